Context: an optimization exercise on an open-source flow, tuned for a short achievable clock period and few clock cycles. The choices shown serve that exercise and are no tape-out recipe. At most, simulation tests tie the RTL to the original design; equivalence was not proved. Runs are listed by start time; runs that overlapped did not see each other's results, and the first one shown may already differ from the original design. The series may have gaps, and a smaller design here may also do less where the tests do not look. No functional check of the RTL was part of run 5. No activity file was given, so power comes from the tool's default toggle rates.

[flow/design.v]
package core_pkg;
  localparam logic [5:0] OP_RTYPE = 6'b000000;
  localparam logic [5:0] OP_ADDI  = 6'b001000;
  localparam logic [5:0] OP_LW    = 6'b100011;
  localparam logic [5:0] OP_SW    = 6'b101011;
  localparam logic [5:0] OP_BEQ   = 6'b000100;
  localparam logic [5:0] OP_BNE   = 6'b000101;
  localparam logic [5:0] OP_J     = 6'b000010;
  localparam logic [5:0] FN_ADD   = 6'b100000;
  localparam logic [5:0] FN_SUB   = 6'b100010;
  localparam logic [5:0] FN_AND   = 6'b100100;
  localparam logic [5:0] FN_OR    = 6'b100101;
  localparam logic [5:0] FN_SLT   = 6'b101010;
  localparam logic [5:0] FN_SLL   = 6'b000000;
  localparam logic [5:0] FN_SRL   = 6'b000010;
  typedef enum logic [2:0] {FETCH, DECODE, EXEC, MEM, WB, HALT} state_t;
  typedef enum logic [2:0] {ALU_ADD, ALU_SUB, ALU_AND, ALU_OR, ALU_SLT, ALU_SLL, ALU_SRL} alu_op_t;
endpackage
import core_pkg::*;
module core_alu (
  input  core_pkg::alu_op_t op,
  input  logic [31:0] a,
  input  logic [31:0] b,
  input  logic [4:0]  shamt,
  output logic [31:0] y
);
  always_comb
    y = op == ALU_SUB ? a - b
      : op == ALU_AND ? a & b
      : op == ALU_OR  ? a | b
      : op == ALU_SLT ? {31'd0, $signed(a) < $signed(b)}
      : op == ALU_SLL ? b << shamt
      : op == ALU_SRL ? b >> shamt
      : a + b;
endmodule
import core_pkg::*;
module multicycle_core #(
  parameter int                ADDR_W   = 32,
  parameter logic [ADDR_W-1:0] RESET_PC = '0
) (
  input  logic              clk,
  input  logic              rst,
  output logic              imem_req,
  output logic [ADDR_W-1:0] imem_addr,
  input  logic              imem_ready,
  input  logic [31:0]       imem_rdata,
  output logic              dmem_req,
  output logic              dmem_we,
  output logic [ADDR_W-1:0] dmem_addr,
  output logic [31:0]       dmem_wdata,
  input  logic              dmem_ready,
  input  logic [31:0]       dmem_rdata,
  output logic [ADDR_W-1:0] pc_out,
  output logic [31:0]       alu_result,
  output logic              retire,
  output logic              halted
);
  localparam bit SHIFT_EN = 1'b1;
  core_pkg::state_t state, state_n;
  core_pkg::alu_op_t alu_op;
  logic [31:0] ir, a_q, b_q, mdr, simm, alu_b, alu_y, pc4_w;
  logic [31:0] regs [32];
  logic [ADDR_W-1:0] pc, tgt, pc4, jtgt;
  logic [5:0] op, fn;
  logic [4:0] rs, rt, rd, sh, wa;
  logic is_r, is_br, is_mem, legal, taken;
  assign op = ir[31:26];
  assign rs = ir[25:21];
  assign rt = ir[20:16];
  assign rd = ir[15:11];
  assign sh = ir[10:6];
  assign fn = ir[5:0];
  assign simm = {{16{ir[15]}}, ir[15:0]};
  assign is_r = op == OP_RTYPE;
  assign is_br = op == OP_BEQ || op == OP_BNE || op == OP_J;
  assign is_mem = op == OP_LW || op == OP_SW;
  assign wa = is_r ? rd : rt;
  assign pc4_w = 32'(pc) + 32'd4;
  assign pc4 = ADDR_W'(pc4_w);
  assign jtgt = ADDR_W'({pc4_w[31:28], ir[25:0], 2'b00});
  assign taken = op == OP_BEQ ? a_q == b_q : a_q != b_q;
  assign legal = is_r ? (fn == FN_ADD || fn == FN_SUB || fn == FN_AND || fn == FN_OR || fn == FN_SLT || (SHIFT_EN && (fn == FN_SLL || fn == FN_SRL)))
                      : op == OP_ADDI || op == OP_LW || op == OP_SW || op == OP_BEQ || op == OP_BNE || op == OP_J;
  assign alu_op = !is_r ? ALU_ADD
                : fn == FN_SUB ? ALU_SUB
                : fn == FN_AND ? ALU_AND
                : fn == FN_OR  ? ALU_OR
                : fn == FN_SLT ? ALU_SLT
                : fn == FN_SLL ? ALU_SLL
                : fn == FN_SRL ? ALU_SRL
                : ALU_ADD;
  assign alu_b = is_r ? b_q : simm;
  core_alu u_alu (.op(alu_op), .a(a_q), .b(alu_b), .shamt(sh), .y(alu_y));
  assign imem_req = state == FETCH;
  assign imem_addr = pc;
  assign dmem_req = state == MEM;
  assign dmem_we = state == MEM && op == OP_SW;
  assign dmem_addr = alu_result[ADDR_W-1:0];
  assign dmem_wdata = b_q;
  assign pc_out = pc;
  assign halted = state == HALT;
  always_ff @(posedge clk or negedge rst)
    if (!rst) state <= FETCH;
    else state <= state_n;
  always_comb begin
    state_n = state;
    case (state)
      FETCH:   state_n = imem_ready ? DECODE : FETCH;
      DECODE:  state_n = legal ? EXEC : HALT;
      EXEC:    state_n = is_mem ? MEM : is_br ? FETCH : WB;
      MEM:     state_n = !dmem_ready ? MEM : op == OP_LW ? WB : FETCH;
      WB:      state_n = FETCH;
      default: state_n = state;
    endcase
  end
  always_ff @(posedge clk or negedge rst) begin
    if (!rst) begin
      pc <= RESET_PC;
      ir <= '0;
      a_q <= '0;
      b_q <= '0;
      mdr <= '0;
      tgt <= '0;
      alu_result <= '0;
      retire <= 1'b0;
      for (int i = 0; i < 32; i++) regs[i] <= '0;
    end else begin
      retire <= 1'b0;
      case (state)
        FETCH: if (imem_ready) ir <= imem_rdata;
        DECODE: begin
          a_q <= regs[rs];
          b_q <= regs[rt];
          tgt <= pc4 + ADDR_W'({simm[29:0], 2'b00});
        end
        EXEC: begin
          alu_result <= alu_y;
          if (is_br) begin
            pc <= op == OP_J ? jtgt : taken ? tgt : pc4;
            retire <= 1'b1;
          end
        end
        MEM: if (dmem_ready) begin
          mdr <= dmem_rdata;
          if (op == OP_SW) begin
            pc <= pc4;
            retire <= 1'b1;
          end
        end
        WB: begin
          if (wa != 5'd0) regs[wa] <= op == OP_LW ? mdr : alu_result;
          pc <= pc4;
          retire <= 1'b1;
        end
        default: ;
      endcase
    end
  end
endmodule
[flow/run.sh]
#!/bin/bash
# synth_recipe.tcl (not shown) runs the flow's synth.tcl, then flattens the netlist and writes it again
# the make line also repeats each setting of config.mk as NAME=value (left out here)
make -C /OpenROAD-flow-scripts/flow DESIGN_CONFIG=/design/flow/config.mk WORK_HOME=/design/flow/orfs CLKGATE_MAP_FILE= SYNTH_SCRIPT=/design/flow/synth_recipe.tcl finish
[flow/config.mk]
export PLATFORM = sky130hd
export DESIGN_NAME = multicycle_core
export DESIGN_NICKNAME = multicycle_core
export VERILOG_FILES = /design/flow/design.v
export SDC_FILE = /design/flow/constraint.sdc
export NUM_CORES = 4
export LEC_CHECK = 0
export CAP_MARGIN = 20
export CORE_MARGIN = 2
export CORE_UTILIZATION = 30
export PLACE_DENSITY = 0.45
export SLEW_MARGIN = 20
[flow/constraint.sdc]
create_clock -name core_clock -period 6.0 [get_ports {clk}]
set_input_delay 1.2000 -clock core_clock [delete_from_list [all_inputs] [get_ports {clk}]]
set_output_delay 1.2000 -clock core_clock [all_outputs]
set_load 0.01 [all_outputs]
==> out/results.ini, run 1 <==
[outcome]
outcome = finished clean

[worst_setup_path]
slowest_stage = or4_4
arrival_ns = 6.33
critical-path-max-stage-delay_ns = 0.67
path_depth = 18
end_kind = flop
ff2ff_path_depth = 18
worstPathRequired_ns = 6.72
cp_max_fo = 21
critPathBufInv = 4
critPathTopFamily = compound AO/OA/AOI/OAI gates
crit_chain = or4_4, nor2_8, buf_4, buf_4, a21oi_1, ha_2, nand2b_1, a21oi_1, nor4_1, o21ai_0, buf_4, o41a_1, o41ai_1, buf_4, nor3_1, nor3_1, xor2_1, a221o_1
crit_type = reg2reg
cp-start-kind = flop
crit_top_cell = buf_4

[synthesis]
synth_compound_area_share_pct = 27.5
synthDistinctLibCells = 78
synth_seq_cells = 1252
synthSimpleGateAreaFrac_pct = 12.7
ys.flop_type = dfrtp_1
syn_inst = 7543
synthMuxAreaShare_pct = 4.05
syn_avg_cell_area_um2 = 9.03
synth_edf_count = 0
synth_xor_area_share_pct = 1.76
netlist_area_mm2 = 0.0681
synth_top_area_share_pct = 46.0
yosysWarnings = 3
synth_area_leaders = dfrtp_1, o21ai_0, a21oi_1
async_flop_share_pct = 100
synth_comb_area_leader = compound AO/OA/AOI/OAI gates
synth_fa_ha_area_share_pct = 2.57
synth_top_area_cell = dfrtp_1
ys_seq_area_share_pct = 46.0

[placement]
placed_cells = 10313
routabilityCongestion = 1.02
io_buffers = 232
dp_hpwl_mm = 258

[global_route]
grt_max_degree = 143
grt_pass1_vias = 63525
antenna_found_initial = 26
grt_overflow = 0
grt_usage_pct = 33.5
grt_pass1_wl_mm = 542

[timing]
period_minus_slack_ns = 5.61
max_freq_mhz = 178
fin_tns_setup_ns = 0
finalSetupViolations = 0
finClkSkew_ns = 0.0509
tightest_slew_ns = 1.27
hold_viol_final = 0
rsz0062_at_grt = false
relSlewSlack_pct = 14.9
fin_crit_sh_pct = 93.4
maxSlewViolCount = 0

[floorplanning]
initial_utilization_pct = 30.2
fp.dieW_um = 481
die_area_mm2 = 0.231
pin_count = 233
die_h_um = 481
core-area_mm2 = 0.225
placementRows = 174

[detailed_routing]
antenna_left = 0
drt_iter0_drc = 9955
wl_per_cell_um = 37.4
vias = 67515
drc = 0
via_per_inst = 6.37
wl_mm = 396
firstDrtPassIters = 9

[clock_tree]
cts_hold_buf = 0
htreeDepth = 4
clk_pin_slew_ns = 0.06
clock_path_buffers = 3
cts_sinks = 1252
cts-root-buf = clkbuf_16
cts_made_buffers = 150
cts_tree = done
cts_setup_buffers = 0
clk_latency_ns = 0.85

[finish]
fin_cells = 10595
layout_commonest_cell = dfrtp_1
area_delta_synth_final_pct = 17.9
drive_gt1_share_pct = 11.4
num-nets-final = 7682
regArea_mm2 = 0.0313
multi_input_area_mm2 = 0.0342
mostFrequentLayoutCells = dfrtp_1, nand2_1, o21ai_0
n_fill_cell = 22749

[job]
drv_cap = 0

[min_path]
hold_path_class = in2async

## sequential cells by signal (all words and copies together) (netlist names)
register / flops
retire: 1
b_q: 32
ir: 32
mdr: 32
alu_result: 32
a_q: 32
pc: 32
state: 3
tgt: 32
regs: 1024
## layer usage
metal,part of all wire (%),track usage (%),vias to the layer above
met3,11,9.15,1435
met5,0.13,0.124,-
met4,6.9,18.9,28
met1,39,43.1,33608
met2,43,50.5,4881
li1,-,-,27563
## cell type report
cell class                 instances  area share [%]
clock buffer                     213            5.38
sequential                      1252            39.0
multi-input combinational       5395            42.6
antenna                           10          0.0312
inverter                         115           0.537
timing repair buffer             562            6.68
tap                             2992            4.66
clock inverter                    56            1.10
## cells in the mapped netlist (29+ instances only)
cell,n
nand2b_1,29
buf_4,66
a31oi_1,38
xnor2_1,85
mux2i_1,96
a221oi_1,351
inv_1,114
nand3_1,102
clkbuf_1,647
a211oi_1,30
o21ai_0,749
o32ai_1,65
mux4_2,40
a21o_1,32
nor3_1,52
a21oi_1,743
nand2_1,834
a22oi_1,329
mux2_2,75
ha_1,135
xor2_1,52
dfrtp_1,1252
buf_1,45
a22o_1,322
nor2_1,759
nand4_1,145
## path summary, 6_finish.rpt
kind                        startpoint        endpoint  slack [ns]
max                             ir[29]  alu_result[31]        0.39
min in group core_clock    regs[0][21]     regs[0][21]        0.41
min                                rst         tgt[10]        0.27
max in group asynchronous          rst    regs[15][17]        4.08
max reg2reg                     ir[29]  alu_result[31]        0.39
min reg2reg                regs[0][21]     regs[0][21]        0.41
## repair_timing
action / in CTS / in global routing
endpoints found under the setup margin: 0 / 1
hold endpoints to repair: 0 / 0
resized for setup: 0 / 2
## kinds of logic after synthesis
kind of cell             count (synthesis)
flip-flops                            1252
adder cells (fa/ha/maj)                138
XOR/XNOR                               137
AND/OR/NAND/NOR                       2045
buffers and inverters                  896
AO/OA/AOI/OAI                         2860
multiplexers                           215
## through the flow
stage	hold slack [ns]	worst slack, ns	utilization, %	instance area (um2)
2_1_floorplan	0.439	0.904	-	68100
3_3_place_gp	0.388	0.425	33.3	74900
3_5_place_dp	0.392	0.425	33.3	75000
4_1_cts	0.311	0.390	35.6	80200
5_1_grt	0.307	0.0516	35.6	80300
6_report	0.267	0.393	35.7	80300
Testbench counts, summed over its fixed seeds: cycles 117,363.
Power of run 1 is not shown: the default activity estimate is doubtful for this run.
==> inputs of run 2 (changes only) <==
==> flow/design.v (replaced) <==
package core_pkg;
  localparam logic [5:0] OP_RTYPE = 6'b000000;
  localparam logic [5:0] OP_ADDI  = 6'b001000;
  localparam logic [5:0] OP_LW    = 6'b100011;
  localparam logic [5:0] OP_SW    = 6'b101011;
  localparam logic [5:0] OP_BEQ   = 6'b000100;
  localparam logic [5:0] OP_BNE   = 6'b000101;
  localparam logic [5:0] OP_J     = 6'b000010;
  localparam logic [5:0] FN_ADD   = 6'b100000;
  localparam logic [5:0] FN_SUB   = 6'b100010;
  localparam logic [5:0] FN_AND   = 6'b100100;
  localparam logic [5:0] FN_OR    = 6'b100101;
  localparam logic [5:0] FN_SLT   = 6'b101010;
  localparam logic [5:0] FN_SLL   = 6'b000000;
  localparam logic [5:0] FN_SRL   = 6'b000010;
  localparam int S_ADD = 0;
  localparam int S_SUB = 1;
  localparam int S_AND = 2;
  localparam int S_OR  = 3;
  localparam int S_SLT = 4;
  localparam int S_SLL = 5;
  localparam int S_SRL = 6;
endpackage
import core_pkg::*;
module core_alu (
  input  logic [6:0]  sel,
  input  logic [31:0] a,
  input  logic [31:0] b,
  input  logic [31:0] b_add,
  input  logic [4:0]  shamt,
  output logic [31:0] y
);
  logic [31:0] sum, diff;
  logic lt;
  assign sum = a + b_add;
  assign diff = a - b;
  assign lt = (a[31] ^ b[31]) ? a[31] : diff[31];
  always_comb
    y = ({32{sel[S_ADD]}} & sum)
      | ({32{sel[S_SUB]}} & diff)
      | ({32{sel[S_AND]}} & (a & b))
      | ({32{sel[S_OR]}}  & (a | b))
      | ({32{sel[S_SLT]}} & {31'd0, lt})
      | ({32{sel[S_SLL]}} & (b << shamt))
      | ({32{sel[S_SRL]}} & (b >> shamt));
endmodule
import core_pkg::*;
module multicycle_core #(
  parameter int                ADDR_W   = 32,
  parameter logic [ADDR_W-1:0] RESET_PC = '0
) (
  input  logic              clk,
  input  logic              rst,
  output logic              imem_req,
  output logic [ADDR_W-1:0] imem_addr,
  input  logic              imem_ready,
  input  logic [31:0]       imem_rdata,
  output logic              dmem_req,
  output logic              dmem_we,
  output logic [ADDR_W-1:0] dmem_addr,
  output logic [31:0]       dmem_wdata,
  input  logic              dmem_ready,
  input  logic [31:0]       dmem_rdata,
  output logic [ADDR_W-1:0] pc_out,
  output logic [31:0]       alu_result,
  output logic              retire,
  output logic              halted
);
  localparam bit SHIFT_EN = 1'b1;
  logic [31:0] pc, redir_pc;
  logic req_q, redir_pend, stop_q;
  logic d_valid;
  logic [31:0] d_ir, d_pc, d_pc4;
  logic e_valid, e_halt, e_fa, e_fb, e_useimm, e_rwe, e_load, e_store, e_br, e_beq, e_pred;
  logic [6:0] e_sel;
  logic [4:0] e_sh, e_wa;
  logic [31:0] e_a, e_b, e_imm, e_npc, e_altpc, e_pc;
  logic m_valid, m_halt, m_req, m_we, m_load, m_rwe;
  logic [4:0] m_wa;
  logic [31:0] m_res, m_wdata, m_npc, m_pc;
  logic [31:0] rf [1:31];
  logic retire_q, halted_q;
  logic [31:0] pc_out_q, alu_q;
  logic m_busy, halt_wait, stall_all, pc_free, f_fire;
  assign pc_free = !req_q || imem_ready;
  assign f_fire = req_q && imem_ready;
  assign m_busy = m_valid && m_req && !dmem_ready;
  assign halt_wait = m_valid && m_halt && !pc_free;
  assign stall_all = m_busy || halt_wait || halted_q;
  logic [31:0] a_v, b_v, b_add, alu_y;
  logic eq, taken, mispred, flush_e;
  assign a_v = e_fa ? m_res : e_a;
  assign b_v = e_fb ? m_res : e_b;
  assign b_add = e_useimm ? e_imm : b_v;
  core_alu u_alu (.sel(e_sel), .a(a_v), .b(b_v), .b_add(b_add), .shamt(e_sh), .y(alu_y));
  assign eq = a_v == b_v;
  assign taken = e_beq ? eq : !eq;
  assign mispred = e_valid && e_br && (taken != e_pred);
  assign flush_e = mispred && !stall_all;
  logic [5:0] op, fn;
  logic [4:0] rs, rt, rd, sh, wa;
  logic [31:0] simm, d_target, d_jt, rs_val, rt_val, wb_data;
  logic is_r, is_addi, is_lw, is_sw, is_beq, is_bne, is_j, is_shift, legal;
  logic uses_rs, uses_rt, rwe, brx, pred, lu_stall, d_adv, d_redirect, d_halt, wb_en;
  assign op = d_ir[31:26];
  assign rs = d_ir[25:21];
  assign rt = d_ir[20:16];
  assign rd = d_ir[15:11];
  assign sh = d_ir[10:6];
  assign fn = d_ir[5:0];
  assign simm = {{16{d_ir[15]}}, d_ir[15:0]};
  assign is_r = op == OP_RTYPE;
  assign is_addi = op == OP_ADDI;
  assign is_lw = op == OP_LW;
  assign is_sw = op == OP_SW;
  assign is_beq = op == OP_BEQ;
  assign is_bne = op == OP_BNE;
  assign is_j = op == OP_J;
  assign is_shift = is_r && (fn == FN_SLL || fn == FN_SRL);
  assign legal = is_r ? (fn == FN_ADD || fn == FN_SUB || fn == FN_AND || fn == FN_OR || fn == FN_SLT || (SHIFT_EN && is_shift))
                      : is_addi || is_lw || is_sw || is_beq || is_bne || is_j;
  assign uses_rs = !is_j && !is_shift;
  assign uses_rt = is_r || is_sw || is_beq || is_bne;
  assign wa = is_r ? rd : rt;
  assign rwe = (is_r || is_addi || is_lw) && wa != 5'd0;
  assign brx = (is_beq || is_bne) && d_ir[15:0] != 16'd0;
  assign pred = is_bne ? rs != rt : rs == rt;
  assign d_target = d_pc4 + {simm[29:0], 2'b00};
  assign d_jt = {d_pc4[31:28], d_ir[25:0], 2'b00};
  assign wb_en = m_valid && m_rwe;
  assign wb_data = m_load ? dmem_rdata : m_res;
  assign rs_val = rs == 5'd0 ? 32'd0 : (wb_en && m_wa == rs) ? wb_data : rf[rs];
  assign rt_val = rt == 5'd0 ? 32'd0 : (wb_en && m_wa == rt) ? wb_data : rf[rt];
  assign lu_stall = e_valid && e_load && e_rwe && ((uses_rs && rs == e_wa) || (uses_rt && rt == e_wa));
  assign d_adv = d_valid && !stall_all && !flush_e && !lu_stall;
  assign d_redirect = d_adv && legal && brx && pred;
  assign d_halt = d_adv && !legal;
  logic take, d_open, redirect_now;
  logic [31:0] redirect_pc, pc4;
  assign pc4 = pc + 32'd4;
  assign redirect_now = flush_e || d_redirect;
  assign redirect_pc = flush_e ? e_altpc : d_target;
  assign d_open = !stall_all && !flush_e && (!d_valid || d_adv);
  assign take = d_open && f_fire && !d_redirect && !d_halt && !redir_pend && !stop_q;
  assign imem_req = req_q;
  assign imem_addr = pc;
  assign dmem_req = m_req;
  assign dmem_we = m_we;
  assign dmem_addr = m_res;
  assign dmem_wdata = m_wdata;
  assign pc_out = pc_out_q;
  assign alu_result = alu_q;
  assign retire = retire_q;
  assign halted = halted_q;
  always_ff @(posedge clk or negedge rst) begin
    if (!rst) begin
      pc <= RESET_PC;
      redir_pc <= '0;
      req_q <= 1'b1;
      redir_pend <= 1'b0;
      stop_q <= 1'b0;
    end else begin
      if (redirect_now) begin
        if (pc_free) begin
          pc <= redirect_pc;
          redir_pend <= 1'b0;
        end else begin
          redir_pend <= 1'b1;
          redir_pc <= redirect_pc;
        end
      end else if (redir_pend) begin
        if (pc_free) begin
          pc <= redir_pc;
          redir_pend <= 1'b0;
        end
      end else if (take) begin
        pc <= imem_rdata[31:26] == OP_J ? {pc4[31:28], imem_rdata[25:0], 2'b00} : pc4;
      end
      if (d_halt) stop_q <= 1'b1;
      if ((stop_q || d_halt) && pc_free) req_q <= 1'b0;
    end
  end
  always_ff @(posedge clk or negedge rst) begin
    if (!rst) begin
      d_valid <= 1'b0;
      d_ir <= '0;
      d_pc <= '0;
      d_pc4 <= '0;
    end else if (!stall_all) begin
      if (flush_e) d_valid <= 1'b0;
      else if (!d_valid || d_adv) begin
        d_valid <= take;
        if (take) begin
          d_ir <= imem_rdata;
          d_pc <= pc;
          d_pc4 <= pc4;
        end
      end
    end
  end
  always_ff @(posedge clk or negedge rst) begin
    if (!rst) begin
      e_valid <= 1'b0;
      e_halt <= 1'b0;
      e_fa <= 1'b0;
      e_fb <= 1'b0;
      e_useimm <= 1'b0;
      e_rwe <= 1'b0;
      e_load <= 1'b0;
      e_store <= 1'b0;
      e_br <= 1'b0;
      e_beq <= 1'b0;
      e_pred <= 1'b0;
      e_sel <= '0;
      e_sh <= '0;
      e_wa <= '0;
      e_a <= '0;
      e_b <= '0;
      e_imm <= '0;
      e_npc <= '0;
      e_altpc <= '0;
      e_pc <= '0;
    end else if (!stall_all) begin
      e_valid <= d_adv;
      e_halt <= !legal;
      e_fa <= e_valid && e_rwe && e_wa == rs;
      e_fb <= e_valid && e_rwe && e_wa == rt;
      e_useimm <= !is_r;
      e_rwe <= d_adv && legal && rwe;
      e_load <= d_adv && legal && is_lw;
      e_store <= d_adv && legal && is_sw;
      e_br <= d_adv && legal && brx;
      e_beq <= is_beq;
      e_pred <= pred;
      e_sel[S_ADD] <= !is_r || fn == FN_ADD;
      e_sel[S_SUB] <= is_r && fn == FN_SUB;
      e_sel[S_AND] <= is_r && fn == FN_AND;
      e_sel[S_OR]  <= is_r && fn == FN_OR;
      e_sel[S_SLT] <= is_r && fn == FN_SLT;
      e_sel[S_SLL] <= is_r && fn == FN_SLL;
      e_sel[S_SRL] <= is_r && fn == FN_SRL;
      e_sh <= sh;
      e_wa <= wa;
      e_a <= rs_val;
      e_b <= rt_val;
      e_imm <= simm;
      e_npc <= is_j ? d_jt : (brx && pred) ? d_target : d_pc4;
      e_altpc <= pred ? d_pc4 : d_target;
      e_pc <= d_pc;
    end
  end
  always_ff @(posedge clk or negedge rst) begin
    if (!rst) begin
      m_valid <= 1'b0;
      m_halt <= 1'b0;
      m_req <= 1'b0;
      m_we <= 1'b0;
      m_load <= 1'b0;
      m_rwe <= 1'b0;
      m_wa <= '0;
      m_res <= '0;
      m_wdata <= '0;
      m_npc <= '0;
      m_pc <= '0;
    end else if (!stall_all) begin
      m_valid <= e_valid;
      m_halt <= e_valid && e_halt;
      m_req <= e_load || e_store;
      m_we <= e_store;
      m_load <= e_load;
      m_rwe <= e_rwe;
      m_wa <= e_wa;
      m_res <= alu_y;
      m_wdata <= b_v;
      m_npc <= mispred ? e_altpc : e_npc;
      m_pc <= e_pc;
    end
  end
  always_ff @(posedge clk or negedge rst) begin
    if (!rst) begin
      for (int i = 1; i < 32; i++) rf[i] <= '0;
    end else if (!stall_all && m_rwe) begin
      rf[m_wa] <= wb_data;
    end
  end
  always_ff @(posedge clk or negedge rst) begin
    if (!rst) begin
      retire_q <= 1'b0;
      halted_q <= 1'b0;
      pc_out_q <= '0;
      alu_q <= '0;
    end else if (!stall_all) begin
      retire_q <= m_valid && !m_halt;
      if (m_valid) begin
        pc_out_q <= m_halt ? m_pc : m_npc;
        alu_q <= m_res;
      end
      if (m_valid && m_halt) halted_q <= 1'b1;
    end else begin
      retire_q <= 1'b0;
    end
  end
endmodule
==> run 2 against run 1 <==
  * Global-route usage down 3.8 points
  * Wire length grew 5.8%
  * Register-to-register slack worse by 0.06 ns
  * Clock-buffer cell count is 53 higher
  * Synthesized area grew 19%
  * Highest routed layer unchanged
==> out/results.ini, run 2 <==
[worst_setup_path]
end_kind = flop
worstPathRequired_ns = 6.62  ; -0.10 ns
crit_chain = buf_4, mux2i_1, ha_1, nor3_1, nand4_1, nor3_1, buf_4, xnor2_1, nand4_1, nand2_1, buf_4, nand2b_2, buf_4, nand2_1, o21ai_0
critPathBufInv = 4  ; unchanged
arrival_ns = 6.29  ; -0.04 ns
cp_max_fo = 49  ; +130%
cp-start-kind = flop
critPathTopFamily = simple AND/OR/NAND/NOR gates
critical-path-max-stage-delay_ns = 0.76  ; +0.09 ns
rrSetupSlack_ns = 0.33  ; -0.06 ns
slowest_stage = nor3_1
crit_top_cell = buf_4
crit_type = reg2reg

[detailed_routing]
via_per_inst = 6.07  ; -4.8%
antenna_left = 0  ; unchanged
wl_mm = 420  ; +5.8%
vias = 77159  ; +14%
drc = 0  ; unchanged
drt_iter0_drc = 11048  ; +11%
wl_per_cell_um = 33.0  ; -12%
firstDrtPassIters = 13  ; +4

[finish]
area_delta_synth_final_pct = 17.7
num-nets-final = 9227  ; +20%
multi_input_area_mm2 = 0.0398  ; +16%
largest_reg_flops = 992  ; -3.1%
regArea_mm2 = 0.0390  ; +24%
mostFrequentLayoutCells = dfrtp_1, nand2_1, nor2_1
layout_commonest_cell = dfrtp_1
top_register = rf
fin_cells = 12722  ; +20%
drive_gt1_share_pct = 9.92  ; -1.5 points
n_fill_cell = 27448  ; +21%

[floorplanning]
core-area_mm2 = 0.270  ; +20%
die_area_mm2 = 0.275  ; +19%
placementRows = 191  ; +9.8%
die_h_um = 524  ; +9.1%
fp.dieW_um = 524  ; +9.1%
initial_utilization_pct = 30.1  ; -0.16 points
pin_count = 233  ; unchanged

[clock_tree]
cts_hold_buf = 0  ; unchanged
ctsResizeCount = 0  ; unchanged
clk_latency_ns = 0.90  ; +0.05 ns
clk_pin_slew_ns = 0.06  ; about the same
cts-root-buf = clkbuf_16
clock_path_buffers = 4  ; +1
cts_tree = done
cts_sinks = 1556  ; +24%
cts_made_buffers = 186  ; +24%
cts_setup_buffers = 0  ; unchanged
htreeDepth = 4  ; unchanged

[placement]
dp_hpwl_mm = 263  ; +2.2%
placed_cells = 12378  ; +20%
io_buffers = 232  ; unchanged
routabilityCongestion = 0.995  ; -2.0%

[job]
drv_cap = 0  ; unchanged

[global_route]
antenna_found_initial = 19  ; -27%
grt_pass1_wl_mm = 584  ; +7.7%
grt_pass1_vias = 73446  ; +16%
grt_overflow = 0  ; unchanged
grt_usage_pct = 29.7  ; -3.8 points
grt_max_degree = 166  ; +16%

[synthesis]
ys.flop_type = dfrtp_1
synth_top_area_share_pct = 47.9  ; +1.9 points
ys_seq_area_share_pct = 47.9  ; +2.0 points
async_flop_share_pct = 100  ; unchanged
synth_seq_cells = 1556  ; +24%
netlist_area_mm2 = 0.0812  ; +19%
synthDistinctLibCells = 77  ; -1.3%
yosys-top-cells-count = dfrtp_1, nand2_1, nor2_1
yosysWarnings = 3  ; unchanged
syn_avg_cell_area_um2 = 9.00  ; -0.38%
synth_most_common_cell = dfrtp_1
synth_area_leaders = dfrtp_1, a22oi_1, nand2_1
synth_edf_count = 0  ; unchanged
syn_inst = 9026  ; +20%
synth_top_area_cell = dfrtp_1

[timing]
relSlewSlack_pct = 18.1  ; +3.3 points
rsz0062_at_grt = false
finClkSkew_ns = 0.135  ; +0.0840 ns
fin_crit_sh_pct = 94.5  ; +1.1 points
maxSlewViolCount = 0  ; unchanged
max_freq_mhz = 176  ; -1.1%
finalSetupViolations = 0  ; unchanged
fin_tns_setup_ns = 0  ; unchanged
period_minus_slack_ns = 5.67  ; +0.0639 ns
whs_ns = 0.254  ; -0.0125 ns
hold_viol_final = 0  ; unchanged
tightest_slew_ns = 1.22  ; -0.0492 ns

[min_path]
hold_path_class = in2async

[outcome]
outcome = finished clean

==> run 2: routing by layer <==
metal,global-route usage [%],vias to the layer above,share of wire (%)
met5,0.121,-,0.041
met4,14.9,12,5.8
met3,8.65,1333,11
met2,44.6,4875,43
met1,38.7,38317,41
li1,-,32622,-
==> run 2: metrics by stage <==
step	utilization (%)	cell area [um2]	worst slack, ns
final	35.4	95600	0.330
after global routing	35.4	95600	0.0715
after CTS	35.4	95500	0.221
after detailed placement	33.1	89300	0.219
after global placement	33.1	89300	0.166
after floorplan	-	81200	0.997
==> run 2: path summary, 6_finish.rpt <==
path	startpoint	to	depth (start not counted)
worst min-delay path	rst	pc_out_q[10]	1
worst max-delay path	e_fb	redir_pc[24]	15
min in group core_clock	e_pc[2]	m_pc[2]	2
max in group asynchronous	rst	rf[21][15]	2
worst min register to register	e_pc[2]	m_pc[2]	2
worst max register to register	e_fb	redir_pc[24]	15
==> run 2: cells by family (layout without fill, tap and decap cells) <==
kind of cell | Yosys count | in the layout | share of synthesized area [%]
and+or+nand+nor | 2809 | 2809 | 14.6
adders and majority gates | 160 | 160 | 2.50
AOI/OAI and AO/OA | 3054 | 3054 | 23.9
other | 0 | 11 | 0
muxes | 390 | 390 | 5.29
buffers and inverters | 933 | 1048 | 4.37
xor gates and xnor gates | 124 | 124 | 1.35
DFF | 1556 | 1556 | 47.9
==> run 2: cell type report <==
class,count,area share [%]
repair buffers,568,5.84
well taps,3570,4.67
clock buffers,266,5.63
diodes,11,0.0288
clock inverters,64,0.829
inverters,150,0.589
multi-input cells,6537,41.7
flip-flops and latches,1556,40.7
==> run 2: worst reg2reg max path, stage by stage, from the launching register on <==
cell and delay [ns]:
dfrtp_2 0.63, buf_4 0.36, mux2i_1 0.57, ha_1 0.43, nor3_1 0.76, nand4_1 0.37
nor3_1 0.57, buf_4 0.22, xnor2_1 0.15, nand4_1 0.26, nand2_1 0.21, buf_4 0.32
nand2b_2 0.08, buf_4 0.30, nand2_1 0.16, o21ai_0 0.08
Testbench counts for the RTL of run 2, summed over its fixed seeds: cycles 35,418.
Power of run 2 is not shown: the default activity estimate is doubtful for this run.
==> inputs of run 3 (changes only) <==
==> flow/design.v (replaced) <==
package core_pkg;
  localparam logic [5:0] OP_RTYPE = 6'b000000;
  localparam logic [5:0] OP_ADDI  = 6'b001000;
  localparam logic [5:0] OP_LW    = 6'b100011;
  localparam logic [5:0] OP_SW    = 6'b101011;
  localparam logic [5:0] OP_BEQ   = 6'b000100;
  localparam logic [5:0] OP_BNE   = 6'b000101;
  localparam logic [5:0] OP_J     = 6'b000010;
  localparam logic [5:0] FN_ADD   = 6'b100000;
  localparam logic [5:0] FN_SUB   = 6'b100010;
  localparam logic [5:0] FN_AND   = 6'b100100;
  localparam logic [5:0] FN_OR    = 6'b100101;
  localparam logic [5:0] FN_SLT   = 6'b101010;
  localparam logic [5:0] FN_SLL   = 6'b000000;
  localparam logic [5:0] FN_SRL   = 6'b000010;
  localparam int S_ADD = 0;
  localparam int S_SUB = 1;
  localparam int S_AND = 2;
  localparam int S_OR  = 3;
  localparam int S_SLT = 4;
  localparam int S_SLL = 5;
  localparam int S_SRL = 6;
endpackage
import core_pkg::*;
module core_alu (
  input  logic [31:0] a,
  input  logic [31:0] b,
  input  logic [31:0] bn,
  input  logic [31:0] ao,
  input  logic [31:0] bo,
  input  logic [4:0]  shamt,
  output logic [223:0] r
);
  function automatic logic [31:0] ks_add(input logic [31:0] x, input logic [31:0] z, input logic cin);
    logic [31:0] g, p, gg, pp, gn, pn;
    g = x & z;
    p = x ^ z;
    gg = g;
    gg[0] = g[0] | (p[0] & cin);
    pp = p;
    for (int d = 1; d < 32; d = d * 2) begin
      gn = gg;
      pn = pp;
      for (int i = d; i < 32; i++) begin
        gn[i] = gg[i] | (pp[i] & gg[i-d]);
        pn[i] = pp[i] & pp[i-d];
      end
      gg = gn;
      pp = pn;
    end
    ks_add = p ^ {gg[30:0], cin};
  endfunction
  logic [31:0] diff;
  assign diff = ks_add(a, bn, 1'b1);
  assign r[32*S_ADD +: 32] = ks_add(a, b, 1'b0);
  assign r[32*S_SUB +: 32] = diff;
  assign r[32*S_AND +: 32] = ao & bo;
  assign r[32*S_OR +: 32] = ao | bo;
  assign r[32*S_SLT +: 32] = {31'd0, (ao[31] ^ bo[31]) ? ao[31] : diff[31]};
  assign r[32*S_SLL +: 32] = bo << shamt;
  assign r[32*S_SRL +: 32] = bo >> shamt;
endmodule
import core_pkg::*;
module multicycle_core #(
  parameter int                ADDR_W   = 32,
  parameter logic [ADDR_W-1:0] RESET_PC = '0
) (
  input  logic              clk,
  input  logic              rst,
  output logic              imem_req,
  output logic [ADDR_W-1:0] imem_addr,
  input  logic              imem_ready,
  input  logic [31:0]       imem_rdata,
  output logic              dmem_req,
  output logic              dmem_we,
  output logic [ADDR_W-1:0] dmem_addr,
  output logic [31:0]       dmem_wdata,
  input  logic              dmem_ready,
  input  logic [31:0]       dmem_rdata,
  output logic [ADDR_W-1:0] pc_out,
  output logic [31:0]       alu_result,
  output logic              retire,
  output logic              halted
);
  localparam bit SHIFT_EN = 1'b1;
  localparam int NB = 8;   
  logic [29:0] pc, rp;
  logic req_q, pend, stop_q;
  logic [NB-1:0] bt_v;
  localparam int TW = 14;   
  logic [TW-1:0] bt_pc [NB];
  logic [29:0] bt_tgt [NB];
  logic [2:0] bt_ptr;   
  logic bw_en;
  logic [29:0] bw_pc, bw_tgt;
  logic d_valid, d_btb, d_bthit, d_legal, d_ptaken, d_same, d_zcase, d_brx;
  logic [4:0] d_zr;
  logic d_zfa, d_zmb, d_rz, d_rk;
  logic [31:0] d_rs_oh, d_rt_oh;   
  logic [31:0] d_ir;
  logic [29:0] d_target;   
  logic [16:0] d_lo;
  logic [31:0] d_nimm;   
  logic [29:0] d_pc, d_pc4, d_btgt;
  logic e_valid, e_halt, e_rwe, e_load, e_store, e_br, e_beq, e_pred, e_btb, e_bad, e_misp;
  logic [6:0] e_sel;
  logic [4:0] e_sh, e_wa;
  logic [31:0] e_a, e_b, e_bn, e_st;
  logic [31:0] e_ao, e_bo;
  logic [29:0] e_npc, e_altpc, e_pc, e_tgt, e_seq, e_pc4, e_btgt;
  logic e_dir, e_zk, e_zero;   
  logic m_valid, m_halt, m_req, m_we, m_load, m_rwe, m_mis, m_late;
  logic [4:0] m_wa;
  logic [31:0] m_res, m_wdata;
  logic [29:0] m_npc, m_redir, m_pc;
  logic [31:0] rf [1:31];
  logic [31:0] rz;   
  logic [31:0] rk;
  logic retire_q, halted_q;
  logic [29:0] pc_out_q;
  logic [31:0] alu_q;
  logic m_busy, m_kill, pc_free, f_fire;
  logic [29:0] m_next;
  assign pc_free = !req_q || imem_ready;
  assign f_fire = req_q && imem_ready;
  assign m_busy = m_req && !dmem_ready;
  assign m_next = m_mis ? m_redir : m_npc;
  assign m_kill = m_busy || (m_valid && m_late);
  logic [31:0] alu_y;
  logic [223:0] alu_r;
  function automatic logic [31:0] pick(input logic [6:0] s, input logic [223:0] r,
                                       input logic de, input logic [31:0] d);
    pick = {32{de}} & d;
    for (int k = 0; k < 7; k++) pick = pick | ({32{s[k]}} & r[32*k +: 32]);
  endfunction
  logic eq, taken, mispred, mis_late, flush_e;
  logic [29:0] e_redir;
  core_alu u_alu (.a(e_a), .b(e_b), .bn(e_bn), .ao(e_ao), .bo(e_bo), .shamt(e_sh), .r(alu_r));
  assign alu_y = pick(e_sel, alu_r, 1'b0, 32'd0);
  assign eq = e_ao == e_bo;
  assign taken = e_beq ? eq : !eq;
  assign e_npc = e_dir ? e_tgt : e_seq;
  assign e_altpc = e_dir ? e_pc4 : e_tgt;
  assign e_bad = e_btb && e_dir && e_btgt != e_tgt;
  assign mis_late = e_valid && ((e_br && (taken != e_pred)) || (e_bad && !e_misp));
  assign mispred = (e_valid && e_misp) || mis_late;
  assign flush_e = e_valid && e_misp && !m_kill;
  assign e_redir = !e_misp && e_bad && (!e_br || taken) ? e_tgt : e_altpc;
  logic [5:0] op, fn;
  logic [4:0] rs, rt, rd, sh, wa;
  logic [31:0] simm, rs_val, rt_val, wb_data, b_val;
  logic [29:0] d_jt, d_seq;
  logic [13:0] d_hip, d_him;
  assign d_hip = d_pc[29:16] + 14'd1;
  assign d_him = d_pc[29:16] - 14'd1;
  assign d_target = {d_ir[15] ? (d_lo[16] ? d_pc[29:16] : d_him) : (d_lo[16] ? d_hip : d_pc[29:16]), d_lo[15:0]};
  logic is_r, is_addi, is_lw, is_sw, is_beq, is_bne, is_j, is_shift, legal;
  logic uses_rs, uses_rt, rwe, brx, pred, ptaken, lu_stall, d_adv, d_redirect, d_halt, wb_en;
  logic fa, fb, bt_ins, d_res, d_eq, dir;
  assign op = d_ir[31:26];
  assign rs = d_ir[25:21];
  assign rt = d_ir[20:16];
  assign rd = d_ir[15:11];
  assign sh = d_ir[10:6];
  assign fn = d_ir[5:0];
  assign simm = {{16{d_ir[15]}}, d_ir[15:0]};
  assign is_r = op == OP_RTYPE;
  assign is_addi = op == OP_ADDI;
  assign is_lw = op == OP_LW;
  assign is_sw = op == OP_SW;
  assign is_beq = op == OP_BEQ;
  assign is_bne = op == OP_BNE;
  assign is_j = op == OP_J;
  assign is_shift = is_r && (fn == FN_SLL || fn == FN_SRL);
  assign legal = d_legal;
  assign uses_rs = !is_j && !is_shift;
  assign uses_rt = is_r || is_sw || is_beq || is_bne;
  assign wa = is_r ? rd : rt;
  assign rwe = (is_r || is_addi || is_lw) && wa != 5'd0;
  assign brx = d_brx;
  assign pred = is_bne ? rs != rt : rs == rt;
  assign ptaken = d_ptaken;
  assign d_jt = {d_pc4[29:26], d_ir[25:0]};
  assign d_seq = is_j ? d_jt : d_pc4;
  assign wb_en = m_valid && m_rwe;
  assign wb_data = m_load ? dmem_rdata : m_res;
  function automatic logic [31:0] rf_read(input logic [31:0] oh);
    rf_read = '0;
    for (int i = 1; i < 32; i++) rf_read = rf_read | ({32{oh[i]}} & rf[i]);
  endfunction
  assign rs_val = (wb_en && m_wa == rs && rs != 5'd0) ? wb_data : rf_read(d_rs_oh);
  assign rt_val = (wb_en && m_wa == rt && rt != 5'd0) ? wb_data : rf_read(d_rt_oh);
  assign fa = e_valid && e_rwe && e_wa == rs;
  assign fb = e_valid && e_rwe && e_wa == rt;
  assign b_val = pick(fb ? e_sel : 7'd0, alu_r, !fb, rt_val);
  logic use_imm;
  assign use_imm = !(is_r || is_beq || is_bne);
  logic [4:0] zr;
  logic zfa, zmb;
  assign zr = d_zr;
  assign zfa = d_zfa;
  assign zmb = d_zmb;
  function automatic logic [3:0] zflags(input logic [4:0] z);
    logic zm, rzv, rkv;
    zm = (m_valid && m_halt) ? (m_valid && m_rwe && m_wa == z) : (e_rwe && e_wa == z);
    rzv = (wb_en && m_wa == z) ? m_res == 32'd0 : rz[z];
    rkv = (wb_en && m_wa == z) ? !m_load : rk[z];
    zflags = {d_valid && !lu_stall && d_legal && rwe && wa == z, zm, rzv, rkv};
  endfunction
  logic [3:0] zf_f, zf_d;
  logic zfa_n, zmb_n, rz_n, rk_n;
  assign zf_f = zflags(f_zr);
  assign zf_d = zflags(d_zr);
  assign {zfa_n, zmb_n, rz_n, rk_n} = d_load ? zf_f : {1'b0, zf_d[2:0]};
  always_comb begin
    d_res = 1'b0;
    d_eq = 1'b0;
    if (d_same) begin
      d_res = 1'b1;
      d_eq = 1'b1;
    end else if (d_zcase) begin
      if (zfa) begin
        d_res = e_zk;
        d_eq = e_zero;
      end else if (zmb) begin
        d_res = !m_load;
        d_eq = m_res == 32'd0;
      end else begin
        d_res = d_rk;
        d_eq = d_rz;
      end
    end
    if (!brx) d_res = 1'b0;
  end
  assign dir = d_res ? (is_beq ? d_eq : !d_eq) : ptaken;
  assign lu_stall = e_valid && e_load && e_rwe && ((uses_rs && rs == e_wa) || (uses_rt && rt == e_wa));
  assign d_adv = d_valid && !m_kill && !flush_e && !lu_stall;
  assign d_redirect = d_valid && d_legal && (dir != d_btb) && !flush_e;
  assign d_halt = d_adv && !d_legal;
  logic eqk, eq_pre;
  assign eqk = !fa && !fb && !(wb_en && m_load && ((m_wa == rs && rs != 5'd0) || (m_wa == rt && rt != 5'd0)));
  assign eq_pre = rs_val == rt_val;
  assign bt_ins = d_valid && d_legal && dir && !d_btb;
  logic [5:0] f_op, f_fn;
  logic f_r, f_shift, f_legal, f_ptaken;
  assign f_op = imem_rdata[31:26];
  assign f_fn = imem_rdata[5:0];
  assign f_r = f_op == OP_RTYPE;
  assign f_shift = f_fn == FN_SLL || f_fn == FN_SRL;
  assign f_legal = f_r ? (f_fn == FN_ADD || f_fn == FN_SUB || f_fn == FN_AND || f_fn == FN_OR || f_fn == FN_SLT || (SHIFT_EN && f_shift))
                       : f_op == OP_ADDI || f_op == OP_LW || f_op == OP_SW || f_op == OP_BEQ || f_op == OP_BNE || f_op == OP_J;
  function automatic logic [16:0] ks16(input logic [15:0] x, input logic [15:0] z, input logic cin);
    logic [15:0] g, p, gg, pp, gn, pn;
    g = x & z;
    p = x ^ z;
    gg = g;
    gg[0] = g[0] | (p[0] & cin);
    pp = p;
    for (int d = 1; d < 16; d = d * 2) begin
      gn = gg;
      pn = pp;
      for (int i = d; i < 16; i++) begin
        gn[i] = gg[i] | (pp[i] & gg[i-d]);
        pn[i] = pp[i] & pp[i-d];
      end
      gg = gn;
      pp = pn;
    end
    ks16 = {gg[15], p ^ {gg[14:0], cin}};
  endfunction
  logic [16:0] f_lo;
  assign f_lo = ks16(pc[15:0], imem_rdata[15:0], 1'b1);
  logic f_same, f_zcase;
  logic [4:0] f_zr;
  assign f_same = imem_rdata[25:21] == imem_rdata[20:16];
  assign f_zcase = imem_rdata[25:21] == 5'd0 || imem_rdata[20:16] == 5'd0;
  assign f_zr = imem_rdata[20:16] == 5'd0 ? imem_rdata[25:21] : imem_rdata[20:16];
  logic f_brx;
  assign f_brx = (f_op == OP_BEQ || f_op == OP_BNE) && imem_rdata[15:0] != 16'd0;
  assign f_ptaken = f_brx && (f_op == OP_BNE ? !f_same : f_same);
  logic take, redirect_now, bt_hit;
  logic [29:0] redirect_pc, pc4, bt_out;
  always_comb begin
    bt_hit = 1'b0;
    bt_out = '0;
    for (int i = 0; i < NB; i++)
      if (bt_v[i] && bt_pc[i] == pc[TW-1:0]) begin
        bt_hit = 1'b1;
        bt_out = bt_out | bt_tgt[i];
      end
  end
  assign pc4 = pc + 30'd1;
  assign redirect_now = m_kill || flush_e || d_redirect;
  assign redirect_pc = m_kill ? m_next : flush_e ? e_altpc : dir ? d_target : d_seq;
  assign take = !m_kill && !flush_e && (!d_valid || d_adv) && f_fire && !d_redirect && !d_halt && !pend && !stop_q;
  assign imem_req = req_q;
  assign imem_addr = {pc, 2'b00};
  assign dmem_req = m_req;
  assign dmem_we = m_we;
  assign dmem_addr = m_res;
  assign dmem_wdata = m_wdata;
  assign pc_out = {pc_out_q, 2'b00};
  assign alu_result = alu_q;
  assign retire = retire_q;
  assign halted = halted_q;
  always_ff @(posedge clk or negedge rst) begin
    if (!rst) begin
      pc <= RESET_PC[31:2];
      rp <= '0;
      req_q <= 1'b1;
      pend <= 1'b0;
      stop_q <= 1'b0;
    end else begin
      if (redirect_now) rp <= redirect_pc;
      pend <= !pc_free && (pend || redirect_now);
      if (pc_free) begin
        if (redirect_now) pc <= redirect_pc;
        else if (pend) pc <= rp;
        else if (take) pc <= bt_hit ? bt_out : imem_rdata[31:26] == OP_J ? {pc4[29:26], imem_rdata[25:0]} : pc4;
      end
      if (m_kill) stop_q <= 1'b0;
      else if (d_halt) stop_q <= 1'b1;
      if (m_valid && m_halt && pc_free) req_q <= 1'b0;
    end
  end
  always_ff @(posedge clk or negedge rst) begin
    if (!rst) begin
      bt_v <= '0;
      bt_ptr <= '0;
    end else if (bw_en) begin
      bt_v[bt_ptr] <= 1'b1;
      bt_ptr <= bt_ptr + 1'b1;
    end
  end
  always_ff @(posedge clk) begin
    if (bw_en) begin
      bt_pc[bt_ptr] <= bw_pc[TW-1:0];
      bt_tgt[bt_ptr] <= bw_tgt;
    end
  end
  always_ff @(posedge clk or negedge rst) begin
    if (!rst) bw_en <= 1'b0;
    else bw_en <= bt_ins;
  end
  always_ff @(posedge clk) begin
    bw_pc <= d_pc;
    bw_tgt <= d_target;
  end
  logic d_load;
  assign d_load = !(d_valid && lu_stall);
  always_ff @(posedge clk or negedge rst) begin
    if (!rst) begin
      d_valid <= 1'b0;
      d_btb <= 1'b0;
      d_bthit <= 1'b0;
      d_legal <= 1'b0;
      d_ptaken <= 1'b0;
      d_brx <= 1'b0;
      d_same <= 1'b0;
      d_zcase <= 1'b0;
      d_zr <= '0;
      d_zfa <= 1'b0;
      d_zmb <= 1'b0;
      d_rz <= 1'b0;
      d_rk <= 1'b0;
      d_rs_oh <= '0;
      d_rt_oh <= '0;
    end else begin
      if (m_kill || flush_e) d_valid <= 1'b0;
      else if (!d_valid || d_adv) d_valid <= take;
      d_zfa <= zfa_n;
      d_zmb <= zmb_n;
      d_rz <= rz_n;
      d_rk <= rk_n;
      if (d_load) begin
        d_btb <= bt_hit;
        d_bthit <= bt_hit;
        d_legal <= f_legal;
        d_ptaken <= f_ptaken;
        d_brx <= f_brx;
        d_same <= f_same;
        d_zcase <= f_zcase;
        d_zr <= f_zr;
        d_rs_oh <= 32'd1 << imem_rdata[25:21];
        d_rt_oh <= 32'd1 << imem_rdata[20:16];
      end else if (d_redirect) begin
        d_btb <= dir;
      end
    end
  end
  always_ff @(posedge clk or negedge rst) begin
    if (!rst) begin
      d_ir <= '0;
      d_pc <= '0;
      d_pc4 <= '0;
      d_btgt <= '0;
      d_lo <= '0;
      d_nimm <= '0;
    end else if (d_load) begin
      d_ir <= imem_rdata;
      d_pc <= pc;
      d_pc4 <= pc4;
      d_btgt <= bt_out;
      d_lo <= f_lo;
      d_nimm <= -{{16{imem_rdata[15]}}, imem_rdata[15:0]};
    end
  end
  always_ff @(posedge clk or negedge rst) begin
    if (!rst) begin
      e_valid <= 1'b0;
      e_halt <= 1'b0;
      e_rwe <= 1'b0;
      e_load <= 1'b0;
      e_store <= 1'b0;
      e_br <= 1'b0;
      e_misp <= 1'b0;
      e_btb <= 1'b0;
    end else begin
      e_valid <= d_adv;
      e_halt <= !legal;
      e_rwe <= d_adv && legal && rwe;
      e_load <= d_adv && legal && is_lw;
      e_store <= d_adv && legal && is_sw;
      e_br <= d_adv && legal && brx && !d_res && !eqk;
      e_misp <= d_adv && legal && brx && !d_res && eqk && ((is_beq ? eq_pre : !eq_pre) != ptaken);
      e_btb <= d_adv && legal && d_bthit && d_btb;
    end
  end
  always_ff @(posedge clk or negedge rst) begin
    if (!rst) begin
      e_beq <= 1'b0;
      e_pred <= 1'b0;
      e_sel <= '0;
      e_sh <= '0;
      e_wa <= '0;
      e_dir <= 1'b0;
      e_btgt <= '0;
      e_zk <= 1'b0;
      e_zero <= 1'b0;
      e_tgt <= '0;
      e_seq <= '0;
      e_pc4 <= '0;
      e_pc <= '0;
    end else begin
      e_beq <= is_beq;
      e_pred <= pred;
      e_sel[S_ADD] <= !is_r || fn == FN_ADD;
      e_sel[S_SUB] <= is_r && fn == FN_SUB;
      e_sel[S_AND] <= is_r && fn == FN_AND;
      e_sel[S_OR]  <= is_r && fn == FN_OR;
      e_sel[S_SLT] <= is_r && fn == FN_SLT;
      e_sel[S_SLL] <= is_r && fn == FN_SLL;
      e_sel[S_SRL] <= is_r && fn == FN_SRL;
      e_sh <= sh;
      e_wa <= wa;
      e_dir <= dir;
      e_btgt <= d_btgt;
      e_zk <= is_addi && !fa && !(wb_en && m_load && m_wa == rs && rs != 5'd0);
      e_zero <= rs_val == d_nimm;
      e_tgt <= d_target;
      e_seq <= d_seq;
      e_pc4 <= d_pc4;
      e_pc <= d_pc;
    end
  end
  logic [6:0] sa, sb;
  logic ha, hb, mo;
  assign mo = !(is_r && (fn == FN_ADD || fn == FN_SUB));
  assign sa = fa ? e_sel : 7'd0;
  assign ha = !fa;
  assign sb = fb ? e_sel : 7'd0;
  assign hb = !fb;
  always_ff @(posedge clk) begin
    e_a <= pick(sa, alu_r, ha, rs_val);
    e_b <= pick(use_imm ? 7'd0 : sb, alu_r, use_imm || hb, use_imm ? simm : rt_val);
    e_bn <= ~pick(sb, alu_r, hb, rt_val);
    e_st <= pick(sb, alu_r, hb, rt_val);
    e_ao <= pick(mo ? sa : 7'd0, alu_r, mo && ha, rs_val);
    e_bo <= pick(mo ? sb : 7'd0, alu_r, mo && hb, rt_val);
  end
  logic m_hold;
  assign m_hold = m_busy || (m_valid && m_halt);
  always_ff @(posedge clk or negedge rst) begin
    if (!rst) begin
      m_valid <= 1'b0;
      m_halt <= 1'b0;
      m_req <= 1'b0;
      m_we <= 1'b0;
      m_rwe <= 1'b0;
      m_late <= 1'b0;
    end else if (!m_hold) begin
      m_valid <= e_valid && !m_kill;
      m_halt <= e_valid && e_halt && !m_kill;
      m_req <= (e_load || e_store) && !m_kill;
      m_we <= e_store && !m_kill;
      m_rwe <= e_rwe && !m_kill;
      m_late <= mis_late && !m_kill;
    end
  end
  always_ff @(posedge clk) m_res <= pick(m_hold ? 7'd0 : e_sel, alu_r, m_hold, m_res);
  always_ff @(posedge clk or negedge rst) begin
    if (!rst) begin
      m_load <= 1'b0;
      m_wa <= '0;
      m_wdata <= '0;
      m_npc <= '0;
      m_redir <= '0;
      m_mis <= 1'b0;
      m_pc <= '0;
    end else if (!m_hold) begin
      m_load <= e_load;
      m_wa <= e_wa;
      m_wdata <= e_st;
      m_npc <= e_npc;
      m_redir <= e_redir;
      m_mis <= mispred;
      m_pc <= e_pc;
    end
  end
  always_ff @(posedge clk or negedge rst) begin
    if (!rst) begin
      for (int i = 1; i < 32; i++) rf[i] <= '0;
    end else if (m_rwe && !m_busy) begin
      rf[m_wa] <= wb_data;
    end
  end
  always_ff @(posedge clk or negedge rst) begin
    if (!rst) begin
      rz <= '1;
      rk <= '1;
    end else if (m_rwe && !m_busy) begin
      rz[m_wa] <= m_res == 32'd0;
      rk[m_wa] <= !m_load;
    end
  end
  always_ff @(posedge clk or negedge rst) begin
    if (!rst) begin
      retire_q <= 1'b0;
      halted_q <= 1'b0;
    end else begin
      retire_q <= m_valid && !m_halt && !m_busy;
      if (m_valid && m_halt && pc_free) halted_q <= 1'b1;
    end
  end
  always_ff @(posedge clk or negedge rst) begin
    if (!rst) begin
      pc_out_q <= '0;
      alu_q <= '0;
    end else if (!m_busy && m_valid && !halted_q) begin
      pc_out_q <= m_halt ? m_pc : m_next;
      alu_q <= m_res;
    end
  end
endmodule
--- a/flow/config.mk
+++ b/flow/config.mk
@@ -5,8 +5,10 @@
 export SDC_FILE = /design/flow/constraint.sdc
 export NUM_CORES = 4
 export LEC_CHECK = 0
+export ABC_CLOCK_PERIOD_IN_PS = 2000
 export CAP_MARGIN = 20
 export CORE_MARGIN = 2
 export CORE_UTILIZATION = 30
 export PLACE_DENSITY = 0.45
+export SETUP_SLACK_MARGIN = 3.5
 export SLEW_MARGIN = 20
==> run 3 against run 2 <==
  * Still clean
  * Sequential cell count increased by 819
  * Core utilization increased by 6.2 points
  * Cell count increased by 37%
  * Wire length increased by 54%
  * Setup slack improved by 2.3 ns
  * Worst hold slack got worse by 0.041 ns
  * Critical path type unchanged
  * Largest cell class is now sequential cells
==> out/results.ini, run 3 <==
[outcome]
outcome = finished clean

[detailed_routing]
drc = 0  ; unchanged
antenna_left = 0  ; unchanged
drt_iter0_drc = 16049  ; +45%
via_per_inst = 6.18  ; +1.9%
wl_per_cell_um = 37.0  ; +12%
vias = 107867  ; +40%
wl_mm = 646  ; +54%
firstDrtPassIters = 10  ; -3

[finish]
final_area_mm2 = 0.155  ; +62%
area_delta_synth_final_pct = 37.8
drive_gt1_share_pct = 31.9  ; +22 points
multi_input_area_mm2 = 0.0581  ; +46%
n_fill_cell = 35474  ; +29%
final_util_pct = 41.6  ; +6.2 points
top_register = rf
regArea_mm2 = 0.0605  ; +55%
num-nets-final = 12450  ; +35%
layout_commonest_cell = dfrtp_1
mostFrequentLayoutCells = dfrtp_1, nor2_1, a21oi_1
largest_reg_flops = 992  ; unchanged
top_regs = rf x992, bt_tgt x240, bt_pc x112

[synthesis]
ys.flop_type = dfrtp_1
synth_edf_count = 352  ; +352
syn_inst = 11113  ; +23%
synth_seq_cells = 2375  ; +53%
ys_seq_area_share_pct = 53.3  ; +5.3 points
yosys-top-cells-count = dfrtp_1, nor2_1, a21oi_1
syn_avg_cell_area_um2 = 10.1  ; +13%
synth_area_leaders = dfrtp_1, edfxtp_1, a21oi_1
netlist_area_mm2 = 0.113  ; +39%
yosysWarnings = 3  ; unchanged
async_flop_share_pct = 73.9  ; -26 points
synthDistinctLibCells = 99  ; +29%
synth_top_area_share_pct = 37.6  ; -10 points
synth_most_common_cell = dfrtp_1
synth_top_area_cell = dfrtp_1

[floorplanning]
die_h_um = 616  ; +18%
placementRows = 224  ; +17%
pin_count = 233  ; unchanged
core-area_mm2 = 0.373  ; +38%
fp.dieW_um = 616  ; +18%
initial_utilization_pct = 30.2  ; +0.11 points
die_area_mm2 = 0.380  ; +38%

[global_route]
grt_usage_pct = 32.5  ; +2.9 points
grt_pass1_wl_mm = 866  ; +48%
grt_max_degree = 161  ; -3.0%
grt_pass1_vias = 101227  ; +38%
antenna_found_initial = 59  ; +40
grt_overflow = 0  ; unchanged

[timing]
fin_ws_ns = 2.59  ; +2.27 ns
tightest_slew_ns = 1.11  ; -0.116 ns
maxSlewViolCount = 0  ; unchanged
fin_tns_setup_ns = 0  ; unchanged
max_freq_mhz = 294  ; +67%
fin_crit_sh_pct = 56.8  ; -38 points
period_minus_slack_ns = 3.41  ; -2.27 ns
rsz0062_at_grt = true
finClkSkew_ns = 0.103  ; -0.0321 ns
relSlewSlack_pct = 26.1  ; +7.9 points
finalSetupViolations = 0  ; unchanged
hold_viol_final = 0  ; unchanged

[worst_setup_path]
worstPathRequired_ns = 6.78  ; +0.16 ns
crit_type = reg2reg
cp_max_fo = 4  ; -92%
end_kind = flop
cp-start-kind = flop
crit_top_cell = buf_6
critPathTopFamily = compound AO/OA/AOI/OAI gates
crit_chain = ha_4, fa_2, a211oi_2, o211ai_1, nand4_1, buf_6, a311oi_4, buf_6, o41ai_4, buf_4, mux2i_4, and2_4, a2111oi_4, buf_6, a21oi_2
critical-path-max-stage-delay_ns = 0.47  ; -0.29 ns
arrival_ns = 4.18  ; -2.11 ns
critPathBufInv = 4  ; unchanged
slowest_stage = o211ai_1

[clock_tree]
clock_path_buffers = 4  ; unchanged
clk_pin_slew_ns = 0.06  ; about the same
cts-root-buf = clkbuf_16
cts_tree = done
cts_made_buffers = 283  ; +52%
cts_sinks = 2375  ; +53%
clk_latency_ns = 0.98  ; +0.08 ns
htreeDepth = 5  ; +1

[job]
drv_cap = 0  ; unchanged

[power]
power_leakage_nw = 64.5
clkPwrFrac_pct = 38.0
intPower_mw = 32.3
p_sw_mw = 14.6
peakVddDrop_v = 0.000248
p_seq_share_pct = 42.8
swShare_pct = 31.2
p_comb_share_pct = 19.2
cellPowerDensity_mw_per_mm2 = 303

[placement]
dp_hpwl_mm = 376  ; +43%
routabilityCongestion = 0.956  ; -4.0%
io_buffers = 228  ; -1.7%
preCtsSetupSlack_ns = 1.33  ; +1.11 ns
place_area_mm2 = 0.123  ; +38%

[min_path]
hold_path_class = in2async

==> run 3: changes by cell type after synthesis, sizes merged, moves of 268 or more <==
| cell | previous run | this run |
|---|---|---|
| edfxtp | 0 | 352 |
| a22oi | 642 | 326 |
| a21oi | 821 | 1244 |
| dfxtp | 0 | 268 |
| o21ai | 822 | 364 |
| nor2 | 951 | 1414 |
==> run 3: worst reg2reg max path, stage by stage, from the launching register on <==
cell	delay, ns
dfxtp_4	0.38
ha_4	0.18
fa_2	0.25
a211oi_2	0.08
o211ai_1	0.47
nand4_1	0.19
buf_6	0.19
a311oi_4	0.30
buf_6	0.17
o41ai_4	0.08
buf_4	0.18
mux2i_4	0.18
and2_4	0.17
a2111oi_4	0.20
buf_6	0.19
a21oi_2	0.06
==> run 3: layout make-up <==
type | instances | share of cell area, %
Antenna cell | 44 | 0.0710
Clock buffer | 399 | 5.22
Clock inverter | 104 | 0.778
Inverter | 167 | 0.455
Multi-Input combinational cell | 7706 | 37.5
Sequential cell | 2375 | 39.0
Tap cell | 4972 | 4.01
Timing Repair Buffer | 1688 | 12.9
==> run 3: through the flow <==
step	cells	hold slack, ns	power [mW]
floorplan	11116	0.352	22.9
global placement	15790	0.358	26.5
detailed placement	15794	0.360	26.6
CTS	17163	0.184	45.9
global route	17433	0.195	48.2
finish	17455	0.213	46.9
==> run 3: routing by layer <==
metal  share of wire (%)  wire length [um]  vias up  GRT usage, %
li1                    -                 -    43240             -
met1                  38            247000    54418          41.7
met2                  41            265000     7860          46.3
met3                  12             75700     2323          10.1
met4                 8.9             57500       26          23.2
met5               0.028               181        -        0.0253
==> run 3: what timing repair did <==
item                       4_1_cts  5_1_grt
setup buffers                  758      217
gates cloned                   108       29
pin swaps                      348      348
gates resized for setup       2569      887
setup endpoints to repair     1978     1414
hold buffers                     0        0
==> run 3: final timing paths <==
path | endpoint | start | depth (start not counted) | slack [ns]
max in group asynchronous | e_tgt[25] | rst | 3 | 4.04
max reg2reg | e_b[28] | e_a[0] | 15 | 2.59
min reg2reg | e_btgt[25] | d_btgt[25] | 0 | 0.37
min in group core_clock | e_btgt[25] | d_btgt[25] | 0 | 0.37
min | rf[28][5] | rst | 1 | 0.21
max | e_b[28] | e_a[0] | 15 | 2.59
==> run 3: logic make-up (layout without fill, tap and decap cells) <==
group	after synthesis	count (layout)	share of synthesized area (%)
mux	438	439	5.17
xor+xnor	338	338	2.63
simple gates	3340	3366	13.1
compound gates	3393	3398	20.2
flops	2375	2375	53.3
buf+inv	1067	2358	3.77
other cells	1	48	0.00333
fa+ha+maj	161	161	1.81
==> run 3: power groups by stage <==
| stage | clock network, mW | registers (mW) | logic (mW) |
|---|---|---|---|
| floorplan | 0 | 19.4 | 3.50 |
| global placement | 0 | 20.5 | 6.03 |
| detailed placement | 0 | 20.6 | 6.07 |
| CTS | 18.0 | 20.0 | 8.00 |
| global route | 18.6 | 20.2 | 9.40 |
| finish | 17.8 | 20.1 | 9.01 |
Testbench counts for the RTL of run 3, summed over its fixed seeds: cycles 32,312.
==> inputs of run 4 (changes only) <==
--- a/flow/design.v
+++ b/flow/design.v
@@ -207,11 +207,8 @@
     rkv = (wb_en && m_wa == z) ? !m_load : rk[z];
     zflags = {d_valid && !lu_stall && d_legal && rwe && wa == z, zm, rzv, rkv};
   endfunction
-  logic [3:0] zf_f, zf_d;
   logic zfa_n, zmb_n, rz_n, rk_n;
-  assign zf_f = zflags(f_zr);
-  assign zf_d = zflags(d_zr);
-  assign {zfa_n, zmb_n, rz_n, rk_n} = d_load ? zf_f : {1'b0, zf_d[2:0]};
+  assign {zfa_n, zmb_n, rz_n, rk_n} = zflags(f_zr);
   always_comb begin
     d_res = 1'b0;
     d_eq = 1'b0;
@@ -235,7 +232,9 @@
   assign dir = d_res ? (is_beq ? d_eq : !d_eq) : ptaken;
   assign lu_stall = e_valid && e_load && e_rwe && ((uses_rs && rs == e_wa) || (uses_rt && rt == e_wa));
   assign d_adv = d_valid && !m_kill && !flush_e && !lu_stall;
-  assign d_redirect = d_valid && d_legal && (dir != d_btb) && !flush_e;
+  assign d_redirect = d_valid && d_legal && (dir != d_btb) && !flush_e && !lu_stall;
+  logic lu_rp;
+  assign lu_rp = d_valid && lu_stall && !flush_e;
   assign d_halt = d_adv && !d_legal;
   logic eqk, eq_pre;
   assign eqk = !fa && !fb && !(wb_en && m_load && ((m_wa == rs && rs != 5'd0) || (m_wa == rt && rt != 5'd0)));
@@ -269,7 +268,23 @@
     ks16 = {gg[15], p ^ {gg[14:0], cin}};
   endfunction
   logic [16:0] f_lo;
-  assign f_lo = ks16(pc[15:0], imem_rdata[15:0], 1'b1);
+  function automatic logic [16:0] cs16(input logic [15:0] x, input logic [15:0] z, input logic cin);
+    logic [4:0] s0 [4];
+    logic [4:0] s1 [4];
+    logic [4:0] c;
+    logic [15:0] r;
+    for (int k = 0; k < 4; k++) begin
+      s0[k] = {1'b0, x[4*k +: 4]} + {1'b0, z[4*k +: 4]};
+      s1[k] = {1'b0, x[4*k +: 4]} + {1'b0, z[4*k +: 4]} + 5'd1;
+    end
+    c[0] = cin;
+    for (int k = 0; k < 4; k++) begin
+      r[4*k +: 4] = c[k] ? s1[k][3:0] : s0[k][3:0];
+      c[k+1] = c[k] ? s1[k][4] : s0[k][4];
+    end
+    cs16 = {c[4], r};
+  endfunction
+  assign f_lo = cs16(pc[15:0], imem_rdata[15:0], 1'b1);
   logic f_same, f_zcase;
   logic [4:0] f_zr;
   assign f_same = imem_rdata[25:21] == imem_rdata[20:16];
@@ -290,9 +305,9 @@
       end
   end
   assign pc4 = pc + 30'd1;
-  assign redirect_now = m_kill || flush_e || d_redirect;
-  assign redirect_pc = m_kill ? m_next : flush_e ? e_altpc : dir ? d_target : d_seq;
-  assign take = !m_kill && !flush_e && (!d_valid || d_adv) && f_fire && !d_redirect && !d_halt && !pend && !stop_q;
+  assign redirect_now = m_kill || flush_e || lu_rp || d_redirect;
+  assign redirect_pc = m_kill ? m_next : flush_e ? e_altpc : lu_stall ? d_pc : dir ? d_target : d_seq;
+  assign take = f_fire && !redirect_now && !d_halt && !pend && !stop_q;
   assign imem_req = req_q;
   assign imem_addr = {pc, 2'b00};
   assign dmem_req = m_req;
@@ -346,8 +361,6 @@
     bw_pc <= d_pc;
     bw_tgt <= d_target;
   end
-  logic d_load;
-  assign d_load = !(d_valid && lu_stall);
   always_ff @(posedge clk or negedge rst) begin
     if (!rst) begin
       d_valid <= 1'b0;
@@ -366,26 +379,21 @@
       d_rs_oh <= '0;
       d_rt_oh <= '0;
     end else begin
-      if (m_kill || flush_e) d_valid <= 1'b0;
-      else if (!d_valid || d_adv) d_valid <= take;
+      d_valid <= take;
       d_zfa <= zfa_n;
       d_zmb <= zmb_n;
       d_rz <= rz_n;
       d_rk <= rk_n;
-      if (d_load) begin
-        d_btb <= bt_hit;
-        d_bthit <= bt_hit;
-        d_legal <= f_legal;
-        d_ptaken <= f_ptaken;
-        d_brx <= f_brx;
-        d_same <= f_same;
-        d_zcase <= f_zcase;
-        d_zr <= f_zr;
-        d_rs_oh <= 32'd1 << imem_rdata[25:21];
-        d_rt_oh <= 32'd1 << imem_rdata[20:16];
-      end else if (d_redirect) begin
-        d_btb <= dir;
-      end
+      d_btb <= bt_hit;
+      d_bthit <= bt_hit;
+      d_legal <= f_legal;
+      d_ptaken <= f_ptaken;
+      d_brx <= f_brx;
+      d_same <= f_same;
+      d_zcase <= f_zcase;
+      d_zr <= f_zr;
+      d_rs_oh <= 32'd1 << imem_rdata[25:21];
+      d_rt_oh <= 32'd1 << imem_rdata[20:16];
     end
   end
   always_ff @(posedge clk or negedge rst) begin
@@ -396,7 +404,7 @@
       d_btgt <= '0;
       d_lo <= '0;
       d_nimm <= '0;
-    end else if (d_load) begin
+    end else begin
       d_ir <= imem_rdata;
       d_pc <= pc;
       d_pc4 <= pc4;
==> run 4 against run 3 <==
  * Core utilization down 1.2 points
  * Clock-buffer cell count rose by 5
  * Register-to-register slack got worse by 0.36 ns
  * Worst hold slack improved by 0.088 ns
  * First-iteration DRC count up 1.4%
  * Synthesized cell count decreased by 5.9%
  * Sequential cell count down 6
  * Sequential share of layout area grew 2.6 points
  * Power fell by 4.6%
  * Fmax down 9.5%
  * Global-route usage down 2.0 points
  * Sequential power about the same
  * Highest routed layer unchanged
==> out/results.ini, run 4 <==
[outcome]
outcome = finished clean

[detailed_routing]
drt_iter0_drc = 16270  ; +1.4%
wl_per_cell_um = 35.7  ; -3.6%
via_per_inst = 5.99  ; -3.0%
vias = 99038  ; -8.2%
drc = 0  ; unchanged
wl_mm = 590  ; -8.7%
antenna_left = 0  ; unchanged
firstDrtPassIters = 9  ; -1

[synthesis]
synth_seq_cells = 2369  ; -0.25%
netlist_area_mm2 = 0.108  ; -3.9%
synth_area_leaders = dfrtp_1, edfxtp_1, a21oi_1
yosysWarnings = 5  ; +2
synth_fa_ha_area_share_pct = 1.97  ; +0.16 points
syn_inst = 10456  ; -5.9%
synth_edf_count = 352  ; unchanged
synth_top_area_cell = dfrtp_1
syn_avg_cell_area_um2 = 10.3  ; +2.1%
synth_compound_area_share_pct = 18.6  ; -1.7 points
synth_comb_area_leader = compound AO/OA/AOI/OAI gates
synth_xor_area_share_pct = 3.04  ; +0.41 points
synthDistinctLibCells = 102  ; +3.0%
synthSimpleGateAreaFrac_pct = 12.1  ; -1.0 points
synth_most_common_cell = dfrtp_1
async_flop_share_pct = 73.8  ; about the same
synth_top_area_share_pct = 39.0  ; +1.4 points
ys_seq_area_share_pct = 55.3  ; +2.0 points
ys.flop_type = dfrtp_1
synthMuxAreaShare_pct = 5.50  ; +0.33 points
yosys-top-cells-count = dfrtp_1, nor2_1, a21oi_1

[finish]
num-nets-final = 11732  ; -5.8%
fin_cells = 16528  ; -5.3%
layout_commonest_cell = dfrtp_1
n_fill_cell = 34383  ; -3.1%
top_register = rf
largest_reg_flops = 992  ; unchanged
drive_gt1_share_pct = 29.5  ; -2.4 points
mostFrequentLayoutCells = dfrtp_1, nor2_1, a21oi_1
multi_input_area_mm2 = 0.0521  ; -10%
regArea_mm2 = 0.0603  ; -0.27%
top_regs = rf x992, bt_tgt x240, bt_pc x112
final_util_pct = 40.4  ; -1.2 points
area_delta_synth_final_pct = 34.2

[timing]
period_minus_slack_ns = 3.76  ; +0.356 ns
finClkSkew_ns = 0.108  ; +0.00487 ns
relSlewSlack_pct = 25.7  ; -0.33 points
fin_ws_ns = 2.24  ; -0.356 ns
hold_viol_final = 0  ; unchanged
max_freq_mhz = 266  ; -9.5%
tightest_slew_ns = 1.11  ; +0.00501 ns
fin_crit_sh_pct = 62.7  ; +5.9 points
fin_tns_setup_ns = 0  ; unchanged
rsz0062_at_grt = true
finalSetupViolations = 0  ; unchanged
maxSlewViolCount = 0  ; unchanged

[placement]
routabilityCongestion = 0.946  ; -1.0%
preCtsSetupSlack_ns = 1.06  ; -0.262 ns
io_buffers = 228  ; unchanged
placed_cells = 15037  ; -4.8%
dp_hpwl_mm = 351  ; -6.5%

[global_route]
grt_pass1_wl_mm = 785  ; -9.3%
grt_usage_pct = 30.6  ; -2.0 points
grt_pass1_vias = 93789  ; -7.3%
antenna_found_initial = 61  ; +3.4%
grt_overflow = 0  ; unchanged
grt_max_degree = 171  ; +6.2%

[worst_setup_path]
arrival_ns = 4.61  ; +0.43 ns
worstPathRequired_ns = 6.85  ; +0.07 ns
startpoint = d_rt_oh[22]
timing.rr.start = d_rt_oh[22]
crit_type = reg2reg
cp_max_fo = 5  ; +1
end_kind = flop
cp-start-kind = flop

[floorplanning]
fp.dieW_um = 604  ; -2.0%
initial_utilization_pct = 30.1  ; -0.065 points
die_area_mm2 = 0.365  ; -3.9%
core-area_mm2 = 0.359  ; -3.7%
placementRows = 220  ; -1.8%
die_h_um = 604  ; -2.0%
pin_count = 233  ; unchanged

[power]
fin_total_pwr_mw = 44.8  ; -4.6%
power_leakage_nw = 60.6  ; -6.1%
swShare_pct = 29.6  ; -1.6 points
intPower_mw = 31.5  ; -2.4%
p_comb_share_pct = 16.0  ; -3.2 points
p_sw_mw = 13.3  ; -9.5%
peakVddDrop_v = 0.000264  ; +6.5%
p_seq_share_pct = 44.4  ; +1.6 points
clkPwrFrac_pct = 39.6  ; +1.6 points
cellPowerDensity_mw_per_mm2 = 308  ; +1.9%

[clock_tree]
cts_hold_buf = 0  ; unchanged
cts_made_buffers = 284  ; +0.35%
cts_sinks = 2369  ; -0.25%
clk_latency_ns = 0.97  ; about the same
htreeDepth = 5  ; unchanged
clock_path_buffers = 4  ; unchanged
cts_tree = done
clk_pin_slew_ns = 0.06  ; about the same
cts-root-buf = clkbuf_16

[job]
drv_cap = 0  ; unchanged

[min_path]
hold_path_class = in2async

-- run 4: cell types whose count changed after synthesis, sizes merged, moves of 73 or more --
cell / previous run / this run
o31ai: 112 / 17
clkbuf: 717 / 624
a22oi: 326 / 587
nand3: 134 / 207
a22o: 390 / 238
nand2: 1042 / 732
a221oi: 376 / 236
-- run 4: path summary, 6_finish.rpt --
kind / to / slack, ns / cells after the start
worst min register to register: e_btgt[23] / 0.34 / 0
worst max-delay path: e_misp / 2.24 / 12
worst max register to register: e_misp / 2.24 / 12
min in group core_clock: e_btgt[23] / 0.34 / 0
max in group asynchronous: pc[1] / 4.02 / 2
worst min-delay path: d_rt_oh[13] / 0.30 / 1
-- run 4: critical path, cell delays in order (launching register included) --
cell      delay, ns
dfrtp_4        0.59
buf_12         0.20
buf_4          0.16
a22o_1         0.19
a221oi_1       0.28
nand4_1        0.20
nor3_4         0.55
mux2_2         0.39
xnor2_1        0.10
nor4_1         0.31
and4_4         0.32
a21oi_1        0.07
and4b_1        0.26
-- run 4: layout make-up --
type	instances	share of cell area (%)
Timing Repair Buffer	1527	11.5
Sequential cell	2369	41.6
Tap cell	4773	4.12
Inverter	175	0.479
Antenna cell	42	0.0724
Clock inverter	98	0.804
Clock buffer	404	5.60
Multi-Input combinational cell	7140	35.9
-- run 4: cell families (layout without fill, tap and decap cells) --
group | after synthesis | count (layout)
XOR/XNOR | 375 | 375
buffers and inverters | 974 | 2204
AND/OR/NAND/NOR | 3005 | 3019
AO/OA/AOI/OAI | 3071 | 3080
adder cells (fa/ha/maj) | 167 | 167
other | 1 | 46
multiplexers | 494 | 495
flip-flops | 2369 | 2369
-- run 4: repair_timing --
item / in CTS / in global routing
pin swaps: 316 / 243
resized for setup: 2208 / 531
setup endpoints to repair: 2011 / 1099
setup buffers: 697 / 165
gates cloned: 57 / 27
-- run 4: power groups by stage --
stage          Sequential [mW]  Clock, mW  Combinational (mW)
4_1_cts                   19.8       17.9                6.66
5_1_grt                   20.0       18.5                7.56
6_report                  19.9       17.7                7.18
3_5_place_dp              20.3          0                5.13
2_1_floorplan             19.2          0                2.82
3_3_place_gp              20.3          0                5.12
-- run 4: per-layer routing --
layer  track usage (%)  routed length, um  vias up  share of wire [%]
met2              44.3             245000     6860                 42
met4              18.5              45100       28                7.6
met1              40.3             232000    50018                 39
li1                  -                  -    40233                  -
met3              8.62              67200     1899                 11
met5             0.353                475        -              0.081
-- run 4: through the flow --
step,instance area (um2),hold WS [ns]
2_1_floorplan,110000,0.331
3_3_place_gp,119000,0.332
3_5_place_dp,119000,0.335
4_1_cts,141000,0.245
5_1_grt,145000,0.326
6_report,145000,0.301
Testbench counts for the RTL of run 4, summed over its fixed seeds: cycles 32,375.
==> inputs of run 5 (changes only) <==
--- a/flow/design.v
+++ b/flow/design.v
@@ -25,7 +25,6 @@
 module core_alu (
   input  logic [31:0] a,
   input  logic [31:0] b,
-  input  logic [31:0] bn,
   input  logic [31:0] ao,
   input  logic [31:0] bo,
   input  logic [4:0]  shamt,
@@ -51,7 +50,7 @@
     ks_add = p ^ {gg[30:0], cin};
   endfunction
   logic [31:0] diff;
-  assign diff = ks_add(a, bn, 1'b1);
+  assign diff = ks_add(a, ~b, 1'b1);
   assign r[32*S_ADD +: 32] = ks_add(a, b, 1'b0);
   assign r[32*S_SUB +: 32] = diff;
   assign r[32*S_AND +: 32] = ao & bo;
@@ -102,13 +101,16 @@
   logic [16:0] d_lo;
   logic [31:0] d_nimm;   
   logic [29:0] d_pc, d_pc4, d_btgt;
-  logic e_valid, e_halt, e_rwe, e_load, e_store, e_br, e_beq, e_pred, e_btb, e_bad, e_misp;
+  logic e_valid, e_halt, e_rwe, e_load, e_store, e_br, e_beq, e_pred, e_btb, e_bad, e_brk, e_misp;
+  logic [31:0] e_x;   
   logic [6:0] e_sel;
   logic [4:0] e_sh, e_wa;
-  logic [31:0] e_a, e_b, e_bn, e_st;
+  logic [31:0] e_a, e_b, e_st;
+  logic e_stf;   
   logic [31:0] e_ao, e_bo;
   logic [29:0] e_npc, e_altpc, e_pc, e_tgt, e_seq, e_pc4, e_btgt;
   logic e_dir, e_zk, e_zero;   
+  logic [31:0] e_zx;   
   logic m_valid, m_halt, m_req, m_we, m_load, m_rwe, m_mis, m_late;
   logic [4:0] m_wa;
   logic [31:0] m_res, m_wdata;
@@ -135,13 +137,15 @@
   endfunction
   logic eq, taken, mispred, mis_late, flush_e;
   logic [29:0] e_redir;
-  core_alu u_alu (.a(e_a), .b(e_b), .bn(e_bn), .ao(e_ao), .bo(e_bo), .shamt(e_sh), .r(alu_r));
+  core_alu u_alu (.a(e_a), .b(e_b), .ao(e_ao), .bo(e_bo), .shamt(e_sh), .r(alu_r));
   assign alu_y = pick(e_sel, alu_r, 1'b0, 32'd0);
   assign eq = e_ao == e_bo;
   assign taken = e_beq ? eq : !eq;
   assign e_npc = e_dir ? e_tgt : e_seq;
   assign e_altpc = e_dir ? e_pc4 : e_tgt;
   assign e_bad = e_btb && e_dir && e_btgt != e_tgt;
+  assign e_misp = e_brk && ((e_beq ? e_x == 32'd0 : e_x != 32'd0) != e_pred);
+  assign e_zero = e_zx == 32'd0;
   assign mis_late = e_valid && ((e_br && (taken != e_pred)) || (e_bad && !e_misp));
   assign mispred = (e_valid && e_misp) || mis_late;
   assign flush_e = e_valid && e_misp && !m_kill;
@@ -236,9 +240,8 @@
   logic lu_rp;
   assign lu_rp = d_valid && lu_stall && !flush_e;
   assign d_halt = d_adv && !d_legal;
-  logic eqk, eq_pre;
+  logic eqk;
   assign eqk = !fa && !fb && !(wb_en && m_load && ((m_wa == rs && rs != 5'd0) || (m_wa == rt && rt != 5'd0)));
-  assign eq_pre = rs_val == rt_val;
   assign bt_ins = d_valid && d_legal && dir && !d_btb;
   logic [5:0] f_op, f_fn;
   logic f_r, f_shift, f_legal, f_ptaken;
@@ -421,7 +424,7 @@
       e_load <= 1'b0;
       e_store <= 1'b0;
       e_br <= 1'b0;
-      e_misp <= 1'b0;
+      e_brk <= 1'b0;
       e_btb <= 1'b0;
     end else begin
       e_valid <= d_adv;
@@ -430,7 +433,7 @@
       e_load <= d_adv && legal && is_lw;
       e_store <= d_adv && legal && is_sw;
       e_br <= d_adv && legal && brx && !d_res && !eqk;
-      e_misp <= d_adv && legal && brx && !d_res && eqk && ((is_beq ? eq_pre : !eq_pre) != ptaken);
+      e_brk <= d_adv && legal && brx && !d_res && eqk;
       e_btb <= d_adv && legal && d_bthit && d_btb;
     end
   end
@@ -444,7 +447,8 @@
       e_dir <= 1'b0;
       e_btgt <= '0;
       e_zk <= 1'b0;
-      e_zero <= 1'b0;
+      e_zx <= '0;
+      e_x <= '0;
       e_tgt <= '0;
       e_seq <= '0;
       e_pc4 <= '0;
@@ -464,7 +468,8 @@
       e_dir <= dir;
       e_btgt <= d_btgt;
       e_zk <= is_addi && !fa && !(wb_en && m_load && m_wa == rs && rs != 5'd0);
-      e_zero <= rs_val == d_nimm;
+      e_zx <= rs_val ^ d_nimm;
+      e_x <= rs_val ^ rt_val;
       e_tgt <= d_target;
       e_seq <= d_seq;
       e_pc4 <= d_pc4;
@@ -481,8 +486,8 @@
   always_ff @(posedge clk) begin
     e_a <= pick(sa, alu_r, ha, rs_val);
     e_b <= pick(use_imm ? 7'd0 : sb, alu_r, use_imm || hb, use_imm ? simm : rt_val);
-    e_bn <= ~pick(sb, alu_r, hb, rt_val);
-    e_st <= pick(sb, alu_r, hb, rt_val);
+    e_st <= rt_val;
+    e_stf <= fb;
     e_ao <= pick(mo ? sa : 7'd0, alu_r, mo && ha, rs_val);
     e_bo <= pick(mo ? sb : 7'd0, alu_r, mo && hb, rt_val);
   end
@@ -518,7 +523,7 @@
     end else if (!m_hold) begin
       m_load <= e_load;
       m_wa <= e_wa;
-      m_wdata <= e_st;
+      m_wdata <= e_stf ? m_res : e_st;
       m_npc <= e_npc;
       m_redir <= e_redir;
       m_mis <= mispred;
--- a/flow/config.mk
+++ b/flow/config.mk
@@ -10,5 +10,5 @@
 export CORE_MARGIN = 2
 export CORE_UTILIZATION = 30
 export PLACE_DENSITY = 0.45
-export SETUP_SLACK_MARGIN = 3.5
+export SETUP_SLACK_MARGIN = 3.0
 export SLEW_MARGIN = 20
==> run 5 against run 4 <==
  * Synthesized area rose by 4.1%
  * Final area down 0.24%
  * Via count is 4.1% higher
  * Largest power group unchanged
  * Combinational power is 18% higher
  * Fmax is 10% higher
  * Setup slack improved by 0.35 ns
  * Non-clock buffer count down 253
  * Power is 4.2% higher
  * Clock skew is 0.016 ns lower
  * First-iteration DRC count increased by 1.9%
==> out/results.ini, run 5 <==
[outcome]
outcome = finished clean

[finish]
multi_input_area_mm2 = 0.0531  ; +2.0%
top_register = rf
top_regs = rf x992, bt_tgt x240, bt_pc x112
area_delta_synth_final_pct = 28.6
num-nets-final = 11862  ; +1.1%
layout_commonest_cell = dfrtp_1
final_util_pct = 38.8  ; -1.6 points
regArea_mm2 = 0.0612  ; +1.4%
drive_gt1_share_pct = 23.3  ; -6.2 points
largest_reg_flops = 992  ; unchanged
n_fill_cell = 36131  ; +5.1%
mostFrequentLayoutCells = dfrtp_1, nor2_1, a21oi_1

[power]
power_leakage_nw = 59.3  ; -2.1%
cellPowerDensity_mw_per_mm2 = 322  ; +4.4%
peakVddDrop_v = 0.000340  ; +28%

[worst_setup_path]
arrival_ns = 4.17  ; -0.44 ns
startpoint = e_a[0]
critPathBufInv = 3  ; +1
end_kind = flop
cp_max_fo = 4  ; -1
worstPathRequired_ns = 6.77  ; -0.08 ns
crit_top_cell = inv_2
crit_chain = inv_2, ha_4, inv_2, fa_2, a211oi_4, o21a_2, o32ai_4, a2111oi_4, buf_6, o31ai_4, a311o_1, and3_4, a221oi_4, a31oi_1
cp-start-kind = flop
crit_type = reg2reg
timing.rr.start = e_a[0]
critPathTopFamily = compound AO/OA/AOI/OAI gates
critical-path-max-stage-delay_ns = 0.37  ; -0.22 ns
slowest_stage = fa_2

[synthesis]
synth_top_area_cell = dfrtp_1
synth_area_leaders = dfrtp_1, edfxtp_1, a21oi_1
ys.flop_type = dfrtp_1
synth_top_area_share_pct = 38.8  ; -0.14 points
yosysWarnings = 5  ; unchanged
synth_edf_count = 352  ; unchanged
yosys-top-cells-count = dfrtp_1, nor2_1, a21oi_1
syn_inst = 10924  ; +4.5%
syn_avg_cell_area_um2 = 10.3  ; -0.34%
synth_seq_cells = 2401  ; +1.4%
synth_most_common_cell = dfrtp_1
netlist_area_mm2 = 0.113  ; +4.1%
ys_seq_area_share_pct = 54.0  ; -1.3 points
synthDistinctLibCells = 113  ; +11%
async_flop_share_pct = 75.5  ; +1.6 points

[timing]
max_freq_mhz = 294  ; +10%
maxSlewViolCount = 0  ; unchanged
fin_crit_sh_pct = 56.8  ; -5.9 points
whs_ns = 0.140  ; -0.161 ns
hold_viol_final = 0  ; unchanged
fin_tns_setup_ns = 0  ; unchanged
fin_ws_ns = 2.59  ; +0.355 ns
tightest_slew_ns = 1.18  ; +0.0701 ns
relSlewSlack_pct = 20.9  ; -4.9 points
rsz0062_at_grt = true
period_minus_slack_ns = 3.41  ; -0.355 ns
finClkSkew_ns = 0.0921  ; -0.0156 ns
finalSetupViolations = 0  ; unchanged

[floorplanning]
fp.dieW_um = 617  ; +2.0%
placementRows = 224  ; +1.8%
pin_count = 233  ; unchanged
core-area_mm2 = 0.373  ; +3.9%
initial_utilization_pct = 30.2  ; +0.057 points
die_area_mm2 = 0.380  ; +4.1%
die_h_um = 617  ; +2.0%

[detailed_routing]
firstDrtPassIters = 15  ; +6
drc = 0  ; unchanged
via_per_inst = 6.12  ; +2.1%
vias = 103135  ; +4.1%
drt_iter0_drc = 16578  ; +1.9%
wl_per_cell_um = 35.8  ; +0.40%
antenna_left = 0  ; unchanged
wl_mm = 604  ; +2.4%

[clock_tree]
clk_latency_ns = 0.95  ; -0.02 ns
clock_path_buffers = 4  ; unchanged
cts_tree = done
cts_sinks = 2401  ; +1.4%
cts_hold_buf = 0  ; unchanged
cts-root-buf = clkbuf_16
htreeDepth = 5  ; unchanged
cts_made_buffers = 287  ; +1.1%
clk_pin_slew_ns = 0.06  ; about the same

[placement]
dp_hpwl_mm = 367  ; +4.5%
preCtsSetupSlack_ns = 1.21  ; +0.142 ns
io_buffers = 228  ; unchanged
routabilityCongestion = 0.961  ; +1.6%

[min_path]
hold_path_class = in2async

[job]
drv_cap = 0  ; unchanged

[global_route]
grt_usage_pct = 30.4  ; -0.15 points
grt_pass1_vias = 98427  ; +4.9%
antenna_found_initial = 61  ; unchanged
grt_max_degree = 167  ; -2.3%
grt_overflow = 0  ; unchanged
grt_pass1_wl_mm = 817  ; +4.0%

run 5: power by group:
group	total, mW	internal (mW)	switching [mW]
combinational	8.46	3.38	5.07
clock	18.3	10.7	7.60
sequential	19.9	18.3	1.63
run 5: final timing paths:
check / to / slack (ns) / depth (start not counted)
min in group core_clock: e_btgt[4] / 0.35 / 0
setup / recovery: m_res[26] / 2.59 / 14
hold reg to reg: e_btgt[4] / 0.35 / 0
max in group asynchronous: rf[4][23] / 3.95 / 3
setup reg to reg: m_res[26] / 2.59 / 14
hold / removal: bt_ptr[2] / 0.14 / 1
run 5: worst reg2reg max path, stage by stage (launching register included):
cell,delay [ns]
dfxtp_2,0.33
inv_2,0.06
ha_4,0.15
inv_2,0.04
fa_2,0.37
a211oi_4,0.33
o21a_2,0.24
o32ai_4,0.16
a2111oi_4,0.34
buf_6,0.20
o31ai_4,0.11
a311o_1,0.37
and3_4,0.22
a221oi_4,0.23
a31oi_1,0.13
run 5: logic make-up (layout without fill, tap and decap cells):
kind of cell             Yosys count  count (layout)  synth area share, %
other                              1              29              0.00333
AND/OR/NAND/NOR                 3104            3109                 12.1
multiplexers                     495             496                 5.33
AO/OA/AOI/OAI                   3301            3305                 20.0
flip-flops                      2401            2401                 54.0
buffers and inverters           1074            1993                 3.78
XOR/XNOR                         381             381                 2.96
adder cells (fa/ha/maj)          167             167                 1.90
run 5: cell type report:
cell class / instances / area share [%]
inverters: 201 / 0.564
well taps: 4972 / 4.30
repair buffers: 1274 / 9.52
flip-flops and latches: 2401 / 42.3
multi-input cells: 7462 / 36.7
clock inverters: 121 / 1.04
clock buffers: 397 / 5.60
diodes: 25 / 0.0432
run 5: repair_timing:
action,in CTS,in global routing
setup buffers,414,187
endpoints found under the hold margin,0,0
gates resized for setup,1210,538
endpoints found under the setup margin,1235,946
pin swaps,191,245
gates cloned,23,13
run 5: layer usage:
metal / up-vias / wire length (um) / global-route usage, %
li1: 41617 / - / -
met1: 51900 / 233000 / 39.4
met2: 7502 / 253000 / 44.5
met3: 2063 / 70700 / 8.99
met4: 53 / 45800 / 18.6
met5: - / 680 / 0.316
run 5: through the flow:
stage          total power, mW  cell area [um2]  instances
3_3_place_gp              27.0           122000      15666
4_1_cts                   46.1           140000      16624
6_report                  46.6           145000      16853
5_1_grt                   48.1           145000      16834
3_5_place_dp              27.0           123000      15669
2_1_floorplan             23.2           113000      10927
==> inputs of run 6 (changes only) <==
==> flow/design.v: back to that of run 3 <==
==> run 6 against run 5 <==
  * Still clean
  * Fmax is 0.89% higher
  * Global-route usage grew 0.52 points
  * Via count rose by 1.3%
  * Setup slack improved by 0.030 ns
  * Register-to-register slack gained 0.03 ns
  * Synthesized area is essentially flat
  * Non-clock buffer count is 21 higher
  * Largest cell class unchanged
  * Largest power group unchanged
==> out/results.ini, run 6 <==
[global_route]
grt-busiest-layer = met2
grt_pass1_wl_mm = 828  ; +1.4%
grt_pass1_vias = 98125  ; -0.31%
grt_usage_pct = 30.9  ; +0.52 points
antenna_found_initial = 54  ; -11%
grt_overflow = 0  ; unchanged
grt_max_degree = 161  ; -3.6%
use_met2_pct = 44.6  ; +0.17 points
met3_usage_pct = 8.50  ; -0.49 points
met1_usage_pct = 40.8  ; +1.3 points

[placement]
preCtsSetupSlack_ns = 1.02  ; -0.189 ns
place_area_mm2 = 0.122  ; about the same
dp_hpwl_mm = 377  ; +2.6%
io_buffers = 228  ; unchanged
routabilityCongestion = 0.970  ; +0.98%

[power]
p_comb_share_pct = 16.6  ; -1.5 points
cellPowerDensity_mw_per_mm2 = 313  ; -2.7%
p_sw_mw = 14.1  ; -1.4%
swShare_pct = 30.9  ; +0.21 points
intPower_mw = 31.6  ; -2.3%
peakVddDrop_v = 0.000230  ; -32%
clkPwrFrac_pct = 39.3  ; about the same
power_leakage_nw = 60.0  ; +1.2%
p_seq_share_pct = 44.1  ; +1.4 points

[clock_tree]
cts-root-buf = clkbuf_16
clk_latency_ns = 0.97  ; +0.02 ns
htreeDepth = 5  ; unchanged
clock_path_buffers = 4  ; unchanged
clk_pin_slew_ns = 0.06  ; about the same
cts_tree = done
cts_made_buffers = 285  ; -0.70%
cts_sinks = 2375  ; -1.1%

[detailed_routing]
drt_iter0_drc = 16300  ; -1.7%
wl_mm = 617  ; +2.3%
via_per_inst = 6.13  ; +0.16%
drc = 0  ; unchanged
wl_per_cell_um = 36.2  ; +1.2%
antenna_left = 0  ; unchanged
firstDrtPassIters = 10  ; -5
vias = 104425  ; +1.3%

[worst_setup_path]
critical-path-max-stage-delay_ns = 0.57  ; +0.20 ns
worstPathRequired_ns = 6.73  ; -0.04 ns
cp-start-kind = flop
slowest_stage = mux4_2
timing.rr.start = e_sh[0]
arrival_ns = 4.11  ; -0.06 ns
crit_chain = buf_12, mux4_2, mux4_2, o211ai_1, o221ai_2, a21oi_4, o211ai_1
rrSetupSlack_ns = 2.62  ; +0.03 ns
end_kind = flop
cp_max_fo = 6  ; +2
crit_type = reg2reg
startpoint = e_sh[0]

[finish]
regArea_mm2 = 0.0605  ; -1.1%
drive_gt1_share_pct = 24.6  ; +1.3 points
final_util_pct = 39.1  ; +0.29 points
final_area_mm2 = 0.146  ; +0.68%
area_delta_synth_final_pct = 29.5
largest_reg_flops = 992  ; unchanged
multi_input_area_mm2 = 0.0550  ; +3.6%
num-nets-final = 12042  ; +1.5%
top_register = rf
layout_commonest_cell = dfrtp_1
n_fill_cell = 36320  ; +0.52%
mostFrequentLayoutCells = dfrtp_1, nor2_1, a21oi_1
top_regs = rf x992, bt_tgt x240, bt_pc x112

[synthesis]
netlist_area_mm2 = 0.113  ; about the same
syn_avg_cell_area_um2 = 10.1  ; -1.7%
ys.flop_type = dfrtp_1
synth_top_area_cell = dfrtp_1
synth_area_leaders = dfrtp_1, edfxtp_1, a21oi_1
synth_xor_area_share_pct = 2.63  ; -0.33 points
synth_seq_cells = 2375  ; -1.1%
synthSimpleGateAreaFrac_pct = 13.1  ; +1.0 points
synth_compound_area_share_pct = 20.2  ; +0.25 points
yosysWarnings = 3  ; -2
yosys-top-cells-count = dfrtp_1, nor2_1, a21oi_1
synth_most_common_cell = dfrtp_1
ys_seq_area_share_pct = 53.3  ; -0.69 points
synth_comb_area_leader = compound AO/OA/AOI/OAI gates
synth_edf_count = 352  ; unchanged
synthMuxAreaShare_pct = 5.17  ; -0.16 points
synthDistinctLibCells = 99  ; -12%
synth_fa_ha_area_share_pct = 1.81  ; -0.086 points
syn_inst = 11113  ; +1.7%
synth_top_area_share_pct = 37.6  ; -1.2 points
async_flop_share_pct = 73.9  ; -1.6 points

[timing]
finClkSkew_ns = 0.125  ; +0.0328 ns
maxSlewViolCount = 0  ; unchanged
period_minus_slack_ns = 3.38  ; -0.0299 ns
finalSetupViolations = 0  ; unchanged
rsz0062_at_grt = true
relSlewSlack_pct = 19.9  ; -0.98 points
fin_ws_ns = 2.62  ; +0.0299 ns
fin_crit_sh_pct = 56.3  ; -0.50 points
max_freq_mhz = 296  ; +0.89%
hold_viol_final = 0  ; unchanged
fin_tns_setup_ns = 0  ; unchanged
tightest_slew_ns = 1.20  ; +0.0147 ns

[outcome]
outcome = finished clean

[floorplanning]
fp.dieW_um = 616  ; about the same
die_area_mm2 = 0.380  ; about the same
placementRows = 224  ; unchanged
initial_utilization_pct = 30.2  ; about the same
die_h_um = 616  ; about the same
pin_count = 233  ; unchanged
core-area_mm2 = 0.373  ; about the same

[job]
drv_cap = 0  ; unchanged

[min_path]
hold_path_class = in2async

-- run 6: per-layer routing --
| metal | vias up | part of all wire (%) | routed length (um) |
|---|---|---|---|
| li1 | 42344 | - | - |
| met1 | 52690 | 39 | 241000 |
| met2 | 7494 | 42 | 258000 |
| met3 | 1871 | 11 | 70500 |
| met4 | 26 | 7.8 | 47900 |
| met5 | - | 0.053 | 327 |
-- run 6: metrics by stage --
stage               total power [mW]  hold slack (ns)  cells
floorplan                       22.8            0.350  11116
global placement                26.6            0.357  15818
detailed placement              26.7            0.361  15822
CTS                             45.2            0.181  16811
global route                    47.0            0.201  17017
finish                          45.7            0.202  17036
-- run 6: area by class of cell --
type	instances	share of cell area (%)
antenna	25	0.0429
clock buffer	434	5.79
clock inverter	79	0.717
inverter	167	0.468
multi-input combinational	7689	37.8
sequential	2375	41.5
tap	4972	4.27
timing repair buffer	1295	9.46
-- run 6: final timing paths --
kind / to / cells past startpoint
min in group core_clock: e_btgt[18] / 0
worst min register to register: e_btgt[18] / 0
worst min-delay path: bt_v[4] / 1
worst max-delay path: e_a[29] / 7
max in group asynchronous: rf[10][21] / 3
worst max register to register: e_a[29] / 7
-- run 6: repair_timing --
action	4_1_cts	5_1_grt
hold buffers	0	0
endpoints found under the setup margin	1658	902
gates resized for setup	1311	652
pin swaps	188	267
cloned	28	22
setup buffers	448	178
-- run 6: cells by family after synthesis --
kind of cell	after synthesis
AND/OR/NAND/NOR	3340
multiplexers	438
buffers and inverters	1067
adder cells (fa/ha/maj)	161
other	1
AO/OA/AOI/OAI	3393
XOR/XNOR	338
flip-flops	2375
-- run 6: critical path, delay by kind of cell, from the launching register on --
family / cells / cell delay, ns
buffers and inverters: 1 / 0.17
DFF: 1 / 0.53
AOI/OAI and AO/OA: 4 / 1.39
muxes: 2 / 1.06
-- run 6: power groups by stage --
stage / clock [mW] / sequential (mW) / combinational, mW
2_1_floorplan: 0 / 19.4 / 3.39
3_3_place_gp: 0 / 20.6 / 6.06
5_1_grt: 18.7 / 20.3 / 8.00
3_5_place_dp: 0 / 20.6 / 6.06
4_1_cts: 18.1 / 20.1 / 7.00
6_report: 17.9 / 20.1 / 7.59
Testbench counts for the RTL of run 6, summed over its fixed seeds: cycles 32,312.
==> inputs of run 7 (changes only) <==
--- a/flow/config.mk
+++ b/flow/config.mk
@@ -10,5 +10,5 @@
 export CORE_MARGIN = 2
 export CORE_UTILIZATION = 30
 export PLACE_DENSITY = 0.45
-export SETUP_SLACK_MARGIN = 3.0
+export SETUP_SLACK_MARGIN = 2.7
 export SLEW_MARGIN = 20
==> run 7 against run 6 <==
  * Setup slack lost 0.26 ns
  * Critical endpoint is now e_misp
  * Still clean
  * Sequential cell count unchanged
  * Fmax is 7.1% lower
  * Critical path depth increased by 4
  * Cell count down 1.9%
  * Critical path type unchanged
  * Synthesized area stayed put
==> out/results.ini, run 7 <==
[outcome]
outcome = finished clean

[global_route]
grt_overflow = 0  ; unchanged
grt_max_degree = 171  ; +6.2%
grt_pass1_wl_mm = 806  ; -2.7%
grt_pass1_vias = 96033  ; -2.1%
grt_usage_pct = 30.0  ; -0.89 points
antenna_found_initial = 49  ; -9.3%

[detailed_routing]
via_per_inst = 6.11  ; -0.34%
wl_mm = 592  ; -4.1%
wl_per_cell_um = 35.4  ; -2.2%
vias = 102097  ; -2.2%
antenna_left = 0  ; unchanged
drt_iter0_drc = 15778  ; -3.2%
drc = 0  ; unchanged
firstDrtPassIters = 13  ; +3

[clock_tree]
clk_latency_ns = 0.96  ; about the same
cts_hold_buf = 0  ; unchanged
clk_pin_slew_ns = 0.06  ; about the same
cts_sinks = 2375  ; unchanged
htreeDepth = 5  ; unchanged
cts-root-buf = clkbuf_16
clock_path_buffers = 4  ; unchanged
cts_made_buffers = 284  ; -0.35%
cts_tree = done

[finish]
top_regs = rf x992, bt_tgt x240, bt_pc x112
area_delta_synth_final_pct = 23.5
fin_cells = 16713  ; -1.9%
mostFrequentLayoutCells = dfrtp_1, nor2_1, a21oi_1
n_fill_cell = 36815  ; +1.4%
final_util_pct = 37.3  ; -1.8 points
top_register = rf
drive_gt1_share_pct = 18.4  ; -6.2 points
num-nets-final = 11714  ; -2.7%
largest_reg_flops = 992  ; unchanged
layout_commonest_cell = dfrtp_1

[timing]
fin_tns_setup_ns = 0  ; unchanged
max_freq_mhz = 275  ; -7.1%
relSlewSlack_pct = 19.4  ; -0.45 points
rsz0062_at_grt = true
finClkSkew_ns = 0.0872  ; -0.0376 ns
maxSlewViolCount = 0  ; unchanged
whs_ns = 0.174  ; -0.0279 ns
period_minus_slack_ns = 3.64  ; +0.259 ns
tightest_slew_ns = 1.20  ; +0.00559 ns
finalSetupViolations = 0  ; unchanged
hold_viol_final = 0  ; unchanged
fin_crit_sh_pct = 60.6  ; +4.3 points

[synthesis]
synth_top_area_share_pct = 37.6  ; unchanged
syn_avg_cell_area_um2 = 10.1  ; unchanged
synthDistinctLibCells = 99  ; unchanged
async_flop_share_pct = 73.9  ; unchanged
ys_seq_area_share_pct = 53.3  ; unchanged
yosysWarnings = 3  ; unchanged
netlist_area_mm2 = 0.113  ; unchanged
synth_edf_count = 352  ; unchanged
synth_top_area_cell = dfrtp_1
synth_area_leaders = dfrtp_1, edfxtp_1, a21oi_1
synth_most_common_cell = dfrtp_1
synth_seq_cells = 2375  ; unchanged
syn_inst = 11113  ; unchanged
yosys-top-cells-count = dfrtp_1, nor2_1, a21oi_1
ys.flop_type = dfrtp_1

[worst_setup_path]
startpoint = d_rt_oh[24]
crit_top_cell = buf_4
slowest_stage = dfrtp_4
rrSetupSlack_ns = 2.36  ; -0.26 ns
ff2ff_path_depth = 11  ; +4
critical-path-max-stage-delay_ns = 0.63  ; +0.06 ns
cp_max_fo = 12  ; +6
crit_type = reg2reg
timing.rr.start = d_rt_oh[24]
end_kind = flop
worstPathRequired_ns = 6.81  ; +0.08 ns
crit_chain = buf_4, buf_4, a221oi_1, and4_1, a31oi_2, and3_1, o22ai_1, nor4_2, buf_4, nand4_1, mux2i_1
arrival_ns = 4.45  ; +0.34 ns
r2r_end = e_misp
cp-start-kind = flop

[floorplanning]
initial_utilization_pct = 30.2  ; unchanged
core-area_mm2 = 0.373  ; unchanged
die_area_mm2 = 0.380  ; unchanged
die_h_um = 616  ; unchanged
pin_count = 233  ; unchanged
placementRows = 224  ; unchanged
fp.dieW_um = 616  ; unchanged

[power]
p_seq_share_pct = 44.9  ; +0.8 points
swShare_pct = 30.4  ; -0.44 points
peakVddDrop_v = 0.000211  ; -8.3%
p_comb_share_pct = 15.4  ; -1.2 points
p_sw_mw = 13.6  ; -3.2%
fin_total_pwr_mw = 44.9  ; -1.8%
intPower_mw = 31.2  ; -1.2%
cellPowerDensity_mw_per_mm2 = 323  ; +3.0%
clkPwrFrac_pct = 39.7  ; +0.4 points
power_leakage_nw = 56.9  ; -5.2%

[placement]
routabilityCongestion = 0.954  ; -1.7%
io_buffers = 228  ; unchanged
dp_hpwl_mm = 376  ; -0.25%
placed_cells = 15833  ; +0.070%

[min_path]
hold_path_class = in2async

[job]
drv_cap = 0  ; unchanged

-- run 7: cell counts after synthesis --
No cell type changed its count.
-- run 7: critical path: cells and delay by family (launching register included) --
family / cells / cell delay (ns)
AO/OA/AOI/OAI: 3 / 0.66
multiplexers: 1 / 0.20
flip-flops: 1 / 0.63
AND/OR/NAND/NOR: 4 / 1.07
buffers and inverters: 3 / 0.92
-- run 7: layer usage --
metal	share of wire, %	vias up	global-route usage (%)
li1	-	41613	-
met4	6.9	30	16.4
met5	0.041	-	0.139
met3	11	1860	8.15
met2	42	7024	44.0
met1	40	51570	40.1
-- run 7: layout make-up --
type | count | area, um2 | area share, %
inverter | 167 | 649 | 0.467
timing repair buffer | 978 | 10300 | 7.43
clock inverter | 86 | 993 | 0.715
clock buffer | 429 | 8420 | 6.06
sequential | 2375 | 60300 | 43.4
antenna | 27 | 67.6 | 0.0486
multi-input combinational | 7679 | 51900 | 37.4
tap | 4972 | 6220 | 4.48
-- run 7: worst max path at each step --
stage,end,slack [ns],cells past startpoint
CTS,e_misp,2.54,11
global route,e_misp,2.42,13
floorplan,d_nimm[17],2.70,9
finish,e_misp,2.36,11
detailed placement,m_redir[25],0.91,11
global placement,m_redir[24],0.78,11
-- run 7: power by group through the flow --
stage	logic [mW]	registers (mW)	clock network, mW
finish	6.92	20.1	17.8
global route	7.35	20.3	18.6
CTS	6.65	20.1	18.0
detailed placement	6.06	20.5	0
global placement	6.02	20.5	0
floorplan	3.37	19.4	0
-- run 7: logic make-up (layout without fill, tap and decap cells) --
family	after synthesis	in the layout	share of synthesized area, %
AOI/OAI and AO/OA	3393	3396	20.2
xor gates and xnor gates	338	338	2.63
adders and majority gates	161	161	1.81
buffers and inverters	1067	1660	3.77
DFF	2375	2375	53.3
muxes	438	438	5.17
other	1	31	0.00333
and+or+nand+nor	3340	3342	13.1
-- run 7: stage by stage --
step	area, um2	setup slack [ns]
3_5_place_dp	122000	0.906
3_3_place_gp	122000	0.777
5_1_grt	139000	2.42
6_report	139000	2.36
2_1_floorplan	113000	2.70
4_1_cts	136000	2.54
-- run 7: repair_timing --
action | CTS | global route
pin swaps | 65 | 124
gates resized for setup | 554 | 287
gates cloned | 13 | 11
endpoints found under the setup margin | 988 | 338
setup buffers | 207 | 106
==> inputs of run 8 (changes only) <==
--- a/flow/config.mk
+++ b/flow/config.mk
@@ -10,5 +10,6 @@
 export CORE_MARGIN = 2
 export CORE_UTILIZATION = 30
 export PLACE_DENSITY = 0.45
-export SETUP_SLACK_MARGIN = 2.7
+export SETUP_SLACK_MARGIN = 3.0
 export SLEW_MARGIN = 20
+export TNS_END_PERCENT = 30
==> run 8 against run 7 <==
  * Core utilization up 1.7 points
  * Wire length up 3.0%
  * Still clean
  * Fmax up 5.7%
  * Global-route usage up 0.90 points
  * Clock skew down 0.0074 ns
  * Sequential power about the same
  * Largest cell class unchanged
  * Clock-buffer cell count down 20
  * Critical endpoint is now e_b[15]
==> out/results.ini, run 8 <==
[outcome]
outcome = finished clean

[power]
p_seq_share_pct = 43.6  ; -1.3 points
power_leakage_nw = 60.0  ; +5.4%
clkPwrFrac_pct = 39.6  ; about the same
cellPowerDensity_mw_per_mm2 = 318  ; -1.6%
intPower_mw = 32.0  ; +2.7%
p_sw_mw = 14.1  ; +3.3%
p_comb_share_pct = 16.8  ; +1.4 points
swShare_pct = 30.6  ; +0.13 points
peakVddDrop_v = 0.000248  ; +18%

[clock_tree]
cts_sinks = 2375  ; unchanged
clock_path_buffers = 4  ; unchanged
clk_latency_ns = 0.97  ; about the same
cts-root-buf = clkbuf_16
clk_pin_slew_ns = 0.07  ; about the same
cts_tree = done
cts_made_buffers = 285  ; +0.35%
htreeDepth = 5  ; unchanged

[synthesis]
synth_seq_cells = 2375  ; unchanged
netlist_area_mm2 = 0.113  ; unchanged
synth_most_common_cell = dfrtp_1
syn_inst = 11113  ; unchanged
yosys-top-cells-count = dfrtp_1, nor2_1, a21oi_1
synth_edf_count = 352  ; unchanged
ys_seq_area_share_pct = 53.3  ; unchanged
ys.flop_type = dfrtp_1
synth_top_area_cell = dfrtp_1
synth_area_leaders = dfrtp_1, edfxtp_1, a21oi_1
yosysWarnings = 3  ; unchanged
synthDistinctLibCells = 99  ; unchanged
async_flop_share_pct = 73.9  ; unchanged
synth_top_area_share_pct = 37.6  ; unchanged
syn_avg_cell_area_um2 = 10.1  ; unchanged

[detailed_routing]
drc = 0  ; unchanged
wl_per_cell_um = 35.8  ; +1.1%
vias = 103723  ; +1.6%
antenna_left = 0  ; unchanged
wl_mm = 610  ; +3.0%
firstDrtPassIters = 10  ; -3
drt_iter0_drc = 16158  ; +2.4%
via_per_inst = 6.09  ; -0.27%

[finish]
top_regs = rf x992, bt_tgt x240, bt_pc x112
layout_commonest_cell = dfrtp_1
final_area_mm2 = 0.145  ; +4.6%
mostFrequentLayoutCells = dfrtp_1, nor2_1, a21oi_1
largest_reg_flops = 992  ; unchanged
top_register = rf
num-nets-final = 12030  ; +2.7%
drive_gt1_share_pct = 23.6  ; +5.1 points
final_util_pct = 39.0  ; +1.7 points
area_delta_synth_final_pct = 29.1

[floorplanning]
core-area_mm2 = 0.373  ; unchanged
pin_count = 233  ; unchanged
initial_utilization_pct = 30.2  ; unchanged
fp.dieW_um = 616  ; unchanged
die_h_um = 616  ; unchanged
placementRows = 224  ; unchanged
die_area_mm2 = 0.380  ; unchanged

[timing]
finClkSkew_ns = 0.0798  ; -0.00742 ns
period_minus_slack_ns = 3.44  ; -0.197 ns
rsz0062_at_grt = true
relSlewSlack_pct = 16.2  ; -3.2 points
finalSetupViolations = 0  ; unchanged
fin_crit_sh_pct = 57.3  ; -3.3 points
maxSlewViolCount = 0  ; unchanged
fin_tns_setup_ns = 0  ; unchanged
whs_ns = 0.150  ; -0.0245 ns
max_freq_mhz = 291  ; +5.7%
tightest_slew_ns = 1.25  ; +0.0432 ns
hold_viol_final = 0  ; unchanged

[job]
drv_cap = 0  ; unchanged

[worst_setup_path]
end_kind = flop
ff2ff_path_depth = 15  ; +4
cp-start-kind = flop
worstPathRequired_ns = 6.77  ; -0.04 ns
cp_max_fo = 6  ; -6
arrival_ns = 4.21  ; -0.24 ns
timing.rr.start = e_sh[1]
rrSetupSlack_ns = 2.56  ; +0.20 ns
crit_type = reg2reg
r2r_end = e_b[15]

[placement]
routabilityCongestion = 0.987  ; +3.4%
io_buffers = 228  ; unchanged
dp_hpwl_mm = 381  ; +1.4%
place_area_mm2 = 0.122  ; about the same

[global_route]
grt_pass1_vias = 98792  ; +2.9%
grt_usage_pct = 30.9  ; +0.90 points
antenna_found_initial = 51  ; +4.1%
grt_pass1_wl_mm = 830  ; +3.0%
grt_overflow = 0  ; unchanged
grt_max_degree = 159  ; -7.0%

[min_path]
hold_path_class = in2async

[run 8: worst max path at each step]
stage	startpoint	endpoint	slack [ns]	cells after the start
global route	e_sh[1]	e_b[28]	2.50	13
CTS	m_res[15]	dmem_addr[15]	2.51	2
floorplan	imem_rdata[4]	d_nimm[17]	2.76	9
detailed placement	dmem_ready	rf[5][25]	1.33	9
global placement	dmem_rdata[10]	e_misp	1.40	10
finish	e_sh[1]	e_b[15]	2.56	15
[run 8: worst max-delay path, stage by stage (launching register included)]
cell	delay [ns]
dfrtp_4	0.49
buf_12	0.15
buf_12	0.14
buf_12	0.14
buf_16	0.13
buf_6	0.12
mux4_2	0.32
buf_6	0.15
mux4_2	0.48
nand2_2	0.09
a21oi_2	0.06
a311o_1	0.39
a211oi_2	0.16
buf_4	0.17
o21a_4	0.21
a21oi_1	0.08
[run 8: logic make-up after synthesis]
logic type      Yosys count  share of synthesized area [%]
simple gates           3340                           13.1
other cells               1                        0.00333
xor+xnor                338                           2.63
flops                  2375                           53.3
compound gates         3393                           20.2
fa+ha+maj               161                           1.81
buf+inv                1067                           3.77
mux                     438                           5.17
[run 8: per-stage QoR]
step	worst slack, ns	total power, mW	instances
floorplan	2.76	22.8	11116
global placement	1.40	26.6	15821
detailed placement	1.33	26.7	15822
CTS	2.51	45.7	16817
global route	2.50	47.5	17009
finish	2.56	46.1	17025
[run 8: power groups by stage]
stage	Clock, mW	Combinational [mW]	Sequential (mW)
after floorplan	0	3.39	19.4
after global placement	0	6.09	20.5
after detailed placement	0	6.10	20.6
after CTS	18.4	7.17	20.1
after global routing	19.1	8.18	20.3
final	18.2	7.76	20.1
[run 8: layer usage]
metal	up-vias	global-route usage [%]	wire [um]	part of all wire [%]
met2	7181	45.2	256000	42
met4	32	18.8	45900	7.5
li1	42322	-	-	-
met3	1883	8.29	66200	11
met5	-	0.0884	379	0.062
met1	52305	40.7	241000	40
[run 8: timing repair]
item,in CTS,in global routing
hold buffers,0,0
endpoints found under the setup margin,1705,1434
setup buffers,434,179
pin swaps,217,192
resized for setup,1099,472
gates cloned,42,7
[run 8: area by class of cell]
type	count	area, um2
clock inverter	110	1430
sequential	2375	60400
fill	36289	227000
timing repair buffer	1287	14100
clock buffer	409	8210
inverter	167	656
antenna	20	50.0
multi-input combinational	7685	54200
tap	4972	6220
==> inputs of run 9 (changes only) <==
--- a/flow/design.v
+++ b/flow/design.v
@@ -28,7 +28,7 @@
   input  logic [31:0] bn,
   input  logic [31:0] ao,
   input  logic [31:0] bo,
-  input  logic [4:0]  shamt,
+  input  logic [9:0]  shsel,   
   output logic [223:0] r
 );
   function automatic logic [31:0] ks_add(input logic [31:0] x, input logic [31:0] z, input logic cin);
@@ -57,8 +57,20 @@
   assign r[32*S_AND +: 32] = ao & bo;
   assign r[32*S_OR +: 32] = ao | bo;
   assign r[32*S_SLT +: 32] = {31'd0, (ao[31] ^ bo[31]) ? ao[31] : diff[31]};
-  assign r[32*S_SLL +: 32] = bo << shamt;
-  assign r[32*S_SRL +: 32] = bo >> shamt;
+  function automatic logic [31:0] shl(input logic [31:0] x, input logic [9:0] s);
+    logic [31:0] y1, y2;
+    y1 = ({32{s[0]}} & x) | ({32{s[1]}} & (x << 1)) | ({32{s[2]}} & (x << 2)) | ({32{s[3]}} & (x << 3));
+    y2 = ({32{s[4]}} & y1) | ({32{s[5]}} & (y1 << 4)) | ({32{s[6]}} & (y1 << 8)) | ({32{s[7]}} & (y1 << 12));
+    shl = ({32{s[8]}} & y2) | ({32{s[9]}} & (y2 << 16));
+  endfunction
+  function automatic logic [31:0] shr(input logic [31:0] x, input logic [9:0] s);
+    logic [31:0] y1, y2;
+    y1 = ({32{s[0]}} & x) | ({32{s[1]}} & (x >> 1)) | ({32{s[2]}} & (x >> 2)) | ({32{s[3]}} & (x >> 3));
+    y2 = ({32{s[4]}} & y1) | ({32{s[5]}} & (y1 >> 4)) | ({32{s[6]}} & (y1 >> 8)) | ({32{s[7]}} & (y1 >> 12));
+    shr = ({32{s[8]}} & y2) | ({32{s[9]}} & (y2 >> 16));
+  endfunction
+  assign r[32*S_SLL +: 32] = shl(bo, shsel);
+  assign r[32*S_SRL +: 32] = shr(bo, shsel);
 endmodule
 import core_pkg::*;
 module multicycle_core #(
@@ -104,7 +116,8 @@
   logic [29:0] d_pc, d_pc4, d_btgt;
   logic e_valid, e_halt, e_rwe, e_load, e_store, e_br, e_beq, e_pred, e_btb, e_bad, e_misp;
   logic [6:0] e_sel;
-  logic [4:0] e_sh, e_wa;
+  logic [4:0] e_wa;
+  logic [9:0] e_sh;   
   logic [31:0] e_a, e_b, e_bn, e_st;
   logic [31:0] e_ao, e_bo;
   logic [29:0] e_npc, e_altpc, e_pc, e_tgt, e_seq, e_pc4, e_btgt;
@@ -135,7 +148,7 @@
   endfunction
   logic eq, taken, mispred, mis_late, flush_e;
   logic [29:0] e_redir;
-  core_alu u_alu (.a(e_a), .b(e_b), .bn(e_bn), .ao(e_ao), .bo(e_bo), .shamt(e_sh), .r(alu_r));
+  core_alu u_alu (.a(e_a), .b(e_b), .bn(e_bn), .ao(e_ao), .bo(e_bo), .shsel(e_sh), .r(alu_r));
   assign alu_y = pick(e_sel, alu_r, 1'b0, 32'd0);
   assign eq = e_ao == e_bo;
   assign taken = e_beq ? eq : !eq;
@@ -451,7 +464,7 @@
       e_sel[S_SLT] <= is_r && fn == FN_SLT;
       e_sel[S_SLL] <= is_r && fn == FN_SLL;
       e_sel[S_SRL] <= is_r && fn == FN_SRL;
-      e_sh <= sh;
+      e_sh <= {sh[4], !sh[4], 4'd1 << sh[3:2], 4'd1 << sh[1:0]};
       e_wa <= wa;
       e_dir <= dir;
       e_btgt <= d_btgt;
--- a/flow/config.mk
+++ b/flow/config.mk
@@ -12,4 +12,3 @@
 export PLACE_DENSITY = 0.45
 export SETUP_SLACK_MARGIN = 3.0
 export SLEW_MARGIN = 20
-export TNS_END_PERCENT = 30
==> run 9 against run 8 <==
  * Critical endpoint is now e_b[21]
  * Sequential share of layout area fell by 0.10 points
  * Largest cell class unchanged
  * Clock skew rose by 0.023 ns
  * Combinational power fell by 8.9%
  * Largest power group unchanged
  * Clock power barely moved
  * Power fell by 3.2%
  * Sequential power fell by 3%
  * Critical path type unchanged
==> out/results.ini, run 9 <==
[synthesis]
netlist_area_mm2 = 0.113  ; +0.30%
synthDistinctLibCells = 96  ; -3.0%
synth_area_leaders = dfrtp_1, edfxtp_1, a21oi_1
ys.flop_type = dfrtp_1
synth_most_common_cell = dfrtp_1
synth_xor_area_share_pct = 2.78  ; +0.15 points
synth_compound_area_share_pct = 20.9  ; +0.72 points
synthSimpleGateAreaFrac_pct = 14.0  ; +0.88 points
synthMuxAreaShare_pct = 3.44  ; -1.7 points
synth_top_area_cell = dfrtp_1
ys_seq_area_share_pct = 53.2  ; about the same
synth_edf_count = 352  ; unchanged
synth_comb_area_leader = compound AO/OA/AOI/OAI gates
syn_inst = 11495  ; +3.4%
yosys-top-cells-count = dfrtp_1, nor2_1, a21oi_1
syn_avg_cell_area_um2 = 9.82  ; -3.0%
yosysWarnings = 3  ; unchanged
async_flop_share_pct = 73.9  ; about the same
synth_fa_ha_area_share_pct = 1.80  ; -0.0055 points
synth_top_area_share_pct = 37.6  ; about the same
synth_seq_cells = 2380  ; +0.21%

[outcome]
outcome = finished clean

[timing]
whs_ns = 0.249  ; +0.0988 ns
fin_tns_setup_ns = 0  ; unchanged
maxSlewViolCount = 0  ; unchanged
max_freq_mhz = 296  ; +1.7%
finalSetupViolations = 0  ; unchanged
period_minus_slack_ns = 3.38  ; -0.0583 ns
fin_crit_sh_pct = 56.3  ; -0.97 points
hold_viol_final = 0  ; unchanged
finClkSkew_ns = 0.103  ; +0.0231 ns
relSlewSlack_pct = 20.9  ; +4.7 points
rsz0062_at_grt = true
tightest_slew_ns = 1.18  ; -0.0654 ns

[floorplanning]
die_area_mm2 = 0.381  ; +0.30%
fp.dieW_um = 617  ; +0.15%
pin_count = 233  ; unchanged
initial_utilization_pct = 30.1  ; -0.088 points
placementRows = 225  ; +0.45%
core-area_mm2 = 0.375  ; +0.60%
die_h_um = 617  ; +0.15%

[detailed_routing]
via_per_inst = 6.13  ; +0.60%
wl_per_cell_um = 36.4  ; +1.6%
drt_iter0_drc = 16951  ; +4.9%
firstDrtPassIters = 12  ; +2
drc = 0  ; unchanged
vias = 107163  ; +3.3%
wl_mm = 637  ; +4.4%
antenna_left = 0  ; unchanged

[worst_setup_path]
cp-start-kind = flop
worstPathRequired_ns = 6.79  ; +0.02 ns
cp_max_fo = 4  ; -2
crit_type = reg2reg
end_kind = flop
arrival_ns = 4.18  ; -0.03 ns

[clock_tree]
cts_made_buffers = 285  ; unchanged
htreeDepth = 5  ; unchanged
cts-root-buf = clkbuf_16
clk_latency_ns = 0.97  ; about the same
cts_sinks = 2380  ; +0.21%
clock_path_buffers = 4  ; unchanged
clk_pin_slew_ns = 0.06  ; about the same
cts_tree = done
cts_hold_buf = 0  ; unchanged

[finish]
drive_gt1_share_pct = 22.5  ; -1.1 points
top_register = rf
final_area_mm2 = 0.146  ; +0.34%
num-nets-final = 12466  ; +3.6%
mostFrequentLayoutCells = dfrtp_1, nor2_1, a21oi_1
regArea_mm2 = 0.0605  ; about the same
top_regs = rf x992, bt_tgt x240, bt_pc x112
largest_reg_flops = 992  ; unchanged
fin_cells = 17485  ; +2.7%
layout_commonest_cell = dfrtp_1
area_delta_synth_final_pct = 29.1  ; about the same
n_fill_cell = 36741  ; +1.2%
multi_input_area_mm2 = 0.0540  ; -0.28%

[global_route]
grt_usage_pct = 32.3  ; +1.4 points
grt_pass1_wl_mm = 864  ; +4.0%
grt_max_degree = 159  ; unchanged
antenna_found_initial = 61  ; +20%
grt_pass1_vias = 102072  ; +3.3%
grt_overflow = 0  ; unchanged

[power]
power_leakage_nw = 59.8  ; -0.23%
cellPowerDensity_mw_per_mm2 = 306  ; -3.5%
intPower_mw = 31.0  ; -3.2%
swShare_pct = 30.5  ; about the same
p_seq_share_pct = 43.7  ; about the same
peakVddDrop_v = 0.000261  ; +5.4%
p_comb_share_pct = 15.8  ; -1.0 points
clkPwrFrac_pct = 40.5  ; +0.9 points
p_sw_mw = 13.6  ; -3.3%

[placement]
placed_cells = 16247  ; +2.7%
place_area_mm2 = 0.123  ; +0.71%
dp_hpwl_mm = 406  ; +6.5%
io_buffers = 228  ; unchanged
routabilityCongestion = 0.994  ; +0.72%

[min_path]
hold_path_class = in2async

[job]
drv_cap = 0  ; unchanged

-- run 9: stage by stage --
stage	utilization, %	total power [mW]	worst slack (ns)
finish	38.9	44.7	2.62
global route	38.9	45.9	2.56
CTS	38.2	44.4	2.66
detailed placement	32.9	25.6	1.15
global placement	32.8	25.5	1.09
floorplan	-	22.0	2.73
-- run 9: timing repair --
action	4_1_cts	5_1_grt
gates cloned	27	6
resized for setup	1359	350
endpoints found under the setup margin	1601	601
setup buffers	576	86
pin swaps	301	207
-- run 9: worst paths after layout --
kind	end	cells past startpoint	slack (ns)	startpoint
max	e_b[21]	11	2.62	e_a[1]
min	rf[17][5]	1	0.25	rst
max reg2reg	e_b[21]	11	2.62	e_a[1]
min reg2reg	e_btgt[19]	0	0.32	d_btgt[19]
max in group asynchronous	rf[7][10]	2	4.04	rst
min in group core_clock	e_btgt[19]	0	0.32	d_btgt[19]
-- run 9: kinds of logic after synthesis --
| group | after synthesis |
|---|---|
| buf+inv | 1103 |
| flops | 2380 |
| xor+xnor | 358 |
| simple gates | 3590 |
| fa+ha+maj | 161 |
| mux | 339 |
| compound gates | 3563 |
| other cells | 1 |
-- run 9: per-layer routing --
| metal | wire, um | up-vias | global-route usage, % |
|---|---|---|---|
| met1 | 245000 | 53819 | 41.5 |
| met3 | 70300 | 2002 | 8.53 |
| met2 | 266000 | 7683 | 47.2 |
| met4 | 54700 | 16 | 22.4 |
| met5 | 148 | - | 0.0126 |
| li1 | - | 43643 | - |
-- run 9: critical path: stages (launching register included) --
cell       delay (ns)
dfxtp_4          0.38
ha_4             0.20
nor2b_4          0.13
o31a_1           0.30
o31a_1           0.39
buf_4            0.20
o2111ai_4        0.27
a211oi_2         0.12
or3_1            0.31
a311o_2          0.51
a21oi_4          0.34
a21oi_1          0.10
-- run 9: power by group through the flow --
stage,combinational (mW),sequential (mW),clock [mW]
finish,7.07,19.5,18.1
global route,7.39,19.7,18.9
CTS,6.69,19.5,18.2
detailed placement,5.50,20.1,0
global placement,5.50,20.0,0
floorplan,3.08,19.0,0
-- run 9: layout make-up --
class,count,share of cell area (%)
Sequential cell,2380,41.5
Multi-Input combinational cell,8022,37.1
Inverter,167,0.459
Clock buffer,407,5.67
Tap cell,4994,4.29
Clock inverter,103,0.819
Timing Repair Buffer,1380,10.1
Timing Repair inverter,1,0.00601
Antenna cell,31,0.0532
Testbench counts for the RTL of run 9, summed over its fixed seeds: cycles 32,312.
==> inputs of run 10 (changes only) <==
--- a/flow/config.mk
+++ b/flow/config.mk
@@ -10,5 +10,5 @@
 export CORE_MARGIN = 2
 export CORE_UTILIZATION = 30
 export PLACE_DENSITY = 0.45
-export SETUP_SLACK_MARGIN = 3.0
+export SETUP_SLACK_MARGIN = 3.2
 export SLEW_MARGIN = 20
==> run 10 against run 9 <==
  * Largest cell class unchanged
  * Non-clock buffer count is 2 higher
  * Clock power is essentially flat
  * First-iteration DRC count increased by 6.1%
  * Critical path depth increased by 1
  * Fmax fell by 5.3%
  * Worst hold slack worse by 0.14 ns
  * Setup slack got worse by 0.19 ns
  * Final area rose by 1.2%
  * Combinational power is essentially flat
  * Wire length up 1.6%
  * Still clean on timing, DRC and antenna
  * Sequential share of layout area down 0.47 points
  * Die area stayed put
  * Highest routed layer unchanged
==> out/results.ini, run 10 <==
[floorplanning]
core-area_mm2 = 0.375  ; unchanged
initial_utilization_pct = 30.1  ; unchanged
die_h_um = 617  ; unchanged
pin_count = 233  ; unchanged
placementRows = 225  ; unchanged
fp.dieW_um = 617  ; unchanged
die_area_mm2 = 0.381  ; unchanged

[clock_tree]
clk_latency_ns = 0.97  ; about the same
cts_tree = done
htreeDepth = 5  ; unchanged
clk_pin_slew_ns = 0.06  ; about the same
cts-root-buf = clkbuf_16
cts_sinks = 2380  ; unchanged
cts_hold_buf = 0  ; unchanged
clock_path_buffers = 4  ; unchanged
cts_made_buffers = 286  ; +0.35%

[detailed_routing]
wl_mm = 647  ; +1.6%
wl_per_cell_um = 37.0  ; +1.5%
vias = 108617  ; +1.4%
drt_iter0_drc = 17992  ; +6.1%
firstDrtPassIters = 13  ; +1
antenna_left = 0  ; unchanged
drc = 0  ; unchanged
via_per_inst = 6.21  ; +1.3%

[global_route]
grt_overflow = 0  ; unchanged
met1_usage_pct = 41.3  ; -0.26 points
met3_usage_pct = 8.50  ; -0.030 points
grt_pass1_wl_mm = 861  ; -0.33%
grt_pass1_vias = 101706  ; -0.36%
grt-busiest-layer = met2
grt_usage_pct = 32.1  ; -0.17 points
antenna_found_initial = 63  ; +3.3%
grt_max_degree = 157  ; -1.3%
use_met2_pct = 47.1  ; -0.060 points

[synthesis]
synth_top_area_share_pct = 37.6  ; unchanged
yosysWarnings = 3  ; unchanged
synth_area_leaders = dfrtp_1, edfxtp_1, a21oi_1
synth_top_area_cell = dfrtp_1
syn_avg_cell_area_um2 = 9.82  ; unchanged
async_flop_share_pct = 73.9  ; unchanged
yosys-top-cells-count = dfrtp_1, nor2_1, a21oi_1
synthDistinctLibCells = 96  ; unchanged
netlist_area_mm2 = 0.113  ; unchanged
syn_inst = 11495  ; unchanged
synth_most_common_cell = dfrtp_1
ys_seq_area_share_pct = 53.2  ; unchanged
synth_seq_cells = 2380  ; unchanged
synth_edf_count = 352  ; unchanged
ys.flop_type = dfrtp_1

[power]
p_comb_share_pct = 15.9  ; about the same
fin_total_pwr_mw = 44.5  ; -0.48%
p_sw_mw = 13.5  ; -1.4%
cellPowerDensity_mw_per_mm2 = 301  ; -1.7%
peakVddDrop_v = 0.000251  ; -3.7%
intPower_mw = 31.0  ; about the same
power_leakage_nw = 59.9  ; +0.20%
clkPwrFrac_pct = 40.2  ; -0.3 points
swShare_pct = 30.3  ; -0.27 points
p_seq_share_pct = 44.0  ; +0.3 points

[timing]
rsz0062_at_grt = true
relSlewSlack_pct = 13.5  ; -7.4 points
tightest_slew_ns = 1.29  ; +0.105 ns
period_minus_slack_ns = 3.57  ; +0.188 ns
maxSlewViolCount = 0  ; unchanged
fin_crit_sh_pct = 59.5  ; +3.1 points
max_freq_mhz = 280  ; -5.3%
finalSetupViolations = 0  ; unchanged
whs_ns = 0.112  ; -0.137 ns
finClkSkew_ns = 0.0979  ; -0.00499 ns
hold_viol_final = 0  ; unchanged

[worst_setup_path]
cp_max_fo = 8  ; +4
slowest_stage = and4_1
critPathBufInv = 3  ; +2
end_kind = flop
crit_top_cell = buf_12
critical-path-max-stage-delay_ns = 0.71  ; +0.20 ns
cp-start-kind = flop
critPathTopFamily = simple AND/OR/NAND/NOR gates
arrival_ns = 4.39  ; +0.21 ns
crit_chain = buf_12, buf_12, a22o_1, a221oi_1, and4_1, a31oi_1, buf_4, xnor2_1, nand4_1, nor4_4, nand3_1, nor3b_2
worstPathRequired_ns = 6.82  ; +0.03 ns
rrSetupSlack_ns = 2.43  ; -0.19 ns
crit_type = reg2reg

[placement]
routabilityCongestion = 0.973  ; -2.1%
io_buffers = 228  ; unchanged
dp_hpwl_mm = 402  ; -0.95%

[finish]
n_fill_cell = 36608  ; -0.36%
area_delta_synth_final_pct = 30.7
top_register = rf
layout_commonest_cell = dfrtp_1
final_util_pct = 39.3  ; +0.48 points
drive_gt1_share_pct = 25.0  ; +2.4 points
mostFrequentLayoutCells = dfrtp_1, nor2_1, a21oi_1
top_regs = rf x992, bt_tgt x240, bt_pc x112
num-nets-final = 12482  ; +0.13%
largest_reg_flops = 992  ; unchanged

[outcome]
outcome = finished clean

[min_path]
hold_path_class = in2async

[job]
drv_cap = 0  ; unchanged

[run 10: cell counts after synthesis]
No cell type changed its count.
[run 10: cells by family after synthesis]
group / count (synthesis) / share of synthesized area [%]
XOR/XNOR: 358 / 2.78
other: 1 / 0.00332
flip-flops: 2380 / 53.2
adder cells (fa/ha/maj): 161 / 1.80
buffers and inverters: 1103 / 3.82
AO/OA/AOI/OAI: 3563 / 20.9
AND/OR/NAND/NOR: 3590 / 14.0
multiplexers: 339 / 3.44
[run 10: power by group through the flow]
stage / Combinational (mW) / Sequential [mW] / Clock (mW)
global placement: 5.22 / 20.0 / 0
finish: 7.05 / 19.5 / 17.9
global route: 7.39 / 19.7 / 18.6
CTS: 6.66 / 19.5 / 18.0
floorplan: 3.10 / 19.0 / 0
detailed placement: 5.24 / 20.0 / 0
[run 10: path summary, 6_finish.rpt]
kind                             end  cells after the start        from
setup / recovery              e_misp                     12  d_rt_oh[3]
hold / removal             rf[10][6]                      1         rst
setup reg to reg              e_misp                     12  d_rt_oh[3]
hold reg to reg            e_btgt[3]                      0   d_btgt[3]
max in group asynchronous  alu_q[15]                      3         rst
min in group core_clock    e_btgt[3]                      0   d_btgt[3]
[run 10: stage by stage]
stage | setup TNS [ns] | instance area, um2 | setup WS (ns) | std cells
2_1_floorplan | 0 | 113000 | 2.71 | 11498
3_3_place_gp | -0.468 | 123000 | -0.468 | 16212
3_5_place_dp | 0 | 123000 | 1.28 | 16235
4_1_cts | 0 | 143000 | 2.59 | 17300
5_1_grt | 0 | 147000 | 2.42 | 17472
6_report | 0 | 148000 | 2.43 | 17500
[run 10: metal layers]
metal | share of wire [%] | wire length, um
met1 | 38 | 248000
met2 | 42 | 271000
met3 | 11 | 71600
met4 | 8.7 | 56100
met5 | 0.034 | 220
[run 10: final cells by class]
cell class	instances	area (um2)	area share, %
clock inverter	98	1060	0.716
clock buffer	410	8320	5.64
sequential	2380	60500	41.0
timing repair inverter	1	20.0	0.0136
tap	4994	6250	4.23
multi-input combinational	8035	55600	37.7
timing repair buffer	1382	15000	10.1
inverter	167	672	0.455
antenna	33	82.6	0.0560
[run 10: repair_timing]
item | in CTS | in global routing
resized for setup | 1873 | 517
cloned | 46 | 36
setup buffers | 511 | 131
pin swaps | 301 | 220
endpoints found under the setup margin | 1846 | 1284
==> inputs of run 11 (changes only) <==
--- a/flow/design.v
+++ b/flow/design.v
@@ -114,7 +114,8 @@
   logic [16:0] d_lo;
   logic [31:0] d_nimm;   
   logic [29:0] d_pc, d_pc4, d_btgt;
-  logic e_valid, e_halt, e_rwe, e_load, e_store, e_br, e_beq, e_pred, e_btb, e_bad, e_misp;
+  logic e_valid, e_halt, e_rwe, e_load, e_store, e_br, e_beq, e_pred, e_btb, e_bad, e_brk, e_misp;
+  logic [31:0] e_x;   
   logic [6:0] e_sel;
   logic [4:0] e_wa;
   logic [9:0] e_sh;   
@@ -122,6 +123,7 @@
   logic [31:0] e_ao, e_bo;
   logic [29:0] e_npc, e_altpc, e_pc, e_tgt, e_seq, e_pc4, e_btgt;
   logic e_dir, e_zk, e_zero;   
+  logic [31:0] e_zx;   
   logic m_valid, m_halt, m_req, m_we, m_load, m_rwe, m_mis, m_late;
   logic [4:0] m_wa;
   logic [31:0] m_res, m_wdata;
@@ -155,6 +157,8 @@
   assign e_npc = e_dir ? e_tgt : e_seq;
   assign e_altpc = e_dir ? e_pc4 : e_tgt;
   assign e_bad = e_btb && e_dir && e_btgt != e_tgt;
+  assign e_misp = e_brk && ((e_beq ? e_x == 32'd0 : e_x != 32'd0) != e_pred);
+  assign e_zero = e_zx == 32'd0;
   assign mis_late = e_valid && ((e_br && (taken != e_pred)) || (e_bad && !e_misp));
   assign mispred = (e_valid && e_misp) || mis_late;
   assign flush_e = e_valid && e_misp && !m_kill;
@@ -250,9 +254,8 @@
   assign d_adv = d_valid && !m_kill && !flush_e && !lu_stall;
   assign d_redirect = d_valid && d_legal && (dir != d_btb) && !flush_e;
   assign d_halt = d_adv && !d_legal;
-  logic eqk, eq_pre;
+  logic eqk;
   assign eqk = !fa && !fb && !(wb_en && m_load && ((m_wa == rs && rs != 5'd0) || (m_wa == rt && rt != 5'd0)));
-  assign eq_pre = rs_val == rt_val;
   assign bt_ins = d_valid && d_legal && dir && !d_btb;
   logic [5:0] f_op, f_fn;
   logic f_r, f_shift, f_legal, f_ptaken;
@@ -426,7 +429,7 @@
       e_load <= 1'b0;
       e_store <= 1'b0;
       e_br <= 1'b0;
-      e_misp <= 1'b0;
+      e_brk <= 1'b0;
       e_btb <= 1'b0;
     end else begin
       e_valid <= d_adv;
@@ -435,7 +438,7 @@
       e_load <= d_adv && legal && is_lw;
       e_store <= d_adv && legal && is_sw;
       e_br <= d_adv && legal && brx && !d_res && !eqk;
-      e_misp <= d_adv && legal && brx && !d_res && eqk && ((is_beq ? eq_pre : !eq_pre) != ptaken);
+      e_brk <= d_adv && legal && brx && !d_res && eqk;
       e_btb <= d_adv && legal && d_bthit && d_btb;
     end
   end
@@ -449,7 +452,8 @@
       e_dir <= 1'b0;
       e_btgt <= '0;
       e_zk <= 1'b0;
-      e_zero <= 1'b0;
+      e_zx <= '0;
+      e_x <= '0;
       e_tgt <= '0;
       e_seq <= '0;
       e_pc4 <= '0;
@@ -469,7 +473,8 @@
       e_dir <= dir;
       e_btgt <= d_btgt;
       e_zk <= is_addi && !fa && !(wb_en && m_load && m_wa == rs && rs != 5'd0);
-      e_zero <= rs_val == d_nimm;
+      e_zx <= rs_val ^ d_nimm;
+      e_x <= rs_val ^ rt_val;
       e_tgt <= d_target;
       e_seq <= d_seq;
       e_pc4 <= d_pc4;
--- a/flow/config.mk
+++ b/flow/config.mk
@@ -10,5 +10,5 @@
 export CORE_MARGIN = 2
 export CORE_UTILIZATION = 30
 export PLACE_DENSITY = 0.45
-export SETUP_SLACK_MARGIN = 3.2
+export SETUP_SLACK_MARGIN = 3.0
 export SLEW_MARGIN = 20
==> run 11 against run 10 <==
  * Worst hold slack improved by 0.12 ns
  * Critical path depth decreased by 1
  * Cell count decreased by 2.7%
  * Clock power increased by 3%
  * Wire length decreased by 8.2%
  * Core utilization decreased by 0.55 points
  * Power increased by 5.1%
  * Die area about the same
  * Sequential cell count increased by 63
  * Largest power group unchanged
==> out/results.ini, run 11 <==
[global_route]
grt_usage_pct = 29.8  ; -2.3 points
antenna_found_initial = 28  ; -56%
grt_pass1_vias = 97974  ; -3.7%
grt_overflow = 0  ; unchanged
grt_max_degree = 168  ; +7.0%
grt_pass1_wl_mm = 803  ; -6.7%

[synthesis]
yosys-top-cells-count = dfrtp_1, nor2_1, a21oi_1
synth_seq_cells = 2443  ; +2.6%
syn_avg_cell_area_um2 = 10.1  ; +2.6%
synth_top_area_share_pct = 39.0  ; +1.4 points
synth_most_common_cell = dfrtp_1
synth_top_area_cell = dfrtp_1
syn_inst = 11191  ; -2.6%
netlist_area_mm2 = 0.113  ; about the same
async_flop_share_pct = 74.6  ; +0.67 points
synthDistinctLibCells = 101  ; +5.2%
ys.flop_type = dfrtp_1
synth_edf_count = 352  ; unchanged
synth_area_leaders = dfrtp_1, edfxtp_1, a21oi_1
ys_seq_area_share_pct = 54.7  ; +1.4 points
yosysWarnings = 3  ; unchanged

[power]
fin_total_pwr_mw = 46.7  ; +5.1%
peakVddDrop_v = 0.000255  ; +1.3%
cellPowerDensity_mw_per_mm2 = 321  ; +6.6%
power_leakage_nw = 60.9  ; +1.6%

[detailed_routing]
drt_iter0_drc = 15487  ; -14%
via_per_inst = 6.03  ; -2.8%
firstDrtPassIters = 10  ; -3
wl_per_cell_um = 34.9  ; -5.6%
antenna_left = 0  ; unchanged
wl_mm = 594  ; -8.2%
drc = 0  ; unchanged
vias = 102728  ; -5.4%

[timing]
rsz0062_at_grt = true
fin_tns_setup_ns = 0  ; unchanged
maxSlewViolCount = 0  ; unchanged
whs_ns = 0.236  ; +0.124 ns
hold_viol_final = 0  ; unchanged
tightest_slew_ns = 1.24  ; -0.0508 ns
fin_ws_ns = 2.48  ; +0.0440 ns
fin_crit_sh_pct = 58.7  ; -0.73 points
finClkSkew_ns = 0.0912  ; -0.00669 ns
period_minus_slack_ns = 3.52  ; -0.0440 ns
finalSetupViolations = 0  ; unchanged
relSlewSlack_pct = 15.2  ; +1.6 points
max_freq_mhz = 284  ; +1.2%

[placement]
preCtsSetupSlack_ns = 1.14  ; -0.134 ns
routabilityCongestion = 0.950  ; -2.3%
io_buffers = 228  ; unchanged
placed_cells = 15931  ; -1.9%
dp_hpwl_mm = 364  ; -9.4%

[worst_setup_path]
rrSetupSlack_ns = 2.48  ; +0.04 ns
crit_chain = nor4_4, nand4_1, nor4_4, or4_4, a31oi_4, buf_12, xnor2_4, o21bai_4, buf_6, o41a_4, o22a_1
end_kind = flop
ff2ff_path_depth = 11  ; -1
crit_type = reg2reg
crit_top_cell = nor4_4
arrival_ns = 4.27  ; -0.12 ns
r2r_end = pc[16]
cp-start-kind = flop
slowest_stage = nor4_4
critical-path-max-stage-delay_ns = 0.57  ; -0.14 ns
worstPathRequired_ns = 6.75  ; -0.07 ns
timing.rr.start = e_zx[22]
cp_max_fo = 8  ; unchanged

[floorplanning]
die_area_mm2 = 0.381  ; about the same
die_h_um = 617  ; about the same
core-area_mm2 = 0.375  ; unchanged
placementRows = 225  ; unchanged
pin_count = 233  ; unchanged
initial_utilization_pct = 30.1  ; about the same
fp.dieW_um = 617  ; about the same

[outcome]
outcome = finished clean

[finish]
num-nets-final = 12014  ; -3.7%
layout_commonest_cell = dfrtp_1
top_regs = rf x992, bt_tgt x240, bt_pc x112
drive_gt1_share_pct = 22.4  ; -2.6 points
largest_reg_flops = 992  ; unchanged
fin_cells = 17033  ; -2.7%
mostFrequentLayoutCells = dfrtp_1, nor2_1, a21oi_1
area_delta_synth_final_pct = 29.0
top_register = rf

[clock_tree]
htreeDepth = 5  ; unchanged
cts_made_buffers = 294  ; +2.8%
clk_latency_ns = 0.96  ; about the same
cts_tree = done
cts-root-buf = clkbuf_16
cts_sinks = 2443  ; +2.6%
clock_path_buffers = 4  ; unchanged
clk_pin_slew_ns = 0.06  ; about the same

[job]
drv_cap = 0  ; unchanged

[min_path]
hold_path_class = in2async

-- run 11: changes by cell type after synthesis, sizes merged, moves of 62 or more --
cell    previous run  this run
a221oi           208       310
a21oi           1239      1302
a31oi            138        49
a22oi            747       548
a22o             248       358
dfrtp           1695      1758
nor4             147        83
nor2            1479      1394
nand2           1122      1060
-- run 11: cells by family (layout without fill, tap and decap cells) --
family,after synthesis,after routing,share of synthesized area [%]
AOI/OAI and AO/OA,3436,3442,20.3
other,1,18,0.00333
adders and majority gates,161,161,1.81
and+or+nand+nor,3331,3336,12.8
DFF,2443,2443,54.7
buffers and inverters,1065,1885,3.63
muxes,371,371,3.81
xor gates and xnor gates,383,383,2.98
-- run 11: area by class of cell --
| type | instances | area (um2) |
|---|---|---|
| Fill cell | 36554 | 229000 |
| Sequential cell | 2443 | 62100 |
| Multi-Input combinational cell | 7697 | 53400 |
| Timing Repair Buffer | 1184 | 13300 |
| Clock buffer | 428 | 8550 |
| Tap cell | 4994 | 6250 |
| Clock inverter | 108 | 1270 |
| Inverter | 165 | 651 |
| Antenna cell | 14 | 35.0 |
-- run 11: worst max-delay path by stage --
stage / start / endpoint / slack, ns
after detailed placement: imem_rdata[0] / d_lo[14] / 1.14
after floorplan: imem_rdata[0] / d_lo[14] / 2.39
after global placement: imem_rdata[0] / d_lo[14] / 0.91
final: e_zx[22] / pc[16] / 2.48
after CTS: e_a[1] / m_res[31] / 2.53
after global routing: e_a[1] / e_b[21] / 2.41
-- run 11: stage by stage --
step | cell area (um2) | util, %
floorplan | 113000 | -
global placement | 123000 | 32.8
detailed placement | 123000 | 32.8
CTS | 141000 | 37.5
global route | 145000 | 38.8
finish | 145000 | 38.8
-- run 11: worst max-delay path, delay by kind of cell, from the launching register on --
family,cells,cell delay (ns)
AOI/OAI and AO/OA,4,1.01
buffers and inverters,2,0.35
xor gates and xnor gates,1,0.18
and+or+nand+nor,4,1.40
DFF,1,0.40
-- run 11: power by group --
part | total [mW] | internal (mW) | switching [mW]
clock network | 18.5 | 10.8 | 7.72
logic | 7.69 | 3.11 | 4.58
registers | 20.5 | 18.7 | 1.82
-- run 11: layer usage --
layer | track usage (%) | vias to the layer above | routed length (um)
li1 | - | 42123 | -
met1 | 39.0 | 52074 | 236000
met2 | 44.3 | 6649 | 253000
met3 | 7.39 | 1859 | 60100
met4 | 18.0 | 23 | 44200
met5 | 0.0884 | - | 310
-- run 11: repair_timing --
item	CTS	global route
pin swaps	244	245
cloned	36	38
setup buffers	357	120
endpoints found under the setup margin	1809	920
resized for setup	1166	730
hold buffers	0	0
Testbench counts for the RTL of run 11, summed over its fixed seeds: cycles 32,312.

what the ideal ports hide:
In the flow no input, the clock included, has a driving cell. The finished layouts below were timed again as built, in two steps.
Step 1 sets driving cells, clkbuf_16 on the clock port and buf_2 on the other inputs (assumed; they add their load-dependent delay and slew).
Step 2 also shifts input and output timing later by t, the mid clock arrival at the registers, as if the neighbouring blocks saw the same clock.
Slacks: ideal / step 1 / step 2; pairs: ideal / step 1.
| run | t (ns) | slack for setup (ns) | worst setup path after step 2 | clock arrival spread, ns |
|---|---|---|---|---|
| run 1 | 0.914 | 0.393 / 0.393 / 0.393 | register to register | 0.051 / 0.051 |
| run 2 | 0.934 | 0.330 / 0.330 / 0.330 | register to register | 0.137 / 0.138 |
| run 3 | 1.046 | 2.595 / 2.595 / 1.962 | input to register | 0.117 / 0.117 |
| run 4 | 1.009 | 2.239 / 2.239 / 1.553 | input to register | 0.118 / 0.118 |
| run 5 | 1.014 | 2.593 / 2.593 / 1.816 | input to register | 0.105 / 0.106 |
| run 6 | 1.024 | 2.623 / 2.623 / 1.907 | input to register | 0.128 / 0.128 |
| run 7 | 1.016 | 2.364 / 2.364 / 1.467 | input to register | 0.098 / 0.097 |
| run 8 | 1.026 | 2.561 / 2.561 / 1.808 | input to register | 0.097 / 0.097 |
| run 9 | 1.007 | 2.619 / 2.619 / 1.813 | input to register | 0.128 / 0.128 |
| run 10 | 1.036 | 2.431 / 2.431 / 1.474 | input to register | 0.109 / 0.109 |
| run 11 | 1.016 | 2.475 / 2.475 / 1.870 | input to register | 0.113 / 0.113 |
After both steps every run listed still meets setup and hold. The setup slack of run 10, which loses most, moves by 0.000 ns with the drivers and by -0.957 ns with both steps.
